This is an optimization exercise on Yosys and OpenROAD, whose aim is small area, a short achievable clock period and few clock cycles per item, not a production implementation. Where RTL was checked, it was by simulation tests only, not by an equivalence proof against the original. Order is by start time. A run may have started before the one above it ended, and the first run may already hold edits. Some runs may be left out. An edit can pass the tests and still lose a function that they never use. No functional check of the RTL was part of run 2.

## flow/design.v

```verilog
module fft_bfly_pipe #(
  parameter int DATA_W = 16,
  parameter int TW_W   = 16,
  parameter int TAG_W  = 8
) (
  input  logic              clk,
  input  logic              rst,
  input  logic              in_valid,
  output logic              in_ready,
  input  logic [DATA_W-1:0] a_re,
  input  logic [DATA_W-1:0] a_im,
  input  logic [DATA_W-1:0] b_re,
  input  logic [DATA_W-1:0] b_im,
  input  logic [TW_W-1:0]   w_re,
  input  logic [TW_W-1:0]   w_im,
  input  logic              inv,
  input  logic              scale,
  input  logic [TAG_W-1:0]  tag_in,
  output logic              out_valid,
  input  logic              out_ready,
  output logic [DATA_W-1:0] y0_re,
  output logic [DATA_W-1:0] y0_im,
  output logic [DATA_W-1:0] y1_re,
  output logic [DATA_W-1:0] y1_im,
  output logic              ovf,
  output logic [TAG_W-1:0]  tag_out
);
  localparam int PW = DATA_W + TW_W;
  localparam int SW = PW + 1;
  localparam int BW = DATA_W + 2;
  localparam int YW = DATA_W + 3;
  localparam logic signed [SW-1:0] RND =
    {{(SW-TW_W+1){1'b0}}, 1'b1, {(TW_W-2){1'b0}}};
  logic en;
  logic                     v1_q;
  logic signed [DATA_W-1:0] ar1_q, ai1_q;
  logic [TAG_W-1:0]         tag1_q;
  logic                     inv1_q, scl1_q;
  logic signed [PW-1:0]     prr_q, pii_q, pri_q, pir_q;
  logic                     v2_q;
  logic signed [DATA_W-1:0] ar2_q, ai2_q;
  logic [TAG_W-1:0]         tag2_q;
  logic                     scl2_q;
  logic signed [BW-1:0]     bwr2_q, bwi2_q;
  logic                     v3_q;
  logic [DATA_W-1:0]        y0r_q, y0i_q, y1r_q, y1i_q;
  logic                     ovf_q;
  logic [TAG_W-1:0]         tag3_q;
  assign en       = !v3_q | out_ready;
  assign in_ready = en;
  logic signed [PW-1:0] bre_x, bim_x, wre_x, wim_x;
  logic signed [PW-1:0] prr_d, pii_d, pri_d, pir_d;
  assign bre_x = PW'($signed(b_re));
  assign bim_x = PW'($signed(b_im));
  assign wre_x = PW'($signed(w_re));
  assign wim_x = PW'($signed(w_im));
  assign prr_d = bre_x * wre_x;
  assign pii_d = bim_x * wim_x;
  assign pri_d = bre_x * wim_x;
  assign pir_d = bim_x * wre_x;
  always_ff @(posedge clk) begin
    if (rst) begin
      v1_q   <= 1'b0;
      ar1_q  <= '0;
      ai1_q  <= '0;
      tag1_q <= '0;
      inv1_q <= 1'b0;
      scl1_q <= 1'b0;
      prr_q  <= '0;
      pii_q  <= '0;
      pri_q  <= '0;
      pir_q  <= '0;
    end else if (en) begin
      v1_q   <= in_valid;
      ar1_q  <= $signed(a_re);
      ai1_q  <= $signed(a_im);
      tag1_q <= tag_in;
      inv1_q <= inv;
      scl1_q <= scale;
      prr_q  <= prr_d;
      pii_q  <= pii_d;
      pri_q  <= pri_d;
      pir_q  <= pir_d;
    end
  end
  logic signed [SW-1:0] sre_d, sim_d, rre_d, rim_d;
  logic signed [BW-1:0] bwr_d, bwi_d;
  logic                 unused_frac;
  always_comb begin
    sre_d = '0;
    sim_d = '0;
    if (inv1_q) begin
      sre_d = SW'(prr_q) + SW'(pii_q);
      sim_d = SW'(pir_q) - SW'(pri_q);
    end else begin
      sre_d = SW'(prr_q) - SW'(pii_q);
      sim_d = SW'(pri_q) + SW'(pir_q);
    end
  end
  assign rre_d = sre_d + RND;
  assign rim_d = sim_d + RND;
  assign bwr_d = rre_d[TW_W-1 +: BW];
  assign bwi_d = rim_d[TW_W-1 +: BW];
  assign unused_frac = ^{rre_d[TW_W-2:0], rim_d[TW_W-2:0]};
  always_ff @(posedge clk) begin
    if (rst) begin
      v2_q   <= 1'b0;
      ar2_q  <= '0;
      ai2_q  <= '0;
      tag2_q <= '0;
      scl2_q <= 1'b0;
      bwr2_q <= '0;
      bwi2_q <= '0;
    end else if (en) begin
      v2_q   <= v1_q;
      ar2_q  <= ar1_q;
      ai2_q  <= ai1_q;
      tag2_q <= tag1_q;
      scl2_q <= scl1_q;
      bwr2_q <= bwr_d;
      bwi2_q <= bwi_d;
    end
  end
  function automatic logic signed [YW-1:0] fin(
    input logic signed [DATA_W-1:0] a,
    input logic signed [BW-1:0]     b,
    input logic                     sub,
    input logic                     sc
  );
    logic signed [YW-1:0] s;
    logic signed [YW-1:0] t;
    s = sub ? (YW'(a) - YW'(b)) : (YW'(a) + YW'(b));
    t = s + YW'(1);
    fin = sc ? (t >>> 1) : s;
  endfunction
  function automatic logic ovr(input logic signed [YW-1:0] v);
    logic [YW-DATA_W:0] top;
    top = v[YW-1:DATA_W-1];
    ovr = !((&top) | ~(|top));
  endfunction
  function automatic logic [DATA_W-1:0] red(input logic signed [YW-1:0] v);
    red = v[DATA_W-1:0];
  endfunction
  logic signed [YW-1:0] y0r_w, y0i_w, y1r_w, y1i_w;
  logic                 ovf_d;
  assign y0r_w = fin(ar2_q, bwr2_q, 1'b0, scl2_q);
  assign y0i_w = fin(ai2_q, bwi2_q, 1'b0, scl2_q);
  assign y1r_w = fin(ar2_q, bwr2_q, 1'b1, scl2_q);
  assign y1i_w = fin(ai2_q, bwi2_q, 1'b1, scl2_q);
  assign ovf_d = v2_q & (ovr(y0r_w) | ovr(y0i_w) |
                         ovr(y1r_w) | ovr(y1i_w));
  always_ff @(posedge clk) begin
    if (rst) begin
      v3_q   <= 1'b0;
      y0r_q  <= '0;
      y0i_q  <= '0;
      y1r_q  <= '0;
      y1i_q  <= '0;
      ovf_q  <= 1'b0;
      tag3_q <= '0;
    end else if (en) begin
      v3_q   <= v2_q;
      y0r_q  <= red(y0r_w);
      y0i_q  <= red(y0i_w);
      y1r_q  <= red(y1r_w);
      y1i_q  <= red(y1i_w);
      ovf_q  <= ovf_d;
      tag3_q <= tag2_q;
    end
  end
  assign out_valid = v3_q;
  assign y0_re     = y0r_q;
  assign y0_im     = y0i_q;
  assign y1_re     = y1r_q;
  assign y1_im     = y1i_q;
  assign ovf       = ovf_q;
  assign tag_out   = tag3_q;
endmodule
```

## flow/run.sh

```bash
#!/bin/bash
# synth_recipe.tcl (not shown) runs the flow's synth.tcl, then flattens the netlist and writes it again
# the make line also repeats each setting of config.mk as NAME=value (left out here)
make -C /OpenROAD-flow-scripts/flow DESIGN_CONFIG=/design/flow/config.mk WORK_HOME=/design/flow/orfs CLKGATE_MAP_FILE= SYNTH_SCRIPT=/design/flow/synth_recipe.tcl finish
```

## flow/config.mk

```make
export PLATFORM = sky130hd
export DESIGN_NAME = fft_bfly_pipe
export DESIGN_NICKNAME = fft_bfly_pipe
export VERILOG_FILES = /design/flow/design.v
export SDC_FILE = /design/flow/constraint.sdc
export NUM_CORES = 4
export LEC_CHECK = 0
export CAP_MARGIN = 20
export CORE_MARGIN = 2
export CORE_UTILIZATION = 40
export SLEW_MARGIN = 20
```

## flow/constraint.sdc

```tcl
create_clock -name core_clock -period 7.5 [get_ports {clk}]
set_input_delay 1.5000 -clock core_clock [delete_from_list [all_inputs] [get_ports {clk}]]
set_output_delay 1.5000 -clock core_clock [all_outputs]
set_load 0.01 [all_outputs]
```

==> metrics.md, run 1 <==
| Metric | Value |
|---|---|
| Highest fanout seen on the critical path | 7 |
| Die width | 393 um |
| Area of the placeable core | 150000 sq um |
| Largest net degree at the start of global routing | 128 |
| Count of filler cells inserted in the layout | 14600 |
| Reg2reg setup slack | 1.37 ns |
| Number of buffers added by the clock tree synthesis step | 41 |
| Starting Density | 40.3% |
| Number of input and output port buffers inserted | 184 |
| Kind of start point of the critical path | primary input |
| Final Slew Violations | 0 |
| Kind of end point of the critical path | flip-flop |
| Crit Reg-Reg Startpoint | pii_q[2] |
| Final period util | 97.4% |
| Max_cap viols | 0 |
| Crit Path Class | primary input to flip-flop |
| Flip-flop and latch count after synthesis | 323 |
| Maximum frequency from static timing analysis | 137 MHz |
| Proportion of register bits with asynchronous set or reset after synthesis | 0% |
| Detailed-route via count | 49300 |
| Wire length of the first global-routing pass | 278000 um |
| Global placer's final weighted congestion | 0.912 |
| Minimum clock period after layout | 7.31 ns |
| CTS tree | built |
| Arrival time at the worst endpoint | 7.77 ns |
| Number of clock sinks seen by CTS | 323 |
| Routed vias/inst | 5.08 |
| Starting DRC count in detailed routing | 2962 |
| Overflow left after global routing | 0 |
| Worst-skew pair later-pin latency | 0.59 ns |
| Synth Flop Type | dfxtp_1 |
| Final number of hold-violating endpoints | 0 |
| FF-to-FF End | bwr2_q[17] |
| Post-Synthesis Cells | 7165 |
| Number of flops mapped to enable cells by yosys | 0 |
| Number of global-route vias before repair | 50500 |
| Post-synthesis instance area | 60400 sq um |
| Critical path origin | b_re[11] |
| Post-route core utilization | 47.2% |
| Slew of the pin with the lowest slew margin | 0.973 ns |
| Number of placement rows | 142 |
| Wire per inst | 18.0 um |
| Drt first pass iters | 6 |
| Total of warnings raised by yosys | 1 |
| Number of antenna violations at the first check in global routing | 6 |
| Setup-failing EPs final | 0 |
| Skew final | 0.0234 ns |
| CP required | 7.96 ns |
| Slew margin rel. | 34.6% |
| Path type of the worst min-delay path | flip-flop to flip-flop |
| Area Growth Syn to Fin | 17.1% |
| H-tree lvl count | 2 |
| Die Height | 393 um |
| Mean cell area of the mapped netlist | 8.43 sq um |
| Worst Reg2Reg Path Length in Cells | 21 |
| Total wire length after detailed routing | 175000 um |
| Hold path startpoint | tag1_q[2] |
| Final HPWL DP | 145000 um |
| Total Nets Final | 9285 |
| Portion of the post-synthesis area used by sequential elements | 10.7% |
| Total Neg Setup Slack | 0 ns |
| GRT Overall Usage | 22.7% |
| Routed Antenna Nets | 0 |
| Number of distinct library cells after synthesis | 94 |
| Buffer type at the clock tree root | clkbuf_16 |
| DRC violation count after routing | 0 |
| Total die area | 154000 sq um |
| CTS clk-pin slew, worst paths | 0.06 ns |
| Number of top-level pins | 185 |
| Post-CTS Hold Buffers | 0 |
| Endpoint of the worst setup timing path | pri_q[30] |
| Run status | complete, no violations |
| Fraction of final layout cells with drive strength greater than 1 | 10.1% |
| Clk buf depth | 3 |
==> worst min path at each step <==
stage,to,slack [ns],cells after the start
6_report,tag2_q[2],0.45,2
5_1_grt,tag2_q[6],0.47,2
4_1_cts,tag2_q[2],0.44,2
3_5_place_dp,ar1_q[3],0.44,2
3_3_place_gp,tag2_q[2],0.44,2
2_1_floorplan,pir_q[0],0.43,2
==> layout by cell type, fill, tap and decap left out, types with 25 or more instances in the layout <==
cell             count
nand3_1             73
and2_1             520
buf_12              67
nand2b_1            58
nor4_1              25
clkbuf_16           48
or3_1               48
buf_4              526
nand4_1             36
and3_1              25
clkdlybuf4s50_1    164
ha_1               468
nand2_1            983
a21o_1              91
a211oi_1            88
xor2_1             100
nor2b_1             45
nor3_1              99
a21oi_1            410
dfxtp_1            321
xnor2_1            227
nor2_1             315
inv_1             1248
fa_1              1044
o21ai_0            163
o21bai_1            32
==> kinds of logic after synthesis <==
family,synth area share [%]
and+or+nand+nor,18.5
buffers and inverters,10.0
adders and majority gates,44.6
AOI/OAI and AO/OA,11.0
xor gates and xnor gates,4.74
DFF,10.7
muxes,0.435
==> critical path: stages <==
cell and delay [ns]:
clkdlybuf4s50_1 0.50, buf_12 0.14, buf_4 0.15, nand2_1 0.08, fa_1 0.50, inv_1 0.05, fa_1 0.46, fa_1 0.51
fa_1 0.51, fa_1 0.49, inv_1 0.05, fa_1 0.49, inv_1 0.04, ha_1 0.28, a21o_1 0.18, a21o_1 0.19
a21o_1 0.19, a21o_1 0.18, a21oi_1 0.15, o31a_1 0.19, o21ai_1 0.10, a2111o_1 0.42, a31oi_1 0.17, xor2_1 0.17
o21ai_0 0.09
==> per-stage QoR <==
stage               worst slack, ns  hold WS (ns)  std cells  instance area [sq um]
floorplan                    0.0322         0.427       7165                  60400
global placement             -0.597         0.439       9612                  68700
detailed placement           -0.681         0.445       9612                  68700
CTS                          0.0319         0.441       9687                  70200
global route                -0.0364         0.467       9701                  70700
finish                        0.194         0.448       9704                  70700
==> synth_stat cells (32+ instances only) <==
| cell type | number | area, sq um |
|---|---|---|
| inv_1 | 1250 | 4690 |
| clkbuf_1 | 330 | 1240 |
| nor2b_1 | 46 | 288 |
| fa_1 | 1052 | 21100 |
| a21o_1 | 91 | 683 |
| xor2_1 | 100 | 876 |
| xnor2_1 | 227 | 1990 |
| o21ai_0 | 170 | 851 |
| o21bai_1 | 32 | 240 |
| a21oi_1 | 416 | 2080 |
| nor2_1 | 316 | 1190 |
| a211oi_1 | 90 | 676 |
| nand4_1 | 36 | 225 |
| and2_1 | 520 | 3250 |
| nand3_1 | 73 | 365 |
| or3_1 | 48 | 300 |
| nor3_1 | 99 | 495 |
| dfxtp_1 | 323 | 6470 |
| nand2_1 | 983 | 3690 |
| nand2b_1 | 58 | 363 |
| ha_1 | 470 | 5880 |
==> sequential cells by signal, indices dropped and copies added (netlist names), 18 cells and up <==
signal  cells
pri_q      32
bwr2_q     18
pii_q      32
bwi2_q     18
pir_q      32
prr_q      32
==> timing repair <==
item | CTS | global route
setup buffers | 0 | 7
pin swaps | 1 | 32
cloned | 0 | 7
endpoints found under the setup margin | 3 | 32
resized for setup | 6 | 87
hold endpoints to repair | 0 | 0
==> per-layer routing <==
metal  share of wire (%)  wire length (um)  vias up  GRT usage [%]
met5               0.015                27        -              0
met4                 3.2              5600        4           5.19
met3                 5.5              9670      251           2.49
met2                  46             81100     1282           38.2
met1                  45             78700    24300           31.2
li1                    -                 -    23400              -
==> final cells by class <==
cell class / count / area [sq um] / area share, %
antenna: 3 / 7.51 / 0.0106
clock buffer: 58 / 1190 / 1.68
clock inverter: 17 / 229 / 0.324
inverter: 1255 / 4720 / 6.67
multi-input combinational: 5232 / 48100 / 68.0
sequential: 323 / 6470 / 9.15
tap: 2016 / 2520 / 3.57
timing repair buffer: 800 / 7500 / 10.6
Testbench counts, summed over its fixed seeds: cycles 16,024, items 16,000.
Power of run 1 is not shown: default switching activity piles up to over one toggle a cycle in this logic, so the estimate is an artifact.
--- run 2: outline of the changes from run 1 ---
flow/design.v: 178 -> 1265 lines; modules unchanged: 0
  bfly_fa: new, 10 lines
  fft_bfly_pipe: edited, 178 -> 1255 lines, shown in part
==> module bfly_fa as of run 2 <==
module bfly_fa (
  input  logic a,
  input  logic b,
  input  logic c,
  output logic s,
  output logic co
);
  assign s  = a ^ b ^ c;
  assign co = (a & b) | (a & c) | (b & c);
endmodule
==> module fft_bfly_pipe, changes in run 2, first 53 of 1367 lines <==
@@ -27,143 +27,1220 @@
 );
-  localparam int PW = DATA_W + TW_W;
-  localparam int SW = PW + 1;
-  localparam int BW = DATA_W + 2;
-  localparam int YW = DATA_W + 3;
-  localparam logic signed [SW-1:0] RND =
-    {{(SW-TW_W+1){1'b0}}, 1'b1, {(TW_W-2){1'b0}}};
+  function automatic logic [16:0] bsel(
+    input logic [15:0] x,
+    input logic        one,
+    input logic        two,
+    input logic        neg
+  );
+    bsel = (({17{one}} & {x[15], x}) | ({17{two}} & {x, 1'b0})) ^ {17{neg}};
+  endfunction
   logic en;
-  logic                     v1_q;
-  logic signed [DATA_W-1:0] ar1_q, ai1_q;
-  logic [TAG_W-1:0]         tag1_q;
-  logic                     inv1_q, scl1_q;
-  logic signed [PW-1:0]     prr_q, pii_q, pri_q, pir_q;
-  logic                     v2_q;
-  logic signed [DATA_W-1:0] ar2_q, ai2_q;
-  logic [TAG_W-1:0]         tag2_q;
-  logic                     scl2_q;
-  logic signed [BW-1:0]     bwr2_q, bwi2_q;
-  logic                     v3_q;
-  logic [DATA_W-1:0]        y0r_q, y0i_q, y1r_q, y1i_q;
-  logic                     ovf_q;
-  logic [TAG_W-1:0]         tag3_q;
+  logic v1_q, v2_q, v3_q;
   assign en       = !v3_q | out_ready;
   assign in_ready = en;
-  logic signed [PW-1:0] bre_x, bim_x, wre_x, wim_x;
-  logic signed [PW-1:0] prr_d, pii_d, pri_d, pir_d;
-  assign bre_x = PW'($signed(b_re));
-  assign bim_x = PW'($signed(b_im));
-  assign wre_x = PW'($signed(w_re));
-  assign wim_x = PW'($signed(w_im));
-  assign prr_d = bre_x * wre_x;
-  assign pii_d = bim_x * wim_x;
-  assign pri_d = bre_x * wim_x;
-  assign pir_d = bim_x * wre_x;
-  always_ff @(posedge clk) begin
-    if (rst) begin
-      v1_q   <= 1'b0;
-      ar1_q  <= '0;
-      ai1_q  <= '0;
-      tag1_q <= '0;
-      inv1_q <= 1'b0;
-      scl1_q <= 1'b0;
-      prr_q  <= '0;
==> metrics.md, run 2 <==
| Metric | Value |
|---|---|
| Run status | complete, no violations |
| Count of filler cells inserted in the layout | 9355 |
| Max_cap viols | 0 |
| Skew final | 0.0587 ns |
| RSZ-0062 raised after global routing | no |
| Post-CTS sizing | 0 |
| Largest net degree at the start of global routing | 138 |
| Starting Density | 40.2% |
| Buffer type at the clock tree root | clkbuf_16 |
| Flip-flop and latch count after synthesis | 378 |
| Total of warnings raised by yosys | 1 |
| Highest fanout seen on the critical path | 9 |
| Antenna cell count | 0 |
| Slew of the pin with the lowest slew margin | 1.18 ns |
| Library cell with the highest instance count after synthesis | inv_1 |
| Proportion of register bits with asynchronous set or reset after synthesis | 0% |
| Routed Antenna Nets | 0 |
| Detailed-route via count | 28900 |
| Number of input and output port buffers inserted | 184 |
| Post-CTS setup repair buffer count | 0 |
| Kind of end point of the critical path | flip-flop |
| Number of distinct library cells after synthesis | 76 |
| Worst-skew pair later-pin latency | 0.67 ns |
| Area Growth Syn to Fin | 11.8% |
| Gr busiest metal | met2 |
| Clk buf depth | 3 |
| Number of placement rows | 116 |
| Multi-input combinational cell area | 25500 sq um |
| Register area | 11300 sq um |
| Total die area | 103000 sq um |
| Minimum clock period after layout | 6.55 ns |
| Final HPWL DP | 85800 um |
| CP required | 7.88 ns |
| Top post-synthesis cells by area | edfxtp_1 28%, fa_1 23%, xnor2_1 11% |
| Area of the placeable core | 99700 sq um |
| Fraction of final layout cells with drive strength greater than 1 | 5.73% |
| Total wire length after detailed routing | 120000 um |
| H-tree lvl count | 2 |
| Starting DRC count in detailed routing | 2930 |
| CTS clk-pin slew, worst paths | 0.06 ns |
| Slew margin rel. | 21.0% |
| Post-Synthesis Cells | 3800 |
| Die width | 321 um |
| Portion of the post-synthesis area used by sequential elements | 28.2% |
| Global routing met3 resource utilization | 5.71% |
| Overflow left after global routing | 0 |
| Global placer's final weighted congestion | 0.914 |
| Final Slew Violations | 0 |
| Maximum frequency from static timing analysis | 153 MHz |
| Global-route track usage on met2 | 34.5% |
| Die Height | 321 um |
| Setup-failing EPs final | 0 |
| Library cell with the largest summed area after synthesis | edfxtp_1 |
| Final period util | 87.3% |
| Cell types with the highest counts after synthesis | 553 x inv_1, 501 x xnor2_1, 480 x a22oi_1, 458 x fa_1, 375 x edfxtp_1 |
| Synth Flop Type | edfxtp_1 |
| Final number of hold-violating endpoints | 0 |
| DRC violation count after routing | 0 |
| Number of buffers added by the clock tree synthesis step | 46 |
| Number of antenna violations at the first check in global routing | 1 |
| Number of clock sinks seen by CTS | 378 |
| Number of top-level pins | 185 |
| Arrival time at the worst endpoint | 6.92 ns |
| Drt first pass iters | 6 |
| Most common cell after layout, fill and taps aside | inv_1 |
| Kind of start point of the critical path | flip-flop |
| Most frequent cells in the layout | 553 x inv_1, 501 x xnor2_1, 480 x a22oi_1, 458 x fa_1, 375 x edfxtp_1 |
| Wire length of the first global-routing pass | 181000 um |
| Crit Path Class | flip-flop to flip-flop |
| Path type of the worst min-delay path | flip-flop to flip-flop |
| GRT Overall Usage | 23.2% |
| Total Neg Setup Slack | 0 ns |
| CTS tree | built |
| Wire per inst | 23.2 um |
| Number of global-route vias before repair | 29200 |
| Post-CTS Hold Buffers | 0 |
| Total Nets Final | 4607 |
| Mean cell area of the mapped netlist | 10.5 sq um |
| Met1 GRT Util | 32.7% |
| Post-synthesis instance area | 40100 sq um |
| Routed vias/inst | 5.59 |
| Number of flops mapped to enable cells by yosys | 375 |
| Share of Yosys cell area claimed by the top area cell type | 28.1% |
## run 2: cell count changes after synthesis, sizes merged, moves of 83 or more
cell / previous run / this run
dfxtp: 323 / 3
fa: 1052 / 458
nand2: 983 / 126
a21oi: 416 / 94
nor2: 317 / 121
a211oi: 95 / 12
a22oi: 2 / 480
ha: 470 / 199
xor2: 100 / 188
edfxtp: 0 / 375
o21ai: 177 / 91
inv: 1252 / 558
and2: 520 / 4
xnor2: 227 / 502
## run 2: per-stage QoR
step / setup slack [ns] / instance area, sq um / hold slack [ns] / util [%] / std cells
3_3_place_gp: 1.16 / 43300 / 0.401 / 43.4 / 5088
6_report: 0.954 / 44800 / 0.412 / 44.9 / 5173
4_1_cts: 1.12 / 44800 / 0.411 / 44.9 / 5172
3_5_place_dp: 1.11 / 43300 / 0.405 / 43.4 / 5089
2_1_floorplan: 1.87 / 40100 / 0.400 / - / 3800
5_1_grt: 0.674 / 44800 / 0.423 / 44.9 / 5173
## run 2: critical path: stages, from the launching register on
cell	delay, ns
edfxtp_1	0.37
ha_1	0.31
a31o_2	0.21
a21o_1	0.17
a211oi_1	0.23
o21ai_0	0.32
nand3_1	0.19
a21boi_0	0.10
o21a_1	0.22
o221ai_1	0.50
mux2_2	0.41
a2111o_1	0.39
ha_1	0.48
nand2b_1	0.09
o311a_1	0.16
o41ai_1	0.77
a211oi_1	0.26
a211o_1	0.32
o311ai_1	0.16
and3_1	0.24
mux2i_1	0.06
o22ai_1	0.16
o2111ai_1	0.16
## run 2: cell families (layout without fill, tap and decap cells)
group           after synthesis  count (layout)  synth area share [%]
buf+inv                     863             938                  8.12
compound gates              803             803                  14.2
xor+xnor                    690             690                  15.1
fa+ha+maj                   657             657                  29.1
flops                       378             378                  28.2
simple gates                368             368                  4.15
mux                          41              41                  1.06
## run 2: metal layers
metal | wire length (um) | vias to the layer above
met1 | 51200 | 14200
met4 | 4940 | 0
met2 | 51000 | 1612
met5 | 0 | -
li1 | - | 12800
met3 | 12700 | 320
## run 2: path summary, 6_finish.rpt
path                                start        to  slack, ns  cells after the start
worst max-delay path            r2_im0[1]    r3_ovf       0.95                     22
worst min-delay path             r1_ai[6]  r2_ai[6]       0.41                      0
worst max register to register  r2_im0[1]    r3_ovf       0.95                     22
worst min register to register   r1_ai[6]  r2_ai[6]       0.41                      0
## run 2: cell type report
type,instances,area share [%]
multi-input cells,2559,56.9
flip-flops and latches,378,25.3
repair buffers,292,6.07
inverters,563,4.72
well taps,1298,3.62
clock buffers,58,2.71
clock inverters,25,0.665
Power of run 2 is left out for the same reason.
==> inputs of run 3 (changes only) <==
--- a/flow/design.v
+++ b/flow/design.v
@@ -10,2 +10,11 @@
 endmodule
+module bfly_ha (
+  input  logic a,
+  input  logic b,
+  output logic s,
+  output logic co
+);
+  assign s  = a ^ b;
+  assign co = a & b;
+endmodule
 module fft_bfly_pipe #(
@@ -45,6 +54,7 @@
   endfunction
-  logic en;
-  logic v1_q, v2_q, v3_q;
-  assign en       = !v3_q | out_ready;
-  assign in_ready = en;
+  logic en, ld3;
+  logic v1_q, v2_q, v3_q, full_q, rdy_q;
+  assign en       = !full_q;
+  assign ld3      = !v3_q | out_ready;
+  assign in_ready = rdy_q;                 
   logic [7:0] owr_d, twr_d, nwr_d, owi_d, twi_d, nwi_d;
@@ -64,3 +74,3 @@
   logic [15:0] r1_br, r1_bi;
-  logic [16:0] r1_ar, r1_ai;             
+  logic [15:0] r1_ar, r1_ai;
   logic [7:0]  r1_owr, r1_twr, r1_nwr;   
@@ -78,4 +88,4 @@
       r1_bi    <= b_im;
-      r1_ar    <= {a_re[15], a_re} + {16'd0, scale};
-      r1_ai    <= {a_im[15], a_im} + {16'd0, scale};
+      r1_ar    <= a_re;
+      r1_ai    <= a_im;
       r1_owr   <= owr_d;
@@ -91,3 +101,3 @@
   end
-  logic [32:0] re_r0, re_r1, im_r0, im_r1;
+  logic [34:0] re_r0, re_r1, im_r0, im_r1;
   wire [16:0] br_wr_pp0 = bsel(r1_br, r1_owr[0], r1_twr[0], r1_nwr[0]);
@@ -125,4 +135,3 @@
   wire tre_w1, tre_w2;
-  assign tre_w1 = r1_nwire[5] ^ r1_nwr[5];
-  assign tre_w2 = r1_nwire[5] & r1_nwr[5];
+  bfly_ha tre_w1_ha (.a(r1_nwire[5]), .b(r1_nwr[5]), .s(tre_w1), .co(tre_w2));
   wire tre_w3, tre_w4;
@@ -130,4 +139,3 @@
   wire tre_w5, tre_w6;
-  assign tre_w5 = (bi_wi_pp1[10]) ^ (bi_wi_pp2[8]);
-  assign tre_w6 = (bi_wi_pp1[10]) & (bi_wi_pp2[8]);
+  bfly_ha tre_w5_ha (.a((bi_wi_pp1[10])), .b((bi_wi_pp2[8])), .s(tre_w5), .co(tre_w6));
   wire tre_w7, tre_w8;
@@ -135,6 +143,6 @@
   wire tre_w9, tre_w10;
-  assign tre_w9 = (bi_wi_pp3[7]) ^ (bi_wi_pp4[5]);
-  assign tre_w10 = (bi_wi_pp3[7]) & (bi_wi_pp4[5]);
+  bfly_ha tre_w9_ha (.a((bi_wi_pp3[7])), .b((bi_wi_pp4[5])), .s(tre_w9), .co(tre_w10));
   wire tre_w11, tre_w12;
-  bfly_fa tre_w11_fa (.a(1'b1), .b(r1_nwire[7]), .c(r1_nwr[7]), .s(tre_w11), .co(tre_w12));
+  assign tre_w11 = ~(r1_nwire[7] ^ r1_nwr[7]);
+  assign tre_w12 = r1_nwire[7] | r1_nwr[7];
   wire tre_w13, tre_w14;
@@ -152,4 +160,3 @@
   wire tre_w25, tre_w26;
-  assign tre_w25 = (br_wr_pp1[13]) ^ (br_wr_pp2[11]);
-  assign tre_w26 = (br_wr_pp1[13]) & (br_wr_pp2[11]);
+  bfly_ha tre_w25_ha (.a((br_wr_pp1[13])), .b((br_wr_pp2[11])), .s(tre_w25), .co(tre_w26));
   wire tre_w27, tre_w28;
@@ -161,6 +168,6 @@
   wire tre_w33, tre_w34;
-  assign tre_w33 = (br_wr_pp3[10]) ^ (br_wr_pp4[8]);
-  assign tre_w34 = (br_wr_pp3[10]) & (br_wr_pp4[8]);
+  bfly_ha tre_w33_ha (.a((br_wr_pp3[10])), .b((br_wr_pp4[8])), .s(tre_w33), .co(tre_w34));
   wire tre_w35, tre_w36;
-  bfly_fa tre_w35_fa (.a(1'b1), .b((bi_wi_pp1[15])), .c((bi_wi_pp2[13])), .s(tre_w35), .co(tre_w36));
+  assign tre_w35 = ~((bi_wi_pp1[15]) ^ (bi_wi_pp2[13]));
+  assign tre_w36 = (bi_wi_pp1[15]) | (bi_wi_pp2[13]);
   wire tre_w37, tre_w38;
@@ -170,3 +177,4 @@
   wire tre_w41, tre_w42;
-  bfly_fa tre_w41_fa (.a(1'b1), .b((bi_wi_pp2[14])), .c((bi_wi_pp3[12])), .s(tre_w41), .co(tre_w42));
+  assign tre_w41 = ~((bi_wi_pp2[14]) ^ (bi_wi_pp3[12]));
+  assign tre_w42 = (bi_wi_pp2[14]) | (bi_wi_pp3[12]);
   wire tre_w43, tre_w44;
@@ -174,4 +182,3 @@
   wire tre_w45, tre_w46;
-  assign tre_w45 = (bi_wi_pp7[4]) ^ (br_wr_pp2[14]);
-  assign tre_w46 = (bi_wi_pp7[4]) & (br_wr_pp2[14]);
+  bfly_ha tre_w45_ha (.a((bi_wi_pp7[4])), .b((br_wr_pp2[14])), .s(tre_w45), .co(tre_w46));
   wire tre_w47, tre_w48;
@@ -179,7 +186,6 @@
   wire tre_w49, tre_w50;
-  assign tre_w49 = 1'b1 ^ (bi_wi_pp3[14]);
-  assign tre_w50 = 1'b1 & (bi_wi_pp3[14]);
+  assign tre_w49 = ~(bi_wi_pp3[14]);
+  assign tre_w50 = (bi_wi_pp3[14]);
   wire tre_w51, tre_w52;
-  assign tre_w51 = r1_nwire[3] ^ r1_nwr[3];
-  assign tre_w52 = r1_nwire[3] & r1_nwr[3];
+  bfly_ha tre_w51_ha (.a(r1_nwire[3]), .b(r1_nwr[3]), .s(tre_w51), .co(tre_w52));
   wire tre_w53, tre_w54;
@@ -187,4 +193,3 @@
   wire tre_w55, tre_w56;
-  assign tre_w55 = (bi_wi_pp1[6]) ^ (bi_wi_pp2[4]);
-  assign tre_w56 = (bi_wi_pp1[6]) & (bi_wi_pp2[4]);
+  bfly_ha tre_w55_ha (.a((bi_wi_pp1[6])), .b((bi_wi_pp2[4])), .s(tre_w55), .co(tre_w56));
   wire tre_w57, tre_w58;
@@ -192,4 +197,3 @@
   wire tre_w59, tre_w60;
-  assign tre_w59 = (bi_wi_pp3[3]) ^ (bi_wi_pp4[1]);
-  assign tre_w60 = (bi_wi_pp3[3]) & (bi_wi_pp4[1]);
+  bfly_ha tre_w59_ha (.a((bi_wi_pp3[3])), .b((bi_wi_pp4[1])), .s(tre_w59), .co(tre_w60));
   wire tre_w61, tre_w62;
@@ -207,4 +211,3 @@
   wire tre_w73, tre_w74;
-  assign tre_w73 = (br_wr_pp3[5]) ^ (br_wr_pp4[3]);
-  assign tre_w74 = (br_wr_pp3[5]) & (br_wr_pp4[3]);
+  bfly_ha tre_w73_ha (.a((br_wr_pp3[5])), .b((br_wr_pp4[3])), .s(tre_w73), .co(tre_w74));
   wire tre_w75, tre_w76;
@@ -288,3 +291,4 @@
   wire tre_w153, tre_w154;
-  bfly_fa tre_w153_fa (.a(1'b1), .b((bi_wi_pp4[14])), .c((bi_wi_pp5[12])), .s(tre_w153), .co(tre_w154));
+  assign tre_w153 = ~((bi_wi_pp4[14]) ^ (bi_wi_pp5[12]));
+  assign tre_w154 = (bi_wi_pp4[14]) | (bi_wi_pp5[12]);
   wire tre_w155, tre_w156;
@@ -292,4 +296,3 @@
   wire tre_w157, tre_w158;
-  assign tre_w157 = (br_wr_pp5[12]) ^ (br_wr_pp6[10]);
-  assign tre_w158 = (br_wr_pp5[12]) & (br_wr_pp6[10]);
+  bfly_ha tre_w157_ha (.a((br_wr_pp5[12])), .b((br_wr_pp6[10])), .s(tre_w157), .co(tre_w158));
   wire tre_w159, tre_w160;
@@ -297,4 +300,4 @@
   wire tre_w161, tre_w162;
-  assign tre_w161 = 1'b1 ^ (bi_wi_pp5[14]);
-  assign tre_w162 = 1'b1 & (bi_wi_pp5[14]);
+  assign tre_w161 = ~(bi_wi_pp5[14]);
+  assign tre_w162 = (bi_wi_pp5[14]);
   wire tre_w163, tre_w164;
@@ -302,4 +305,3 @@
   wire tre_w165, tre_w166;
-  assign tre_w165 = (bi_wi_pp0[5]) ^ (bi_wi_pp1[3]);
-  assign tre_w166 = (bi_wi_pp0[5]) & (bi_wi_pp1[3]);
+  bfly_ha tre_w165_ha (.a((bi_wi_pp0[5])), .b((bi_wi_pp1[3])), .s(tre_w165), .co(tre_w166));
   wire tre_w167, tre_w168;
@@ -313,4 +315,3 @@
   wire tre_w175, tre_w176;
-  assign tre_w175 = (br_wr_pp2[3]) ^ (br_wr_pp3[1]);
-  assign tre_w176 = (br_wr_pp2[3]) & (br_wr_pp3[1]);
+  bfly_ha tre_w175_ha (.a((br_wr_pp2[3])), .b((br_wr_pp3[1])), .s(tre_w175), .co(tre_w176));
   wire tre_w177, tre_w178;
@@ -422,6 +423,6 @@
   wire tre_w283, tre_w284;
-  bfly_fa tre_w283_fa (.a(1'b1), .b((bi_wi_pp6[14])), .c((bi_wi_pp7[12])), .s(tre_w283), .co(tre_w284));
+  assign tre_w283 = ~((bi_wi_pp6[14]) ^ (bi_wi_pp7[12]));
+  assign tre_w284 = (bi_wi_pp6[14]) | (bi_wi_pp7[12]);
   wire tre_w285, tre_w286;
-  assign tre_w285 = (br_wr_pp6[14]) ^ (br_wr_pp7[12]);
-  assign tre_w286 = (br_wr_pp6[14]) & (br_wr_pp7[12]);
+  bfly_ha tre_w285_ha (.a((br_wr_pp6[14])), .b((br_wr_pp7[12])), .s(tre_w285), .co(tre_w286));
   wire tre_w287, tre_w288;
@@ -429,4 +430,3 @@
   wire tre_w289, tre_w290;
-  assign tre_w289 = (bi_wi_pp0[3]) ^ (bi_wi_pp1[1]);
-  assign tre_w290 = (bi_wi_pp0[3]) & (bi_wi_pp1[1]);
+  bfly_ha tre_w289_ha (.a((bi_wi_pp0[3])), .b((bi_wi_pp1[1])), .s(tre_w289), .co(tre_w290));
   wire tre_w291, tre_w292;
@@ -434,4 +434,3 @@
   wire tre_w293, tre_w294;
-  assign tre_w293 = (br_wr_pp1[2]) ^ (br_wr_pp2[0]);
-  assign tre_w294 = (br_wr_pp1[2]) & (br_wr_pp2[0]);
+  bfly_ha tre_w293_ha (.a((br_wr_pp1[2])), .b((br_wr_pp2[0])), .s(tre_w293), .co(tre_w294));
   wire tre_w295, tre_w296;
@@ -529,12 +528,10 @@
   wire tre_w387, tre_w388;
-  bfly_fa tre_w387_fa (.a(1'b1), .b((bi_wi_pp7[14])), .c((br_wr_pp7[14])), .s(tre_w387), .co(tre_w388));
+  assign tre_w387 = ~((bi_wi_pp7[14]) ^ (br_wr_pp7[14]));
+  assign tre_w388 = (bi_wi_pp7[14]) | (br_wr_pp7[14]);
   wire tre_w389, tre_w390;
-  assign tre_w389 = (~bi_wi_pp6[16]) ^ (~br_wr_pp6[16]);
-  assign tre_w390 = (~bi_wi_pp6[16]) & (~br_wr_pp6[16]);
+  bfly_ha tre_w389_ha (.a((~bi_wi_pp6[16])), .b((~br_wr_pp6[16])), .s(tre_w389), .co(tre_w390));
   wire tre_w391, tre_w392;
-  assign tre_w391 = r1_nwire[0] ^ r1_nwr[0];
-  assign tre_w392 = r1_nwire[0] & r1_nwr[0];
+  bfly_ha tre_w391_ha (.a(r1_nwire[0]), .b(r1_nwr[0]), .s(tre_w391), .co(tre_w392));
   wire tre_w393, tre_w394;
-  assign tre_w393 = (bi_wi_pp1[0]) ^ (br_wr_pp0[2]);
-  assign tre_w394 = (bi_wi_pp1[0]) & (br_wr_pp0[2]);
+  bfly_ha tre_w393_ha (.a((bi_wi_pp1[0])), .b((br_wr_pp0[2])), .s(tre_w393), .co(tre_w394));
   wire tre_w395, tre_w396;
@@ -594,7 +591,6 @@
   wire tre_w449, tre_w450;
-  assign tre_w449 = 1'b1 ^ (~bi_wi_pp7[16]);
-  assign tre_w450 = 1'b1 & (~bi_wi_pp7[16]);
+  assign tre_w449 = ~(~bi_wi_pp7[16]);
+  assign tre_w450 = (~bi_wi_pp7[16]);
   wire tre_w451, tre_w452;
-  assign tre_w451 = (bi_wi_pp0[0]) ^ (br_wr_pp0[0]);
-  assign tre_w452 = (bi_wi_pp0[0]) & (br_wr_pp0[0]);
+  bfly_ha tre_w451_ha (.a((bi_wi_pp0[0])), .b((br_wr_pp0[0])), .s(tre_w451), .co(tre_w452));
   wire tre_w453, tre_w454;
@@ -660,4 +656,3 @@
   wire tim_w1, tim_w2;
-  assign tim_w1 = r1_nwiim[5] ^ r1_nwr[5];
-  assign tim_w2 = r1_nwiim[5] & r1_nwr[5];
+  bfly_ha tim_w1_ha (.a(r1_nwiim[5]), .b(r1_nwr[5]), .s(tim_w1), .co(tim_w2));
   wire tim_w3, tim_w4;
@@ -665,4 +660,3 @@
   wire tim_w5, tim_w6;
-  assign tim_w5 = (bi_wr_pp1[10]) ^ (bi_wr_pp2[8]);
-  assign tim_w6 = (bi_wr_pp1[10]) & (bi_wr_pp2[8]);
+  bfly_ha tim_w5_ha (.a((bi_wr_pp1[10])), .b((bi_wr_pp2[8])), .s(tim_w5), .co(tim_w6));
   wire tim_w7, tim_w8;
@@ -670,6 +664,6 @@
   wire tim_w9, tim_w10;
-  assign tim_w9 = (bi_wr_pp3[7]) ^ (bi_wr_pp4[5]);
-  assign tim_w10 = (bi_wr_pp3[7]) & (bi_wr_pp4[5]);
+  bfly_ha tim_w9_ha (.a((bi_wr_pp3[7])), .b((bi_wr_pp4[5])), .s(tim_w9), .co(tim_w10));
   wire tim_w11, tim_w12;
-  bfly_fa tim_w11_fa (.a(1'b1), .b(r1_nwiim[7]), .c(r1_nwr[7]), .s(tim_w11), .co(tim_w12));
+  assign tim_w11 = ~(r1_nwiim[7] ^ r1_nwr[7]);
+  assign tim_w12 = r1_nwiim[7] | r1_nwr[7];
   wire tim_w13, tim_w14;
@@ -687,4 +681,3 @@
   wire tim_w25, tim_w26;
-  assign tim_w25 = (br_wi_pp1[13]) ^ (br_wi_pp2[11]);
-  assign tim_w26 = (br_wi_pp1[13]) & (br_wi_pp2[11]);
+  bfly_ha tim_w25_ha (.a((br_wi_pp1[13])), .b((br_wi_pp2[11])), .s(tim_w25), .co(tim_w26));
   wire tim_w27, tim_w28;
@@ -696,6 +689,6 @@
   wire tim_w33, tim_w34;
-  assign tim_w33 = (br_wi_pp3[10]) ^ (br_wi_pp4[8]);
-  assign tim_w34 = (br_wi_pp3[10]) & (br_wi_pp4[8]);
+  bfly_ha tim_w33_ha (.a((br_wi_pp3[10])), .b((br_wi_pp4[8])), .s(tim_w33), .co(tim_w34));
   wire tim_w35, tim_w36;
-  bfly_fa tim_w35_fa (.a(1'b1), .b((bi_wr_pp1[15])), .c((bi_wr_pp2[13])), .s(tim_w35), .co(tim_w36));
+  assign tim_w35 = ~((bi_wr_pp1[15]) ^ (bi_wr_pp2[13]));
+  assign tim_w36 = (bi_wr_pp1[15]) | (bi_wr_pp2[13]);
   wire tim_w37, tim_w38;
@@ -705,3 +698,4 @@
   wire tim_w41, tim_w42;
-  bfly_fa tim_w41_fa (.a(1'b1), .b((bi_wr_pp2[14])), .c((bi_wr_pp3[12])), .s(tim_w41), .co(tim_w42));
+  assign tim_w41 = ~((bi_wr_pp2[14]) ^ (bi_wr_pp3[12]));
+  assign tim_w42 = (bi_wr_pp2[14]) | (bi_wr_pp3[12]);
   wire tim_w43, tim_w44;
@@ -709,4 +703,3 @@
   wire tim_w45, tim_w46;
-  assign tim_w45 = (bi_wr_pp7[4]) ^ (br_wi_pp2[14]);
-  assign tim_w46 = (bi_wr_pp7[4]) & (br_wi_pp2[14]);
+  bfly_ha tim_w45_ha (.a((bi_wr_pp7[4])), .b((br_wi_pp2[14])), .s(tim_w45), .co(tim_w46));
   wire tim_w47, tim_w48;
@@ -714,7 +707,6 @@
   wire tim_w49, tim_w50;
-  assign tim_w49 = 1'b1 ^ (bi_wr_pp3[14]);
-  assign tim_w50 = 1'b1 & (bi_wr_pp3[14]);
+  assign tim_w49 = ~(bi_wr_pp3[14]);
+  assign tim_w50 = (bi_wr_pp3[14]);
   wire tim_w51, tim_w52;
-  assign tim_w51 = r1_nwiim[3] ^ r1_nwr[3];
-  assign tim_w52 = r1_nwiim[3] & r1_nwr[3];
+  bfly_ha tim_w51_ha (.a(r1_nwiim[3]), .b(r1_nwr[3]), .s(tim_w51), .co(tim_w52));
   wire tim_w53, tim_w54;
@@ -722,4 +714,3 @@
   wire tim_w55, tim_w56;
-  assign tim_w55 = (bi_wr_pp1[6]) ^ (bi_wr_pp2[4]);
-  assign tim_w56 = (bi_wr_pp1[6]) & (bi_wr_pp2[4]);
+  bfly_ha tim_w55_ha (.a((bi_wr_pp1[6])), .b((bi_wr_pp2[4])), .s(tim_w55), .co(tim_w56));
   wire tim_w57, tim_w58;
@@ -727,4 +718,3 @@
   wire tim_w59, tim_w60;
-  assign tim_w59 = (bi_wr_pp3[3]) ^ (bi_wr_pp4[1]);
-  assign tim_w60 = (bi_wr_pp3[3]) & (bi_wr_pp4[1]);
+  bfly_ha tim_w59_ha (.a((bi_wr_pp3[3])), .b((bi_wr_pp4[1])), .s(tim_w59), .co(tim_w60));
   wire tim_w61, tim_w62;
@@ -742,4 +732,3 @@
   wire tim_w73, tim_w74;
-  assign tim_w73 = (br_wi_pp3[5]) ^ (br_wi_pp4[3]);
-  assign tim_w74 = (br_wi_pp3[5]) & (br_wi_pp4[3]);
+  bfly_ha tim_w73_ha (.a((br_wi_pp3[5])), .b((br_wi_pp4[3])), .s(tim_w73), .co(tim_w74));
   wire tim_w75, tim_w76;
@@ -823,3 +812,4 @@
   wire tim_w153, tim_w154;
-  bfly_fa tim_w153_fa (.a(1'b1), .b((bi_wr_pp4[14])), .c((bi_wr_pp5[12])), .s(tim_w153), .co(tim_w154));
+  assign tim_w153 = ~((bi_wr_pp4[14]) ^ (bi_wr_pp5[12]));
+  assign tim_w154 = (bi_wr_pp4[14]) | (bi_wr_pp5[12]);
   wire tim_w155, tim_w156;
@@ -827,4 +817,3 @@
   wire tim_w157, tim_w158;
-  assign tim_w157 = (br_wi_pp5[12]) ^ (br_wi_pp6[10]);
-  assign tim_w158 = (br_wi_pp5[12]) & (br_wi_pp6[10]);
+  bfly_ha tim_w157_ha (.a((br_wi_pp5[12])), .b((br_wi_pp6[10])), .s(tim_w157), .co(tim_w158));
   wire tim_w159, tim_w160;
@@ -832,4 +821,4 @@
   wire tim_w161, tim_w162;
-  assign tim_w161 = 1'b1 ^ (bi_wr_pp5[14]);
-  assign tim_w162 = 1'b1 & (bi_wr_pp5[14]);
+  assign tim_w161 = ~(bi_wr_pp5[14]);
+  assign tim_w162 = (bi_wr_pp5[14]);
   wire tim_w163, tim_w164;
@@ -837,4 +826,3 @@
   wire tim_w165, tim_w166;
-  assign tim_w165 = (bi_wr_pp0[5]) ^ (bi_wr_pp1[3]);
-  assign tim_w166 = (bi_wr_pp0[5]) & (bi_wr_pp1[3]);
+  bfly_ha tim_w165_ha (.a((bi_wr_pp0[5])), .b((bi_wr_pp1[3])), .s(tim_w165), .co(tim_w166));
   wire tim_w167, tim_w168;
@@ -848,4 +836,3 @@
   wire tim_w175, tim_w176;
-  assign tim_w175 = (br_wi_pp2[3]) ^ (br_wi_pp3[1]);
-  assign tim_w176 = (br_wi_pp2[3]) & (br_wi_pp3[1]);
+  bfly_ha tim_w175_ha (.a((br_wi_pp2[3])), .b((br_wi_pp3[1])), .s(tim_w175), .co(tim_w176));
   wire tim_w177, tim_w178;
@@ -957,6 +944,6 @@
   wire tim_w283, tim_w284;
-  bfly_fa tim_w283_fa (.a(1'b1), .b((bi_wr_pp6[14])), .c((bi_wr_pp7[12])), .s(tim_w283), .co(tim_w284));
+  assign tim_w283 = ~((bi_wr_pp6[14]) ^ (bi_wr_pp7[12]));
+  assign tim_w284 = (bi_wr_pp6[14]) | (bi_wr_pp7[12]);
   wire tim_w285, tim_w286;
-  assign tim_w285 = (br_wi_pp6[14]) ^ (br_wi_pp7[12]);
-  assign tim_w286 = (br_wi_pp6[14]) & (br_wi_pp7[12]);
+  bfly_ha tim_w285_ha (.a((br_wi_pp6[14])), .b((br_wi_pp7[12])), .s(tim_w285), .co(tim_w286));
   wire tim_w287, tim_w288;
@@ -964,4 +951,3 @@
   wire tim_w289, tim_w290;
-  assign tim_w289 = (bi_wr_pp0[3]) ^ (bi_wr_pp1[1]);
-  assign tim_w290 = (bi_wr_pp0[3]) & (bi_wr_pp1[1]);
+  bfly_ha tim_w289_ha (.a((bi_wr_pp0[3])), .b((bi_wr_pp1[1])), .s(tim_w289), .co(tim_w290));
   wire tim_w291, tim_w292;
@@ -969,4 +955,3 @@
   wire tim_w293, tim_w294;
-  assign tim_w293 = (br_wi_pp1[2]) ^ (br_wi_pp2[0]);
-  assign tim_w294 = (br_wi_pp1[2]) & (br_wi_pp2[0]);
+  bfly_ha tim_w293_ha (.a((br_wi_pp1[2])), .b((br_wi_pp2[0])), .s(tim_w293), .co(tim_w294));
   wire tim_w295, tim_w296;
@@ -1064,12 +1049,10 @@
   wire tim_w387, tim_w388;
-  bfly_fa tim_w387_fa (.a(1'b1), .b((bi_wr_pp7[14])), .c((br_wi_pp7[14])), .s(tim_w387), .co(tim_w388));
+  assign tim_w387 = ~((bi_wr_pp7[14]) ^ (br_wi_pp7[14]));
+  assign tim_w388 = (bi_wr_pp7[14]) | (br_wi_pp7[14]);
   wire tim_w389, tim_w390;
-  assign tim_w389 = (~bi_wr_pp6[16]) ^ (~br_wi_pp6[16]);
-  assign tim_w390 = (~bi_wr_pp6[16]) & (~br_wi_pp6[16]);
+  bfly_ha tim_w389_ha (.a((~bi_wr_pp6[16])), .b((~br_wi_pp6[16])), .s(tim_w389), .co(tim_w390));
   wire tim_w391, tim_w392;
-  assign tim_w391 = r1_nwiim[0] ^ r1_nwr[0];
-  assign tim_w392 = r1_nwiim[0] & r1_nwr[0];
+  bfly_ha tim_w391_ha (.a(r1_nwiim[0]), .b(r1_nwr[0]), .s(tim_w391), .co(tim_w392));
   wire tim_w393, tim_w394;
-  assign tim_w393 = (bi_wr_pp1[0]) ^ (br_wi_pp0[2]);
-  assign tim_w394 = (bi_wr_pp1[0]) & (br_wi_pp0[2]);
+  bfly_ha tim_w393_ha (.a((bi_wr_pp1[0])), .b((br_wi_pp0[2])), .s(tim_w393), .co(tim_w394));
   wire tim_w395, tim_w396;
@@ -1129,7 +1112,6 @@
   wire tim_w449, tim_w450;
-  assign tim_w449 = 1'b1 ^ (~bi_wr_pp7[16]);
-  assign tim_w450 = 1'b1 & (~bi_wr_pp7[16]);
+  assign tim_w449 = ~(~bi_wr_pp7[16]);
+  assign tim_w450 = (~bi_wr_pp7[16]);
   wire tim_w451, tim_w452;
-  assign tim_w451 = (bi_wr_pp0[0]) ^ (br_wi_pp0[0]);
-  assign tim_w452 = (bi_wr_pp0[0]) & (br_wi_pp0[0]);
+  bfly_ha tim_w451_ha (.a((bi_wr_pp0[0])), .b((br_wi_pp0[0])), .s(tim_w451), .co(tim_w452));
   wire tim_w453, tim_w454;
@@ -1194,8 +1176,13 @@
   bfly_fa tim_w511_fa (.a((~br_wi_pp7[16])), .b(tim_w449), .c(tim_w448), .s(tim_w511), .co(tim_w512));
-  assign re_r0 = {1'b1, tre_w512, tre_w510, tre_w508, tre_w506, tre_w504, tre_w502, tre_w500, tre_w498, tre_w496, tre_w494, tre_w492, tre_w490, tre_w488, tre_w486, tre_w484, tre_w482, tre_w480, tre_w478, tre_w476, tre_w474, tre_w472, tre_w470, tre_w468, tre_w466, tre_w464, tre_w462, tre_w460, tre_w458, tre_w456, tre_w454, tre_w452, tre_w451};
-  assign re_r1 = {1'b0, tre_w450, tre_w511, tre_w509, tre_w507, tre_w505, tre_w503, tre_w501, tre_w499, tre_w497, tre_w495, tre_w493, tre_w491, tre_w489, tre_w487, tre_w485, tre_w483, tre_w481, tre_w479, tre_w477, tre_w475, tre_w473, tre_w471, tre_w469, tre_w467, tre_w465, tre_w463, tre_w461, tre_w459, tre_w457, tre_w455, tre_w453, tre_w391};
-  assign im_r0 = {1'b1, tim_w512, tim_w510, tim_w508, tim_w506, tim_w504, tim_w502, tim_w500, tim_w498, tim_w496, tim_w494, tim_w492, tim_w490, tim_w488, tim_w486, tim_w484, tim_w482, tim_w480, tim_w478, tim_w476, tim_w474, tim_w472, tim_w470, tim_w468, tim_w466, tim_w464, tim_w462, tim_w460, tim_w458, tim_w456, tim_w454, tim_w452, tim_w451};
-  assign im_r1 = {1'b0, tim_w450, tim_w511, tim_w509, tim_w507, tim_w505, tim_w503, tim_w501, tim_w499, tim_w497, tim_w495, tim_w493, tim_w491, tim_w489, tim_w487, tim_w485, tim_w483, tim_w481, tim_w479, tim_w477, tim_w475, tim_w473, tim_w471, tim_w469, tim_w467, tim_w465, tim_w463, tim_w461, tim_w459, tim_w457, tim_w455, tim_w453, tim_w391};
-  logic [32:0] r2_re0, r2_re1, r2_im0, r2_im1;
-  logic [16:0] r2_ar, r2_ai;
+  assign re_r0 = {1'b1, 1'b1, 1'b1, tre_w512, tre_w510, tre_w508, tre_w506, tre_w504, tre_w502, tre_w500, tre_w498, tre_w496, tre_w494, tre_w492, tre_w490, tre_w488, tre_w486, tre_w484, tre_w482, tre_w480, tre_w478, tre_w476, tre_w474, tre_w472, tre_w470, tre_w468, tre_w466, tre_w464, tre_w462, tre_w460, tre_w458, tre_w456, tre_w454, tre_w452, tre_w451};
+  assign re_r1 = {1'b0, 1'b0, 1'b0, tre_w450, tre_w511, tre_w509, tre_w507, tre_w505, tre_w503, tre_w501, tre_w499, tre_w497, tre_w495, tre_w493, tre_w491, tre_w489, tre_w487, tre_w485, tre_w483, tre_w481, tre_w479, tre_w477, tre_w475, tre_w473, tre_w471, tre_w469, tre_w467, tre_w465, tre_w463, tre_w461, tre_w459, tre_w457, tre_w455, tre_w453, tre_w391};
+  assign im_r0 = {1'b1, 1'b1, 1'b1, tim_w512, tim_w510, tim_w508, tim_w506, tim_w504, tim_w502, tim_w500, tim_w498, tim_w496, tim_w494, tim_w492, tim_w490, tim_w488, tim_w486, tim_w484, tim_w482, tim_w480, tim_w478, tim_w476, tim_w474, tim_w472, tim_w470, tim_w468, tim_w466, tim_w464, tim_w462, tim_w460, tim_w458, tim_w456, tim_w454, tim_w452, tim_w451};
+  assign im_r1 = {1'b0, 1'b0, 1'b0, tim_w450, tim_w511, tim_w509, tim_w507, tim_w505, tim_w503, tim_w501, tim_w499, tim_w497, tim_w495, tim_w493, tim_w491, tim_w489, tim_w487, tim_w485, tim_w483, tim_w481, tim_w479, tim_w477, tim_w475, tim_w473, tim_w471, tim_w469, tim_w467, tim_w465, tim_w463, tim_w461, tim_w459, tim_w457, tim_w455, tim_w453, tim_w391};
+  localparam int LC = 9;
+  logic [LC:0]  lre, lim;
+  assign lre = {1'b0, re_r0[LC-1:0]} + {1'b0, re_r1[LC-1:0]};
+  assign lim = {1'b0, im_r0[LC-1:0]} + {1'b0, im_r1[LC-1:0]};
+  logic [34:LC] r2_re0, r2_re1, r2_im0, r2_im1;
+  logic         r2_rec, r2_imc;
+  logic [16:0]  r2_ar, r2_ai;
   logic        r2_sc;
@@ -1208,8 +1195,10 @@
     if (en) begin
-      r2_re0 <= re_r0;
-      r2_re1 <= re_r1;
-      r2_im0 <= im_r0;
-      r2_im1 <= im_r1;
-      r2_ar  <= r1_ar;
-      r2_ai  <= r1_ai;
+      r2_re0 <= re_r0[34:LC];
+      r2_re1 <= re_r1[34:LC];
+      r2_im0 <= im_r0[34:LC];
+      r2_im1 <= im_r1[34:LC];
+      r2_rec <= lre[LC];
+      r2_imc <= lim[LC];
+      r2_ar  <= {r1_ar[15], r1_ar} + {16'd0, r1_sc};
+      r2_ai  <= {r1_ai[15], r1_ai} + {16'd0, r1_sc};
       r2_sc  <= r1_sc;
@@ -1218,13 +1207,29 @@
   end
-  logic [32:0] sre, sim;
-  logic [18:0] bwr, bwi;
+  logic [15:LC] lre2, lim2;
+  logic         cre, cim;
+  assign lre2 = {1'b0, r2_re0[14:LC]} + {1'b0, r2_re1[14:LC]} + {{(15-LC){1'b0}}, r2_rec};
+  assign lim2 = {1'b0, r2_im0[14:LC]} + {1'b0, r2_im1[14:LC]} + {{(15-LC){1'b0}}, r2_imc};
+  assign cre  = lre2[15];
+  assign cim  = lim2[15];
+  function automatic logic [18:0] add3(
+    input logic [19:0] x,
+    input logic [19:0] y,
+    input logic [19:0] z,
+    input logic        b0,
+    input logic        cin
+  );
+    logic [19:0] s, c, t;
+    s = x ^ y ^ z;
+    c = (x & y) | (x & z) | (y & z);
+    t = s + {c[18:0], b0} + {19'd0, cin};
+    add3 = t[18:0];
+  endfunction
+  logic [19:0] ar20, ai20;
+  assign ar20 = {{3{r2_ar[16]}}, r2_ar};
+  assign ai20 = {{3{r2_ai[16]}}, r2_ai};
   logic [18:0] y0r, y0i, y1r, y1i;
-  assign sre = r2_re0 + r2_re1;
-  assign sim = r2_im0 + r2_im1;
-  assign bwr = {sre[32], sre[32:15]};
-  assign bwi = {sim[32], sim[32:15]};
-  assign y0r = {{2{r2_ar[16]}}, r2_ar} + bwr;
-  assign y1r = {{2{r2_ar[16]}}, r2_ar} - bwr;
-  assign y0i = {{2{r2_ai[16]}}, r2_ai} + bwi;
-  assign y1i = {{2{r2_ai[16]}}, r2_ai} - bwi;
+  assign y0r = add3(ar20, r2_re0[34:15], r2_re1[34:15], 1'b0, cre);
+  assign y0i = add3(ai20, r2_im0[34:15], r2_im1[34:15], 1'b0, cim);
+  assign y1r = add3(ar20, ~r2_re0[34:15], ~r2_re1[34:15], 1'b1, ~cre);
+  assign y1i = add3(ai20, ~r2_im0[34:15], ~r2_im1[34:15], 1'b1, ~cim);
   function automatic logic [16:0] fin(input logic [18:0] v, input logic sc);
@@ -1240,2 +1245,22 @@
   assign f1i = fin(y1i, r2_sc);
+  logic [15:0] res_y0r, res_y0i, res_y1r, res_y1i;
+  logic        res_ovf;
+  assign res_y0r = f0r[15:0];
+  assign res_y0i = f0i[15:0];
+  assign res_y1r = f1r[15:0];
+  assign res_y1i = f1i[15:0];
+  assign res_ovf = f0r[16] | f0i[16] | f1r[16] | f1i[16];
+  logic [15:0] sk_y0r, sk_y0i, sk_y1r, sk_y1i;
+  logic        sk_ovf;
+  logic [TAG_W-1:0] sk_tag;
+  always_ff @(posedge clk) begin
+    if (en) begin
+      sk_y0r <= res_y0r;
+      sk_y0i <= res_y0i;
+      sk_y1r <= res_y1r;
+      sk_y1i <= res_y1i;
+      sk_ovf <= res_ovf;
+      sk_tag <= r2_tag;
+    end
+  end
   logic [15:0] r3_y0r, r3_y0i, r3_y1r, r3_y1i;
@@ -1244,13 +1269,23 @@
   always_ff @(posedge clk) begin
-    if (rst) v3_q <= 1'b0;
-    else if (en) v3_q <= v2_q;
+    if (rst) begin
+      v3_q   <= 1'b0;
+      full_q <= 1'b0;
+      rdy_q  <= 1'b1;
+    end else if (ld3) begin
+      v3_q   <= full_q | v2_q;
+      full_q <= 1'b0;
+      rdy_q  <= 1'b1;
+    end else if (!full_q) begin
+      full_q <= v2_q;
+      rdy_q  <= !v2_q;
+    end
   end
   always_ff @(posedge clk) begin
-    if (en) begin
-      r3_y0r <= f0r[15:0];
-      r3_y0i <= f0i[15:0];
-      r3_y1r <= f1r[15:0];
-      r3_y1i <= f1i[15:0];
-      r3_ovf <= f0r[16] | f0i[16] | f1r[16] | f1i[16];
-      r3_tag <= r2_tag;
+    if (ld3) begin
+      r3_y0r <= full_q ? sk_y0r : res_y0r;
+      r3_y0i <= full_q ? sk_y0i : res_y0i;
+      r3_y1r <= full_q ? sk_y1r : res_y1r;
+      r3_y1i <= full_q ? sk_y1i : res_y1i;
+      r3_ovf <= full_q ? sk_ovf : res_ovf;
+      r3_tag <= full_q ? sk_tag : r2_tag;
     end
--- a/flow/config.mk
+++ b/flow/config.mk
@@ -10,2 +10,6 @@
 export CORE_UTILIZATION = 40
+export SETUP_SLACK_MARGIN = 3.3
 export SLEW_MARGIN = 20
+export SYNTH_HIERARCHICAL = 1
+export SYNTH_MINIMUM_KEEP_SIZE = 0
+export TNS_END_PERCENT = 0
==> metrics.md, run 3 <==
| Metric | Value |
|---|---|
| H-tree lvl count | 2 |
| Delay-heaviest family, CP | adder cells |
| Reg2reg setup slack | 3.17 ns |
| Library cell with the highest instance count after synthesis | xnor2_1 |
| Routed vias/inst | 5.77 |
| Clk buf depth | 3 |
| Final HPWL DP | 81400 um |
| Routed Antenna Nets | 0 |
| Flip-flop and latch count after synthesis | 417 |
| Minimum hold slack | 0.419 ns |
| CTS clk-pin slew, worst paths | 0.06 ns |
| Global placer's final weighted congestion | 0.899 |
| Most common cell after layout, fill and taps aside | xnor2_1 |
| Path type of the worst min-delay path | flip-flop to flip-flop |
| Synth Flop Type | edfxtp_1 |
| Most frequent cells in the layout | 567 x xnor2_1, 523 x fa_1, 481 x a22oi_1, 339 x edfxtp_1, 184 x clkdlybuf4s50_1 |
| Number of distinct library cells after synthesis | 66 |
| DRC violation count after routing | 0 |
| Number of top-level pins | 185 |
| CTS tree | built |
| Library cell with the largest summed area after synthesis | fa_1 |
| Starting DRC count in detailed routing | 2736 |
| Number of global-route vias before repair | 29600 |
| Slew margin rel. | 29.3% |
| Drt first pass iters | 7 |
| Slowest stage cell on the critical path | fa_1 |
| CP required | 7.86 ns |
| Number of flops mapped to enable cells by yosys | 339 |
| Buffer type at the clock tree root | clkbuf_16 |
| GRT Overall Usage | 23.8% |
| Count of filler cells inserted in the layout | 8923 |
| Number of clock sinks seen by CTS | 417 |
| Minimum clock period after layout | 4.33 ns |
| Starting Density | 40.3% |
| Die width | 318 um |
| Kind of end point of the critical path | flip-flop |
| Final number of hold-violating endpoints | 0 |
| Total wire length after detailed routing | 121000 um |
| Number of antenna violations at the first check in global routing | 2 |
| Number of placement rows | 115 |
| Proportion of register bits with asynchronous set or reset after synthesis | 0% |
| Fraction of final layout cells with drive strength greater than 1 | 9.29% |
| Post-Synthesis Cells | 3446 |
| Die Height | 318 um |
| Detailed-route via count | 28300 |
| RSZ-0062 raised after global routing | yes |
| Kind of start point of the critical path | flip-flop |
| Post-synthesis instance area | 39500 sq um |
| Crit Path Class | flip-flop to flip-flop |
| Total Neg Setup Slack | 0 ns |
| Number of buffers added by the clock tree synthesis step | 48 |
| Final period util | 57.8% |
| Mean cell area of the mapped netlist | 11.5 sq um |
| Run status | complete, no violations |
| Number of buffer and inverter instances along the worst setup path | 1 |
| Overflow left after global routing | 0 |
| Arrival time at the worst endpoint | 4.70 ns |
| Portion of the post-synthesis area used by sequential elements | 29.7% |
| Cell mode on critical path | fa_1 |
| Total of warnings raised by yosys | 7 |
| Wire length of the first global-routing pass | 184000 um |
| Slew of the pin with the lowest slew margin | 1.06 ns |
| Max_cap viols | 0 |
| Area Growth Syn to Fin | 15.1% |
| Total die area | 101000 sq um |
| Maximum frequency from static timing analysis | 231 MHz |
| Share of Yosys cell area claimed by the top area cell type | 26.6% |
| Cell types with the highest counts after synthesis | 569 x xnor2_1, 526 x fa_1, 481 x a22oi_1, 339 x edfxtp_1, 268 x clkbuf_1 |
| Worst-skew pair later-pin latency | 0.65 ns |
| Max stage delay on crit path | 0.54 ns |
| Final Slew Violations | 0 |
| Top post-synthesis cells by area | fa_1 27%, edfxtp_1 26%, xnor2_1 13% |
| Skew final | 0.0379 ns |
| Total Nets Final | 4369 |
| Highest fanout seen on the critical path | 32 |
| Number of input and output port buffers inserted | 184 |
| Largest net degree at the start of global routing | 88 |
| Wire per inst | 24.8 um |
| Cell breakdown of the critical path | buf_4 > a22oi_1 > xnor2_1 > fa_1 > fa_1 > fa_1 > fa_1 > fa_1 > fa_1 |
| Area of the placeable core | 98100 sq um |
| Post-CTS Hold Buffers | 0 |
| Setup-failing EPs final | 0 |
run 3: per-layer routing:
metal | routed length [um] | up-vias | GRT usage (%)
li1 | - | 12200 | -
met1 | 49900 | 14200 | 31.6
met2 | 54500 | 1540 | 37.4
met3 | 11100 | 334 | 5.15
met4 | 5870 | 2 | 10.8
met5 | 10 | - | 0
run 3: through the flow:
step	setup WS, ns	instance area (sq um)	util [%]	std cells
CTS	3.23	45400	46.3	4899
floorplan	3.10	39600	-	3446
finish	3.17	45500	46.4	4904
global placement	2.61	42600	43.4	4711
global route	3.02	45500	46.4	4903
detailed placement	2.61	42600	43.4	4711
run 3: path summary, 6_finish.rpt:
kind | start | cells past startpoint | end
max | r1_br[13] | 9 | r2_re1[8]
min | r1_tag[4] | 0 | r2_tag[4]
min reg2reg | r1_tag[4] | 0 | r2_tag[4]
max reg2reg | r1_br[13] | 9 | r2_re1[8]
run 3: kinds of logic (layout without fill, tap and decap cells):
group                      after synthesis  in the layout  share of synthesized area, %
AOI/OAI and AO/OA                      813            813                          14.2
xor gates and xnor gates               649            649                          14.4
adders and majority gates              682            682                          31.6
buffers and inverters                  450            620                          4.27
DFF                                    417            417                          29.7
muxes                                   66             66                          1.72
other                                    0              1                             0
and+or+nand+nor                        369            369                          4.20
run 3: what timing repair did:
action / CTS / global route
setup endpoints to repair: 91 / 80
gates resized for setup: 61 / 11
pin swaps: 31 / 17
setup buffers: 99 / 4
run 3: final cells by class:
| cell class | count | area, sq um | share of cell area, % |
|---|---|---|---|
| Inverter | 147 | 561 | 1.23 |
| Timing Repair Buffer | 384 | 3720 | 8.17 |
| Sequential cell | 417 | 11700 | 25.8 |
| Tap cell | 1287 | 1610 | 3.54 |
| Multi-Input combinational cell | 2579 | 26300 | 57.8 |
| Clock buffer | 71 | 1370 | 3.01 |
| Clock inverter | 18 | 200 | 0.440 |
| Antenna cell | 1 | 2.50 | 0.00550 |
run 3: Yosys stat by module (local to each module, per instance):
| module | copies in the design | cells |
|---|---|---|
| fft_bfly_pipe | 1 | 2952 |
| bfly_fa | 454 | 1 |
| bfly_ha | 40 | 1 |
Testbench counts for the RTL of run 3, summed over its fixed seeds: cycles 16,024, items 16,000.
Power of run 3 is not shown: the default activity estimate is doubtful for this run.
==> inputs of run 4 (changes only) <==
--- a/flow/config.mk
+++ b/flow/config.mk
@@ -14,2 +14 @@
 export SYNTH_MINIMUM_KEEP_SIZE = 0
-export TNS_END_PERCENT = 0
==> metrics.md, run 4 <==
| Metric | Value |
|---|---|
| Fraction of final layout cells with drive strength greater than 1 | 12.8% |
| Die Height | 318 um |
| Post-synthesis instance area | 39500 sq um |
| Path type of the worst min-delay path | flip-flop to flip-flop |
| Final HPWL DP | 80200 um |
| Buffer type at the clock tree root | clkbuf_16 |
| Arrival time at the worst endpoint | 4.66 ns |
| Placed Cells | 4715 |
| Clk buf depth | 3 |
| Number of placement rows | 115 |
| Wire length of the first global-routing pass | 185000 um |
| Die width | 318 um |
| Worst-skew pair later-pin latency | 0.65 ns |
| Number of top-level pins | 185 |
| Number of global-route vias before repair | 29400 |
| Number of antenna violations at the first check in global routing | 2 |
| CTS clk-pin slew, worst paths | 0.06 ns |
| Top post-synthesis cells by area | fa_1 27%, edfxtp_1 26%, xnor2_1 13% |
| DRC violation count after routing | 0 |
| Number of flops mapped to enable cells by yosys | 339 |
| Final Slew Violations | 0 |
| Routed Antenna Nets | 0 |
| Share of Yosys cell area claimed by the top area cell type | 26.6% |
| Total of warnings raised by yosys | 7 |
| Final number of hold-violating endpoints | 0 |
| Slowest stage cell on the critical path | edfxtp_1 |
| Library cell with the highest instance count after synthesis | xnor2_1 |
| Cell types with the highest counts after synthesis | 569 x xnor2_1, 526 x fa_1, 481 x a22oi_1, 339 x edfxtp_1, 268 x clkbuf_1 |
| Mean cell area of the mapped netlist | 11.5 sq um |
| Max_cap viols | 0 |
| Total Nets Final | 4366 |
| Overflow left after global routing | 0 |
| Portion of the post-synthesis area used by sequential elements | 29.7% |
| Count of filler cells inserted in the layout | 8893 |
| Most common cell after layout, fill and taps aside | xnor2_1 |
| Number of clock sinks seen by CTS | 417 |
| Slew of the pin with the lowest slew margin | 1.01 ns |
| Detailed-route via count | 28500 |
| Synth Flop Type | edfxtp_1 |
| H-tree lvl count | 2 |
| Total Neg Setup Slack | 0 ns |
| Minimum hold slack | 0.425 ns |
| Starting Density | 40.3% |
| Kind of start point of the critical path | flip-flop |
| Total die area | 101000 sq um |
| Routed vias/inst | 5.81 |
| Number of input and output port buffers inserted | 184 |
| CTS tree | built |
| Post-Synthesis Cells | 3446 |
| Highest fanout seen on the critical path | 4 |
| Skew final | 0.0421 ns |
| Proportion of register bits with asynchronous set or reset after synthesis | 0% |
| Setup-failing EPs final | 0 |
| Minimum clock period after layout | 4.31 ns |
| Global placer's final weighted congestion | 0.865 |
| RSZ-0062 raised after global routing | yes |
| Total wire length after detailed routing | 122000 um |
| Maximum frequency from static timing analysis | 232 MHz |
| Final period util | 57.4% |
| Kind of end point of the critical path | flip-flop |
| Run status | complete, no violations |
| Cell breakdown of the critical path | ha_4 > a21oi_2 > nor2b_1 > o21ai_1 > nand2b_1 > a21oi_2 > nor2b_1 > o21ai_2 > nand2b_4 > ha_4 > fa_2 > nor2b_2 > o31a_1 > o211ai_1 > a311oi_2 > a31oi_1 > o21ai_2 > and3_1 > mux2i_1 > nor4_1 > a32oi_1 |
| CP required | 7.85 ns |
| Area Growth Syn to Fin | 17.4% |
| Library cell with the largest summed area after synthesis | fa_1 |
| Fin cells | 4902 |
| Max stage delay on crit path | 0.42 ns |
| Area of the placeable core | 98100 sq um |
| GRT Overall Usage | 23.9% |
| Number of distinct library cells after synthesis | 66 |
| Drt first pass iters | 6 |
| Crit Path Class | flip-flop to flip-flop |
| Wire per inst | 25.0 um |
| Number of buffers added by the clock tree synthesis step | 49 |
| Flip-flop and latch count after synthesis | 417 |
| Starting DRC count in detailed routing | 2816 |
| Slew margin rel. | 32.6% |
| Largest net degree at the start of global routing | 112 |
| Most frequent cells in the layout | 550 x xnor2_1, 471 x fa_1, 439 x a22oi_1, 339 x edfxtp_1, 184 x clkdlybuf4s50_1 |
run 4: cell count changes in the layout (fill, tap and decap cells not counted), moves of 8 or more:
cell,change
a22oi_1,-42
a22oi_2,+42
buf_12,+8
buf_4,-33
buf_8,+8
clkbuf_1,-11
fa_1,-52
fa_2,+52
xnor2_1,-17
xnor2_2,+17
run 4: area by class of cell:
| cell class | instances | area [sq um] | share of cell area, % |
|---|---|---|---|
| Clock inverter | 32 | 334 | 0.720 |
| Sequential cell | 417 | 11700 | 25.3 |
| Clock buffer | 59 | 1330 | 2.85 |
| Tap cell | 1287 | 1610 | 3.47 |
| Antenna cell | 1 | 2.50 | 0.00539 |
| Inverter | 147 | 559 | 1.20 |
| Timing Repair Buffer | 380 | 4020 | 8.67 |
| Multi-Input combinational cell | 2579 | 26800 | 57.8 |
run 4: kinds of logic after synthesis:
family	share of synthesized area [%]
buffers and inverters	4.27
AND/OR/NAND/NOR	4.20
AO/OA/AOI/OAI	14.2
XOR/XNOR	14.4
flip-flops	29.7
adder cells (fa/ha/maj)	31.6
multiplexers	1.72
run 4: per-layer routing:
layer / wire length (um) / GRT usage [%]
met4: 5480 / 10.5
met3: 11100 / 4.72
met2: 55400 / 37.5
met1: 50500 / 32.2
met5: 13 / 0
run 4: final timing paths:
| check | end | slack [ns] | start | depth (start not counted) |
|---|---|---|---|---|
| worst max-delay path | r3_ovf | 3.19 | r2_re1[0] | 21 |
| worst min-delay path | r2_tag[5] | 0.42 | r1_tag[5] | 0 |
| worst max register to register | r3_ovf | 3.19 | r2_re1[0] | 21 |
| worst min register to register | r2_tag[5] | 0.42 | r1_tag[5] | 0 |
run 4: timing repair:
| item | 4_1_cts | 5_1_grt |
|---|---|---|
| hold buffers | 0 | 0 |
| gates resized for setup | 118 | 175 |
| gates cloned | 5 | 1 |
| endpoints found under the setup margin | 88 | 84 |
| pin swaps | 47 | 86 |
| setup buffers | 67 | 22 |
run 4: modules after synthesis, one instance, submodules excluded:
module	area, sq um	flip-flops and latches	copies in the design	cells inside
fft_bfly_pipe	30000	417	1	2952
bfly_ha	12.5	0	40	1
bfly_fa	20.0	0	454	1
run 4: per-stage QoR:
step                      utilization, %  instance area, sq um  worst slack (ns)
after floorplan                        -                 39600              3.27
after global placement              43.5                 42600              2.59
after detailed placement            43.5                 42600              2.62
after CTS                           46.4                 45500              3.14
after global routing                47.3                 46400              2.89
final                               47.3                 46400              3.19
run 4: critical path: cells and delay by family (launching register included):
| kind | cells | cell delay, ns |
|---|---|---|
| adders and majority gates | 3 | 0.80 |
| muxes | 1 | 0.06 |
| DFF | 1 | 0.42 |
| AOI/OAI and AO/OA | 10 | 1.82 |
| and+or+nand+nor | 7 | 0.93 |
Power of run 4 is not shown: the default activity estimate is doubtful for this run.
## Run 5: large edit since run 4, in outline
flow/design.v: 1300 -> 4277 lines; modules unchanged: 2
  bfly_xor: new, 7 lines
  bfly_and: new, 7 lines
  bfly_maj: new, 8 lines
  bfly_xnor: new, 7 lines
  bfly_andn: new, 7 lines
  bfly_ao: new, 8 lines
  fft_bfly_pipe: edited, 1281 -> 4214 lines, shown in part
==> module bfly_xor as of run 5 <==
module bfly_xor (
  input  logic a,
  input  logic b,
  output logic y
);
  assign y = a ^ b;
endmodule
==> module bfly_and as of run 5 <==
module bfly_and (
  input  logic a,
  input  logic b,
  output logic y
);
  assign y = a & b;
endmodule
==> module bfly_maj as of run 5 <==
module bfly_maj (
  input  logic a,
  input  logic b,
  input  logic c,
  output logic y
);
  assign y = (a & b) | (a & c) | (b & c);
endmodule
==> module bfly_xnor as of run 5 <==
module bfly_xnor (
  input  logic a,
  input  logic b,
  output logic y
);
  assign y = ~(a ^ b);
endmodule
==> module bfly_andn as of run 5 <==
module bfly_andn (
  input  logic a,
  input  logic b,
  output logic y
);
  assign y = a & ~b;
endmodule
==> module bfly_ao as of run 5 <==
module bfly_ao (
  input  logic a,
  input  logic b,
  input  logic c,
  output logic y
);
  assign y = a | (b & c);
endmodule
==> module fft_bfly_pipe as of run 5, first 54 of 4214 lines <==
module fft_bfly_pipe #(
  parameter int DATA_W = 16,
  parameter int TW_W   = 16,
  parameter int TAG_W  = 8
) (
  input  logic              clk,
  input  logic              rst,
  input  logic              in_valid,
  output logic              in_ready,
  input  logic [DATA_W-1:0] a_re,
  input  logic [DATA_W-1:0] a_im,
  input  logic [DATA_W-1:0] b_re,
  input  logic [DATA_W-1:0] b_im,
  input  logic [TW_W-1:0]   w_re,
  input  logic [TW_W-1:0]   w_im,
  input  logic              inv,
  input  logic              scale,
  input  logic [TAG_W-1:0]  tag_in,
  output logic              out_valid,
  input  logic              out_ready,
  output logic [DATA_W-1:0] y0_re,
  output logic [DATA_W-1:0] y0_im,
  output logic [DATA_W-1:0] y1_re,
  output logic [DATA_W-1:0] y1_im,
  output logic              ovf,
  output logic [TAG_W-1:0]  tag_out
);
  function automatic logic [16:0] bsel(
    input logic [15:0] x,
    input logic        one,
    input logic        two,
    input logic        neg
  );
    bsel = (({17{one}} & {x[15], x}) | ({17{two}} & {x, 1'b0})) ^ {17{neg}};
  endfunction
  logic en, ld3;
  logic v1_q, v2_q, v3_q, full_q, rdy_q;
  assign en       = !full_q;
  assign ld3      = !v3_q | out_ready;
  assign in_ready = rdy_q;                 
  logic [7:0] owr_d, twr_d, nwr_d, owi_d, twi_d, nwi_d;
  logic [16:0] wre_e, wim_e;
  assign wre_e = {w_re, 1'b0};
  assign wim_e = {w_im, 1'b0};
  always_comb begin
    for (int j = 0; j < 8; j++) begin
      owr_d[j] = wre_e[2*j+1] ^ wre_e[2*j];
      twr_d[j] = (wre_e[2*j+2] ^ wre_e[2*j+1]) & ~(wre_e[2*j+1] ^ wre_e[2*j]);
      nwr_d[j] = wre_e[2*j+2];
      owi_d[j] = wim_e[2*j+1] ^ wim_e[2*j];
      twi_d[j] = (wim_e[2*j+2] ^ wim_e[2*j+1]) & ~(wim_e[2*j+1] ^ wim_e[2*j]);
      nwi_d[j] = wim_e[2*j+2];
    end
  end
--- a/flow/config.mk
+++ b/flow/config.mk
@@ -10,3 +10,3 @@
 export CORE_UTILIZATION = 40
-export SETUP_SLACK_MARGIN = 3.3
+export SETUP_SLACK_MARGIN = 4.0
 export SLEW_MARGIN = 20
@@ -14 +14,2 @@
 export SYNTH_MINIMUM_KEEP_SIZE = 0
+export TNS_END_PERCENT = 0
==> metrics.md, run 5 <==
| Metric | Value |
|---|---|
| Number of flops mapped to enable cells by yosys | 339 |
| H-tree lvl count | 2 |
| Crit Path Class | flip-flop to flip-flop |
| Drt first pass iters | 6 |
| RSZ-0062 raised after global routing | yes |
| Most common cell after layout, fill and taps aside | xor2_1 |
| CP required | 7.90 ns |
| CTS clk-pin slew, worst paths | 0.06 ns |
| Buffer type at the clock tree root | clkbuf_16 |
| Total Nets Final | 4823 |
| Sum of met2 wire segment lengths after detailed routing | 60700 um |
| Total die area | 113000 sq um |
| Proportion of register bits with asynchronous set or reset after synthesis | 0% |
| Die Height | 336 um |
| Portion of the post-synthesis area used by sequential elements | 26.6% |
| Worst Reg2Reg Path Length in Cells | 14 |
| Slew margin rel. | 34.9% |
| Highest fanout seen on the critical path | 6 |
| Kind of end point of the critical path | flip-flop |
| Antenna cell count | 0 |
| Placed Cells | 5734 |
| Final period util | 50.1% |
| Routed vias/inst | 5.54 |
| Number of buffer and inverter instances along the worst setup path | 3 |
| Max_cap viols | 0 |
| Cell breakdown of the critical path | buf_6 > buf_12 > buf_6 > a22oi_2 > xnor2_2 > xor2_1 > xor2_1 > xor2_1 > xor2_2 > maj3_2 > maj3_2 > maj3_2 > xor2_1 > xor2_1 |
| Total Neg Setup Slack | 0 ns |
| Total of warnings raised by yosys | 7 |
| Die width | 336 um |
| Share of Yosys cell area claimed by the top area cell type | 23.1% |
| Delay-heaviest family, CP | XOR/XNOR gates |
| Fraction of final layout cells with drive strength greater than 1 | 17.2% |
| CTS tree | built |
| Starting DRC count in detailed routing | 2727 |
| Routed Antenna Nets | 0 |
| Terminating pin of the worst hold path | r2_tag[2] |
| Max stage delay on crit path | 0.42 ns |
| Number of cells on the worst hold path | 0 |
| Global placer's final weighted congestion | 0.899 |
| Cell types with the highest counts after synthesis | 718 x xor2_1, 581 x xnor2_1, 480 x a22oi_1, 339 x edfxtp_1, 336 x a21o_1 |
| Total wire length after detailed routing | 131000 um |
| Number of clock sinks seen by CTS | 417 |
| Kind of start point of the critical path | flip-flop |
| DR WL met3 | 8510 um |
| Number of placement rows | 121 |
| Reg2reg setup slack | 3.74 ns |
| FF-to-FF End | r2_im1[8] |
| Library cell with the highest instance count after synthesis | xor2_1 |
| Arrival time at the worst endpoint | 4.16 ns |
| Minimum clock period after layout | 3.76 ns |
| Number of global-route vias before repair | 33500 |
| Met1 Wirelength | 56100 um |
| Wire length of the first global-routing pass | 200000 um |
| Synth Flop Type | edfxtp_1 |
| Number of input and output port buffers inserted | 184 |
| Starting Density | 40.4% |
| Setup-failing EPs final | 0 |
| Post-Synthesis Cells | 4244 |
| Crit Reg-Reg Startpoint | r1_owr[0] |
| Run status | complete, no violations |
| Number of top-level pins | 185 |
| Hold path startpoint | r1_tag[2] |
| Clk buf depth | 3 |
| Mean cell area of the mapped netlist | 10.4 sq um |
| Slowest stage cell on the critical path | edfxtp_1 |
| Number of distinct library cells after synthesis | 44 |
| Final Instance Area | 51500 sq um |
| Area Growth Syn to Fin | 16.8% |
| Cell mode on critical path | xor2_1 |
| Overflow left after global routing | 0 |
| Final HPWL DP | 87500 um |
| Path type of the worst min-delay path | flip-flop to flip-flop |
| Maximum frequency from static timing analysis | 266 MHz |
| Top Metal Used | met5 |
| Flip-flop and latch count after synthesis | 417 |
| Slew of the pin with the lowest slew margin | 0.977 ns |
| Wire per inst | 22.0 um |
| GRT Overall Usage | 22.9% |
| Number of antenna violations at the first check in global routing | 1 |
| Number of buffers added by the clock tree synthesis step | 49 |
| DRC violation count after routing | 0 |
| Post-route core utilization | 47.2% |
| Skew final | 0.0507 ns |
| Total placed instance area | 47500 sq um |
| Fin cells | 5944 |
| Final number of hold-violating endpoints | 0 |
| Final Slew Violations | 0 |
| Area of the placeable core | 109000 sq um |
| Worst-skew pair later-pin latency | 0.67 ns |
| Top post-synthesis cells by area | edfxtp_1 23%, xor2_1 14%, xnor2_1 12% |
| Post-synthesis instance area | 44100 sq um |
| Library cell with the largest summed area after synthesis | edfxtp_1 |
| Most frequent cells in the layout | 637 x xor2_1, 556 x xnor2_1, 467 x a22oi_1, 339 x edfxtp_1, 336 x a21o_1 |
| Detailed-route via count | 32900 |
| Largest net degree at the start of global routing | 121 |
## run 5: changes by cell type after synthesis, moves of 61 or more
cell,delta
xor2_1,+638
ha_1,-108
o21ai_1,+74
o21ai_0,-116
a21o_1,+315
inv_1,-66
maj3_2,+292
nor2_1,-61
a21oi_1,-80
and2_1,+331
fa_1,-292
## run 5: worst register-to-register path, delay by kind of cell (launching register included)
family          cells  cell delay, ns
xor+xnor            7            1.41
fa+ha+maj           3            1.02
flops               1            0.42
buf+inv             3            0.41
compound gates      1            0.20
## run 5: worst max-delay path by stage
stage / startpoint / end / slack, ns / depth (start not counted)
6_report: r1_owr[0] / r2_im1[8] / 3.74 / 14
5_1_grt: r1_owr[0] / r2_rec / 3.58 / 17
4_1_cts: r1_owr[0] / r2_rec / 3.86 / 16
3_5_place_dp: r1_owi[2] / r2_re1[6] / 3.14 / 9
3_3_place_gp: r1_owi[2] / r2_re1[6] / 3.16 / 9
2_1_floorplan: full_q / r3_y1r[15] / 2.55 / 2
## run 5: cell families after synthesis
family	share of synthesized area (%)
AOI/OAI and AO/OA	15.3
and+or+nand+nor	7.71
muxes	1.74
DFF	26.6
buffers and inverters	3.33
adders and majority gates	19.4
other	0.0170
xor gates and xnor gates	25.8
## run 5: through the flow
stage | hold slack, ns | setup WS, ns
floorplan | 0.400 | 2.55
global route | 0.428 | 3.58
CTS | 0.416 | 3.86
global placement | 0.402 | 3.16
detailed placement | 0.405 | 3.14
finish | 0.416 | 3.74
## run 5: repair_timing
action                     in CTS  in global routing
setup buffers                  89                 30
gates resized for setup       177                 46
gates cloned                    2                  1
setup endpoints to repair      84                 71
pin swaps                      48                 27
hold buffers                    0                  0
## run 5: area by class of cell
cell class              count  area (sq um)
fillers                 10200         57700
clock inverters            30           374
flip-flops and latches    417         11700
clock buffers              58          1320
multi-input cells        3479         31900
well taps                1476          1850
repair buffers            402          3940
repair inverters            1          5.00
inverters                  81           319
## run 5: Yosys stat by module (local to each module, per instance)
module	times used	area, sq um
fft_bfly_pipe	1	24500
bfly_fa	234	20.0
bfly_andn	34	13.8
bfly_ha	32	12.5
bfly_maj	292	11.3
bfly_xnor	36	8.76
bfly_xor	666	8.76
bfly_ao	336	7.51
bfly_and	332	6.26
## run 5: per-layer routing
layer  global-route usage, %  up-vias
li1                        -    15000
met1                    30.2    16300
met2                    37.5     1283
met3                    3.57      305
met4                    9.88        2
met5                       0        -
Testbench counts for the RTL of run 5, summed over its fixed seeds: cycles 16,024, items 16,000.
Power of run 5 is not shown: the default activity estimate is doubtful for this run.
==> run 6: too many edits to list; what changed since run 5 <==
flow/design.v: 4277 -> 1966 lines; modules unchanged: 5
  fft_bfly_pipe: edited, 4214 -> 1925 lines, shown in part
  removed: bfly_xnor, bfly_andn, bfly_ao
==> module fft_bfly_pipe, changes in run 6, first 33 of 2413 lines <==
@@ -83,3 +83,2 @@
   logic [34:0] re_r0, re_r1, im_r0, im_r1;
-  logic        lre, lim;         
   wire [16:0] br_wr_pp0 = bsel(r1_br, r1_owr[0], r1_twr[0], r1_nwr[0]);
@@ -221,4 +220,3 @@
   wire tre_n354, tre_n355;
-  bfly_xor tre_n354_x (.a((br_wr_pp1[6])), .b((br_wr_pp2[4])), .y(tre_n354));
-  bfly_and tre_n354_a (.a((br_wr_pp1[6])), .b((br_wr_pp2[4])), .y(tre_n355));
+  bfly_ha tre_n354_ha (.a((br_wr_pp1[6])), .b((br_wr_pp2[4])), .s(tre_n354), .co(tre_n355));
   wire tre_n356, tre_n357;
@@ -368,9 +366,5 @@
   wire tre_n462, tre_n463;
-  wire tre_n462_x;
-  bfly_xor tre_n462_x1 (.a(r1_nwr[2]), .b(r1_nwire[2]), .y(tre_n462_x));
-  bfly_xor tre_n462_x2 (.a(tre_n462_x), .b((br_wr_pp0[4])), .y(tre_n462));
-  bfly_maj tre_n462_m (.a(r1_nwr[2]), .b(r1_nwire[2]), .c((br_wr_pp0[4])), .y(tre_n463));
+  bfly_fa tre_n462_fa (.a(r1_nwr[2]), .b(r1_nwire[2]), .c((br_wr_pp0[4])), .s(tre_n462), .co(tre_n463));
   wire tre_n464, tre_n465;
-  bfly_xor tre_n464_x (.a((br_wr_pp0[5])), .b((br_wr_pp1[3])), .y(tre_n464));
-  bfly_and tre_n464_a (.a((br_wr_pp0[5])), .b((br_wr_pp1[3])), .y(tre_n465));
+  bfly_ha tre_n464_ha (.a((br_wr_pp0[5])), .b((br_wr_pp1[3])), .s(tre_n464), .co(tre_n465));
   wire tre_n466, tre_n467;
@@ -396,4 +390,3 @@
   wire tre_n474, tre_n475;
-  bfly_xor tre_n474_x (.a((bi_wi_pp1[5])), .b((bi_wi_pp2[3])), .y(tre_n474));
-  bfly_and tre_n474_a (.a((bi_wi_pp1[5])), .b((bi_wi_pp2[3])), .y(tre_n475));
+  bfly_ha tre_n474_ha (.a((bi_wi_pp1[5])), .b((bi_wi_pp2[3])), .s(tre_n474), .co(tre_n475));
   wire tre_n476, tre_n477;
@@ -738,11 +731,5 @@
   wire tre_n696, tre_n697;
-  wire tre_n696_x;
-  bfly_xor tre_n696_x1 (.a(tre_n589), .b(tre_n592), .y(tre_n696_x));
-  bfly_xor tre_n696_x2 (.a(tre_n696_x), .b(tre_n590), .y(tre_n696));
==> metrics.md, run 6 <==
| Metric | Value |
|---|---|
| Worst-skew pair later-pin latency | 0.68 ns |
| Proportion of register bits with asynchronous set or reset after synthesis | 0% |
| Post-synthesis instance area | 41400 sq um |
| Crit Path Class | flip-flop to flip-flop |
| Number of distinct library cells after synthesis | 74 |
| Area Growth Syn to Fin | 12.5% |
| Portion of the post-synthesis area used by sequential elements | 28.3% |
| Area of the placeable core | 103000 sq um |
| Slew of the pin with the lowest slew margin | 1.12 ns |
| Path type of the worst min-delay path | flip-flop to flip-flop |
| Post-Synthesis Cells | 3846 |
| Final number of hold-violating endpoints | 0 |
| Routed vias/inst | 5.60 |
| Total Neg Setup Slack | 0 ns |
| Number of flops mapped to enable cells by yosys | 339 |
| Number of top-level pins | 185 |
| Share of Yosys cell area claimed by the top area cell type | 24.6% |
| Minimum clock period after layout | 4.29 ns |
| Count of filler cells inserted in the layout | 9745 |
| GRT Overall Usage | 22.2% |
| Largest net degree at the start of global routing | 133 |
| Total Nets Final | 4460 |
| Buffer type at the clock tree root | clkbuf_16 |
| Total of warnings raised by yosys | 7 |
| Library cell with the largest summed area after synthesis | edfxtp_1 |
| Number of clock sinks seen by CTS | 417 |
| Slew margin rel. | 25.4% |
| Synth Flop Type | edfxtp_1 |
| Most common cell after layout, fill and taps aside | xnor2_1 |
| RSZ-0062 raised after global routing | yes |
| Detailed-route via count | 29700 |
| Number of placement rows | 118 |
| Wire length of the first global-routing pass | 183000 um |
| CP required | 7.92 ns |
| Setup-failing EPs final | 0 |
| Global placer's final weighted congestion | 0.864 |
| Clk buf depth | 3 |
| Number of global-route vias before repair | 30700 |
| Die Height | 326 um |
| Number of antenna violations at the first check in global routing | 4 |
| Highest fanout seen on the critical path | 18 |
| Kind of start point of the critical path | flip-flop |
| Cell types with the highest counts after synthesis | 575 x xnor2_1, 502 x xor2_1, 480 x a22oi_1, 339 x edfxtp_1, 312 x fa_1 |
| Flip-flop and latch count after synthesis | 417 |
| Library cell with the highest instance count after synthesis | xnor2_1 |
| Top post-synthesis cells by area | edfxtp_1 25%, fa_1 15%, xnor2_1 12% |
| Skew final | 0.0565 ns |
| CTS clk-pin slew, worst paths | 0.06 ns |
| Drt first pass iters | 5 |
| Run status | complete, no violations |
| Number of buffers added by the clock tree synthesis step | 51 |
| Routed Antenna Nets | 0 |
| Total die area | 106000 sq um |
| Final period util | 57.2% |
| Most frequent cells in the layout | 575 x xnor2_1, 502 x xor2_1, 480 x a22oi_1, 339 x edfxtp_1, 311 x fa_1 |
| Overflow left after global routing | 0 |
| Max_cap viols | 0 |
| DRC violation count after routing | 0 |
| Final HPWL DP | 78600 um |
| Starting DRC count in detailed routing | 2538 |
| Die width | 326 um |
| H-tree lvl count | 2 |
| Kind of end point of the critical path | flip-flop |
| Fraction of final layout cells with drive strength greater than 1 | 11.6% |
| Number of input and output port buffers inserted | 184 |
| Maximum frequency from static timing analysis | 233 MHz |
| Final Slew Violations | 0 |
| Arrival time at the worst endpoint | 4.71 ns |
| Mean cell area of the mapped netlist | 10.8 sq um |
| CTS tree | built |
| Total wire length after detailed routing | 119000 um |
| Register area | 11700 sq um |
| Wire per inst | 22.5 um |
| Multi-input combinational cell area | 28200 sq um |
| Starting Density | 40.2% |
## run 6: path summary, 6_finish.rpt
kind | startpoint | endpoint | slack, ns | cells after the start
setup / recovery | r1_bi[3] | r2_imc | 3.21 | 12
hold / removal | r1_tag[3] | r2_tag[3] | 0.42 | 0
setup reg to reg | r1_bi[3] | r2_imc | 3.21 | 12
hold reg to reg | r1_tag[3] | r2_tag[3] | 0.42 | 0
## run 6: cell families after synthesis
| group | after synthesis | share of synthesized area (%) |
|---|---|---|
| AND/OR/NAND/NOR | 357 | 4.00 |
| AO/OA/AOI/OAI | 810 | 13.7 |
| adder cells (fa/ha/maj) | 680 | 25.5 |
| buffers and inverters | 440 | 4.02 |
| XOR/XNOR | 1077 | 22.8 |
| multiplexers | 65 | 1.62 |
| flip-flops | 417 | 28.3 |
## run 6: layout make-up
cell class / count / share of cell area, %
Inverter: 138 / 1.13
Sequential cell: 417 / 25.2
Antenna cell: 3 / 0.0161
Timing Repair Buffer: 287 / 5.68
Clock buffer: 69 / 3.15
Tap cell: 1380 / 3.71
Multi-Input combinational cell: 2989 / 60.4
Clock inverter: 25 / 0.687
## run 6: through the flow
stage                     std cells  cell area, sq um  setup slack (ns)  hold WS (ns)  utilization, %
final                          5308             46600              3.21         0.421            45.2
after global routing           5306             46600              2.99         0.428            45.2
after CTS                      5302             46500              3.26         0.420            45.1
after detailed placement       5199             44600              2.75         0.406            43.2
after global placement         5199             44600              2.81         0.401            43.2
after floorplan                3846             41400              3.48         0.400               -
## run 6: routing by layer
metal | up-vias | share of wire (%) | track usage (%)
li1 | 13500 | - | -
met1 | 14700 | 43 | 29.4
met2 | 1278 | 46 | 36.2
met3 | 253 | 7.5 | 4.17
met4 | 2 | 3.5 | 8.18
met5 | - | 0.011 | 0
## run 6: worst max-delay path, stage by stage (launching register included)
cell,delay (ns)
edfxtp_1,1.05
a22oi_1,0.24
xnor2_1,0.19
ha_1,0.34
fa_1,0.50
fa_1,0.41
ha_1,0.28
a21o_1,0.16
a21o_1,0.17
a21o_1,0.17
a21o_1,0.17
a21o_1,0.19
a21o_1,0.20
## run 6: per-module statistics from Yosys (local to each module, per instance)
module	area [sq um]	flip-flops and latches
bfly_fa	20.0	0
bfly_and	6.26	0
fft_bfly_pipe	30000	417
bfly_ha	12.5	0
bfly_xor	8.76	0
bfly_maj	11.3	0
## run 6: timing repair
item / in CTS / in global routing
cloned: 0 / 0
setup endpoints to repair: 183 / 183
gates resized for setup: 28 / 6
setup buffers: 9 / 2
pin swaps: 19 / 11
hold endpoints to repair: 0 / 0
hold buffers: 0 / 0
Testbench counts for the RTL of run 6, summed over its fixed seeds: cycles 16,024, items 16,000.
Power of run 6 is not shown: the default activity estimate is doubtful for this run.
--- run 7: outline of the changes from run 6 ---
flow/design.v: 1966 -> 3587 lines; modules unchanged: 5
  bfly_xnor: new, 7 lines
  bfly_andn: new, 7 lines
  bfly_ao: new, 8 lines
  fft_bfly_pipe: edited, 1925 -> 3524 lines, shown in part
==> module bfly_xnor as of run 7 <==
module bfly_xnor (
  input  logic a,
  input  logic b,
  output logic y
);
  assign y = ~(a ^ b);
endmodule
==> module bfly_andn as of run 7 <==
module bfly_andn (
  input  logic a,
  input  logic b,
  output logic y
);
  assign y = a & ~b;
endmodule
==> module bfly_ao as of run 7 <==
module bfly_ao (
  input  logic a,
  input  logic b,
  input  logic c,
  output logic y
);
  assign y = a | (b & c);
endmodule
==> module fft_bfly_pipe, changes in run 7, first 38 of 2903 lines <==
@@ -35,7 +35,6 @@
   endfunction
-  logic en, ld3;
-  logic v1_q, v2_q, v3_q, full_q, rdy_q;
-  assign en       = !full_q;
-  assign ld3      = !v3_q | out_ready;
-  assign in_ready = rdy_q;                 
+  logic en;
+  logic v1_q, v2_q, v3_q;
+  assign en       = !v3_q | out_ready;
+  assign in_ready = en;
   logic [7:0] owr_d, twr_d, nwr_d, owi_d, twi_d, nwi_d;
@@ -83,2 +82,3 @@
   logic [34:0] re_r0, re_r1, im_r0, im_r1;
+  logic        lre, lim;         
   wire [16:0] br_wr_pp0 = bsel(r1_br, r1_owr[0], r1_twr[0], r1_nwr[0]);
@@ -118,6 +118,3 @@
   wire tre_n302, tre_n303;
-  wire tre_n302_x;
-  bfly_xor tre_n302_x1 (.a(r1_nwr[6]), .b(r1_nwire[6]), .y(tre_n302_x));
-  bfly_xor tre_n302_x2 (.a(tre_n302_x), .b((br_wr_pp0[12])), .y(tre_n302));
-  bfly_maj tre_n302_m (.a(r1_nwr[6]), .b(r1_nwire[6]), .c((br_wr_pp0[12])), .y(tre_n303));
+  bfly_fa tre_n302_fa (.a(r1_nwr[6]), .b(r1_nwire[6]), .c((br_wr_pp0[12])), .s(tre_n302), .co(tre_n303));
   wire tre_n304, tre_n305;
@@ -125,6 +122,3 @@
   wire tre_n306, tre_n307;
-  wire tre_n306_x;
-  bfly_xor tre_n306_x1 (.a((br_wr_pp0[13])), .b((br_wr_pp1[11])), .y(tre_n306_x));
-  bfly_xor tre_n306_x2 (.a(tre_n306_x), .b((br_wr_pp2[9])), .y(tre_n306));
-  bfly_maj tre_n306_m (.a((br_wr_pp0[13])), .b((br_wr_pp1[11])), .c((br_wr_pp2[9])), .y(tre_n307));
+  bfly_fa tre_n306_fa (.a((br_wr_pp0[13])), .b((br_wr_pp1[11])), .c((br_wr_pp2[9])), .s(tre_n306), .co(tre_n307));
   wire tre_n308, tre_n309;
@@ -145,6 +139,3 @@
   wire tre_n316, tre_n317;
-  wire tre_n316_x;
-  bfly_xor tre_n316_x1 (.a((br_wr_pp6[2])), .b((br_wr_pp7[0])), .y(tre_n316_x));
-  bfly_xor tre_n316_x2 (.a(tre_n316_x), .b((bi_wi_pp0[14])), .y(tre_n316));
-  bfly_maj tre_n316_m (.a((br_wr_pp6[2])), .b((br_wr_pp7[0])), .c((bi_wi_pp0[14])), .y(tre_n317));
--- a/flow/config.mk
+++ b/flow/config.mk
@@ -10,3 +10,3 @@
 export CORE_UTILIZATION = 40
-export SETUP_SLACK_MARGIN = 4.0
+export SETUP_SLACK_MARGIN = 4.2
 export SLEW_MARGIN = 20
==> metrics.md, run 7 <==
| Metric | Value |
|---|---|
| FF-to-FF End | r2_im1[14] |
| Wire length of the first global-routing pass | 188000 um |
| Highest fanout seen on the critical path | 32 |
| Worst-skew pair later-pin latency | 0.64 ns |
| Number of cells on the worst hold path | 0 |
| Drt first pass iters | 6 |
| Starting Density | 40.4% |
| Routed Antenna Nets | 0 |
| Slew of the pin with the lowest slew margin | 1.12 ns |
| Post-synthesis instance area | 40400 sq um |
| Skew final | 0.0413 ns |
| Synth Flop Type | edfxtp_1 |
| Proportion of register bits with asynchronous set or reset after synthesis | 0% |
| Final HPWL DP | 80800 um |
| Number of antenna violations at the first check in global routing | 0 |
| Hold path startpoint | r1_tag[5] |
| Total wire length after detailed routing | 126000 um |
| Maximum frequency from static timing analysis | 268 MHz |
| Final critical-path setup slack | 3.77 ns |
| Total Nets Final | 4296 |
| H-tree lvl count | 2 |
| Library cell with the highest instance count after synthesis | xor2_1 |
| Number of placement rows | 116 |
| Slew margin rel. | 25.1% |
| Number of buffers added by the clock tree synthesis step | 46 |
| Kind of start point of the critical path | flip-flop |
| Number of distinct library cells after synthesis | 37 |
| Starting DRC count in detailed routing | 2678 |
| Die Height | 322 um |
| Die width | 322 um |
| Count of filler cells inserted in the layout | 9251 |
| Global placer's final weighted congestion | 0.848 |
| Area of the placeable core | 100000 sq um |
| Crit Reg-Reg Startpoint | r1_bi[15] |
| Clk buf depth | 3 |
| Final period util | 49.7% |
| CTS clk-pin slew, worst paths | 0.06 ns |
| Library cell with the largest summed area after synthesis | edfxtp_1 |
| Antenna cell count | 0 |
| Crit Path Class | flip-flop to flip-flop |
| Max_cap viols | 0 |
| Reg2reg setup slack | 3.77 ns |
| Post-Synthesis Cells | 3701 |
| Setup-failing EPs final | 0 |
| Flip-flop and latch count after synthesis | 354 |
| Portion of the post-synthesis area used by sequential elements | 26.3% |
| Arrival time at the worst endpoint | 4.09 ns |
| Wire per inst | 24.3 um |
| Fraction of final layout cells with drive strength greater than 1 | 17.0% |
| RSZ-0062 raised after global routing | yes |
| Mean cell area of the mapped netlist | 10.9 sq um |
| Share of Yosys cell area claimed by the top area cell type | 26.1% |
| Multi-input combinational cell area | 29100 sq um |
| Most common cell after layout, fill and taps aside | xnor2_1 |
| CP required | 7.86 ns |
| Number of top-level pins | 185 |
| Total Neg Setup Slack | 0 ns |
| Number of global-route vias before repair | 30500 |
| Minimum hold slack | 0.413 ns |
| Path type of the worst min-delay path | flip-flop to flip-flop |
| Register area | 10600 sq um |
| Number of input and output port buffers inserted | 184 |
| Number of clock sinks seen by CTS | 354 |
| Buffer type at the clock tree root | clkbuf_16 |
| Worst Reg2Reg Path Length in Cells | 10 |
| Total of warnings raised by yosys | 7 |
| Number of flops mapped to enable cells by yosys | 351 |
| Worst slack, placed | 3.17 ns |
| Top post-synthesis cells by area | edfxtp_1 26%, fa_1 15%, xor2_1 13% |
| Kind of end point of the critical path | flip-flop |
| Overflow left after global routing | 0 |
| DRC violation count after routing | 0 |
| Cell types with the highest counts after synthesis | 593 x xor2_1, 581 x xnor2_1, 480 x a22oi_1, 351 x edfxtp_1, 294 x fa_1 |
| Run status | complete, no violations |
| CTS tree | built |
| Most frequent cells in the layout | 572 x xnor2_1, 531 x xor2_1, 480 x a22oi_1, 351 x edfxtp_1, 294 x fa_1 |
| Final number of hold-violating endpoints | 0 |
| Total die area | 103000 sq um |
| Detailed-route via count | 29500 |
| Terminating pin of the worst hold path | r2_tag[5] |
| Final Slew Violations | 0 |
| Largest net degree at the start of global routing | 153 |
| GRT Overall Usage | 24.1% |
| Minimum clock period after layout | 3.73 ns |
| Area Growth Syn to Fin | 15.0% |
| Routed vias/inst | 5.70 |
run 7: cell types whose count changed in the layout (fill, tap and decap cells not counted), sizes merged, moves of 46 or more:
cell   previous run  this run
o21ai           142        46
buf             103       165
nor2             77        21
a21oi            68         1
ha              154        54
and2             12       227
xor2            502       593
mux2             17        64
dfxtp            78         3
nand2           158        73
inv             144        81
mux2i            48         2
a21o             36       240
run 7: through the flow:
step | util [%] | instance area, sq um | std cells
floorplan | - | 40500 | 3721
global route | 46.4 | 46400 | 5168
global placement | 43.5 | 43500 | 5020
detailed placement | 43.5 | 43500 | 5020
finish | 46.4 | 46400 | 5168
CTS | 45.9 | 45900 | 5157
run 7: worst max-delay path by stage:
stage	from	end
floorplan	out_ready	in_ready
global placement	out_ready	r2_re0[22]
detailed placement	r1_nwr[5]	r2_re1[14]
CTS	r2_re0[10]	r3_ovf
global route	r2_im1[15]	r3_ovf
finish	r1_bi[15]	r2_im1[14]
run 7: metal layers:
layer,global-route usage [%],vias to the layer above,wire length [um]
li1,-,13100,-
met1,31.0,14800,51700
met2,40.0,1328,59400
met3,4.04,312,9240
met4,10.2,0,5370
met5,0,-,0
run 7: area by class of cell:
cell class | instances | share of cell area [%]
Clock buffer | 53 | 2.67
Clock inverter | 27 | 0.445
Inverter | 79 | 0.647
Multi-Input combinational cell | 3008 | 62.7
Sequential cell | 354 | 22.8
Tap cell | 1298 | 3.50
Timing Repair Buffer | 349 | 7.24
run 7: cell families (layout without fill, tap and decap cells):
kind of cell	after synthesis	in the layout	synth area share [%]
DFF	354	354	26.3
adders and majority gates	580	580	22.7
AOI/OAI and AO/OA	772	772	14.1
buffers and inverters	359	508	3.50
muxes	66	66	1.84
xor gates and xnor gates	1174	1174	25.5
and+or+nand+nor	394	394	6.13
other	2	22	0.0186
run 7: per-module statistics from Yosys (local to each module, per instance):
module / cells / times used / flip-flops and latches
bfly_xnor: 1 / 36 / 0
bfly_maj: 1 / 232 / 0
bfly_xor: 1 / 540 / 0
bfly_fa: 1 / 294 / 0
fft_bfly_pipe: 2061 / 1 / 354
bfly_ha: 1 / 38 / 0
bfly_ao: 1 / 240 / 0
bfly_andn: 1 / 34 / 0
bfly_and: 1 / 226 / 0
run 7: critical path: stages, from the launching register on:
cell and delay, ns:
edfxtp_1 0.32, buf_4 0.40, o21ai_0 0.19, xor2_1 0.20
maj3_2 0.34, fa_1 0.48, fa_1 0.50, maj3_2 0.35
maj3_2 0.34, xor2_1 0.17, xor2_1 0.16
run 7: timing repair:
item	in CTS	in global routing
resized for setup	84	77
hold buffers	0	0
pin swaps	16	19
setup buffers	57	10
endpoints found under the setup margin	324	109
Testbench counts for the RTL of run 7, summed over its fixed seeds: cycles 16,024, items 16,000.
Power of run 7 is not shown: the default activity estimate is doubtful for this run.
==> inputs of run 8 (changes only) <==
--- a/flow/config.mk
+++ b/flow/config.mk
@@ -10,3 +10,3 @@
 export CORE_UTILIZATION = 40
-export SETUP_SLACK_MARGIN = 4.2
+export SETUP_SLACK_MARGIN = 3.8
 export SLEW_MARGIN = 20
==> metrics.md, run 8 <==
| Metric | Value |
|---|---|
| Critical path origin | r1_bi[6] |
| Minimum clock period after layout | 3.77 ns |
| Global-route track usage on met2 | 39.9% |
| Library cell with the largest summed area after synthesis | edfxtp_1 |
| Proportion of register bits with asynchronous set or reset after synthesis | 0% |
| Kind of end point of the critical path | flip-flop |
| Final Slew Violations | 0 |
| Library cell with the highest instance count after synthesis | xor2_1 |
| Setup-failing EPs final | 0 |
| Starting Density | 40.4% |
| Portion of the post-synthesis area used by sequential elements | 26.3% |
| CTS tree | built |
| Total wire length after detailed routing | 126000 um |
| Area of the placeable core | 100000 sq um |
| GRT Overall Usage | 24.1% |
| Number of global-route vias before repair | 30500 |
| Worst slack, placed | 3.17 ns |
| Post-CTS Hold Buffers | 0 |
| Routed vias/inst | 5.72 |
| Die Height | 322 um |
| Flip-flop and latch count after synthesis | 354 |
| Total of warnings raised by yosys | 7 |
| Cell types with the highest counts after synthesis | 593 x xor2_1, 581 x xnor2_1, 480 x a22oi_1, 351 x edfxtp_1, 294 x fa_1 |
| Top post-synthesis cells by area | edfxtp_1 26%, fa_1 15%, xor2_1 13% |
| Share of Yosys cell area claimed by the top area cell type | 26.1% |
| Cell mode on critical path | maj3_2 |
| Area Growth Syn to Fin | 14.6% |
| Number of distinct library cells after synthesis | 37 |
| Minimum hold slack | 0.414 ns |
| Total die area | 103000 sq um |
| Detailed-route via count | 29600 |
| Reg2reg setup slack | 3.73 ns |
| Global placer's final weighted congestion | 0.848 |
| Mean cell area of the mapped netlist | 10.9 sq um |
| Final number of hold-violating endpoints | 0 |
| Buffer type at the clock tree root | clkbuf_16 |
| Die width | 322 um |
| Cell breakdown of the critical path | buf_4 > a22oi_1 > xnor2_1 > maj3_2 > fa_1 > fa_1 > maj3_2 > maj3_2 > xor2_1 > xor2_1 |
| Starting DRC count in detailed routing | 2796 |
| Number of clock sinks seen by CTS | 354 |
| Crit Reg-Reg Startpoint | r1_bi[6] |
| H-tree lvl count | 2 |
| Post-synthesis instance area | 40400 sq um |
| CP required | 7.87 ns |
| Max stage delay on crit path | 0.50 ns |
| Routed Antenna Nets | 0 |
| Number of buffers added by the clock tree synthesis step | 46 |
| Total Nets Final | 4301 |
| Final Instance Area | 46300 sq um |
| Total Neg Setup Slack | 0 ns |
| Delay-heaviest family, CP | adder cells |
| Highest fanout seen on the critical path | 32 |
| Slew margin rel. | 25.2% |
| CTS clk-pin slew, worst paths | 0.06 ns |
| Kind of start point of the critical path | flip-flop |
| Maximum frequency from static timing analysis | 265 MHz |
| DRC violation count after routing | 0 |
| Number of placement rows | 116 |
| Final critical-path setup slack | 3.73 ns |
| Clk buf depth | 3 |
| Synth Flop Type | edfxtp_1 |
| RSZ-0062 raised after global routing | yes |
| Multi-input combinational cell area | 29000 sq um |
| Number of antenna violations at the first check in global routing | 0 |
| Antenna cell count | 0 |
| Worst-skew pair later-pin latency | 0.64 ns |
| Slowest stage cell on the critical path | fa_1 |
| Largest net degree at the start of global routing | 153 |
| Drt first pass iters | 6 |
| Global routing met3 resource utilization | 4.03% |
| Register area | 10600 sq um |
| Number of buffer and inverter instances along the worst setup path | 1 |
| Skew final | 0.0398 ns |
| Fraction of final layout cells with drive strength greater than 1 | 16.7% |
| Arrival time at the worst endpoint | 4.14 ns |
| Final period util | 50.3% |
| Number of input and output port buffers inserted | 184 |
| Gr busiest metal | met2 |
| Final HPWL DP | 80800 um |
| Hold path startpoint | r1_tag[5] |
| Max_cap viols | 0 |
| Count of filler cells inserted in the layout | 9268 |
| Most frequent cells in the layout | 575 x xnor2_1, 540 x xor2_1, 480 x a22oi_1, 351 x edfxtp_1, 294 x fa_1 |
| Overflow left after global routing | 0 |
| Met1 GRT Util | 31.0% |
| Total placed instance area | 43500 sq um |
| Wire per inst | 24.3 um |
| Number of top-level pins | 185 |
| Most common cell after layout, fill and taps aside | xnor2_1 |
| Crit Path Class | flip-flop to flip-flop |
| Run status | complete, no violations |
| Wire length of the first global-routing pass | 188000 um |
| Path type of the worst min-delay path | flip-flop to flip-flop |
| Number of flops mapped to enable cells by yosys | 351 |
| Slew of the pin with the lowest slew margin | 1.12 ns |
| Post-Synthesis Cells | 3701 |
## run 8: path summary, 6_finish.rpt
kind	cells after the start	end
setup / recovery	10	r2_im1[14]
hold / removal	0	r2_tag[5]
setup reg to reg	10	r2_im1[14]
hold reg to reg	0	r2_tag[5]
## run 8: layer usage
layer | vias to the layer above | wire length (um)
met3 | 318 | 9810
met4 | 0 | 5350
met1 | 14700 | 51000
met2 | 1434 | 59400
li1 | 13100 | -
met5 | - | 0
## run 8: modules after synthesis, one instance, submodules excluded, excerpt
| module | area [sq um] | cells inside | copies in the design | flops+latches |
|---|---|---|---|---|
| bfly_andn | 13.8 | 1 | 34 | 0 |
| bfly_ao | 7.51 | 1 | 240 | 0 |
| bfly_fa | 20.0 | 1 | 294 | 0 |
| bfly_ha | 12.5 | 1 | 38 | 0 |
| bfly_maj | 11.3 | 1 | 232 | 0 |
| bfly_xor | 8.76 | 1 | 540 | 0 |
| fft_bfly_pipe | 22700 | 2061 | 1 | 354 |
## run 8: final cells by class
class,instances,area share [%]
Clock inverter,27,0.446
Tap cell,1298,3.51
Multi-Input combinational cell,3008,62.6
Clock buffer,53,2.68
Sequential cell,354,22.9
Timing Repair Buffer,354,7.20
Inverter,79,0.649
## run 8: cells by family (layout without fill, tap and decap cells)
kind of cell               count (synthesis)  count (layout)  synth area share (%)
adders and majority gates                580             580                  22.7
xor gates and xnor gates                1174            1174                  25.5
DFF                                      354             354                  26.3
and+or+nand+nor                          394             394                  6.13
AOI/OAI and AO/OA                        772             772                  14.1
other                                      2              22                0.0186
buffers and inverters                    359             513                  3.50
muxes                                     66              66                  1.84
## run 8: repair_timing
item                                   CTS  global route
endpoints found under the hold margin    0             0
pin swaps                               15            21
setup endpoints to repair               93            58
gates resized for setup                 75            49
setup buffers                           55            17
## run 8: metrics by stage
stage	utilization, %	instances
floorplan	-	3721
global placement	43.5	5020
detailed placement	43.5	5020
CTS	45.8	5155
global route	46.3	5173
finish	46.3	5173
Power of run 8 is not shown: the default activity estimate is doubtful for this run.
==> inputs of run 9 (changes only) <==
--- a/flow/design.v
+++ b/flow/design.v
@@ -120,3 +120,4 @@
   logic [7:0]  r1_owi, r1_twi;           
-  logic [7:0]  r1_nwire, r1_nwiim;       
+  logic [7:0]  r1_nwiim;                 
+  logic [7:0]  r1_nwire;                 
   logic        r1_sc;
@@ -138,3 +139,2 @@
       r1_twi   <= twi_d;
-      r1_nwire <= nwi_d ^ {8{~inv}};
       r1_nwiim <= nwi_d ^ {8{inv}};
@@ -144,2 +144,3 @@
   end
+  assign r1_nwire = ~r1_nwiim;
   logic [34:0] re_r0, re_r1, im_r0, im_r1;
@@ -1830,4 +1831,4 @@
       r2_imc <= lim;
-      r2_ar  <= {r1_ar[15], r1_ar} + {16'd0, r1_sc};
-      r2_ai  <= {r1_ai[15], r1_ai} + {16'd0, r1_sc};
+      r2_ar  <= 17'({r1_ar[15], r1_ar} + {16'd0, r1_sc} + (r1_sc ? 17'h10000 : 17'h08000));
+      r2_ai  <= 17'({r1_ai[15], r1_ai} + {16'd0, r1_sc} + (r1_sc ? 17'h10000 : 17'h08000));
       r2_sc  <= r1_sc;
@@ -1837,4 +1838,4 @@
   logic [19:0] ar20, ai20;
-  assign ar20 = {{3{r2_ar[16]}}, r2_ar};
-  assign ai20 = {{3{r2_ai[16]}}, r2_ai};
+  assign ar20 = {3'd0, r2_ar};
+  assign ai20 = {3'd0, r2_ai};
   logic [18:0] y0r, y0i, y1r, y1i;
@@ -3544,7 +3545,5 @@
   assign y1i = {sbim_425, sbim_423, sbim_421, sbim_419, sbim_417, sbim_415, sbim_413, sbim_411, sbim_409, sbim_407, sbim_405, sbim_403, sbim_401, sbim_399, sbim_397, sbim_395, sbim_393, sbim_391, sbim_389};
-  function automatic logic [16:0] fin(input logic [18:0] v, input logic sc);
-    logic [18:0] t;
-    t = sc ? {v[18], v[18:1]} : v;
-    fin[15:0] = t[15:0];
-    fin[16]   = !((&t[18:15]) | ~(|t[18:15]));
+  function automatic logic [16:0] fin(input logic [18:0] z, input logic sc);
+    fin[15:0] = sc ? {~z[16], z[15:1]} : {~z[15], z[14:0]};
+    fin[16]   = z[18] | z[17] | (z[16] & ~sc);
   endfunction
==> metrics.md, run 9 <==
| Metric | Value |
|---|---|
| Run status | complete, no violations |
| Overflow left after global routing | 0 |
| Top post-synthesis cells by area | edfxtp_1 26%, fa_1 15%, xor2_1 13% |
| Number of buffers added by the clock tree synthesis step | 44 |
| Post-Synthesis Cells | 3676 |
| DRC violation count after routing | 0 |
| Routed Antenna Nets | 0 |
| Cell types with the highest counts after synthesis | 586 x xor2_1, 584 x xnor2_1, 480 x a22oi_1, 343 x edfxtp_1, 294 x fa_1 |
| CTS clk-pin slew, worst paths | 0.06 ns |
| Drt first pass iters | 6 |
| Number of input and output port buffers inserted | 184 |
| Starting DRC count in detailed routing | 2397 |
| Antenna cell count | 0 |
| Setup-failing EPs final | 0 |
| Kind of end point of the critical path | flip-flop |
| Mean cell area of the mapped netlist | 10.9 sq um |
| Proportion of register bits with asynchronous set or reset after synthesis | 0% |
| Die Height | 321 um |
| Most common cell after layout, fill and taps aside | xnor2_1 |
| CTS tree | built |
| Final number of hold-violating endpoints | 0 |
| Number of placement rows | 116 |
| Worst-skew pair later-pin latency | 0.63 ns |
| Post-synthesis instance area | 40200 sq um |
| Most frequent cells in the layout | 581 x xnor2_1, 580 x xor2_1, 478 x a22oi_1, 343 x edfxtp_1, 294 x fa_1 |
| Number of flops mapped to enable cells by yosys | 343 |
| Total wire length after detailed routing | 117000 um |
| Largest net degree at the start of global routing | 69 |
| Area of the placeable core | 99900 sq um |
| CP required | 7.86 ns |
| Max_cap viols | 0 |
| Global placer's final weighted congestion | 0.835 |
| Library cell with the largest summed area after synthesis | edfxtp_1 |
| Maximum frequency from static timing analysis | 270 MHz |
| Slew of the pin with the lowest slew margin | 0.953 ns |
| Highest fanout seen on the critical path | 32 |
| Wire per inst | 22.8 um |
| Total Neg Setup Slack | 0 ns |
| Share of Yosys cell area claimed by the top area cell type | 25.6% |
| Starting Density | 40.3% |
| Final period util | 49.4% |
| Library cell with the highest instance count after synthesis | xor2_1 |
| Kind of start point of the critical path | flip-flop |
| Flip-flop and latch count after synthesis | 346 |
| Area Growth Syn to Fin | 12.4% |
| H-tree lvl count | 2 |
| Buffer type at the clock tree root | clkbuf_16 |
| Number of distinct library cells after synthesis | 45 |
| Slew margin rel. | 36.5% |
| Number of clock sinks seen by CTS | 346 |
| Skew final | 0.0328 ns |
| GRT Overall Usage | 22.5% |
| Number of top-level pins | 185 |
| Fraction of final layout cells with drive strength greater than 1 | 14.0% |
| Wire length of the first global-routing pass | 179000 um |
| Die width | 321 um |
| Final Slew Violations | 0 |
| Arrival time at the worst endpoint | 4.06 ns |
| Routed vias/inst | 5.64 |
| Crit Path Class | flip-flop to flip-flop |
| Number of global-route vias before repair | 29600 |
| Portion of the post-synthesis area used by sequential elements | 25.8% |
| Final HPWL DP | 76500 um |
| Number of antenna violations at the first check in global routing | 0 |
| Clk buf depth | 3 |
| Minimum clock period after layout | 3.71 ns |
| Detailed-route via count | 28800 |
| Path type of the worst min-delay path | flip-flop to flip-flop |
| Total die area | 103000 sq um |
| Total Nets Final | 4229 |
| Synth Flop Type | edfxtp_1 |
| RSZ-0062 raised after global routing | yes |
| Total of warnings raised by yosys | 7 |
## run 9: layout make-up
class / count / area (sq um)
inverters: 77 / 312
repair buffers: 289 / 2910
clock buffers: 46 / 1110
multi-input cells: 3011 / 28600
fillers: 9439 / 54600
well taps: 1298 / 1620
clock inverters: 34 / 335
flip-flops and latches: 346 / 10400
## run 9: cells by family (layout without fill, tap and decap cells)
| group | after synthesis | count (layout) | share of synthesized area, % |
|---|---|---|---|
| buf+inv | 349 | 446 | 3.72 |
| flops | 346 | 346 | 25.8 |
| compound gates | 771 | 771 | 14.1 |
| xor+xnor | 1170 | 1170 | 25.5 |
| other cells | 2 | 30 | 0.0187 |
| fa+ha+maj | 582 | 582 | 22.9 |
| simple gates | 389 | 391 | 6.22 |
| mux | 67 | 67 | 1.86 |
## run 9: timing repair
item | CTS | global route
setup endpoints to repair | 206 | 65
setup buffers | 12 | 3
gates cloned | 2 | 0
pin swaps | 0 | 5
gates resized for setup | 18 | 77
endpoints found under the hold margin | 0 | 0
hold buffers | 0 | 0
## run 9: metrics by stage
stage	utilization (%)	instances	setup slack, ns	instance area, sq um	hold slack, ns
floorplan	-	3704	2.08	40300	0.400
global route	45.3	5101	3.73	45200	0.427
CTS	45.0	5098	3.75	44900	0.418
finish	45.3	5101	3.79	45200	0.417
detailed placement	43.4	5004	2.84	43300	0.405
global placement	43.4	5004	2.85	43300	0.401
## run 9: final timing paths
check	start	slack (ns)	endpoint	depth (start not counted)
worst max register to register	r1_bi[4]	3.79	r2_im1[14]	11
worst min register to register	r2_tag[7]	0.42	r3_tag[7]	0
worst max-delay path	r1_bi[4]	3.79	r2_im1[14]	11
worst min-delay path	r2_tag[7]	0.42	r3_tag[7]	0
## run 9: routing by layer
layer / part of all wire [%] / routed length, um / global-route usage, % / vias up
li1: - / - / - / 12900
met1: 42 / 48600 / 29.3 / 14200
met2: 46 / 53900 / 36.6 / 1351
met3: 8.0 / 9350 / 4.35 / 286
met4: 4.0 / 4610 / 9.40 / 0
met5: 0 / 0 / 0 / -
## run 9: Yosys stat by module, one instance, submodules excluded
module / cells / flip-flops and latches / area, sq um
bfly_xor: 1 / 0 / 8.76
bfly_fa: 1 / 0 / 20.0
fft_bfly_pipe: 2036 / 346 / 22500
bfly_and: 1 / 0 / 6.26
bfly_ha: 1 / 0 / 12.5
bfly_andn: 1 / 0 / 13.8
bfly_xnor: 1 / 0 / 8.76
bfly_ao: 1 / 0 / 7.51
bfly_maj: 1 / 0 / 11.3
## run 9: worst max-delay path, cell delays in order (launching register included)
cell      delay, ns
edfxtp_1       0.34
buf_6          0.36
a22oi_1        0.18
xnor2_1        0.18
fa_1           0.57
xor2_1         0.20
xor2_1         0.19
maj3_2         0.39
maj3_2         0.35
maj3_2         0.34
xor2_1         0.17
xor2_1         0.15
Testbench counts for the RTL of run 9, summed over its fixed seeds: cycles 16,024, items 16,000.
Power of run 9 is not shown: the default activity estimate is doubtful for this run.
==> inputs of run 10 (changes only) <==
--- a/flow/design.v
+++ b/flow/design.v
@@ -182,9 +182,17 @@
   wire tre_n302, tre_n303;
-  bfly_fa tre_n302_fa (.a(r1_nwr[6]), .b(r1_nwire[6]), .c((br_wr_pp0[12])), .s(tre_n302), .co(tre_n303));
+  wire tre_n302_x;
+  bfly_xor tre_n302_x1 (.a(r1_nwr[6]), .b(r1_nwire[6]), .y(tre_n302_x));
+  bfly_xor tre_n302_x2 (.a(tre_n302_x), .b((br_wr_pp0[12])), .y(tre_n302));
+  bfly_maj tre_n302_m (.a(r1_nwr[6]), .b(r1_nwire[6]), .c((br_wr_pp0[12])), .y(tre_n303));
   wire tre_n304, tre_n305;
-  bfly_ha tre_n304_ha (.a((br_wr_pp1[10])), .b((br_wr_pp2[8])), .s(tre_n304), .co(tre_n305));
+  bfly_xor tre_n304_x (.a((br_wr_pp1[10])), .b((br_wr_pp2[8])), .y(tre_n304));
+  bfly_and tre_n304_a (.a((br_wr_pp1[10])), .b((br_wr_pp2[8])), .y(tre_n305));
   wire tre_n306, tre_n307;
-  bfly_fa tre_n306_fa (.a((br_wr_pp0[13])), .b((br_wr_pp1[11])), .c((br_wr_pp2[9])), .s(tre_n306), .co(tre_n307));
+  wire tre_n306_x;
+  bfly_xor tre_n306_x1 (.a((br_wr_pp0[13])), .b((br_wr_pp1[11])), .y(tre_n306_x));
+  bfly_xor tre_n306_x2 (.a(tre_n306_x), .b((br_wr_pp2[9])), .y(tre_n306));
+  bfly_maj tre_n306_m (.a((br_wr_pp0[13])), .b((br_wr_pp1[11])), .c((br_wr_pp2[9])), .y(tre_n307));
   wire tre_n308, tre_n309;
-  bfly_ha tre_n308_ha (.a((br_wr_pp3[7])), .b((br_wr_pp4[5])), .s(tre_n308), .co(tre_n309));
+  bfly_xor tre_n308_x (.a((br_wr_pp3[7])), .b((br_wr_pp4[5])), .y(tre_n308));
+  bfly_and tre_n308_a (.a((br_wr_pp3[7])), .b((br_wr_pp4[5])), .y(tre_n309));
   wire tre_n310, tre_n311;
@@ -203,3 +211,6 @@
   wire tre_n316, tre_n317;
-  bfly_fa tre_n316_fa (.a((br_wr_pp6[2])), .b((br_wr_pp7[0])), .c((bi_wi_pp0[14])), .s(tre_n316), .co(tre_n317));
+  wire tre_n316_x;
+  bfly_xor tre_n316_x1 (.a((br_wr_pp6[2])), .b((br_wr_pp7[0])), .y(tre_n316_x));
+  bfly_xor tre_n316_x2 (.a(tre_n316_x), .b((bi_wi_pp0[14])), .y(tre_n316));
+  bfly_maj tre_n316_m (.a((br_wr_pp6[2])), .b((br_wr_pp7[0])), .c((bi_wi_pp0[14])), .y(tre_n317));
   wire tre_n318, tre_n319;
@@ -215,3 +226,6 @@
   wire tre_n322, tre_n323;
-  bfly_fa tre_n322_fa (.a((br_wr_pp6[3])), .b((br_wr_pp7[1])), .c((bi_wi_pp0[15])), .s(tre_n322), .co(tre_n323));
+  wire tre_n322_x;
+  bfly_xor tre_n322_x1 (.a((br_wr_pp6[3])), .b((br_wr_pp7[1])), .y(tre_n322_x));
+  bfly_xor tre_n322_x2 (.a(tre_n322_x), .b((bi_wi_pp0[15])), .y(tre_n322));
+  bfly_maj tre_n322_m (.a((br_wr_pp6[3])), .b((br_wr_pp7[1])), .c((bi_wi_pp0[15])), .y(tre_n323));
   wire tre_n324, tre_n325;
@@ -230,5 +244,9 @@
   wire tre_n330, tre_n331;
-  bfly_fa tre_n330_fa (.a((br_wr_pp6[4])), .b((br_wr_pp7[2])), .c((~bi_wi_pp0[16])), .s(tre_n330), .co(tre_n331));
+  wire tre_n330_x;
+  bfly_xor tre_n330_x1 (.a((br_wr_pp6[4])), .b((br_wr_pp7[2])), .y(tre_n330_x));
+  bfly_xor tre_n330_x2 (.a(tre_n330_x), .b((~bi_wi_pp0[16])), .y(tre_n330));
+  bfly_maj tre_n330_m (.a((br_wr_pp6[4])), .b((br_wr_pp7[2])), .c((~bi_wi_pp0[16])), .y(tre_n331));
   wire tre_n332, tre_n333;
-  bfly_ha tre_n332_ha (.a((bi_wi_pp1[14])), .b((bi_wi_pp2[12])), .s(tre_n332), .co(tre_n333));
+  bfly_xor tre_n332_x (.a((bi_wi_pp1[14])), .b((bi_wi_pp2[12])), .y(tre_n332));
+  bfly_and tre_n332_a (.a((bi_wi_pp1[14])), .b((bi_wi_pp2[12])), .y(tre_n333));
   wire tre_n334, tre_n335;
@@ -242,3 +260,6 @@
   wire tre_n338, tre_n339;
-  bfly_fa tre_n338_fa (.a((br_wr_pp6[5])), .b((br_wr_pp7[3])), .c((bi_wi_pp1[15])), .s(tre_n338), .co(tre_n339));
+  wire tre_n338_x;
+  bfly_xor tre_n338_x1 (.a((br_wr_pp6[5])), .b((br_wr_pp7[3])), .y(tre_n338_x));
+  bfly_xor tre_n338_x2 (.a(tre_n338_x), .b((bi_wi_pp1[15])), .y(tre_n338));
+  bfly_maj tre_n338_m (.a((br_wr_pp6[5])), .b((br_wr_pp7[3])), .c((bi_wi_pp1[15])), .y(tre_n339));
   wire tre_n340, tre_n341;
@@ -247,5 +268,9 @@
   wire tre_n342, tre_n343;
-  bfly_fa tre_n342_fa (.a((br_wr_pp3[12])), .b((br_wr_pp4[10])), .c((br_wr_pp5[8])), .s(tre_n342), .co(tre_n343));
+  wire tre_n342_x;
+  bfly_xor tre_n342_x1 (.a((br_wr_pp3[12])), .b((br_wr_pp4[10])), .y(tre_n342_x));
+  bfly_xor tre_n342_x2 (.a(tre_n342_x), .b((br_wr_pp5[8])), .y(tre_n342));
+  bfly_maj tre_n342_m (.a((br_wr_pp3[12])), .b((br_wr_pp4[10])), .c((br_wr_pp5[8])), .y(tre_n343));
   wire tre_n344, tre_n345;
-  bfly_ha tre_n344_ha (.a((br_wr_pp6[6])), .b((br_wr_pp7[4])), .s(tre_n344), .co(tre_n345));
+  bfly_xor tre_n344_x (.a((br_wr_pp6[6])), .b((br_wr_pp7[4])), .y(tre_n344));
+  bfly_and tre_n344_a (.a((br_wr_pp6[6])), .b((br_wr_pp7[4])), .y(tre_n345));
   wire tre_n346, tre_n347;
@@ -291,7 +316,16 @@
   wire tre_n382, tre_n383;
-  bfly_fa tre_n382_fa (.a((br_wr_pp5[3])), .b((br_wr_pp6[1])), .c((bi_wi_pp0[13])), .s(tre_n382), .co(tre_n383));
+  wire tre_n382_x;
+  bfly_xor tre_n382_x1 (.a((br_wr_pp5[3])), .b((br_wr_pp6[1])), .y(tre_n382_x));
+  bfly_xor tre_n382_x2 (.a(tre_n382_x), .b((bi_wi_pp0[13])), .y(tre_n382));
+  bfly_maj tre_n382_m (.a((br_wr_pp5[3])), .b((br_wr_pp6[1])), .c((bi_wi_pp0[13])), .y(tre_n383));
   wire tre_n384, tre_n385;
-  bfly_fa tre_n384_fa (.a((bi_wi_pp1[11])), .b((bi_wi_pp2[9])), .c((bi_wi_pp3[7])), .s(tre_n384), .co(tre_n385));
+  wire tre_n384_x;
+  bfly_xor tre_n384_x1 (.a((bi_wi_pp1[11])), .b((bi_wi_pp2[9])), .y(tre_n384_x));
+  bfly_xor tre_n384_x2 (.a(tre_n384_x), .b((bi_wi_pp3[7])), .y(tre_n384));
+  bfly_maj tre_n384_m (.a((bi_wi_pp1[11])), .b((bi_wi_pp2[9])), .c((bi_wi_pp3[7])), .y(tre_n385));
   wire tre_n386, tre_n387;
-  bfly_fa tre_n386_fa (.a((bi_wi_pp4[5])), .b((bi_wi_pp5[3])), .c((bi_wi_pp6[1])), .s(tre_n386), .co(tre_n387));
+  wire tre_n386_x;
+  bfly_xor tre_n386_x1 (.a((bi_wi_pp4[5])), .b((bi_wi_pp5[3])), .y(tre_n386_x));
+  bfly_xor tre_n386_x2 (.a(tre_n386_x), .b((bi_wi_pp6[1])), .y(tre_n386));
+  bfly_maj tre_n386_m (.a((bi_wi_pp4[5])), .b((bi_wi_pp5[3])), .c((bi_wi_pp6[1])), .y(tre_n387));
   wire tre_n388, tre_n389;
@@ -320,3 +354,6 @@
   wire tre_n402, tre_n403;
-  bfly_fa tre_n402_fa (.a(tre_n324), .b(tre_n313), .c(tre_n315), .s(tre_n402), .co(tre_n403));
+  wire tre_n402_x;
+  bfly_xor tre_n402_x1 (.a(tre_n324), .b(tre_n313), .y(tre_n402_x));
+  bfly_xor tre_n402_x2 (.a(tre_n402_x), .b(tre_n315), .y(tre_n402));
+  bfly_maj tre_n402_m (.a(tre_n324), .b(tre_n313), .c(tre_n315), .y(tre_n403));
   wire tre_n404, tre_n405;
@@ -329,3 +366,6 @@
   wire tre_n408, tre_n409;
-  bfly_fa tre_n408_fa (.a((bi_wi_pp6[4])), .b((bi_wi_pp7[2])), .c(tre_n325), .s(tre_n408), .co(tre_n409));
+  wire tre_n408_x;
+  bfly_xor tre_n408_x1 (.a((bi_wi_pp6[4])), .b((bi_wi_pp7[2])), .y(tre_n408_x));
+  bfly_xor tre_n408_x2 (.a(tre_n408_x), .b(tre_n325), .y(tre_n408));
+  bfly_maj tre_n408_m (.a((bi_wi_pp6[4])), .b((bi_wi_pp7[2])), .c(tre_n325), .y(tre_n409));
   wire tre_n410, tre_n411;
@@ -345,3 +385,6 @@
   wire tre_n418, tre_n419;
-  bfly_fa tre_n418_fa (.a(tre_n333), .b(tre_n327), .c(tre_n329), .s(tre_n418), .co(tre_n419));
+  wire tre_n418_x;
+  bfly_xor tre_n418_x1 (.a(tre_n333), .b(tre_n327), .y(tre_n418_x));
+  bfly_xor tre_n418_x2 (.a(tre_n418_x), .b(tre_n329), .y(tre_n418));
+  bfly_maj tre_n418_m (.a(tre_n333), .b(tre_n327), .c(tre_n329), .y(tre_n419));
   wire tre_n420, tre_n421;
@@ -445,3 +488,6 @@
   wire tre_n498, tre_n499;
-  bfly_fa tre_n498_fa (.a(tre_n366), .b(tre_n368), .c(tre_n370), .s(tre_n498), .co(tre_n499));
+  wire tre_n498_x;
+  bfly_xor tre_n498_x1 (.a(tre_n366), .b(tre_n368), .y(tre_n498_x));
+  bfly_xor tre_n498_x2 (.a(tre_n498_x), .b(tre_n370), .y(tre_n498));
+  bfly_maj tre_n498_m (.a(tre_n366), .b(tre_n368), .c(tre_n370), .y(tre_n499));
   wire tre_n500, tre_n501;
@@ -474,3 +520,6 @@
   wire tre_n518, tre_n519;
-  bfly_fa tre_n518_fa (.a(tre_n391), .b(tre_n393), .c(tre_n398), .s(tre_n518), .co(tre_n519));
+  wire tre_n518_x;
+  bfly_xor tre_n518_x1 (.a(tre_n391), .b(tre_n393), .y(tre_n518_x));
+  bfly_xor tre_n518_x2 (.a(tre_n518_x), .b(tre_n398), .y(tre_n518));
+  bfly_maj tre_n518_m (.a(tre_n391), .b(tre_n393), .c(tre_n398), .y(tre_n519));
   wire tre_n520, tre_n521;
@@ -501,5 +550,11 @@
   wire tre_n530, tre_n531;
-  bfly_fa tre_n530_fa (.a(tre_n407), .b(tre_n414), .c(tre_n416), .s(tre_n530), .co(tre_n531));
+  wire tre_n530_x;
+  bfly_xor tre_n530_x1 (.a(tre_n407), .b(tre_n414), .y(tre_n530_x));
+  bfly_xor tre_n530_x2 (.a(tre_n530_x), .b(tre_n416), .y(tre_n530));
+  bfly_maj tre_n530_m (.a(tre_n407), .b(tre_n414), .c(tre_n416), .y(tre_n531));
   wire tre_n532, tre_n533;
-  bfly_fa tre_n532_fa (.a(tre_n338), .b(tre_n409), .c(tre_n411), .s(tre_n532), .co(tre_n533));
+  wire tre_n532_x;
+  bfly_xor tre_n532_x1 (.a(tre_n338), .b(tre_n409), .y(tre_n532_x));
+  bfly_xor tre_n532_x2 (.a(tre_n532_x), .b(tre_n411), .y(tre_n532));
+  bfly_maj tre_n532_m (.a(tre_n338), .b(tre_n409), .c(tre_n411), .y(tre_n533));
   wire tre_n534, tre_n535;
@@ -510,5 +565,11 @@
   wire tre_n536, tre_n537;
-  bfly_fa tre_n536_fa (.a(tre_n415), .b(tre_n417), .c(tre_n422), .s(tre_n536), .co(tre_n537));
+  wire tre_n536_x;
+  bfly_xor tre_n536_x1 (.a(tre_n415), .b(tre_n417), .y(tre_n536_x));
+  bfly_xor tre_n536_x2 (.a(tre_n536_x), .b(tre_n422), .y(tre_n536));
+  bfly_maj tre_n536_m (.a(tre_n415), .b(tre_n417), .c(tre_n422), .y(tre_n537));
   wire tre_n538, tre_n539;
-  bfly_fa tre_n538_fa (.a(tre_n424), .b(tre_n342), .c(tre_n419), .s(tre_n538), .co(tre_n539));
+  wire tre_n538_x;
+  bfly_xor tre_n538_x1 (.a(tre_n424), .b(tre_n342), .y(tre_n538_x));
+  bfly_xor tre_n538_x2 (.a(tre_n538_x), .b(tre_n419), .y(tre_n538));
+  bfly_maj tre_n538_m (.a(tre_n424), .b(tre_n342), .c(tre_n419), .y(tre_n539));
   wire tre_n540, tre_n541;
@@ -519,5 +580,11 @@
   wire tre_n542, tre_n543;
-  bfly_fa tre_n542_fa (.a(tre_n423), .b(tre_n425), .c(tre_n430), .s(tre_n542), .co(tre_n543));
+  wire tre_n542_x;
+  bfly_xor tre_n542_x1 (.a(tre_n423), .b(tre_n425), .y(tre_n542_x));
+  bfly_xor tre_n542_x2 (.a(tre_n542_x), .b(tre_n430), .y(tre_n542));
+  bfly_maj tre_n542_m (.a(tre_n423), .b(tre_n425), .c(tre_n430), .y(tre_n543));
   wire tre_n544, tre_n545;
-  bfly_fa tre_n544_fa (.a(tre_n432), .b(tre_n434), .c(tre_n346), .s(tre_n544), .co(tre_n545));
+  wire tre_n544_x;
+  bfly_xor tre_n544_x1 (.a(tre_n432), .b(tre_n434), .y(tre_n544_x));
+  bfly_xor tre_n544_x2 (.a(tre_n544_x), .b(tre_n346), .y(tre_n544));
+  bfly_maj tre_n544_m (.a(tre_n432), .b(tre_n434), .c(tre_n346), .y(tre_n545));
   wire tre_n546, tre_n547;
@@ -592,3 +659,6 @@
   wire tre_n608, tre_n609;
-  bfly_fa tre_n608_fa (.a(tre_n476), .b(tre_n478), .c(tre_n480), .s(tre_n608), .co(tre_n609));
+  wire tre_n608_x;
+  bfly_xor tre_n608_x1 (.a(tre_n476), .b(tre_n478), .y(tre_n608_x));
+  bfly_xor tre_n608_x2 (.a(tre_n608_x), .b(tre_n480), .y(tre_n608));
+  bfly_maj tre_n608_m (.a(tre_n476), .b(tre_n478), .c(tre_n480), .y(tre_n609));
   wire tre_n610, tre_n611;
@@ -596,3 +666,6 @@
   wire tre_n612, tre_n613;
-  bfly_fa tre_n612_fa (.a(tre_n484), .b(tre_n481), .c(tre_n486), .s(tre_n612), .co(tre_n613));
+  wire tre_n612_x;
+  bfly_xor tre_n612_x1 (.a(tre_n484), .b(tre_n481), .y(tre_n612_x));
+  bfly_xor tre_n612_x2 (.a(tre_n612_x), .b(tre_n486), .y(tre_n612));
+  bfly_maj tre_n612_m (.a(tre_n484), .b(tre_n481), .c(tre_n486), .y(tre_n613));
   wire tre_n614, tre_n615;
@@ -600,9 +673,21 @@
   wire tre_n616, tre_n617;
-  bfly_fa tre_n616_fa (.a(tre_n487), .b(tre_n490), .c(tre_n492), .s(tre_n616), .co(tre_n617));
+  wire tre_n616_x;
+  bfly_xor tre_n616_x1 (.a(tre_n487), .b(tre_n490), .y(tre_n616_x));
+  bfly_xor tre_n616_x2 (.a(tre_n616_x), .b(tre_n492), .y(tre_n616));
+  bfly_maj tre_n616_m (.a(tre_n487), .b(tre_n490), .c(tre_n492), .y(tre_n617));
   wire tre_n618, tre_n619;
-  bfly_fa tre_n618_fa (.a(tre_n489), .b(tre_n491), .c(tre_n494), .s(tre_n618), .co(tre_n619));
+  wire tre_n618_x;
+  bfly_xor tre_n618_x1 (.a(tre_n489), .b(tre_n491), .y(tre_n618_x));
+  bfly_xor tre_n618_x2 (.a(tre_n618_x), .b(tre_n494), .y(tre_n618));
+  bfly_maj tre_n618_m (.a(tre_n489), .b(tre_n491), .c(tre_n494), .y(tre_n619));
   wire tre_n620, tre_n621;
-  bfly_fa tre_n620_fa (.a(tre_n493), .b(tre_n496), .c(tre_n498), .s(tre_n620), .co(tre_n621));
+  wire tre_n620_x;
+  bfly_xor tre_n620_x1 (.a(tre_n493), .b(tre_n496), .y(tre_n620_x));
+  bfly_xor tre_n620_x2 (.a(tre_n620_x), .b(tre_n498), .y(tre_n620));
+  bfly_maj tre_n620_m (.a(tre_n493), .b(tre_n496), .c(tre_n498), .y(tre_n621));
   wire tre_n622, tre_n623;
-  bfly_fa tre_n622_fa (.a(tre_n495), .b(tre_n497), .c(tre_n499), .s(tre_n622), .co(tre_n623));
+  wire tre_n622_x;
+  bfly_xor tre_n622_x1 (.a(tre_n495), .b(tre_n497), .y(tre_n622_x));
+  bfly_xor tre_n622_x2 (.a(tre_n622_x), .b(tre_n499), .y(tre_n622));
+  bfly_maj tre_n622_m (.a(tre_n495), .b(tre_n497), .c(tre_n499), .y(tre_n623));
   wire tre_n624, tre_n625;
@@ -613,3 +698,6 @@
   wire tre_n626, tre_n627;
-  bfly_fa tre_n626_fa (.a(tre_n501), .b(tre_n503), .c(tre_n506), .s(tre_n626), .co(tre_n627));
+  wire tre_n626_x;
+  bfly_xor tre_n626_x1 (.a(tre_n501), .b(tre_n503), .y(tre_n626_x));
+  bfly_xor tre_n626_x2 (.a(tre_n626_x), .b(tre_n506), .y(tre_n626));
+  bfly_maj tre_n626_m (.a(tre_n501), .b(tre_n503), .c(tre_n506), .y(tre_n627));
   wire tre_n628, tre_n629;
@@ -677,3 +765,6 @@
   wire tre_n654, tre_n655;
-  bfly_fa tre_n654_fa (.a(tre_n543), .b(tre_n545), .c(tre_n548), .s(tre_n654), .co(tre_n655));
+  wire tre_n654_x;
+  bfly_xor tre_n654_x1 (.a(tre_n543), .b(tre_n545), .y(tre_n654_x));
+  bfly_xor tre_n654_x2 (.a(tre_n654_x), .b(tre_n548), .y(tre_n654));
+  bfly_maj tre_n654_m (.a(tre_n543), .b(tre_n545), .c(tre_n548), .y(tre_n655));
   wire tre_n656, tre_n657;
@@ -684,3 +775,6 @@
   wire tre_n658, tre_n659;
-  bfly_fa tre_n658_fa (.a(tre_n549), .b(tre_n551), .c(tre_n554), .s(tre_n658), .co(tre_n659));
+  wire tre_n658_x;
+  bfly_xor tre_n658_x1 (.a(tre_n549), .b(tre_n551), .y(tre_n658_x));
+  bfly_xor tre_n658_x2 (.a(tre_n658_x), .b(tre_n554), .y(tre_n658));
+  bfly_maj tre_n658_m (.a(tre_n549), .b(tre_n551), .c(tre_n554), .y(tre_n659));
   wire tre_n660, tre_n661;
@@ -691,5 +785,11 @@
   wire tre_n662, tre_n663;
-  bfly_fa tre_n662_fa (.a(tre_n560), .b(tre_n555), .c(tre_n557), .s(tre_n662), .co(tre_n663));
+  wire tre_n662_x;
+  bfly_xor tre_n662_x1 (.a(tre_n560), .b(tre_n555), .y(tre_n662_x));
+  bfly_xor tre_n662_x2 (.a(tre_n662_x), .b(tre_n557), .y(tre_n662));
+  bfly_maj tre_n662_m (.a(tre_n560), .b(tre_n555), .c(tre_n557), .y(tre_n663));
   wire tre_n664, tre_n665;
-  bfly_fa tre_n664_fa (.a(tre_n562), .b(tre_n559), .c(tre_n564), .s(tre_n664), .co(tre_n665));
+  wire tre_n664_x;
+  bfly_xor tre_n664_x1 (.a(tre_n562), .b(tre_n559), .y(tre_n664_x));
+  bfly_xor tre_n664_x2 (.a(tre_n664_x), .b(tre_n564), .y(tre_n664));
+  bfly_maj tre_n664_m (.a(tre_n562), .b(tre_n559), .c(tre_n564), .y(tre_n665));
   wire tre_n666, tre_n667;
@@ -697,3 +797,6 @@
   wire tre_n668, tre_n669;
-  bfly_fa tre_n668_fa (.a(tre_n568), .b(tre_n565), .c(tre_n570), .s(tre_n668), .co(tre_n669));
+  wire tre_n668_x;
+  bfly_xor tre_n668_x1 (.a(tre_n568), .b(tre_n565), .y(tre_n668_x));
+  bfly_xor tre_n668_x2 (.a(tre_n668_x), .b(tre_n570), .y(tre_n668));
+  bfly_maj tre_n668_m (.a(tre_n568), .b(tre_n565), .c(tre_n570), .y(tre_n669));
   wire tre_n670, tre_n671;
@@ -816,3 +919,6 @@
   wire tre_n738, tre_n739;
-  bfly_fa tre_n738_fa (.a(tre_n671), .b(tre_n674), .c(tre_n673), .s(tre_n738), .co(tre_n739));
+  wire tre_n738_x;
+  bfly_xor tre_n738_x1 (.a(tre_n671), .b(tre_n674), .y(tre_n738_x));
+  bfly_xor tre_n738_x2 (.a(tre_n738_x), .b(tre_n673), .y(tre_n738));
+  bfly_maj tre_n738_m (.a(tre_n671), .b(tre_n674), .c(tre_n673), .y(tre_n739));
   wire tre_n740, tre_n741;
@@ -944,9 +1050,17 @@
   wire tim_n302, tim_n303;
-  bfly_fa tim_n302_fa (.a(r1_nwr[6]), .b(r1_nwiim[6]), .c((bi_wr_pp0[12])), .s(tim_n302), .co(tim_n303));
+  wire tim_n302_x;
+  bfly_xor tim_n302_x1 (.a(r1_nwr[6]), .b(r1_nwiim[6]), .y(tim_n302_x));
+  bfly_xor tim_n302_x2 (.a(tim_n302_x), .b((bi_wr_pp0[12])), .y(tim_n302));
+  bfly_maj tim_n302_m (.a(r1_nwr[6]), .b(r1_nwiim[6]), .c((bi_wr_pp0[12])), .y(tim_n303));
   wire tim_n304, tim_n305;
-  bfly_ha tim_n304_ha (.a((bi_wr_pp1[10])), .b((bi_wr_pp2[8])), .s(tim_n304), .co(tim_n305));
+  bfly_xor tim_n304_x (.a((bi_wr_pp1[10])), .b((bi_wr_pp2[8])), .y(tim_n304));
+  bfly_and tim_n304_a (.a((bi_wr_pp1[10])), .b((bi_wr_pp2[8])), .y(tim_n305));
   wire tim_n306, tim_n307;
-  bfly_fa tim_n306_fa (.a((bi_wr_pp0[13])), .b((bi_wr_pp1[11])), .c((bi_wr_pp2[9])), .s(tim_n306), .co(tim_n307));
+  wire tim_n306_x;
+  bfly_xor tim_n306_x1 (.a((bi_wr_pp0[13])), .b((bi_wr_pp1[11])), .y(tim_n306_x));
+  bfly_xor tim_n306_x2 (.a(tim_n306_x), .b((bi_wr_pp2[9])), .y(tim_n306));
+  bfly_maj tim_n306_m (.a((bi_wr_pp0[13])), .b((bi_wr_pp1[11])), .c((bi_wr_pp2[9])), .y(tim_n307));
   wire tim_n308, tim_n309;
-  bfly_ha tim_n308_ha (.a((bi_wr_pp3[7])), .b((bi_wr_pp4[5])), .s(tim_n308), .co(tim_n309));
+  bfly_xor tim_n308_x (.a((bi_wr_pp3[7])), .b((bi_wr_pp4[5])), .y(tim_n308));
+  bfly_and tim_n308_a (.a((bi_wr_pp3[7])), .b((bi_wr_pp4[5])), .y(tim_n309));
   wire tim_n310, tim_n311;
@@ -965,3 +1079,6 @@
   wire tim_n316, tim_n317;
-  bfly_fa tim_n316_fa (.a((bi_wr_pp6[2])), .b((bi_wr_pp7[0])), .c((br_wi_pp0[14])), .s(tim_n316), .co(tim_n317));
+  wire tim_n316_x;
+  bfly_xor tim_n316_x1 (.a((bi_wr_pp6[2])), .b((bi_wr_pp7[0])), .y(tim_n316_x));
+  bfly_xor tim_n316_x2 (.a(tim_n316_x), .b((br_wi_pp0[14])), .y(tim_n316));
+  bfly_maj tim_n316_m (.a((bi_wr_pp6[2])), .b((bi_wr_pp7[0])), .c((br_wi_pp0[14])), .y(tim_n317));
   wire tim_n318, tim_n319;
@@ -977,3 +1094,6 @@
   wire tim_n322, tim_n323;
-  bfly_fa tim_n322_fa (.a((bi_wr_pp6[3])), .b((bi_wr_pp7[1])), .c((br_wi_pp0[15])), .s(tim_n322), .co(tim_n323));
+  wire tim_n322_x;
+  bfly_xor tim_n322_x1 (.a((bi_wr_pp6[3])), .b((bi_wr_pp7[1])), .y(tim_n322_x));
+  bfly_xor tim_n322_x2 (.a(tim_n322_x), .b((br_wi_pp0[15])), .y(tim_n322));
+  bfly_maj tim_n322_m (.a((bi_wr_pp6[3])), .b((bi_wr_pp7[1])), .c((br_wi_pp0[15])), .y(tim_n323));
   wire tim_n324, tim_n325;
@@ -992,5 +1112,9 @@
   wire tim_n330, tim_n331;
-  bfly_fa tim_n330_fa (.a((bi_wr_pp6[4])), .b((bi_wr_pp7[2])), .c((~br_wi_pp0[16])), .s(tim_n330), .co(tim_n331));
+  wire tim_n330_x;
+  bfly_xor tim_n330_x1 (.a((bi_wr_pp6[4])), .b((bi_wr_pp7[2])), .y(tim_n330_x));
+  bfly_xor tim_n330_x2 (.a(tim_n330_x), .b((~br_wi_pp0[16])), .y(tim_n330));
+  bfly_maj tim_n330_m (.a((bi_wr_pp6[4])), .b((bi_wr_pp7[2])), .c((~br_wi_pp0[16])), .y(tim_n331));
   wire tim_n332, tim_n333;
-  bfly_ha tim_n332_ha (.a((br_wi_pp1[14])), .b((br_wi_pp2[12])), .s(tim_n332), .co(tim_n333));
+  bfly_xor tim_n332_x (.a((br_wi_pp1[14])), .b((br_wi_pp2[12])), .y(tim_n332));
+  bfly_and tim_n332_a (.a((br_wi_pp1[14])), .b((br_wi_pp2[12])), .y(tim_n333));
   wire tim_n334, tim_n335;
@@ -1004,3 +1128,6 @@
   wire tim_n338, tim_n339;
-  bfly_fa tim_n338_fa (.a((bi_wr_pp6[5])), .b((bi_wr_pp7[3])), .c((br_wi_pp1[15])), .s(tim_n338), .co(tim_n339));
+  wire tim_n338_x;
+  bfly_xor tim_n338_x1 (.a((bi_wr_pp6[5])), .b((bi_wr_pp7[3])), .y(tim_n338_x));
+  bfly_xor tim_n338_x2 (.a(tim_n338_x), .b((br_wi_pp1[15])), .y(tim_n338));
+  bfly_maj tim_n338_m (.a((bi_wr_pp6[5])), .b((bi_wr_pp7[3])), .c((br_wi_pp1[15])), .y(tim_n339));
   wire tim_n340, tim_n341;
@@ -1009,5 +1136,9 @@
   wire tim_n342, tim_n343;
-  bfly_fa tim_n342_fa (.a((bi_wr_pp3[12])), .b((bi_wr_pp4[10])), .c((bi_wr_pp5[8])), .s(tim_n342), .co(tim_n343));
+  wire tim_n342_x;
+  bfly_xor tim_n342_x1 (.a((bi_wr_pp3[12])), .b((bi_wr_pp4[10])), .y(tim_n342_x));
+  bfly_xor tim_n342_x2 (.a(tim_n342_x), .b((bi_wr_pp5[8])), .y(tim_n342));
+  bfly_maj tim_n342_m (.a((bi_wr_pp3[12])), .b((bi_wr_pp4[10])), .c((bi_wr_pp5[8])), .y(tim_n343));
   wire tim_n344, tim_n345;
-  bfly_ha tim_n344_ha (.a((bi_wr_pp6[6])), .b((bi_wr_pp7[4])), .s(tim_n344), .co(tim_n345));
+  bfly_xor tim_n344_x (.a((bi_wr_pp6[6])), .b((bi_wr_pp7[4])), .y(tim_n344));
+  bfly_and tim_n344_a (.a((bi_wr_pp6[6])), .b((bi_wr_pp7[4])), .y(tim_n345));
   wire tim_n346, tim_n347;
@@ -1053,7 +1184,16 @@
   wire tim_n382, tim_n383;
-  bfly_fa tim_n382_fa (.a((bi_wr_pp5[3])), .b((bi_wr_pp6[1])), .c((br_wi_pp0[13])), .s(tim_n382), .co(tim_n383));
+  wire tim_n382_x;
+  bfly_xor tim_n382_x1 (.a((bi_wr_pp5[3])), .b((bi_wr_pp6[1])), .y(tim_n382_x));
+  bfly_xor tim_n382_x2 (.a(tim_n382_x), .b((br_wi_pp0[13])), .y(tim_n382));
+  bfly_maj tim_n382_m (.a((bi_wr_pp5[3])), .b((bi_wr_pp6[1])), .c((br_wi_pp0[13])), .y(tim_n383));
   wire tim_n384, tim_n385;
-  bfly_fa tim_n384_fa (.a((br_wi_pp1[11])), .b((br_wi_pp2[9])), .c((br_wi_pp3[7])), .s(tim_n384), .co(tim_n385));
+  wire tim_n384_x;
+  bfly_xor tim_n384_x1 (.a((br_wi_pp1[11])), .b((br_wi_pp2[9])), .y(tim_n384_x));
+  bfly_xor tim_n384_x2 (.a(tim_n384_x), .b((br_wi_pp3[7])), .y(tim_n384));
+  bfly_maj tim_n384_m (.a((br_wi_pp1[11])), .b((br_wi_pp2[9])), .c((br_wi_pp3[7])), .y(tim_n385));
   wire tim_n386, tim_n387;
-  bfly_fa tim_n386_fa (.a((br_wi_pp4[5])), .b((br_wi_pp5[3])), .c((br_wi_pp6[1])), .s(tim_n386), .co(tim_n387));
+  wire tim_n386_x;
+  bfly_xor tim_n386_x1 (.a((br_wi_pp4[5])), .b((br_wi_pp5[3])), .y(tim_n386_x));
+  bfly_xor tim_n386_x2 (.a(tim_n386_x), .b((br_wi_pp6[1])), .y(tim_n386));
+  bfly_maj tim_n386_m (.a((br_wi_pp4[5])), .b((br_wi_pp5[3])), .c((br_wi_pp6[1])), .y(tim_n387));
   wire tim_n388, tim_n389;
@@ -1082,3 +1222,6 @@
   wire tim_n402, tim_n403;
-  bfly_fa tim_n402_fa (.a(tim_n324), .b(tim_n313), .c(tim_n315), .s(tim_n402), .co(tim_n403));
+  wire tim_n402_x;
+  bfly_xor tim_n402_x1 (.a(tim_n324), .b(tim_n313), .y(tim_n402_x));
+  bfly_xor tim_n402_x2 (.a(tim_n402_x), .b(tim_n315), .y(tim_n402));
+  bfly_maj tim_n402_m (.a(tim_n324), .b(tim_n313), .c(tim_n315), .y(tim_n403));
   wire tim_n404, tim_n405;
@@ -1091,3 +1234,6 @@
   wire tim_n408, tim_n409;
-  bfly_fa tim_n408_fa (.a((br_wi_pp6[4])), .b((br_wi_pp7[2])), .c(tim_n325), .s(tim_n408), .co(tim_n409));
+  wire tim_n408_x;
+  bfly_xor tim_n408_x1 (.a((br_wi_pp6[4])), .b((br_wi_pp7[2])), .y(tim_n408_x));
+  bfly_xor tim_n408_x2 (.a(tim_n408_x), .b(tim_n325), .y(tim_n408));
+  bfly_maj tim_n408_m (.a((br_wi_pp6[4])), .b((br_wi_pp7[2])), .c(tim_n325), .y(tim_n409));
   wire tim_n410, tim_n411;
@@ -1107,3 +1253,6 @@
   wire tim_n418, tim_n419;
-  bfly_fa tim_n418_fa (.a(tim_n333), .b(tim_n327), .c(tim_n329), .s(tim_n418), .co(tim_n419));
+  wire tim_n418_x;
+  bfly_xor tim_n418_x1 (.a(tim_n333), .b(tim_n327), .y(tim_n418_x));
+  bfly_xor tim_n418_x2 (.a(tim_n418_x), .b(tim_n329), .y(tim_n418));
+  bfly_maj tim_n418_m (.a(tim_n333), .b(tim_n327), .c(tim_n329), .y(tim_n419));
   wire tim_n420, tim_n421;
@@ -1207,3 +1356,6 @@
   wire tim_n498, tim_n499;
-  bfly_fa tim_n498_fa (.a(tim_n366), .b(tim_n368), .c(tim_n370), .s(tim_n498), .co(tim_n499));
+  wire tim_n498_x;
+  bfly_xor tim_n498_x1 (.a(tim_n366), .b(tim_n368), .y(tim_n498_x));
+  bfly_xor tim_n498_x2 (.a(tim_n498_x), .b(tim_n370), .y(tim_n498));
+  bfly_maj tim_n498_m (.a(tim_n366), .b(tim_n368), .c(tim_n370), .y(tim_n499));
   wire tim_n500, tim_n501;
@@ -1236,3 +1388,6 @@
   wire tim_n518, tim_n519;
-  bfly_fa tim_n518_fa (.a(tim_n391), .b(tim_n393), .c(tim_n398), .s(tim_n518), .co(tim_n519));
+  wire tim_n518_x;
+  bfly_xor tim_n518_x1 (.a(tim_n391), .b(tim_n393), .y(tim_n518_x));
+  bfly_xor tim_n518_x2 (.a(tim_n518_x), .b(tim_n398), .y(tim_n518));
+  bfly_maj tim_n518_m (.a(tim_n391), .b(tim_n393), .c(tim_n398), .y(tim_n519));
   wire tim_n520, tim_n521;
@@ -1263,5 +1418,11 @@
   wire tim_n530, tim_n531;
-  bfly_fa tim_n530_fa (.a(tim_n407), .b(tim_n414), .c(tim_n416), .s(tim_n530), .co(tim_n531));
+  wire tim_n530_x;
+  bfly_xor tim_n530_x1 (.a(tim_n407), .b(tim_n414), .y(tim_n530_x));
+  bfly_xor tim_n530_x2 (.a(tim_n530_x), .b(tim_n416), .y(tim_n530));
+  bfly_maj tim_n530_m (.a(tim_n407), .b(tim_n414), .c(tim_n416), .y(tim_n531));
   wire tim_n532, tim_n533;
-  bfly_fa tim_n532_fa (.a(tim_n338), .b(tim_n409), .c(tim_n411), .s(tim_n532), .co(tim_n533));
+  wire tim_n532_x;
+  bfly_xor tim_n532_x1 (.a(tim_n338), .b(tim_n409), .y(tim_n532_x));
+  bfly_xor tim_n532_x2 (.a(tim_n532_x), .b(tim_n411), .y(tim_n532));
+  bfly_maj tim_n532_m (.a(tim_n338), .b(tim_n409), .c(tim_n411), .y(tim_n533));
   wire tim_n534, tim_n535;
@@ -1272,5 +1433,11 @@
   wire tim_n536, tim_n537;
-  bfly_fa tim_n536_fa (.a(tim_n415), .b(tim_n417), .c(tim_n422), .s(tim_n536), .co(tim_n537));
+  wire tim_n536_x;
+  bfly_xor tim_n536_x1 (.a(tim_n415), .b(tim_n417), .y(tim_n536_x));
+  bfly_xor tim_n536_x2 (.a(tim_n536_x), .b(tim_n422), .y(tim_n536));
+  bfly_maj tim_n536_m (.a(tim_n415), .b(tim_n417), .c(tim_n422), .y(tim_n537));
   wire tim_n538, tim_n539;
-  bfly_fa tim_n538_fa (.a(tim_n424), .b(tim_n342), .c(tim_n419), .s(tim_n538), .co(tim_n539));
+  wire tim_n538_x;
+  bfly_xor tim_n538_x1 (.a(tim_n424), .b(tim_n342), .y(tim_n538_x));
+  bfly_xor tim_n538_x2 (.a(tim_n538_x), .b(tim_n419), .y(tim_n538));
+  bfly_maj tim_n538_m (.a(tim_n424), .b(tim_n342), .c(tim_n419), .y(tim_n539));
   wire tim_n540, tim_n541;
@@ -1281,5 +1448,11 @@
   wire tim_n542, tim_n543;
-  bfly_fa tim_n542_fa (.a(tim_n423), .b(tim_n425), .c(tim_n430), .s(tim_n542), .co(tim_n543));
+  wire tim_n542_x;
+  bfly_xor tim_n542_x1 (.a(tim_n423), .b(tim_n425), .y(tim_n542_x));
+  bfly_xor tim_n542_x2 (.a(tim_n542_x), .b(tim_n430), .y(tim_n542));
+  bfly_maj tim_n542_m (.a(tim_n423), .b(tim_n425), .c(tim_n430), .y(tim_n543));
   wire tim_n544, tim_n545;
-  bfly_fa tim_n544_fa (.a(tim_n432), .b(tim_n434), .c(tim_n346), .s(tim_n544), .co(tim_n545));
+  wire tim_n544_x;
+  bfly_xor tim_n544_x1 (.a(tim_n432), .b(tim_n434), .y(tim_n544_x));
+  bfly_xor tim_n544_x2 (.a(tim_n544_x), .b(tim_n346), .y(tim_n544));
+  bfly_maj tim_n544_m (.a(tim_n432), .b(tim_n434), .c(tim_n346), .y(tim_n545));
   wire tim_n546, tim_n547;
@@ -1354,3 +1527,6 @@
   wire tim_n608, tim_n609;
-  bfly_fa tim_n608_fa (.a(tim_n476), .b(tim_n478), .c(tim_n480), .s(tim_n608), .co(tim_n609));
+  wire tim_n608_x;
+  bfly_xor tim_n608_x1 (.a(tim_n476), .b(tim_n478), .y(tim_n608_x));
+  bfly_xor tim_n608_x2 (.a(tim_n608_x), .b(tim_n480), .y(tim_n608));
+  bfly_maj tim_n608_m (.a(tim_n476), .b(tim_n478), .c(tim_n480), .y(tim_n609));
   wire tim_n610, tim_n611;
@@ -1358,3 +1534,6 @@
   wire tim_n612, tim_n613;
-  bfly_fa tim_n612_fa (.a(tim_n484), .b(tim_n481), .c(tim_n486), .s(tim_n612), .co(tim_n613));
+  wire tim_n612_x;
+  bfly_xor tim_n612_x1 (.a(tim_n484), .b(tim_n481), .y(tim_n612_x));
+  bfly_xor tim_n612_x2 (.a(tim_n612_x), .b(tim_n486), .y(tim_n612));
+  bfly_maj tim_n612_m (.a(tim_n484), .b(tim_n481), .c(tim_n486), .y(tim_n613));
   wire tim_n614, tim_n615;
@@ -1362,9 +1541,21 @@
   wire tim_n616, tim_n617;
-  bfly_fa tim_n616_fa (.a(tim_n487), .b(tim_n490), .c(tim_n492), .s(tim_n616), .co(tim_n617));
+  wire tim_n616_x;
+  bfly_xor tim_n616_x1 (.a(tim_n487), .b(tim_n490), .y(tim_n616_x));
+  bfly_xor tim_n616_x2 (.a(tim_n616_x), .b(tim_n492), .y(tim_n616));
+  bfly_maj tim_n616_m (.a(tim_n487), .b(tim_n490), .c(tim_n492), .y(tim_n617));
   wire tim_n618, tim_n619;
-  bfly_fa tim_n618_fa (.a(tim_n489), .b(tim_n491), .c(tim_n494), .s(tim_n618), .co(tim_n619));
+  wire tim_n618_x;
+  bfly_xor tim_n618_x1 (.a(tim_n489), .b(tim_n491), .y(tim_n618_x));
+  bfly_xor tim_n618_x2 (.a(tim_n618_x), .b(tim_n494), .y(tim_n618));
+  bfly_maj tim_n618_m (.a(tim_n489), .b(tim_n491), .c(tim_n494), .y(tim_n619));
   wire tim_n620, tim_n621;
-  bfly_fa tim_n620_fa (.a(tim_n493), .b(tim_n496), .c(tim_n498), .s(tim_n620), .co(tim_n621));
+  wire tim_n620_x;
+  bfly_xor tim_n620_x1 (.a(tim_n493), .b(tim_n496), .y(tim_n620_x));
+  bfly_xor tim_n620_x2 (.a(tim_n620_x), .b(tim_n498), .y(tim_n620));
+  bfly_maj tim_n620_m (.a(tim_n493), .b(tim_n496), .c(tim_n498), .y(tim_n621));
   wire tim_n622, tim_n623;
-  bfly_fa tim_n622_fa (.a(tim_n495), .b(tim_n497), .c(tim_n499), .s(tim_n622), .co(tim_n623));
+  wire tim_n622_x;
+  bfly_xor tim_n622_x1 (.a(tim_n495), .b(tim_n497), .y(tim_n622_x));
+  bfly_xor tim_n622_x2 (.a(tim_n622_x), .b(tim_n499), .y(tim_n622));
+  bfly_maj tim_n622_m (.a(tim_n495), .b(tim_n497), .c(tim_n499), .y(tim_n623));
   wire tim_n624, tim_n625;
@@ -1375,3 +1566,6 @@
   wire tim_n626, tim_n627;
-  bfly_fa tim_n626_fa (.a(tim_n501), .b(tim_n503), .c(tim_n506), .s(tim_n626), .co(tim_n627));
+  wire tim_n626_x;
+  bfly_xor tim_n626_x1 (.a(tim_n501), .b(tim_n503), .y(tim_n626_x));
+  bfly_xor tim_n626_x2 (.a(tim_n626_x), .b(tim_n506), .y(tim_n626));
+  bfly_maj tim_n626_m (.a(tim_n501), .b(tim_n503), .c(tim_n506), .y(tim_n627));
   wire tim_n628, tim_n629;
@@ -1439,3 +1633,6 @@
   wire tim_n654, tim_n655;
-  bfly_fa tim_n654_fa (.a(tim_n543), .b(tim_n545), .c(tim_n548), .s(tim_n654), .co(tim_n655));
+  wire tim_n654_x;
+  bfly_xor tim_n654_x1 (.a(tim_n543), .b(tim_n545), .y(tim_n654_x));
+  bfly_xor tim_n654_x2 (.a(tim_n654_x), .b(tim_n548), .y(tim_n654));
+  bfly_maj tim_n654_m (.a(tim_n543), .b(tim_n545), .c(tim_n548), .y(tim_n655));
   wire tim_n656, tim_n657;
@@ -1446,3 +1643,6 @@
   wire tim_n658, tim_n659;
-  bfly_fa tim_n658_fa (.a(tim_n549), .b(tim_n551), .c(tim_n554), .s(tim_n658), .co(tim_n659));
+  wire tim_n658_x;
+  bfly_xor tim_n658_x1 (.a(tim_n549), .b(tim_n551), .y(tim_n658_x));
+  bfly_xor tim_n658_x2 (.a(tim_n658_x), .b(tim_n554), .y(tim_n658));
+  bfly_maj tim_n658_m (.a(tim_n549), .b(tim_n551), .c(tim_n554), .y(tim_n659));
   wire tim_n660, tim_n661;
@@ -1453,5 +1653,11 @@
   wire tim_n662, tim_n663;
-  bfly_fa tim_n662_fa (.a(tim_n560), .b(tim_n555), .c(tim_n557), .s(tim_n662), .co(tim_n663));
+  wire tim_n662_x;
+  bfly_xor tim_n662_x1 (.a(tim_n560), .b(tim_n555), .y(tim_n662_x));
+  bfly_xor tim_n662_x2 (.a(tim_n662_x), .b(tim_n557), .y(tim_n662));
+  bfly_maj tim_n662_m (.a(tim_n560), .b(tim_n555), .c(tim_n557), .y(tim_n663));
   wire tim_n664, tim_n665;
-  bfly_fa tim_n664_fa (.a(tim_n562), .b(tim_n559), .c(tim_n564), .s(tim_n664), .co(tim_n665));
+  wire tim_n664_x;
+  bfly_xor tim_n664_x1 (.a(tim_n562), .b(tim_n559), .y(tim_n664_x));
+  bfly_xor tim_n664_x2 (.a(tim_n664_x), .b(tim_n564), .y(tim_n664));
+  bfly_maj tim_n664_m (.a(tim_n562), .b(tim_n559), .c(tim_n564), .y(tim_n665));
   wire tim_n666, tim_n667;
@@ -1459,3 +1665,6 @@
   wire tim_n668, tim_n669;
-  bfly_fa tim_n668_fa (.a(tim_n568), .b(tim_n565), .c(tim_n570), .s(tim_n668), .co(tim_n669));
+  wire tim_n668_x;
+  bfly_xor tim_n668_x1 (.a(tim_n568), .b(tim_n565), .y(tim_n668_x));
+  bfly_xor tim_n668_x2 (.a(tim_n668_x), .b(tim_n570), .y(tim_n668));
+  bfly_maj tim_n668_m (.a(tim_n568), .b(tim_n565), .c(tim_n570), .y(tim_n669));
   wire tim_n670, tim_n671;
@@ -1578,3 +1787,6 @@
   wire tim_n738, tim_n739;
-  bfly_fa tim_n738_fa (.a(tim_n671), .b(tim_n674), .c(tim_n673), .s(tim_n738), .co(tim_n739));
+  wire tim_n738_x;
+  bfly_xor tim_n738_x1 (.a(tim_n671), .b(tim_n674), .y(tim_n738_x));
+  bfly_xor tim_n738_x2 (.a(tim_n738_x), .b(tim_n673), .y(tim_n738));
+  bfly_maj tim_n738_m (.a(tim_n671), .b(tim_n674), .c(tim_n673), .y(tim_n739));
   wire tim_n740, tim_n741;
==> metrics.md, run 10 <==
| Metric | Value |
|---|---|
| Wire length of the first global-routing pass | 182000 um |
| Post-CTS Hold Buffers | 0 |
| Overflow left after global routing | 0 |
| Die width | 324 um |
| Delay-heaviest family, CP | adder cells |
| Total Neg Setup Slack | 0 ns |
| Top Metal Used | met4 |
| Fin cells | 5323 |
| Terminating pin of the worst hold path | r3_tag[6] |
| Hold path startpoint | r2_tag[6] |
| Reg2reg setup slack | 3.74 ns |
| Number of global-route vias before repair | 30600 |
| Routed Antenna Nets | 0 |
| Post-synthesis instance area | 40800 sq um |
| Buffer type at the clock tree root | clkbuf_16 |
| DRC violation count after routing | 0 |
| Number of buffer and inverter instances along the worst setup path | 3 |
| Worst Reg2Reg Path Length in Cells | 11 |
| Final number of hold-violating endpoints | 0 |
| Top post-synthesis cells by area | edfxtp_1 25%, xor2_1 16%, xnor2_1 13% |
| Max_cap viols | 0 |
| Sum of met2 wire segment lengths after detailed routing | 54300 um |
| Cell breakdown of the critical path | buf_4 > inv_4 > ha_1 > inv_1 > maj3_2 > maj3_2 > xor2_1 > xor2_1 > xor2_1 > xor2_1 > maj3_2 |
| Path type of the worst min-delay path | flip-flop to flip-flop |
| CTS clk-pin slew, worst paths | 0.05 ns |
| Largest net degree at the start of global routing | 73 |
| Crit Reg-Reg Startpoint | r1_nwiim[7] |
| Area Growth Syn to Fin | 12.1% |
| Clk buf depth | 3 |
| RSZ-0062 raised after global routing | yes |
| Maximum frequency from static timing analysis | 266 MHz |
| Flip-flop and latch count after synthesis | 346 |
| Setup-failing EPs final | 0 |
| CTS tree | built |
| Placed Cells | 5214 |
| Skew final | 0.0158 ns |
| Number of flops mapped to enable cells by yosys | 343 |
| Number of top-level pins | 185 |
| Share of Yosys cell area claimed by the top area cell type | 25.2% |
| Mean cell area of the mapped netlist | 10.7 sq um |
| Number of placement rows | 117 |
| Run status | complete, no violations |
| Final HPWL DP | 77400 um |
| Post-Synthesis Cells | 3818 |
| Most common cell after layout, fill and taps aside | xor2_1 |
| Library cell with the highest instance count after synthesis | xor2_1 |
| CP required | 7.85 ns |
| Starting Density | 40.3% |
| Number of buffers added by the clock tree synthesis step | 46 |
| Met1 Wirelength | 50600 um |
| Slew of the pin with the lowest slew margin | 0.962 ns |
| Highest fanout seen on the critical path | 19 |
| Portion of the post-synthesis area used by sequential elements | 25.4% |
| Total Nets Final | 4302 |
| Drt first pass iters | 6 |
| Final period util | 50.1% |
| Number of clock sinks seen by CTS | 346 |
| Cell mode on critical path | xor2_1 |
| Number of input and output port buffers inserted | 184 |
| Routed vias/inst | 5.55 |
| Proportion of register bits with asynchronous set or reset after synthesis | 0% |
| Die Height | 324 um |
| Kind of start point of the critical path | flip-flop |
| Kind of end point of the critical path | flip-flop |
| Synth Flop Type | edfxtp_1 |
| Area of the placeable core | 101000 sq um |
| Minimum hold slack | 0.417 ns |
| Fraction of final layout cells with drive strength greater than 1 | 15.2% |
| Slew margin rel. | 35.8% |
| Max stage delay on crit path | 0.56 ns |
| DR WL met3 | 8210 um |
| Antenna cell count | 0 |
| Total die area | 105000 sq um |
| Minimum clock period after layout | 3.76 ns |
| Number of cells on the worst hold path | 0 |
| Cell types with the highest counts after synthesis | 731 x xor2_1, 584 x xnor2_1, 480 x a22oi_1, 343 x edfxtp_1, 300 x maj3_2 |
| Total wire length after detailed routing | 118000 um |
| GRT Overall Usage | 22.6% |
| FF-to-FF End | r2_im0[11] |
| H-tree lvl count | 2 |
| Wire per inst | 22.2 um |
| Crit Path Class | flip-flop to flip-flop |
| Library cell with the largest summed area after synthesis | edfxtp_1 |
| Most frequent cells in the layout | 731 x xor2_1, 584 x xnor2_1, 480 x a22oi_1, 343 x edfxtp_1, 300 x maj3_2 |
| Arrival time at the worst endpoint | 4.11 ns |
| Worst-skew pair later-pin latency | 0.62 ns |
| Starting DRC count in detailed routing | 2530 |
| Slowest stage cell on the critical path | ha_1 |
| Final Slew Violations | 0 |
| Number of antenna violations at the first check in global routing | 0 |
| Global placer's final weighted congestion | 0.829 |
| Total of warnings raised by yosys | 7 |
| Detailed-route via count | 29500 |
| Number of distinct library cells after synthesis | 39 |
## run 10: cell types whose count changed after synthesis, sizes merged, moves of 2 or more
| cell | delta |
|---|---|
| buf | -16 |
| nor4 | +2 |
| clkbuf | +16 |
| nor2 | -2 |
| xor2 | +145 |
| and2 | +7 |
| fa | -68 |
| maj3 | +68 |
| nor3 | +2 |
| nand4 | -2 |
| ha | -8 |
## run 10: worst max path at each step
stage / endpoint / cells after the start / slack, ns / startpoint
finish: r2_im0[11] / 11 / 3.74 / r1_nwiim[7]
global route: r2_re0[10] / 10 / 3.63 / r1_nwiim[6]
CTS: in_ready / 3 / 3.62 / out_ready
detailed placement: in_ready / 3 / 2.97 / out_ready
global placement: in_ready / 3 / 2.97 / out_ready
floorplan: in_ready / 1 / 2.08 / out_ready
## run 10: cell families (layout without fill, tap and decap cells)
family,after synthesis,after routing,share of synthesized area (%)
xor+xnor,1315,1315,28.2
flops,346,346,25.4
fa+ha+maj,574,574,20.8
simple gates,395,396,6.30
buf+inv,349,457,3.57
compound gates,770,770,13.9
mux,67,67,1.83
other cells,2,30,0.0184
## run 10: worst reg2reg max path: cells and delay by family (launching register included)
kind | cells | cell delay, ns
fa+ha+maj | 4 | 1.59
buf+inv | 3 | 0.83
xor+xnor | 4 | 0.75
flops | 1 | 0.32
## run 10: cell type report
type,count,area [sq um]
Multi-Input combinational cell,3152,29100
Timing Repair Buffer,295,2720
Clock buffer,55,1200
Tap cell,1368,1710
Clock inverter,30,352
Sequential cell,346,10400
Inverter,77,307
Fill cell,9551,55700
## run 10: modules after synthesis (local to each module, per instance)
| module | cell area [sq um] | times used |
|---|---|---|
| fft_bfly_pipe | 22500 | 1 |
| bfly_and | 6.26 | 234 |
| bfly_maj | 11.3 | 300 |
| bfly_ao | 7.51 | 240 |
| bfly_fa | 20.0 | 226 |
| bfly_xor | 8.76 | 684 |
| bfly_xnor | 8.76 | 36 |
| bfly_andn | 13.8 | 34 |
| bfly_ha | 12.5 | 30 |
## run 10: timing repair
item	in CTS	in global routing
setup buffers	16	7
gates cloned	1	0
endpoints found under the setup margin	73	83
resized for setup	8	16
hold endpoints to repair	0	0
## run 10: routing by layer
metal / global-route usage, % / vias up
met4: 9.67 / 0
li1: - / 13500
met5: 0 / -
met2: 36.9 / 1265
met3: 3.27 / 270
met1: 29.7 / 14600
## run 10: per-stage QoR
stage	worst slack, ns	area (sq um)	util, %
3_5_place_dp	2.97	44000	43.4
4_1_cts	3.62	45700	45.1
6_report	3.74	45800	45.1
5_1_grt	3.63	45800	45.1
3_3_place_gp	2.97	44000	43.4
2_1_floorplan	2.08	40900	-
Testbench counts for the RTL of run 10, summed over its fixed seeds: cycles 16,024, items 16,000.
Power of run 10 is not shown: the default activity estimate is doubtful for this run.
==> inputs of run 11 (changes only) <==
--- a/flow/config.mk
+++ b/flow/config.mk
@@ -9,3 +9,4 @@
 export CORE_MARGIN = 2
-export CORE_UTILIZATION = 40
+export CORE_UTILIZATION = 55
+export PLACE_DENSITY = 0.7
 export SETUP_SLACK_MARGIN = 3.8
==> metrics.md, run 11 <==
| Metric | Value |
|---|---|
| Total die area | 76400 sq um |
| Synth Flop Type | edfxtp_1 |
| Area of the placeable core | 73200 sq um |
| Number of top-level pins | 185 |
| Wire per inst | 22.4 um |
| Global-route track usage on met2 | 46.2% |
| Critical path origin | out_ready |
| DRC violation count after routing | 0 |
| Kind of end point of the critical path | primary output |
| Wire length of the first global-routing pass | 173000 um |
| Slew of the pin with the lowest slew margin | 0.967 ns |
| Slew margin rel. | 35.5% |
| Kind of start point of the critical path | primary input |
| Run status | complete, no violations |
| Max_cap viols | 0 |
| Minimum clock period after layout | 3.70 ns |
| Total wire length after detailed routing | 110000 um |
| Count of filler cells inserted in the layout | 6052 |
| Routed vias/inst | 6.09 |
| Number of global-route vias before repair | 30600 |
| Post-synthesis instance area | 40800 sq um |
| Library cell with the largest summed area after synthesis | edfxtp_1 |
| Flip-flop and latch count after synthesis | 346 |
| Highest fanout seen on the critical path | 2 |
| Top post-synthesis cells by area | edfxtp_1 25%, xor2_1 16%, xnor2_1 13% |
| Setup-failing EPs final | 0 |
| Number of buffers added by the clock tree synthesis step | 42 |
| Post-Synthesis Cells | 3818 |
| Largest net degree at the start of global routing | 103 |
| Fin cells | 4905 |
| Worst Reg2Reg Path Length in Cells | 11 |
| Portion of the post-synthesis area used by sequential elements | 25.4% |
| Total Nets Final | 4300 |
| Crit Reg-Reg Startpoint | r1_nwr[4] |
| Number of input and output port buffers inserted | 184 |
| Most common cell after layout, fill and taps aside | xor2_1 |
| Drt first pass iters | 6 |
| Skew final | 0.0165 ns |
| Gr busiest metal | met2 |
| Number of distinct library cells after synthesis | 39 |
| CP required | 6.00 ns |
| Antenna cell count | 0 |
| Final HPWL DP | 72000 um |
| Crit Path Class | primary input to primary output |
| Endpoint of the worst setup timing path | in_ready |
| Buffer type at the clock tree root | clkbuf_16 |
| Maximum frequency from static timing analysis | 271 MHz |
| Final Slew Violations | 0 |
| Die Height | 276 um |
| Starting Density | 55.8% |
| Number of clock sinks seen by CTS | 346 |
| Met1 GRT Util | 37.2% |
| Worst-skew pair later-pin latency | 0.58 ns |
| Most frequent cells in the layout | 730 x xor2_1, 580 x xnor2_1, 478 x a22oi_1, 343 x edfxtp_1, 300 x maj3_2 |
| Path type of the worst min-delay path | flip-flop to flip-flop |
| Detailed-route via count | 29800 |
| Mean cell area of the mapped netlist | 10.7 sq um |
| Reg2reg setup slack | 3.84 ns |
| CTS tree | built |
| Global routing met3 resource utilization | 5.00% |
| Total of warnings raised by yosys | 7 |
| Global placer's final weighted congestion | 0.860 |
| Number of placement rows | 99 |
| Die width | 276 um |
| CTS clk-pin slew, worst paths | 0.05 ns |
| GRT Overall Usage | 28.5% |
| Clk buf depth | 3 |
| Overflow left after global routing | 0 |
| Fraction of final layout cells with drive strength greater than 1 | 15.2% |
| Routed Antenna Nets | 0 |
| Total Neg Setup Slack | 0 ns |
| Share of Yosys cell area claimed by the top area cell type | 25.2% |
| Number of flops mapped to enable cells by yosys | 343 |
| Area Growth Syn to Fin | 10.8% |
| Starting DRC count in detailed routing | 2740 |
| Placed Cells | 4805 |
| Arrival time at the worst endpoint | 2.20 ns |
| Cell types with the highest counts after synthesis | 731 x xor2_1, 584 x xnor2_1, 480 x a22oi_1, 343 x edfxtp_1, 300 x maj3_2 |
| RSZ-0062 raised after global routing | yes |
| FF-to-FF End | r2_im1[14] |
| Final number of hold-violating endpoints | 0 |
| Number of antenna violations at the first check in global routing | 0 |
| H-tree lvl count | 2 |
| Library cell with the highest instance count after synthesis | xor2_1 |
| Final period util | 49.3% |
| Proportion of register bits with asynchronous set or reset after synthesis | 0% |
==> run 11: cell type report <==
type                    instances  area (sq um)  share of cell area [%]
inverters                      77           312                   0.689
clock buffers                  48          1090                    2.42
multi-input cells            3151         29200                    64.5
repair buffers                298          2900                    6.40
clock inverters                26           196                   0.434
flip-flops and latches        346         10400                    22.9
well taps                     959          1200                    2.65
==> run 11: worst min-delay path by stage <==
| stage | startpoint | endpoint | slack [ns] | cells after the start |
|---|---|---|---|---|
| floorplan | r1_tag[0] | r2_tag[0] | 0.40 | 0 |
| global placement | r2_tag[5] | r3_tag[5] | 0.40 | 0 |
| detailed placement | r2_tag[5] | r3_tag[5] | 0.41 | 0 |
| CTS | r2_tag[4] | r3_tag[4] | 0.42 | 0 |
| global route | r2_tag[5] | r3_tag[5] | 0.43 | 0 |
| finish | r2_tag[0] | r3_tag[0] | 0.42 | 0 |
==> run 11: critical path: stages <==
cell	delay, ns
dlygate4sd2_1	0.23
nand2b_4	0.25
buf_6	0.19
==> run 11: what timing repair did <==
item	CTS	global route
setup endpoints to repair	78	106
hold buffers	0	0
pin swaps	0	3
gates resized for setup	9	67
setup buffers	14	12
==> run 11: routing by layer <==
layer	vias up	routed length, um
met1	14600	45000
met3	334	8810
met4	0	5260
li1	13400	-
met2	1457	50900
met5	-	0
==> run 11: Yosys stat by module, one instance, submodules excluded <==
| module | area, sq um | flip-flops and latches | copies in the design |
|---|---|---|---|
| bfly_and | 6.26 | 0 | 234 |
| bfly_andn | 13.8 | 0 | 34 |
| bfly_ao | 7.51 | 0 | 240 |
| bfly_fa | 20.0 | 0 | 226 |
| bfly_ha | 12.5 | 0 | 30 |
| bfly_maj | 11.3 | 0 | 300 |
| bfly_xnor | 8.76 | 0 | 36 |
| bfly_xor | 8.76 | 0 | 684 |
| fft_bfly_pipe | 22500 | 346 | 1 |
==> run 11: kinds of logic after synthesis <==
group / Yosys count / share of synthesized area [%]
compound gates: 770 / 13.9
xor+xnor: 1315 / 28.2
fa+ha+maj: 574 / 20.8
buf+inv: 349 / 3.57
flops: 346 / 25.4
mux: 67 / 1.83
other cells: 2 / 0.0184
simple gates: 395 / 6.30
==> run 11: per-stage QoR <==
step	hold slack, ns	util, %	worst slack (ns)	cell area [sq um]
floorplan	0.400	-	2.08	40900
detailed placement	0.407	59.4	3.00	43500
global placement	0.402	59.4	3.00	43500
global route	0.427	61.8	3.72	45200
finish	0.421	61.8	3.80	45200
CTS	0.420	61.4	3.64	44900
Power of run 11 is not shown: the default activity estimate is doubtful for this run.
==> run 12: too many edits to list; what changed since run 11 <==
flow/design.v: 3798 -> 3586 lines; modules unchanged: 8
  fft_bfly_pipe: edited, 3735 -> 3523 lines, shown in part
==> module fft_bfly_pipe as of run 12, first 55 of 3523 lines <==
module fft_bfly_pipe #(
  parameter int DATA_W = 16,
  parameter int TW_W   = 16,
  parameter int TAG_W  = 8
) (
  input  logic              clk,
  input  logic              rst,
  input  logic              in_valid,
  output logic              in_ready,
  input  logic [DATA_W-1:0] a_re,
  input  logic [DATA_W-1:0] a_im,
  input  logic [DATA_W-1:0] b_re,
  input  logic [DATA_W-1:0] b_im,
  input  logic [TW_W-1:0]   w_re,
  input  logic [TW_W-1:0]   w_im,
  input  logic              inv,
  input  logic              scale,
  input  logic [TAG_W-1:0]  tag_in,
  output logic              out_valid,
  input  logic              out_ready,
  output logic [DATA_W-1:0] y0_re,
  output logic [DATA_W-1:0] y0_im,
  output logic [DATA_W-1:0] y1_re,
  output logic [DATA_W-1:0] y1_im,
  output logic              ovf,
  output logic [TAG_W-1:0]  tag_out
);
  function automatic logic [16:0] bsel(
    input logic [15:0] x,
    input logic        one,
    input logic        two,
    input logic        neg
  );
    bsel = (({17{one}} & {x[15], x}) | ({17{two}} & {x, 1'b0})) ^ {17{neg}};
  endfunction
  logic en;
  logic v1_q, v2_q, v3_q;
  assign en       = !v3_q | out_ready;
  assign in_ready = en;
  logic [7:0] owr_d, twr_d, nwr_d, owi_d, twi_d, nwi_d;
  logic [16:0] wre_e, wim_e;
  assign wre_e = {w_re, 1'b0};
  assign wim_e = {w_im, 1'b0};
  always_comb begin
    for (int j = 0; j < 8; j++) begin
      owr_d[j] = wre_e[2*j+1] ^ wre_e[2*j];
      twr_d[j] = (wre_e[2*j+2] ^ wre_e[2*j+1]) & ~(wre_e[2*j+1] ^ wre_e[2*j]);
      nwr_d[j] = wre_e[2*j+2];
      owi_d[j] = wim_e[2*j+1] ^ wim_e[2*j];
      twi_d[j] = (wim_e[2*j+2] ^ wim_e[2*j+1]) & ~(wim_e[2*j+1] ^ wim_e[2*j]);
      nwi_d[j] = wim_e[2*j+2];
    end
  end
  logic [15:0] r1_br, r1_bi;
  logic [15:0] r1_ar, r1_ai;
removed: flow/run.sh
==> flow/flow/run.sh (new file) <==
#!/bin/bash
set -o pipefail
export BUFFER_PORTS_ARGS="-buffer_cell sky130_fd_sc_hd__buf_1"
bash standard.sh > standard.log 2>&1
==> flow/standard.sh (new file) <==
#!/bin/bash
# synth_recipe.tcl (not shown) runs the flow's synth.tcl, then flattens the netlist and writes it again
# the make line also repeats each setting of config.mk as NAME=value (left out here)
make -C /OpenROAD-flow-scripts/flow DESIGN_CONFIG=/design/flow/config.mk WORK_HOME=/design/flow/orfs CLKGATE_MAP_FILE= SYNTH_SCRIPT=/design/flow/synth_recipe.tcl "${@:-finish}"
--- a/flow/config.mk
+++ b/flow/config.mk
@@ -9,4 +9,5 @@
 export CORE_MARGIN = 2
-export CORE_UTILIZATION = 55
-export PLACE_DENSITY = 0.7
+export CORE_UTILIZATION = 40
+export CTS_CLUSTER_DIAMETER = 150
+export CTS_CLUSTER_SIZE = 30
 export SETUP_SLACK_MARGIN = 3.8
==> metrics.md, run 12 <==
| Metric | Value |
|---|---|
| Run status | complete, no violations |
| CTS clk-pin slew, worst paths | 0.12 ns |
| Post-synthesis instance area | 40200 sq um |
| Detailed-route via count | 28600 |
| Flip-flop and latch count after synthesis | 346 |
| Proportion of register bits with asynchronous set or reset after synthesis | 0% |
| Setup-failing EPs final | 0 |
| Routed Antenna Nets | 0 |
| Starting DRC count in detailed routing | 2393 |
| DRC violation count after routing | 0 |
| Reg2reg setup slack | 3.79 ns |
| Wire length of the first global-routing pass | 179000 um |
| Number of global-route vias before repair | 29400 |
| Buffer type at the clock tree root | clkbuf_16 |
| Total wire length after detailed routing | 117000 um |
| Crit Reg-Reg Startpoint | r1_twi[2] |
| Mean cell area of the mapped netlist | 10.9 sq um |
| Total die area | 103000 sq um |
| Starting Density | 40.3% |
| Skew final | 0.0266 ns |
| H-tree lvl count | 1 |
| Area of the placeable core | 99900 sq um |
| Number of flops mapped to enable cells by yosys | 343 |
| Number of buffers added by the clock tree synthesis step | 17 |
| Sum of met2 wire segment lengths after detailed routing | 54600 um |
| Number of distinct library cells after synthesis | 45 |
| Library cell with the largest summed area after synthesis | edfxtp_1 |
| Number of antenna violations at the first check in global routing | 1 |
| Slew of the pin with the lowest slew margin | 0.890 ns |
| Post-Synthesis Cells | 3676 |
| Routed vias/inst | 5.67 |
| Met1 Wirelength | 48700 um |
| Most frequent cells in the layout | 584 x xor2_1, 578 x xnor2_1, 478 x a22oi_1, 343 x edfxtp_1, 294 x fa_1 |
| DR WL met3 | 8800 um |
| Final number of hold-violating endpoints | 0 |
| Worst Reg2Reg Path Length in Cells | 9 |
| FF-to-FF End | r2_im1[16] |
| Minimum clock period after layout | 3.71 ns |
| Terminating pin of the worst hold path | r3_tag[5] |
| Cell breakdown of the critical path | buf_4 > o21ai_0 > xnor2_1 > fa_1 > fa_1 > fa_1 > maj3_2 > xor2_1 > xor2_1 |
| CTS tree | built |
| Clk buf depth | 3 |
| Global placer's final weighted congestion | 0.856 |
| Most common cell after layout, fill and taps aside | xor2_1 |
| Kind of end point of the critical path | flip-flop |
| Slowest stage cell on the critical path | fa_1 |
| Number of placement rows | 116 |
| Number of input and output port buffers inserted | 184 |
| Drt first pass iters | 9 |
| Kind of start point of the critical path | flip-flop |
| Final Slew Violations | 0 |
| Highest fanout seen on the critical path | 32 |
| Delay-heaviest family, CP | adder cells |
| Path type of the worst min-delay path | flip-flop to flip-flop |
| Library cell with the highest instance count after synthesis | xor2_1 |
| Max stage delay on crit path | 0.52 ns |
| Top Metal Used | met4 |
| Total Neg Setup Slack | 0 ns |
| Area Growth Syn to Fin | 7.43% |
| Crit Path Class | flip-flop to flip-flop |
| Wire per inst | 23.1 um |
| Post-CTS Hold Buffers | 0 |
| Portion of the post-synthesis area used by sequential elements | 25.8% |
| Number of buffer and inverter instances along the worst setup path | 1 |
| Fraction of final layout cells with drive strength greater than 1 | 13.1% |
| Number of clock sinks seen by CTS | 346 |
| Share of Yosys cell area claimed by the top area cell type | 25.6% |
| Final period util | 49.5% |
| Hold path startpoint | r2_tag[5] |
| Largest net degree at the start of global routing | 138 |
| Die Height | 321 um |
| Top post-synthesis cells by area | edfxtp_1 26%, fa_1 15%, xor2_1 13% |
| Arrival time at the worst endpoint | 4.05 ns |
| Cell mode on critical path | fa_1 |
| Worst-skew pair later-pin latency | 0.58 ns |
| Cell types with the highest counts after synthesis | 586 x xor2_1, 584 x xnor2_1, 480 x a22oi_1, 343 x edfxtp_1, 294 x fa_1 |
| GRT Overall Usage | 22.4% |
| Number of top-level pins | 185 |
| Total Nets Final | 4205 |
| RSZ-0062 raised after global routing | yes |
| Overflow left after global routing | 0 |
| Slew margin rel. | 40.7% |
| Number of cells on the worst hold path | 0 |
| CP required | 7.83 ns |
| Maximum frequency from static timing analysis | 269 MHz |
| Die width | 321 um |
| Synth Flop Type | edfxtp_1 |
| Max_cap viols | 0 |
| Final HPWL DP | 78300 um |
| Total of warnings raised by yosys | 7 |
==> run 12: what timing repair did <==
item                                    in CTS  in global routing
endpoints found under the hold margin        0                  0
endpoints found under the setup margin      79                 81
resized for setup                            2                 97
pin swaps                                    0                  0
cloned                                       2                  0
setup buffers                               14                  8
==> run 12: cell type report <==
class / count / area [sq um]
Clock buffer: 17 / 425
Timing Repair Buffer: 292 / 1820
Inverter: 77 / 319
Multi-Input combinational cell: 3011 / 28600
Antenna cell: 1 / 2.50
Clock inverter: 8 / 95.1
Fill cell: 9551 / 56600
Tap cell: 1298 / 1620
Sequential cell: 346 / 10400
==> run 12: modules after synthesis, one instance, submodules excluded <==
module	cells	area [sq um]
fft_bfly_pipe	2036	22500
bfly_andn	1	13.8
bfly_and	1	6.26
bfly_xor	1	8.76
bfly_ha	1	12.5
bfly_xnor	1	8.76
bfly_ao	1	7.51
bfly_fa	1	20.0
bfly_maj	1	11.3
==> run 12: per-layer routing <==
layer | vias up | GRT usage, %
li1 | 12900 | -
met1 | 14200 | 29.3
met2 | 1258 | 37.6
met3 | 270 | 3.14
met4 | 0 | 8.54
met5 | - | 0
==> run 12: how the worst max path moves through the flow <==
stage                     startpoint  cells after the start  slack [ns]    endpoint
after global routing       r1_br[14]                     12        3.73  r2_re1[10]
after CTS                  r1_br[14]                      8        3.62  r2_re1[20]
after floorplan            out_ready                      1        2.08    in_ready
final                      r1_twi[2]                      9        3.79  r2_im1[16]
after detailed placement   r1_br[13]                      9        3.33   r2_im1[9]
after global placement     r1_br[13]                      9        3.32   r2_im1[9]
==> run 12: metrics by stage <==
step | hold slack (ns) | setup WS (ns) | util, % | cells | cell area, sq um
floorplan | 0.400 | 2.08 | - | 3704 | 40300
global placement | 0.401 | 3.32 | 42.2 | 4999 | 42100
detailed placement | 0.405 | 3.33 | 42.2 | 5000 | 42100
CTS | 0.412 | 3.62 | 42.9 | 5041 | 42800
global route | 0.438 | 3.73 | 43.3 | 5050 | 43200
finish | 0.412 | 3.79 | 43.3 | 5050 | 43200
==> run 12: cell families (layout without fill, tap and decap cells) <==
group / after synthesis / after routing / share of synthesized area, %
AOI/OAI and AO/OA: 771 / 771 / 14.1
xor gates and xnor gates: 1170 / 1170 / 25.5
other: 2 / 31 / 0.0187
DFF: 346 / 346 / 25.8
buffers and inverters: 349 / 394 / 3.72
and+or+nand+nor: 389 / 391 / 6.22
adders and majority gates: 582 / 582 / 22.9
muxes: 67 / 67 / 1.86
Testbench counts for the RTL of run 12, summed over its fixed seeds: cycles 16,024, items 16,000.
Power of run 12 is not shown: the default activity estimate is doubtful for this run.
==> inputs of run 13 (changes only) <==
--- a/flow/config.mk
+++ b/flow/config.mk
@@ -9,5 +9,6 @@
 export CORE_MARGIN = 2
-export CORE_UTILIZATION = 40
+export CORE_UTILIZATION = 55
 export CTS_CLUSTER_DIAMETER = 150
 export CTS_CLUSTER_SIZE = 30
+export PLACE_DENSITY = 0.7
 export SETUP_SLACK_MARGIN = 3.8
==> metrics.md, run 13 <==
| Metric | Value |
|---|---|
| Die Height | 274 um |
| Slew margin rel. | 34.5% |
| Wire length of the first global-routing pass | 166000 um |
| Total Nets Final | 4195 |
| Final HPWL DP | 72300 um |
| Fraction of final layout cells with drive strength greater than 1 | 13.0% |
| Proportion of register bits with asynchronous set or reset after synthesis | 0% |
| Area of the placeable core | 72700 sq um |
| Total of warnings raised by yosys | 7 |
| Maximum frequency from static timing analysis | 272 MHz |
| Number of placement rows | 99 |
| Most common cell after layout, fill and taps aside | xor2_1 |
| Total Neg Setup Slack | 0 ns |
| Portion of the post-synthesis area used by sequential elements | 25.8% |
| Highest fanout seen on the critical path | 17 |
| Number of top-level pins | 185 |
| Slowest stage cell on the critical path | fa_1 |
| Detailed-route via count | 28700 |
| Number of clock sinks seen by CTS | 346 |
| Skew final | 0.0176 ns |
| DRC violation count after routing | 0 |
| Slew of the pin with the lowest slew margin | 0.983 ns |
| Die width | 274 um |
| Max stage delay on crit path | 0.49 ns |
| Library cell with the largest summed area after synthesis | edfxtp_1 |
| Mean cell area of the mapped netlist | 10.9 sq um |
| Number of input and output port buffers inserted | 184 |
| Delay-heaviest family, CP | adder cells |
| Buffer type at the clock tree root | clkbuf_16 |
| CTS tree | built |
| Number of antenna violations at the first check in global routing | 0 |
| Cell mode on critical path | maj3_2 |
| Kind of end point of the critical path | flip-flop |
| Starting Density | 55.3% |
| Total die area | 75300 sq um |
| Wire per inst | 22.8 um |
| Cell breakdown of the critical path | buf_4 > a22oi_1 > xnor2_1 > maj3_2 > fa_1 > fa_1 > maj3_2 > maj3_2 > xor2_1 > xor2_1 |
| Drt first pass iters | 7 |
| Synth Flop Type | edfxtp_1 |
| Run status | complete, no violations |
| Post-synthesis instance area | 40200 sq um |
| Share of Yosys cell area claimed by the top area cell type | 25.6% |
| Max_cap viols | 0 |
| Most frequent cells in the layout | 582 x xor2_1, 580 x xnor2_1, 473 x a22oi_1, 343 x edfxtp_1, 294 x fa_1 |
| Flip-flop and latch count after synthesis | 346 |
| Number of buffer and inverter instances along the worst setup path | 1 |
| Count of filler cells inserted in the layout | 6196 |
| H-tree lvl count | 1 |
| Routed Antenna Nets | 0 |
| Clk buf depth | 3 |
| Routed vias/inst | 6.11 |
| Final Slew Violations | 0 |
| Library cell with the highest instance count after synthesis | xor2_1 |
| Final number of hold-violating endpoints | 0 |
| Arrival time at the worst endpoint | 4.01 ns |
| Overflow left after global routing | 0 |
| Final period util | 49.1% |
| Number of flops mapped to enable cells by yosys | 343 |
| Area Growth Syn to Fin | 6.25% |
| Multi-input combinational cell area | 28600 sq um |
| CP required | 7.83 ns |
| Crit Path Class | flip-flop to flip-flop |
| Post-Synthesis Cells | 3676 |
| GRT Overall Usage | 28.3% |
| Antenna cell count | 0 |
| Kind of start point of the critical path | flip-flop |
| Number of buffers added by the clock tree synthesis step | 16 |
| Setup-failing EPs final | 0 |
| Number of distinct library cells after synthesis | 45 |
| Register area | 10400 sq um |
| Largest net degree at the start of global routing | 139 |
| CTS clk-pin slew, worst paths | 0.11 ns |
| Path type of the worst min-delay path | flip-flop to flip-flop |
| Starting DRC count in detailed routing | 2751 |
| Worst-skew pair later-pin latency | 0.58 ns |
| Total wire length after detailed routing | 107000 um |
| RSZ-0062 raised after global routing | yes |
| Number of global-route vias before repair | 29300 |
| Top post-synthesis cells by area | edfxtp_1 26%, fa_1 15%, xor2_1 13% |
| Cell types with the highest counts after synthesis | 586 x xor2_1, 584 x xnor2_1, 480 x a22oi_1, 343 x edfxtp_1, 294 x fa_1 |
| Global placer's final weighted congestion | 0.875 |
| Minimum clock period after layout | 3.68 ns |
## run 13: cell counts after synthesis
No cell type changed its count.
## run 13: repair_timing
| item | in CTS | in global routing |
|---|---|---|
| hold buffers | 0 | 0 |
| pin swaps | 0 | 1 |
| endpoints found under the setup margin | 68 | 67 |
| setup buffers | 9 | 6 |
| gates resized for setup | 2 | 115 |
## run 13: worst paths after layout
kind                   from    endpoint  slack, ns  depth (start not counted)
setup / recovery   r1_bi[6]  r2_im1[14]       3.82                         10
setup reg to reg   r1_bi[6]  r2_im1[14]       3.82                         10
hold reg to reg   r1_tag[7]   r2_tag[7]       0.43                          0
hold / removal    r1_tag[7]   r2_tag[7]       0.43                          0
## run 13: logic make-up after synthesis
logic type / count (synthesis) / share of synthesized area (%)
other: 2 / 0.0187
muxes: 67 / 1.86
adders and majority gates: 582 / 22.9
buffers and inverters: 349 / 3.72
xor gates and xnor gates: 1170 / 25.5
AOI/OAI and AO/OA: 771 / 14.1
and+or+nand+nor: 389 / 6.22
DFF: 346 / 25.8
## run 13: Yosys stat by module, one instance, submodules excluded, a selection
| module | copies in the design | cell area [sq um] | flip-flops and latches | cells |
|---|---|---|---|---|
| bfly_xor | 540 | 8.76 | 0 | 1 |
| bfly_maj | 232 | 11.3 | 0 | 1 |
| bfly_fa | 294 | 20.0 | 0 | 1 |
| bfly_xnor | 36 | 8.76 | 0 | 1 |
| bfly_ao | 240 | 7.51 | 0 | 1 |
| bfly_ha | 38 | 12.5 | 0 | 1 |
| bfly_andn | 34 | 13.8 | 0 | 1 |
| fft_bfly_pipe | 1 | 22500 | 346 | 2036 |
## run 13: area by class of cell
type / instances / area share (%)
Timing Repair Buffer: 285 / 4.17
Inverter: 77 / 0.746
Tap cell: 959 / 2.81
Sequential cell: 346 / 24.2
Clock inverter: 4 / 0.138
Clock buffer: 18 / 1.00
Multi-Input combinational cell: 3009 / 66.9
## run 13: per-layer routing
metal,global-route usage [%],wire length (um)
met5,0,0
met4,12.4,5280
met2,46.4,49900
met3,4.36,9030
met1,37.0,43000
## run 13: metrics by stage
| stage | util [%] | hold WS (ns) | cell area (sq um) | worst slack [ns] | instances |
|---|---|---|---|---|---|
| global route | 58.8 | 0.440 | 42700 | 3.75 | 4698 |
| detailed placement | 57.4 | 0.405 | 41700 | 3.41 | 4661 |
| finish | 58.8 | 0.427 | 42700 | 3.82 | 4698 |
| CTS | 58.1 | 0.433 | 42300 | 3.67 | 4692 |
| global placement | 57.4 | 0.400 | 41700 | 3.49 | 4661 |
| floorplan | - | 0.400 | 40300 | 2.08 | 3704 |
## run 13: worst register-to-register path, cell delays in order, from the launching register on
cell	delay (ns)
edfxtp_1	0.46
buf_4	0.34
a22oi_1	0.17
xnor2_1	0.19
maj3_2	0.34
fa_1	0.40
fa_1	0.49
maj3_2	0.36
maj3_2	0.34
xor2_1	0.17
xor2_1	0.15
Power of run 13 is not shown: the default activity estimate is doubtful for this run.
==> inputs of run 14 (changes only) <==
--- a/flow/config.mk
+++ b/flow/config.mk
@@ -11,3 +11,3 @@
 export CTS_CLUSTER_DIAMETER = 150
-export CTS_CLUSTER_SIZE = 30
+export CTS_CLUSTER_SIZE = 24
 export PLACE_DENSITY = 0.7
==> metrics.md, run 14 <==
| Metric | Value |
|---|---|
| Slew margin rel. | 34.0% |
| Path type of the worst min-delay path | flip-flop to flip-flop |
| Starting DRC count in detailed routing | 2915 |
| Number of distinct library cells after synthesis | 45 |
| Area of the placeable core | 72700 sq um |
| Routed vias/inst | 6.14 |
| Final HPWL DP | 72300 um |
| Drt first pass iters | 8 |
| GRT Overall Usage | 28.4% |
| Number of global-route vias before repair | 29200 |
| Overflow left after global routing | 0 |
| Number of flops mapped to enable cells by yosys | 343 |
| Run status | complete, no violations |
| Skew final | 0.0260 ns |
| Maximum frequency from static timing analysis | 271 MHz |
| Final period util | 49.2% |
| DRC violation count after routing | 0 |
| Post-synthesis instance area | 40200 sq um |
| Post-CTS Hold Buffers | 0 |
| Total Nets Final | 4198 |
| Highest fanout seen on the critical path | 17 |
| Starting Density | 55.3% |
| Cell breakdown of the critical path | buf_4 > a22oi_1 > xnor2_1 > maj3_2 > fa_1 > fa_1 > maj3_2 > maj3_2 > xor2_1 > xor2_1 |
| Flip-flop and latch count after synthesis | 346 |
| Crit Path Class | flip-flop to flip-flop |
| Buffer type at the clock tree root | clkbuf_16 |
| H-tree lvl count | 1 |
| Kind of end point of the critical path | flip-flop |
| Number of top-level pins | 185 |
| Most frequent cells in the layout | 582 x xor2_1, 581 x xnor2_1, 474 x a22oi_1, 343 x edfxtp_1, 294 x fa_1 |
| CTS tree | built |
| Most common cell after layout, fill and taps aside | xor2_1 |
| Slowest stage cell on the critical path | fa_1 |
| Global routing met3 resource utilization | 4.74% |
| Number of input and output port buffers inserted | 184 |
| Library cell with the highest instance count after synthesis | xor2_1 |
| Wire length of the first global-routing pass | 167000 um |
| Antenna cell count | 0 |
| Number of placement rows | 99 |
| Die width | 274 um |
| Wire per inst | 22.9 um |
| Gr busiest metal | met2 |
| Final number of hold-violating endpoints | 0 |
| Top post-synthesis cells by area | edfxtp_1 26%, fa_1 15%, xor2_1 13% |
| Mean cell area of the mapped netlist | 10.9 sq um |
| Global-route track usage on met2 | 46.1% |
| Max_cap viols | 0 |
| Max stage delay on crit path | 0.50 ns |
| Clk buf depth | 3 |
| Area Growth Syn to Fin | 6.30% |
| Synth Flop Type | edfxtp_1 |
| Count of filler cells inserted in the layout | 6197 |
| Total of warnings raised by yosys | 7 |
| Die Height | 274 um |
| Cell types with the highest counts after synthesis | 586 x xor2_1, 584 x xnor2_1, 480 x a22oi_1, 343 x edfxtp_1, 294 x fa_1 |
| CTS clk-pin slew, worst paths | 0.10 ns |
| Minimum clock period after layout | 3.69 ns |
| Cell mode on critical path | maj3_2 |
| Detailed-route via count | 28900 |
| Met1 GRT Util | 37.2% |
| Post-route core utilization | 58.8% |
| Slew of the pin with the lowest slew margin | 0.990 ns |
| Fraction of final layout cells with drive strength greater than 1 | 12.9% |
| RSZ-0062 raised after global routing | yes |
| Setup-failing EPs final | 0 |
| Total die area | 75300 sq um |
| Number of antenna violations at the first check in global routing | 0 |
| Number of buffers added by the clock tree synthesis step | 18 |
| Total wire length after detailed routing | 108000 um |
| Post-Synthesis Cells | 3676 |
| Proportion of register bits with asynchronous set or reset after synthesis | 0% |
| Number of clock sinks seen by CTS | 346 |
| Routed Antenna Nets | 0 |
| Worst-skew pair later-pin latency | 0.60 ns |
| Arrival time at the worst endpoint | 4.03 ns |
| Share of Yosys cell area claimed by the top area cell type | 25.6% |
| Portion of the post-synthesis area used by sequential elements | 25.8% |
| Largest net degree at the start of global routing | 139 |
| Library cell with the largest summed area after synthesis | edfxtp_1 |
| Global placer's final weighted congestion | 0.875 |
| Final Slew Violations | 0 |
| Kind of start point of the critical path | flip-flop |
| Total Neg Setup Slack | 0 ns |
| CP required | 7.84 ns |
[run 14: cell counts after synthesis]
No cell type changed its count.
[run 14: final cells by class]
class	instances	area (sq um)	share of cell area (%)
inverter	77	322	0.752
sequential	346	10400	24.2
timing repair buffer	286	1780	4.17
tap	959	1200	2.81
clock inverter	1	16.3	0.0380
clock buffer	26	502	1.17
multi-input combinational	3009	28600	66.8
[run 14: logic make-up (layout without fill, tap and decap cells)]
kind of cell,after synthesis,count (layout),synth area share [%]
other,2,30,0.0187
adders and majority gates,582,582,22.9
xor gates and xnor gates,1170,1170,25.5
and+or+nand+nor,389,389,6.22
buffers and inverters,349,390,3.72
AOI/OAI and AO/OA,771,771,14.1
muxes,67,67,1.86
DFF,346,346,25.8
[run 14: timing repair]
item,in CTS,in global routing
endpoints found under the setup margin,69,72
setup buffers,9,7
gates resized for setup,1,111
pin swaps,0,2
[run 14: modules after synthesis (local to each module, per instance)]
module	area (sq um)	flops+latches	times used
fft_bfly_pipe	22500	346	1
bfly_fa	20.0	0	294
bfly_andn	13.8	0	34
bfly_ha	12.5	0	38
bfly_maj	11.3	0	232
bfly_xnor	8.76	0	36
bfly_xor	8.76	0	540
bfly_ao	7.51	0	240
bfly_and	6.26	0	226
[run 14: layer usage]
layer,vias up,routed length [um]
met1,14100,43000
met4,0,5540
met5,-,0
met2,1537,49600
met3,373,9460
li1,12800,-
[run 14: critical path: cells and delay by family (launching register included)]
family / cells / cell delay, ns
buf+inv: 1 / 0.36
compound gates: 1 / 0.16
xor+xnor: 3 / 0.51
flops: 1 / 0.46
fa+ha+maj: 5 / 1.94
[run 14: worst paths after layout]
kind              startpoint    endpoint  slack [ns]  cells past startpoint
setup / recovery    r1_bi[6]  r2_im1[14]        3.81                     10
hold / removal     r2_tag[7]   r3_tag[7]        0.43                      0
setup reg to reg    r1_bi[6]  r2_im1[14]        3.81                     10
hold reg to reg    r2_tag[7]   r3_tag[7]        0.43                      0
[run 14: stage by stage]
| step | hold WS, ns | worst slack, ns | instance area (sq um) | instances |
|---|---|---|---|---|
| 2_1_floorplan | 0.400 | 2.08 | 40300 | 3704 |
| 3_5_place_dp | 0.405 | 3.41 | 41700 | 4661 |
| 5_1_grt | 0.433 | 3.76 | 42800 | 4704 |
| 3_3_place_gp | 0.400 | 3.49 | 41700 | 4661 |
| 4_1_cts | 0.429 | 3.64 | 42300 | 4697 |
| 6_report | 0.427 | 3.81 | 42800 | 4704 |
Power of run 14 is not shown: the default activity estimate is doubtful for this run.
--- run 15: outline of the changes from run 14 ---
flow/design.v: 3586 -> 3589 lines; modules unchanged: 8
  bfly_en: new, 7 lines
  fft_bfly_pipe: edited, 3523 -> 3519 lines, shown in part
==> module bfly_en as of run 15 <==
module bfly_en (
  input  logic v,
  input  logic r,
  output logic y
);
  assign y = !v | r;
endmodule
==> module fft_bfly_pipe, changes in run 15, first 35 of 1521 lines <==
@@ -37,3 +37,3 @@
   logic v1_q, v2_q, v3_q;
-  assign en       = !v3_q | out_ready;
+  bfly_en u_en (.v(v3_q), .r(out_ready), .y(en));
   assign in_ready = en;
@@ -2127,505 +2127,503 @@
   wire sbre_175;
-  bfly_ao sbre_175_u (.a(sbre_157), .b(sbre_139), .c(1'b0), .y(sbre_175));
+  bfly_and sbre_175_u (.a(sbre_139), .b(sbre_66), .y(sbre_175));
   wire sbre_176;
-  bfly_and sbre_176_u (.a(sbre_139), .b(sbre_66), .y(sbre_176));
+  bfly_ao sbre_176_u (.a(sbre_159), .b(sbre_141), .c(sbre_158), .y(sbre_176));
   wire sbre_177;
-  bfly_ao sbre_177_u (.a(sbre_159), .b(sbre_141), .c(sbre_158), .y(sbre_177));
+  bfly_and sbre_177_u (.a(sbre_141), .b(sbre_140), .y(sbre_177));
   wire sbre_178;
-  bfly_and sbre_178_u (.a(sbre_141), .b(sbre_140), .y(sbre_178));
+  bfly_ao sbre_178_u (.a(sbre_161), .b(sbre_143), .c(sbre_160), .y(sbre_178));
   wire sbre_179;
-  bfly_ao sbre_179_u (.a(sbre_161), .b(sbre_143), .c(sbre_160), .y(sbre_179));
+  bfly_and sbre_179_u (.a(sbre_143), .b(sbre_142), .y(sbre_179));
   wire sbre_180;
-  bfly_and sbre_180_u (.a(sbre_143), .b(sbre_142), .y(sbre_180));
+  bfly_ao sbre_180_u (.a(sbre_163), .b(sbre_145), .c(sbre_162), .y(sbre_180));
   wire sbre_181;
-  bfly_ao sbre_181_u (.a(sbre_163), .b(sbre_145), .c(sbre_162), .y(sbre_181));
+  bfly_and sbre_181_u (.a(sbre_145), .b(sbre_144), .y(sbre_181));
   wire sbre_182;
-  bfly_and sbre_182_u (.a(sbre_145), .b(sbre_144), .y(sbre_182));
+  bfly_ao sbre_182_u (.a(sbre_165), .b(sbre_147), .c(sbre_164), .y(sbre_182));
   wire sbre_183;
-  bfly_ao sbre_183_u (.a(sbre_165), .b(sbre_147), .c(sbre_164), .y(sbre_183));
+  bfly_and sbre_183_u (.a(sbre_147), .b(sbre_146), .y(sbre_183));
   wire sbre_184;
-  bfly_and sbre_184_u (.a(sbre_147), .b(sbre_146), .y(sbre_184));
==> metrics.md, run 15 <==
| Metric | Value |
|---|---|
| Run status | complete, no violations |
| Global placer's final weighted congestion | 0.891 |
| Synth Flop Type | edfxtp_1 |
| Number of flops mapped to enable cells by yosys | 343 |
| Buffer type at the clock tree root | clkbuf_16 |
| Total of warnings raised by yosys | 7 |
| CTS clk-pin slew, worst paths | 0.09 ns |
| Library cell with the largest summed area after synthesis | edfxtp_1 |
| Wire length of the first global-routing pass | 168000 um |
| Slew margin rel. | 40.0% |
| Crit Path Class | primary input to primary output |
| Flip-flop and latch count after synthesis | 346 |
| Area Growth Syn to Fin | 6.96% |
| Die width | 274 um |
| Final HPWL DP | 71800 um |
| Final number of hold-violating endpoints | 0 |
| Path type of the worst min-delay path | flip-flop to flip-flop |
| Total wire length after detailed routing | 110000 um |
| Number of cells on the worst hold path | 0 |
| Number of distinct library cells after synthesis | 40 |
| Total Neg Setup Slack | 0 ns |
| Overflow left after global routing | 0 |
| Skew final | 0.0520 ns |
| Slew of the pin with the lowest slew margin | 0.900 ns |
| Final critical-path setup slack | 3.81 ns |
| Worst-skew pair later-pin latency | 0.60 ns |
| Library cell with the highest instance count after synthesis | xnor2_1 |
| Post-route core utilization | 59.7% |
| Number of top-level pins | 185 |
| Worst Reg2Reg Path Length in Cells | 9 |
| Number of global-route vias before repair | 29700 |
| Highest fanout seen on the critical path | 23 |
| Most common cell after layout, fill and taps aside | xnor2_1 |
| Portion of the post-synthesis area used by sequential elements | 25.9% |
| Final period util | 49.2% |
| Most frequent cells in the layout | 584 x xnor2_1, 575 x xor2_1, 477 x a22oi_1, 343 x edfxtp_1, 294 x fa_1 |
| Maximum frequency from static timing analysis | 271 MHz |
| Mean cell area of the mapped netlist | 10.9 sq um |
| Total die area | 75000 sq um |
| Starting Density | 55.8% |
| Kind of end point of the critical path | primary output |
| Wire per inst | 23.3 um |
| Setup-failing EPs final | 0 |
| Proportion of register bits with asynchronous set or reset after synthesis | 0% |
| CTS tree | built |
| Die Height | 274 um |
| Number of buffers added by the clock tree synthesis step | 18 |
| Largest net degree at the start of global routing | 73 |
| Worst slack, placed | 3.32 ns |
| Number of antenna violations at the first check in global routing | 1 |
| Minimum clock period after layout | 3.69 ns |
| Drt first pass iters | 8 |
| Max_cap viols | 0 |
| DRC violation count after routing | 0 |
| Post-synthesis instance area | 40100 sq um |
| Kind of start point of the critical path | primary input |
| Starting DRC count in detailed routing | 2844 |
| Share of Yosys cell area claimed by the top area cell type | 25.7% |
| Post-Synthesis Cells | 3675 |
| Fraction of final layout cells with drive strength greater than 1 | 13.2% |
| RSZ-0062 raised after global routing | yes |
| Area of the placeable core | 71700 sq um |
| Number of clock sinks seen by CTS | 346 |
| Arrival time at the worst endpoint | 2.19 ns |
| Top post-synthesis cells by area | edfxtp_1 26%, fa_1 15%, xnor2_1 13% |
| Number of input and output port buffers inserted | 184 |
| Post-CTS Hold Buffers | 0 |
| GRT Overall Usage | 28.7% |
| Routed Antenna Nets | 0 |
| Cell types with the highest counts after synthesis | 587 x xnor2_1, 581 x xor2_1, 480 x a22oi_1, 343 x edfxtp_1, 294 x fa_1 |
| Routed vias/inst | 6.21 |
| H-tree lvl count | 1 |
| Final Slew Violations | 0 |
| CP required | 6.00 ns |
| Total Nets Final | 4208 |
| Detailed-route via count | 29200 |
| Number of placement rows | 98 |
| Clk buf depth | 3 |
## run 15: layer usage
| layer | global-route usage (%) | up-vias | share of wire, % |
|---|---|---|---|
| met5 | 0 | - | 0 |
| met4 | 14.6 | 0 | 5.9 |
| li1 | - | 12900 | - |
| met2 | 46.4 | 1683 | 45 |
| met1 | 37.5 | 14300 | 40 |
| met3 | 4.57 | 399 | 9.4 |
## run 15: worst paths after layout
| kind | start | end | slack, ns |
|---|---|---|---|
| setup / recovery | out_ready | in_ready | 3.81 |
| hold / removal | r2_tag[4] | r3_tag[4] | 0.43 |
| setup reg to reg | r1_nwiim[5] | r2_re0[7] | 3.82 |
| hold reg to reg | r2_tag[4] | r3_tag[4] | 0.43 |
## run 15: kinds of logic after synthesis
family,share of synthesized area [%]
AND/OR/NAND/NOR,6.19
buffers and inverters,3.47
AO/OA/AOI/OAI,14.1
adder cells (fa/ha/maj),23.0
other,0.0188
XOR/XNOR,25.5
flip-flops,25.9
multiplexers,1.89
## run 15: final cells by class
cell class / count / area, sq um
inverters: 79 / 312
fillers: 6022 / 28900
clock buffers: 25 / 498
multi-input cells: 3000 / 28500
clock inverters: 2 / 20.0
diodes: 2 / 5.00
repair buffers: 303 / 1970
flip-flops and latches: 346 / 10400
well taps: 950 / 1190
## run 15: per-module statistics from Yosys, one instance, submodules excluded
module / area, sq um / cells inside / times used
bfly_xnor: 8.76 / 1 / 36
bfly_xor: 8.76 / 1 / 538
bfly_andn: 13.8 / 1 / 34
bfly_fa: 20.0 / 1 / 294
bfly_and: 6.26 / 1 / 228
fft_bfly_pipe: 22400 / 2038 / 1
bfly_en: 6.26 / 1 / 1
bfly_ao: 7.51 / 1 / 236
bfly_ha: 12.5 / 1 / 38
bfly_maj: 11.3 / 1 / 232
## run 15: worst max-delay path, cell delays in order
cell and delay [ns]:
buf_1 0.09, nand2b_4 0.32, clkbuf_2 0.25
## run 15: repair_timing
action / CTS / global route
gates cloned: 1 / 4
resized for setup: 2 / 115
pin swaps: 0 / 8
setup buffers: 11 / 16
setup endpoints to repair: 81 / 63
## run 15: per-stage QoR
step / std cells / hold WS (ns) / instance area (sq um)
detailed placement: 4646 / 0.405 / 41600
global placement: 4646 / 0.400 / 41600
global route: 4706 / 0.431 / 42800
floorplan: 3697 / 0.400 / 40100
CTS: 4685 / 0.429 / 42200
finish: 4707 / 0.427 / 42800
Testbench counts for the RTL of run 15, summed over its fixed seeds: cycles 16,024, items 16,000.
Power of run 15 is not shown: the default activity estimate is doubtful for this run.
==> inputs of run 16 (changes only) <==
--- a/flow/config.mk
+++ b/flow/config.mk
@@ -9,7 +9,7 @@
 export CORE_MARGIN = 2
-export CORE_UTILIZATION = 55
+export CORE_UTILIZATION = 65
 export CTS_CLUSTER_DIAMETER = 150
 export CTS_CLUSTER_SIZE = 24
-export PLACE_DENSITY = 0.7
-export SETUP_SLACK_MARGIN = 3.8
+export PLACE_DENSITY = 0.8
+export SETUP_SLACK_MARGIN = 4.2
 export SLEW_MARGIN = 20
==> metrics.md, run 16 <==
| Metric | Value |
|---|---|
| Post-synthesis instance area | 40100 sq um |
| Total wire length after detailed routing | 110000 um |
| Maximum frequency from static timing analysis | 275 MHz |
| Library cell with the largest summed area after synthesis | edfxtp_1 |
| Worst Reg2Reg Path Length in Cells | 12 |
| Wire per inst | 24.0 um |
| Final number of hold-violating endpoints | 0 |
| Final period util | 48.5% |
| Number of flops mapped to enable cells by yosys | 343 |
| Total Nets Final | 4234 |
| CTS tree | built |
| Cell breakdown of the critical path | buf_8 > a22oi_1 > xnor2_1 > xor2_1 > xor2_2 > maj3_2 > xor2_1 > xor2_1 > maj3_2 > maj3_2 > xor2_1 > xor2_1 |
| Kind of start point of the critical path | flip-flop |
| Starting DRC count in detailed routing | 3874 |
| Detailed-route via count | 30300 |
| Count of filler cells inserted in the layout | 4277 |
| Buffer type at the clock tree root | clkbuf_16 |
| Max_cap viols | 0 |
| Mean cell area of the mapped netlist | 10.9 sq um |
| Arrival time at the worst endpoint | 3.94 ns |
| Synth Flop Type | edfxtp_1 |
| Clk buf depth | 3 |
| FF-to-FF End | r2_re1[14] |
| Die Height | 252 um |
| Top post-synthesis cells by area | edfxtp_1 26%, fa_1 15%, xnor2_1 13% |
| Flip-flop and latch count after synthesis | 346 |
| Skew final | 0.0287 ns |
| Cell mode on critical path | xor2_1 |
| Final HPWL DP | 70300 um |
| Crit Reg-Reg Startpoint | r1_br[8] |
| Starting Density | 66.1% |
| Post-Synthesis Cells | 3675 |
| Run status | complete, no violations |
| Highest fanout seen on the critical path | 32 |
| Final Slew Violations | 0 |
| Overflow left after global routing | 0 |
| Number of cells on the worst hold path | 0 |
| GRT Overall Usage | 34.1% |
| Most frequent cells in the layout | 575 x xnor2_1, 570 x xor2_1, 438 x a22oi_1, 343 x edfxtp_1, 255 x fa_1 |
| CTS clk-pin slew, worst paths | 0.09 ns |
| Kind of end point of the critical path | flip-flop |
| Terminating pin of the worst hold path | r2_tag[5] |
| Wire length of the first global-routing pass | 170000 um |
| Setup-failing EPs final | 0 |
| Path type of the worst min-delay path | flip-flop to flip-flop |
| Minimum hold slack | 0.425 ns |
| Proportion of register bits with asynchronous set or reset after synthesis | 0% |
| Number of antenna violations at the first check in global routing | 1 |
| Total die area | 63600 sq um |
| Number of placement rows | 90 |
| Slew of the pin with the lowest slew margin | 0.980 ns |
| Number of input and output port buffers inserted | 184 |
| Library cell with the highest instance count after synthesis | xnor2_1 |
| Delay-heaviest family, CP | XOR/XNOR gates |
| Number of buffer and inverter instances along the worst setup path | 1 |
| Number of clock sinks seen by CTS | 346 |
| Area Growth Syn to Fin | 8.78% |
| Share of Yosys cell area claimed by the top area cell type | 25.7% |
| Total placed instance area | 41400 sq um |
| Routed Antenna Nets | 0 |
| Number of buffers added by the clock tree synthesis step | 18 |
| H-tree lvl count | 1 |
| Crit Path Class | flip-flop to flip-flop |
| Number of distinct library cells after synthesis | 40 |
| Minimum clock period after layout | 3.64 ns |
| Fraction of final layout cells with drive strength greater than 1 | 16.3% |
| Routed vias/inst | 6.65 |
| Cell types with the highest counts after synthesis | 587 x xnor2_1, 581 x xor2_1, 480 x a22oi_1, 343 x edfxtp_1, 294 x fa_1 |
| Number of top-level pins | 185 |
| DRC violation count after routing | 0 |
| Slew margin rel. | 34.6% |
| Number of global-route vias before repair | 31000 |
| Drt first pass iters | 10 |
| Final Instance Area | 43600 sq um |
| Die width | 252 um |
| Total Neg Setup Slack | 0 ns |
| Area of the placeable core | 60600 sq um |
| Fin cells | 4563 |
| CP required | 7.80 ns |
| Global placer's final weighted congestion | 0.929 |
| Portion of the post-synthesis area used by sequential elements | 25.9% |
| Placed Cells | 4477 |
| Reg2reg setup slack | 3.86 ns |
| Max stage delay on crit path | 0.41 ns |
| RSZ-0062 raised after global routing | yes |
| Worst-skew pair later-pin latency | 0.57 ns |
| Most common cell after layout, fill and taps aside | xnor2_1 |
| Largest net degree at the start of global routing | 78 |
| Slowest stage cell on the critical path | edfxtp_1 |
| Total of warnings raised by yosys | 7 |
| Hold path startpoint | r1_tag[5] |
## run 16: per-module statistics from Yosys, one instance, submodules excluded
module,copies in the design,cells inside,cell area [sq um]
bfly_maj,232,1,11.3
bfly_ha,38,1,12.5
bfly_xnor,36,1,8.76
bfly_en,1,1,6.26
bfly_and,228,1,6.26
bfly_fa,294,1,20.0
bfly_ao,236,1,7.51
bfly_xor,538,1,8.76
bfly_andn,34,1,13.8
fft_bfly_pipe,1,2038,22400
## run 16: per-layer routing
metal | vias up | GRT usage (%) | routed length [um]
li1 | 12900 | - | -
met1 | 14600 | 43.2 | 40500
met2 | 2184 | 54.3 | 49000
met3 | 683 | 7.51 | 12300
met4 | 0 | 19.3 | 7900
met5 | - | 0 | 0
## run 16: how the worst max path moves through the flow
stage,from,slack (ns),depth (start not counted),to
floorplan,out_ready,2.08,1,in_ready
global placement,r1_twr[0],3.55,10,r2_im1[14]
detailed placement,r1_twr[0],3.50,10,r2_im1[14]
CTS,r1_br[11],4.01,10,r2_re1[14]
global route,r1_bi[7],3.79,12,r2_im1[12]
finish,r1_br[8],3.86,12,r2_re1[14]
## run 16: cells by family after synthesis
group	after synthesis	synth area share, %
xor+xnor	1168	25.5
compound gates	766	14.1
fa+ha+maj	582	23.0
simple gates	391	6.19
buf+inv	352	3.47
flops	346	25.9
mux	68	1.89
other cells	2	0.0188
## run 16: repair_timing
action                     CTS  global route
setup endpoints to repair  112           177
gates cloned                 6             0
hold buffers                 0             0
resized for setup          252            20
pin swaps                  103             7
setup buffers               53             0
## run 16: cell type report
cell class / instances / area [sq um] / share of cell area, %
Clock inverter: 2 / 41.3 / 0.0948
Clock buffer: 24 / 494 / 1.13
Inverter: 79 / 327 / 0.750
Antenna cell: 1 / 2.50 / 0.00574
Tap cell: 782 / 978 / 2.25
Timing Repair Buffer: 330 / 2490 / 5.71
Sequential cell: 346 / 10400 / 23.8
Multi-Input combinational cell: 2999 / 28900 / 66.3
## run 16: stage by stage
stage	setup WS (ns)	util (%)
after global routing	3.79	71.9
after global placement	3.55	68.3
after detailed placement	3.50	68.3
final	3.86	71.9
after CTS	4.01	71.8
after floorplan	2.08	-
Power of run 16 is not shown: the default activity estimate is doubtful for this run.
==> inputs of run 17 (changes only) <==
--- a/flow/config.mk
+++ b/flow/config.mk
@@ -9,7 +9,7 @@
 export CORE_MARGIN = 2
-export CORE_UTILIZATION = 65
+export CORE_UTILIZATION = 55
 export CTS_CLUSTER_DIAMETER = 150
 export CTS_CLUSTER_SIZE = 24
-export PLACE_DENSITY = 0.8
-export SETUP_SLACK_MARGIN = 4.2
+export PLACE_DENSITY = 0.7
+export SETUP_SLACK_MARGIN = 5.0
 export SLEW_MARGIN = 20
==> metrics.md, run 17 <==
| Metric | Value |
|---|---|
| Total die area | 75000 sq um |
| Number of top-level pins | 185 |
| Adder and majority gate portion of the synthesized area | 23.0% |
| Synth Flop Type | edfxtp_1 |
| Total wire length after detailed routing | 113000 um |
| Kind of end point of the critical path | flip-flop |
| Slew margin rel. | 38.2% |
| Overflow left after global routing | 0 |
| Die Height | 274 um |
| Crit Path Class | flip-flop to flip-flop |
| Number of input and output port buffers inserted | 184 |
| Die width | 274 um |
| Number of placement rows | 98 |
| Library cell with the highest instance count after synthesis | xnor2_1 |
| Top post-synthesis cells by area | edfxtp_1 26%, fa_1 15%, xnor2_1 13% |
| Drt first pass iters | 6 |
| Fraction of synthesized cell area in xor and xnor cells | 25.5% |
| Largest family of logic cells by synthesized area | XOR/XNOR gates |
| Portion of netlist area occupied by mux cells | 1.89% |
| Share of Yosys cell area claimed by the top area cell type | 25.7% |
| Post-Synthesis Cells | 3675 |
| Fraction of final layout cells with drive strength greater than 1 | 16.8% |
| Library cell with the largest summed area after synthesis | edfxtp_1 |
| Highest fanout seen on the critical path | 9 |
| Total of warnings raised by yosys | 7 |
| DRC violation count after routing | 0 |
| Final Slew Violations | 0 |
| Flip-flop and latch count after synthesis | 346 |
| Area Growth Syn to Fin | 10.1% |
| Slew of the pin with the lowest slew margin | 0.927 ns |
| Most frequent cells in the layout | 571 x xnor2_1, 558 x xor2_1, 447 x a22oi_1, 343 x edfxtp_1, 263 x fa_1 |
| Mean cell area of the mapped netlist | 10.9 sq um |
| Run status | complete, no violations |
| Synthesized-area fraction occupied by and/or/nand/nor cells | 6.19% |
| Largest net degree at the start of global routing | 73 |
| Post-synthesis instance area | 40100 sq um |
| Skew final | 0.0500 ns |
| Global placer's final weighted congestion | 0.891 |
| CTS clk-pin slew, worst paths | 0.10 ns |
| H-tree lvl count | 1 |
| Portion of the post-synthesis area used by sequential elements | 25.9% |
| Total Neg Setup Slack | 0 ns |
| Max_cap viols | 0 |
| Starting DRC count in detailed routing | 3119 |
| Detailed-route via count | 29600 |
| Number of buffers added by the clock tree synthesis step | 18 |
| Path type of the worst min-delay path | flip-flop to flip-flop |
| GRT Overall Usage | 29.4% |
| Buffer type at the clock tree root | clkbuf_16 |
| Kind of start point of the critical path | flip-flop |
| Worst-skew pair later-pin latency | 0.60 ns |
| Number of distinct library cells after synthesis | 40 |
| Final period util | 49.8% |
| Wire per inst | 23.7 um |
| Wire length of the first global-routing pass | 172000 um |
| Final HPWL DP | 71800 um |
| Number of antenna violations at the first check in global routing | 1 |
| Number of flops mapped to enable cells by yosys | 343 |
| Cell types with the highest counts after synthesis | 587 x xnor2_1, 581 x xor2_1, 480 x a22oi_1, 343 x edfxtp_1, 294 x fa_1 |
| Routed Antenna Nets | 0 |
| Number of clock sinks seen by CTS | 346 |
| CTS tree | built |
| Maximum frequency from static timing analysis | 268 MHz |
| CP required | 7.84 ns |
| Setup-failing EPs final | 0 |
| Area of the placeable core | 71700 sq um |
| Arrival time at the worst endpoint | 4.07 ns |
| Total Nets Final | 4254 |
| Number of global-route vias before repair | 30100 |
| Clk buf depth | 3 |
| Final number of hold-violating endpoints | 0 |
| RSZ-0062 raised after global routing | yes |
| Proportion of register bits with asynchronous set or reset after synthesis | 0% |
| Most common cell after layout, fill and taps aside | xnor2_1 |
| Post-CTS Hold Buffers | 0 |
| Compound-Gate Fraction of Synth Area | 14.1% |
| Starting Density | 55.8% |
| Minimum clock period after layout | 3.73 ns |
| Routed vias/inst | 6.23 |
==> run 17: cell counts after synthesis <==
Identical to the previous run, type by type.
==> run 17: metrics by stage <==
stage | hold slack (ns) | cells | setup WS (ns) | area, sq um | utilization, %
after floorplan | 0.400 | 3697 | 2.08 | 40100 | -
after global placement | 0.400 | 4646 | 3.39 | 41600 | 58.0
after detailed placement | 0.405 | 4646 | 3.32 | 41600 | 58.0
after CTS | 0.429 | 4722 | 3.95 | 43300 | 60.4
after global routing | 0.431 | 4752 | 3.69 | 44100 | 61.5
final | 0.427 | 4752 | 3.77 | 44100 | 61.5
==> run 17: final cells by class <==
| class | instances | area (sq um) |
|---|---|---|
| multi-input combinational | 3001 | 29000 |
| fill | 5864 | 27700 |
| sequential | 346 | 10400 |
| timing repair buffer | 348 | 2730 |
| tap | 950 | 1190 |
| clock buffer | 25 | 498 |
| inverter | 79 | 329 |
| clock inverter | 2 | 20.0 |
| antenna | 1 | 2.50 |
==> run 17: repair_timing <==
item,4_1_cts,5_1_grt
resized for setup,181,97
setup buffers,41,25
setup endpoints to repair,550,498
gates cloned,8,4
pin swaps,43,59
==> run 17: per-module statistics from Yosys, one instance, submodules excluded <==
| module | cell area, sq um | flip-flops and latches | cells | copies in the design |
|---|---|---|---|---|
| fft_bfly_pipe | 22400 | 346 | 2038 | 1 |
| bfly_fa | 20.0 | 0 | 1 | 294 |
| bfly_andn | 13.8 | 0 | 1 | 34 |
| bfly_ha | 12.5 | 0 | 1 | 38 |
| bfly_maj | 11.3 | 0 | 1 | 232 |
| bfly_xnor | 8.76 | 0 | 1 | 36 |
| bfly_xor | 8.76 | 0 | 1 | 538 |
| bfly_ao | 7.51 | 0 | 1 | 236 |
| bfly_and | 6.26 | 0 | 1 | 228 |
| bfly_en | 6.26 | 0 | 1 | 1 |
==> run 17: logic make-up after synthesis <==
kind of cell / count (synthesis)
fa+ha+maj: 582
mux: 68
flops: 346
simple gates: 391
other cells: 2
buf+inv: 352
xor+xnor: 1168
compound gates: 766
==> run 17: routing by layer <==
metal | GRT usage (%) | wire, um | part of all wire, %
met5 | 0 | 0 | 0
met4 | 15.4 | 6940 | 6.2
met3 | 5.36 | 11400 | 10
met2 | 47.2 | 50800 | 45
met1 | 37.8 | 43600 | 39
==> run 17: path summary, 6_finish.rpt <==
check | to | slack (ns) | start | cells after the start
max | r2_re1[11] | 3.77 | r1_br[14] | 13
max reg2reg | r2_re1[11] | 3.77 | r1_br[14] | 13
min reg2reg | r2_tag[1] | 0.43 | r1_tag[1] | 0
min | r2_tag[1] | 0.43 | r1_tag[1] | 0
==> run 17: critical path, cell delays in order (launching register included) <==
cell	delay (ns)
edfxtp_1	0.50
buf_12	0.20
a22oi_1	0.20
xnor2_1	0.21
xor2_1	0.24
xor2_1	0.24
buf_4	0.17
xor2_2	0.19
xor2_2	0.13
maj3_2	0.37
maj3_2	0.35
maj3_2	0.33
xor2_1	0.17
xor2_1	0.15
Power of run 17 is not shown: the default activity estimate is doubtful for this run.
==> inputs of run 18 (changes only) <==
--- a/flow/config.mk
+++ b/flow/config.mk
@@ -13,3 +13,3 @@
 export PLACE_DENSITY = 0.7
-export SETUP_SLACK_MARGIN = 5.0
+export SETUP_SLACK_MARGIN = 3.5
 export SLEW_MARGIN = 20
==> metrics.md, run 18 <==
| Metric | Value |
|---|---|
| Endpoint of the worst setup timing path | r2_re1[13] |
| Mean cell area of the mapped netlist | 10.9 sq um |
| Most frequent cells in the layout | 587 x xnor2_1, 581 x xor2_1, 480 x a22oi_1, 343 x edfxtp_1, 294 x fa_1 |
| Number of distinct library cells after synthesis | 40 |
| Skew final | 0.0476 ns |
| Final Slew Violations | 0 |
| Number of antenna violations at the first check in global routing | 1 |
| Drt first pass iters | 6 |
| Compound-Gate Fraction of Synth Area | 14.1% |
| Adder and majority gate portion of the synthesized area | 23.0% |
| Routed Antenna Nets | 0 |
| Reg2reg setup slack | 3.36 ns |
| CP required | 7.84 ns |
| Synthesized-area fraction occupied by and/or/nand/nor cells | 6.19% |
| Final HPWL DP | 71800 um |
| Worst Reg2Reg Path Length in Cells | 11 |
| Fraction of final layout cells with drive strength greater than 1 | 12.3% |
| Slew margin rel. | 39.9% |
| Wire per inst | 23.2 um |
| Starting Density | 55.8% |
| Die width | 274 um |
| Number of global-route vias before repair | 29700 |
| Global placer's final weighted congestion | 0.891 |
| Routed vias/inst | 6.20 |
| Clk buf depth | 3 |
| Kind of end point of the critical path | flip-flop |
| Largest net degree at the start of global routing | 73 |
| Detailed-route via count | 29000 |
| Worst-skew pair later-pin latency | 0.59 ns |
| Highest fanout seen on the critical path | 19 |
| Synth Flop Type | edfxtp_1 |
| Cell types with the highest counts after synthesis | 587 x xnor2_1, 581 x xor2_1, 480 x a22oi_1, 343 x edfxtp_1, 294 x fa_1 |
| Library cell with the largest summed area after synthesis | edfxtp_1 |
| Total Neg Setup Slack | 0 ns |
| Number of clock sinks seen by CTS | 346 |
| H-tree lvl count | 1 |
| Total wire length after detailed routing | 108000 um |
| Area of the placeable core | 71700 sq um |
| GRT Overall Usage | 28.7% |
| Run status | complete, no violations |
| Arrival time at the worst endpoint | 4.47 ns |
| Number of flops mapped to enable cells by yosys | 343 |
| Die Height | 274 um |
| Setup-failing EPs final | 0 |
| Number of top-level pins | 185 |
| Total of warnings raised by yosys | 7 |
| Overflow left after global routing | 0 |
| Crit Path Class | flip-flop to flip-flop |
| Buffer type at the clock tree root | clkbuf_16 |
| Final number of hold-violating endpoints | 0 |
| DRC violation count after routing | 0 |
| Post-synthesis instance area | 40100 sq um |
| Proportion of register bits with asynchronous set or reset after synthesis | 0% |
| Most common cell after layout, fill and taps aside | xnor2_1 |
| Post-CTS sizing | 0 |
| Area Growth Syn to Fin | 5.31% |
| Top post-synthesis cells by area | edfxtp_1 26%, fa_1 15%, xnor2_1 13% |
| Final period util | 55.2% |
| Max_cap viols | 0 |
| Fraction of synthesized cell area in xor and xnor cells | 25.5% |
| Post-Synthesis Cells | 3675 |
| Kind of start point of the critical path | flip-flop |
| Number of placement rows | 98 |
| Number of buffers added by the clock tree synthesis step | 18 |
| Maximum frequency from static timing analysis | 242 MHz |
| Library cell with the highest instance count after synthesis | xnor2_1 |
| CTS tree | built |
| RSZ-0062 raised after global routing | yes |
| Portion of netlist area occupied by mux cells | 1.89% |
| Crit Reg-Reg Startpoint | r1_br[3] |
| Critical path origin | r1_br[3] |
| Share of Yosys cell area claimed by the top area cell type | 25.7% |
| Starting DRC count in detailed routing | 2774 |
| Total Nets Final | 4185 |
| Flip-flop and latch count after synthesis | 346 |
| Path type of the worst min-delay path | flip-flop to flip-flop |
| CTS clk-pin slew, worst paths | 0.10 ns |
| Slew of the pin with the lowest slew margin | 0.902 ns |
| Wire length of the first global-routing pass | 168000 um |
| FF-to-FF End | r2_re1[13] |
| Number of input and output port buffers inserted | 184 |
| Total die area | 75000 sq um |
| Largest family of logic cells by synthesized area | XOR/XNOR gates |
| Portion of the post-synthesis area used by sequential elements | 25.9% |
| Minimum clock period after layout | 4.14 ns |
## run 18: cell counts after synthesis
No cell type changed its count.
## run 18: worst min-delay path by stage
stage,startpoint,to,slack [ns],depth (start not counted)
global placement,r2_tag[7],r3_tag[7],0.40,0
detailed placement,r1_tag[1],r2_tag[1],0.40,0
global route,r2_tag[4],r3_tag[4],0.43,0
finish,r1_tag[1],r2_tag[1],0.43,0
floorplan,r1_tag[0],r2_tag[0],0.40,0
CTS,r1_tag[1],r2_tag[1],0.43,0
## run 18: cell families after synthesis
logic type | after synthesis
other cells | 2
simple gates | 391
flops | 346
buf+inv | 352
compound gates | 766
fa+ha+maj | 582
mux | 68
xor+xnor | 1168
## run 18: stage by stage
step	utilization, %	hold slack, ns	instances	setup WS [ns]	instance area [sq um]
finish	58.8	0.427	4684	3.36	42200
global route	58.8	0.431	4683	3.27	42200
CTS	58.8	0.429	4679	3.44	42200
detailed placement	58.0	0.405	4646	3.32	41600
global placement	58.0	0.400	4646	3.39	41600
floorplan	-	0.400	3697	2.08	40100
## run 18: worst max-delay path: stages (launching register included)
cell	delay [ns]
edfxtp_1	0.82
buf_4	0.42
a22oi_1	0.13
xnor2_1	0.19
fa_1	0.53
xor2_1	0.18
xor2_1	0.36
xor2_1	0.18
maj3_2	0.37
maj3_2	0.35
xor2_1	0.18
xor2_1	0.16
## run 18: timing repair
action / 4_1_cts / 5_1_grt
hold buffers: 0 / 0
setup endpoints to repair: 63 / 50
setup buffers: 6 / 3
## run 18: Yosys stat by module (local to each module, per instance), a selection
module	flip-flops and latches	cells	copies in the design	area [sq um]
bfly_andn	0	1	34	13.8
bfly_en	0	1	1	6.26
bfly_ha	0	1	38	12.5
bfly_xnor	0	1	36	8.76
bfly_ao	0	1	236	7.51
bfly_maj	0	1	232	11.3
bfly_xor	0	1	538	8.76
## run 18: layout make-up
| cell class | instances | area [sq um] |
|---|---|---|
| clock inverter | 2 | 20.0 |
| clock buffer | 25 | 498 |
| inverter | 79 | 297 |
| fill | 6115 | 29600 |
| antenna | 2 | 5.00 |
| tap | 950 | 1190 |
| sequential | 346 | 10400 |
| multi-input combinational | 2999 | 28400 |
| timing repair buffer | 281 | 1420 |
## run 18: layer usage
| metal | GRT usage [%] | up-vias | part of all wire [%] |
|---|---|---|---|
| met1 | 37.4 | 14100 | 40 |
| met2 | 46.4 | 1702 | 45 |
| li1 | - | 12800 | - |
| met3 | 4.55 | 402 | 9.3 |
| met4 | 14.6 | 0 | 5.8 |
| met5 | 0 | - | 0 |
Power of run 18 is not shown: the default activity estimate is doubtful for this run.
==> inputs of run 19 (changes only) <==
--- a/flow/config.mk
+++ b/flow/config.mk
@@ -13,3 +13,3 @@
 export PLACE_DENSITY = 0.7
-export SETUP_SLACK_MARGIN = 3.5
+export SETUP_SLACK_MARGIN = 4.0
 export SLEW_MARGIN = 20
==> metrics.md, run 19 <==
| Metric | Value |
|---|---|
| Number of placement rows | 98 |
| Minimum hold slack | 0.427 ns |
| Starting Density | 55.8% |
| Run status | complete, no violations |
| Share of Yosys cell area claimed by the top area cell type | 25.7% |
| Kind of end point of the critical path | flip-flop |
| Starting DRC count in detailed routing | 3032 |
| CTS tree | built |
| Number of cells on the worst hold path | 0 |
| Final period util | 48.7% |
| Minimum clock period after layout | 3.65 ns |
| Proportion of register bits with asynchronous set or reset after synthesis | 0% |
| Final number of hold-violating endpoints | 0 |
| RSZ-0062 raised after global routing | yes |
| Largest net degree at the start of global routing | 73 |
| Number of antenna violations at the first check in global routing | 1 |
| CTS clk-pin slew, worst paths | 0.10 ns |
| Worst Reg2Reg Path Length in Cells | 12 |
| Flip-flop and latch count after synthesis | 346 |
| Delay-heaviest family, CP | XOR/XNOR gates |
| Path type of the worst min-delay path | flip-flop to flip-flop |
| Number of flops mapped to enable cells by yosys | 343 |
| Slowest stage cell on the critical path | edfxtp_1 |
| Total Nets Final | 4238 |
| Routed Antenna Nets | 0 |
| Clk buf depth | 3 |
| Overflow left after global routing | 0 |
| Post-route core utilization | 60.9% |
| Total Neg Setup Slack | 0 ns |
| Placed Cells | 4646 |
| Total wire length after detailed routing | 111000 um |
| Area Growth Syn to Fin | 9.04% |
| Post-CTS Hold Buffers | 0 |
| Final HPWL DP | 71800 um |
| GRT Overall Usage | 29.2% |
| Mean cell area of the mapped netlist | 10.9 sq um |
| Number of input and output port buffers inserted | 184 |
| Post-synthesis instance area | 40100 sq um |
| Post-Synthesis Cells | 3675 |
| Wire length of the first global-routing pass | 171000 um |
| Final Slew Violations | 0 |
| Number of top-level pins | 185 |
| Slew margin rel. | 38.1% |
| Count of filler cells inserted in the layout | 5929 |
| Crit Path Class | flip-flop to flip-flop |
| Top post-synthesis cells by area | edfxtp_1 26%, fa_1 15%, xnor2_1 13% |
| Area of the placeable core | 71700 sq um |
| Die width | 274 um |
| Fin cells | 4737 |
| Highest fanout seen on the critical path | 9 |
| Kind of start point of the critical path | flip-flop |
| Most frequent cells in the layout | 574 x xnor2_1, 564 x xor2_1, 455 x a22oi_1, 343 x edfxtp_1, 275 x fa_1 |
| Max_cap viols | 0 |
| Synth Flop Type | edfxtp_1 |
| Fraction of final layout cells with drive strength greater than 1 | 15.6% |
| Slew of the pin with the lowest slew margin | 0.928 ns |
| Detailed-route via count | 29400 |
| CP required | 7.84 ns |
| Global placer's final weighted congestion | 0.891 |
| Number of clock sinks seen by CTS | 346 |
| Library cell with the largest summed area after synthesis | edfxtp_1 |
| Arrival time at the worst endpoint | 3.99 ns |
| Skew final | 0.0503 ns |
| Cell breakdown of the critical path | buf_12 > a22oi_1 > xnor2_1 > xor2_1 > xor2_1 > xor2_2 > xor2_2 > maj3_2 > maj3_2 > maj3_2 > xor2_1 > xor2_1 |
| Most common cell after layout, fill and taps aside | xnor2_1 |
| Routed vias/inst | 6.21 |
| Depth of the critical timing path with buffers and inverters included | 12 |
| Number of distinct library cells after synthesis | 40 |
| Portion of the post-synthesis area used by sequential elements | 25.9% |
| Buffer type at the clock tree root | clkbuf_16 |
| Library cell with the highest instance count after synthesis | xnor2_1 |
| Worst-skew pair later-pin latency | 0.60 ns |
| Number of buffer and inverter instances along the worst setup path | 1 |
| Maximum frequency from static timing analysis | 274 MHz |
| Number of global-route vias before repair | 30100 |
| Number of buffers added by the clock tree synthesis step | 18 |
| Wire per inst | 23.5 um |
| Die Height | 274 um |
| Total of warnings raised by yosys | 7 |
| Total die area | 75000 sq um |
| DRC violation count after routing | 0 |
| Cell types with the highest counts after synthesis | 587 x xnor2_1, 581 x xor2_1, 480 x a22oi_1, 343 x edfxtp_1, 294 x fa_1 |
| Drt first pass iters | 6 |
| H-tree lvl count | 1 |
| Max stage delay on crit path | 0.50 ns |
| Cell mode on critical path | xor2_1 |
| Setup-failing EPs final | 0 |
## run 19: cell count changes in the layout (fill, tap and decap cells not counted), moves of 13 or more
cell and delta:
buf_6 +34, buf_4 -29, buf_8 +26, a22oi_1 -25
a22oi_2 +25, fa_1 -19, fa_2 +19, xor2_1 -17
xor2_2 +17, buf_12 +13, xnor2_1 -13, xnor2_2 +13
## run 19: path summary, 6_finish.rpt
path	slack, ns	end	startpoint
max	3.85	r2_re1[11]	r1_br[14]
min	0.43	r3_tag[4]	r2_tag[4]
max reg2reg	3.85	r2_re1[11]	r1_br[14]
min reg2reg	0.43	r3_tag[4]	r2_tag[4]
## run 19: per-layer routing
metal | GRT usage, % | part of all wire, % | routed length (um)
met1 | 37.5 | 39 | 43600
met2 | 47.0 | 45 | 50500
met3 | 5.41 | 9.6 | 10800
met4 | 15.3 | 5.9 | 6620
met5 | 0 | 0 | 0
## run 19: per-module statistics from Yosys (local to each module, per instance)
| module | cell area [sq um] | copies in the design | flops+latches | cells inside |
|---|---|---|---|---|
| fft_bfly_pipe | 22400 | 1 | 346 | 2038 |
| bfly_andn | 13.8 | 34 | 0 | 1 |
| bfly_xor | 8.76 | 538 | 0 | 1 |
| bfly_xnor | 8.76 | 36 | 0 | 1 |
| bfly_and | 6.26 | 228 | 0 | 1 |
| bfly_en | 6.26 | 1 | 0 | 1 |
| bfly_ao | 7.51 | 236 | 0 | 1 |
| bfly_maj | 11.3 | 232 | 0 | 1 |
| bfly_fa | 20.0 | 294 | 0 | 1 |
| bfly_ha | 12.5 | 38 | 0 | 1 |
## run 19: area by class of cell
type	count	area (sq um)	area share (%)
multi-input cells	3001	28800	66.0
clock buffers	25	498	1.14
clock inverters	2	20.0	0.0458
flip-flops and latches	346	10400	23.7
diodes	2	5.00	0.0115
well taps	950	1190	2.72
repair buffers	332	2460	5.64
inverters	79	322	0.736
## run 19: through the flow
| stage | setup WS (ns) | cell area, sq um |
|---|---|---|
| after CTS | 3.94 | 43100 |
| after global placement | 3.39 | 41600 |
| after floorplan | 2.08 | 40100 |
| after detailed placement | 3.32 | 41600 |
| after global routing | 3.73 | 43700 |
| final | 3.85 | 43700 |
## run 19: cells by family (layout without fill, tap and decap cells)
group	Yosys count	count (layout)	share of synthesized area, %
AO/OA/AOI/OAI	766	766	14.1
XOR/XNOR	1168	1168	25.5
other	2	26	0.0188
flip-flops	346	346	25.9
buffers and inverters	352	438	3.47
AND/OR/NAND/NOR	391	393	6.19
adder cells (fa/ha/maj)	582	582	23.0
multiplexers	68	68	1.89
## run 19: what timing repair did
action | in CTS | in global routing
pin swaps | 27 | 31
endpoints found under the setup margin | 91 | 80
setup buffers | 36 | 16
gates resized for setup | 148 | 73
cloned | 7 | 3
Power of run 19 is not shown: the default activity estimate is doubtful for this run.
==> inputs of run 20 (changes only) <==
--- a/flow/config.mk
+++ b/flow/config.mk
@@ -13,3 +13,3 @@
 export PLACE_DENSITY = 0.7
-export SETUP_SLACK_MARGIN = 4.0
+export SETUP_SLACK_MARGIN = 3.9
 export SLEW_MARGIN = 20
==> metrics.md, run 20 <==
| Metric | Value |
|---|---|
| Starting DRC count in detailed routing | 2971 |
| Final period util | 49.0% |
| Arrival time at the worst endpoint | 3.98 ns |
| Starting Density | 55.8% |
| Number of input and output port buffers inserted | 184 |
| Worst-skew pair later-pin latency | 0.60 ns |
| Die width | 274 um |
| Slew margin rel. | 38.9% |
| Drt first pass iters | 13 |
| Fraction of final layout cells with drive strength greater than 1 | 14.9% |
| Portion of the post-synthesis area used by sequential elements | 25.9% |
| Final Slew Violations | 0 |
| Die Height | 274 um |
| Crit Path Class | flip-flop to flip-flop |
| Maximum frequency from static timing analysis | 272 MHz |
| Flip-flop and latch count after synthesis | 346 |
| Met1 Wirelength | 43400 um |
| Global placer's final weighted congestion | 0.891 |
| Multi-input combinational cell area | 28800 sq um |
| CTS tree | built |
| Number of flops mapped to enable cells by yosys | 343 |
| Number of antenna violations at the first check in global routing | 1 |
| Detailed-route via count | 29500 |
| Share of Yosys cell area claimed by the top area cell type | 25.7% |
| Number of clock sinks seen by CTS | 346 |
| Crit Reg-Reg Startpoint | r1_owr[0] |
| RSZ-0062 raised after global routing | yes |
| Slew of the pin with the lowest slew margin | 0.916 ns |
| Wire length of the first global-routing pass | 169000 um |
| Mean cell area of the mapped netlist | 10.9 sq um |
| Critical path origin | r1_owr[0] |
| Area of the placeable core | 71700 sq um |
| Synth Flop Type | edfxtp_1 |
| H-tree lvl count | 1 |
| GRT Overall Usage | 28.9% |
| Top Metal Used | met4 |
| Endpoint of the worst setup timing path | r2_im1[14] |
| Number of placement rows | 98 |
| Number of buffers added by the clock tree synthesis step | 18 |
| Post-Synthesis Cells | 3675 |
| Final number of hold-violating endpoints | 0 |
| Setup-failing EPs final | 0 |
| Reg2reg setup slack | 3.83 ns |
| Number of top-level pins | 185 |
| Wire per inst | 23.5 um |
| Library cell with the largest summed area after synthesis | edfxtp_1 |
| Skew final | 0.0517 ns |
| Largest net degree at the start of global routing | 73 |
| Total of warnings raised by yosys | 7 |
| DRC violation count after routing | 0 |
| FF-to-FF End | r2_im1[14] |
| Kind of start point of the critical path | flip-flop |
| Most frequent cells in the layout | 574 x xnor2_1, 560 x xor2_1, 461 x a22oi_1, 343 x edfxtp_1, 285 x fa_1 |
| Max_cap viols | 0 |
| Most common cell after layout, fill and taps aside | xnor2_1 |
| Number of global-route vias before repair | 29800 |
| CP required | 7.80 ns |
| Area Growth Syn to Fin | 8.70% |
| Cell types with the highest counts after synthesis | 587 x xnor2_1, 581 x xor2_1, 480 x a22oi_1, 343 x edfxtp_1, 294 x fa_1 |
| Sum of met2 wire segment lengths after detailed routing | 50000 um |
| Clk buf depth | 3 |
| Worst Reg2Reg Path Length in Cells | 11 |
| Minimum clock period after layout | 3.67 ns |
| CTS clk-pin slew, worst paths | 0.10 ns |
| Total Neg Setup Slack | 0 ns |
| Overflow left after global routing | 0 |
| Top post-synthesis cells by area | edfxtp_1 26%, fa_1 15%, xnor2_1 13% |
| Highest fanout seen on the critical path | 17 |
| Count of filler cells inserted in the layout | 5918 |
| Total die area | 75000 sq um |
| Routed Antenna Nets | 0 |
| Kind of end point of the critical path | flip-flop |
| Total Nets Final | 4226 |
| Path type of the worst min-delay path | flip-flop to flip-flop |
| Final HPWL DP | 71800 um |
| Library cell with the highest instance count after synthesis | xnor2_1 |
| Number of distinct library cells after synthesis | 40 |
| Register area | 10400 sq um |
| Proportion of register bits with asynchronous set or reset after synthesis | 0% |
| Buffer type at the clock tree root | clkbuf_16 |
| DR WL met3 | 10900 um |
| Post-synthesis instance area | 40100 sq um |
| Total wire length after detailed routing | 111000 um |
| Routed vias/inst | 6.24 |
| Run status | complete, no violations |
| Hold path startpoint | r2_tag[4] |
-- run 20: cell counts after synthesis --
No cell type changed its count.
-- run 20: kinds of logic after synthesis --
| group | Yosys count | share of synthesized area [%] |
|---|---|---|
| mux | 68 | 1.89 |
| compound gates | 766 | 14.1 |
| simple gates | 391 | 6.19 |
| other cells | 2 | 0.0188 |
| fa+ha+maj | 582 | 23.0 |
| flops | 346 | 25.9 |
| buf+inv | 352 | 3.47 |
| xor+xnor | 1168 | 25.5 |
-- run 20: worst min-delay path by stage --
| stage | slack (ns) | cells past startpoint | end |
|---|---|---|---|
| 5_1_grt | 0.43 | 0 | r3_tag[4] |
| 2_1_floorplan | 0.40 | 0 | r2_tag[0] |
| 6_report | 0.43 | 0 | r3_tag[4] |
| 4_1_cts | 0.43 | 0 | r2_tag[1] |
| 3_5_place_dp | 0.40 | 0 | r2_tag[1] |
| 3_3_place_gp | 0.40 | 0 | r3_tag[7] |
-- run 20: per-layer routing --
| layer | GRT usage [%] | up-vias |
|---|---|---|
| li1 | - | 12900 |
| met1 | 37.5 | 14400 |
| met2 | 46.6 | 1763 |
| met3 | 4.65 | 439 |
| met4 | 15.1 | 0 |
| met5 | 0 | - |
-- run 20: layout make-up --
cell class | count | area share (%)
Multi-Input combinational cell | 3001 | 66.1
Sequential cell | 346 | 23.8
Timing Repair Buffer | 320 | 5.41
Tap cell | 950 | 2.73
Clock buffer | 25 | 1.14
Inverter | 79 | 0.744
Clock inverter | 2 | 0.0460
Antenna cell | 1 | 0.00575
-- run 20: modules after synthesis (local to each module, per instance) --
module | flops+latches | times used | cells
bfly_maj | 0 | 232 | 1
bfly_ha | 0 | 38 | 1
bfly_fa | 0 | 294 | 1
bfly_ao | 0 | 236 | 1
bfly_en | 0 | 1 | 1
bfly_xor | 0 | 538 | 1
bfly_andn | 0 | 34 | 1
fft_bfly_pipe | 346 | 1 | 2038
bfly_xnor | 0 | 36 | 1
bfly_and | 0 | 228 | 1
-- run 20: repair_timing --
item,in CTS,in global routing
pin swaps,0,44
gates cloned,2,9
setup endpoints to repair,87,68
setup buffers,16,23
hold buffers,0,0
gates resized for setup,45,183
-- run 20: critical path: stages (launching register included) --
cell	delay, ns
edfxtp_1	0.46
buf_12	0.19
o21ai_1	0.17
xor2_1	0.12
buf_4	0.15
maj3_2	0.31
fa_2	0.38
fa_1	0.53
maj3_2	0.38
maj3_2	0.34
xor2_1	0.18
xor2_1	0.15
-- run 20: through the flow --
step | setup WS (ns) | utilization [%] | cell area, sq um | hold slack [ns] | instances
CTS | 3.85 | 59.1 | 42400 | 0.429 | 4691
global placement | 3.39 | 58.0 | 41600 | 0.400 | 4646
floorplan | 2.08 | - | 40100 | 0.400 | 3697
finish | 3.83 | 60.7 | 43500 | 0.428 | 4724
global route | 3.74 | 60.7 | 43500 | 0.431 | 4724
detailed placement | 3.32 | 58.0 | 41600 | 0.405 | 4646
Power of run 20 is not shown: the default activity estimate is doubtful for this run.

-- static timing again, ports no longer ideal --
No port has a modelled driver above. Below, the same layouts with a new extraction and two added sets of constraints.
Step 1 (the two cells are an assumption about what drives the block):
set clk [get_ports {clk}]
set_driving_cell -lib_cell sky130_fd_sc_hd__clkbuf_16 $clk
set_driving_cell -lib_cell sky130_fd_sc_hd__buf_2 [delete_from_list [all_inputs] $clk]
Step 2 adds t to the input delays and takes it off the output delays; t is the mean of the earliest and latest rising clock arrival at the registers after step 1. Input paths then give back, and output paths get back, about the clock's delay inside the block.
a / b / c = no drivers / after step 1 / after step 2; a / b = the first two.
| run | t (ns) | slack for setup (ns) | hold slack, ns | clock arrival spread, ns | cell pins on the clock port's net |
|---|---|---|---|---|---|
| run 1 | 0.648 | 0.194 / 0.223 / -0.425 | 0.448 / 0.448 / 0.448 | 0.032 / 0.032 | 1 |
| run 2 | 0.707 | 0.954 / 0.954 / 0.954 | 0.412 / 0.412 / 0.412 | 0.059 / 0.059 | 1 |
| run 3 | 0.696 | 3.166 / 3.166 / 3.166 | 0.419 / 0.419 / 0.419 | 0.042 / 0.043 | 1 |
| run 4 | 0.698 | 3.193 / 3.193 / 3.193 | 0.425 / 0.425 / 0.425 | 0.044 / 0.043 | 1 |
| run 5 | 0.716 | 3.745 / 3.745 / 3.745 | 0.416 / 0.416 / 0.416 | 0.051 / 0.050 | 1 |
| run 6 | 0.718 | 3.207 / 3.207 / 3.207 | 0.421 / 0.421 / 0.421 | 0.057 / 0.056 | 1 |
| run 7 | 0.686 | 3.771 / 3.771 / 3.648 | 0.413 / 0.413 / 0.413 | 0.042 / 0.042 | 1 |
| run 8 | 0.688 | 3.729 / 3.729 / 3.652 | 0.414 / 0.414 / 0.414 | 0.040 / 0.040 | 1 |
| run 9 | 0.691 | 3.795 / 3.795 / 3.403 | 0.417 / 0.417 / 0.417 | 0.033 / 0.033 | 1 |
| run 10 | 0.677 | 3.745 / 3.745 / 3.745 | 0.417 / 0.417 / 0.417 | 0.019 / 0.019 | 1 |
| run 11 | 0.641 | 3.805 / 3.785 / 3.315 | 0.421 / 0.421 / 0.421 | 0.017 / 0.017 | 1 |
| run 12 | 0.645 | 3.789 / 3.789 / 3.594 | 0.412 / 0.412 / 0.412 | 0.027 / 0.027 | 1 |
| run 13 | 0.640 | 3.820 / 3.820 / 3.808 | 0.427 / 0.427 / 0.427 | 0.017 / 0.018 | 1 |
| run 14 | 0.657 | 3.812 / 3.812 / 3.789 | 0.427 / 0.427 / 0.427 | 0.028 / 0.028 | 1 |
| run 15 | 0.641 | 3.811 / 3.779 / 3.651 | 0.427 / 0.427 / 0.427 | 0.053 / 0.053 | 1 |
| run 16 | 0.621 | 3.859 / 3.859 / 3.666 | 0.425 / 0.425 / 0.425 | 0.030 / 0.030 | 1 |
| run 17 | 0.637 | 3.768 / 3.768 / 3.619 | 0.427 / 0.427 / 0.427 | 0.051 / 0.051 | 1 |
| run 18 | 0.635 | 3.364 / 3.364 / 3.364 | 0.427 / 0.427 / 0.427 | 0.048 / 0.049 | 1 |
| run 19 | 0.642 | 3.848 / 3.848 / 3.607 | 0.427 / 0.427 / 0.427 | 0.051 / 0.052 | 1 |
| run 20 | 0.637 | 3.827 / 3.827 / 3.633 | 0.428 / 0.428 / 0.428 | 0.053 / 0.053 | 1 |
With both steps, setup timing fails in run 1, where it was met with ideal ports. The setup slack of run 1, which loses most, moves by +0.029 ns with the drivers and by -0.619 ns with both steps.
